What follows belongs to an exercise in optimizing a design on an open flow for small area and a short achievable clock period; a production flow would make more cautious choices. RTL that was checked went through simulation tests only; none was proved equivalent to the original. The runs stand in the order in which they began. Some may have run side by side, so a run need not build on the results above it, and the first need not be the original design. Not every run is shown, and edits may drop behaviour that the tests do not exercise. The RTL of runs 3, 4, 11, 14 and 17 to 19 was laid out without a check of its function. No activity file was given, so power comes from the tool's default toggle rates. The clock port is modelled as an ideal driver; clocking choices that lean on that would not hold on a real chip.

===== flow/run.sh =====
#!/bin/bash
# synth_recipe.tcl (not shown) runs the flow's synth.tcl, then flattens the netlist and writes it again
# the make line also repeats each setting of config.mk as NAME=value (left out here)
make -C /OpenROAD-flow-scripts/flow DESIGN_CONFIG=/design/flow/config.mk WORK_HOME=/design/flow/orfs CLKGATE_MAP_FILE= SYNTH_SCRIPT=/design/flow/synth_recipe.tcl finish

===== flow/config.mk =====
export PLATFORM = sky130hd
export DESIGN_NAME = cam_search_top
export DESIGN_NICKNAME = cam_search_top
export VERILOG_FILES = /design/flow/design.v
export SDC_FILE = /design/flow/constraint.sdc
export NUM_CORES = 4
export LEC_CHECK = 0
export CAP_MARGIN = 20
export CORE_MARGIN = 2
export CORE_UTILIZATION = 40
export SLEW_MARGIN = 20

===== flow/constraint.sdc =====
create_clock -name core_clock -period 3.6 [get_ports {aclk}]
set_input_delay 0.7200 -clock core_clock [delete_from_list [all_inputs] [get_ports {aclk}]]
set_output_delay 0.7200 -clock core_clock [all_outputs]
set_load 0.01 [all_outputs]

===== flow/design.v =====
package cam_pkg;
  typedef enum logic [2:0] {
    OP_IDLE       = 3'd0,   
    OP_UPDATE_ALL = 3'd1,   
    OP_SEARCH     = 3'd2,   
    OP_UPDATE_ONE = 3'd3    
  } cam_op_t;
  localparam int LANES  = 16;   
  localparam int LANE_W = 32;   
  localparam int BEAT_W = LANES * LANE_W;
  typedef logic [LANE_W-1:0] lane_t;   
  typedef logic [BEAT_W-1:0] beat_t;   
  localparam lane_t TOPOLOGY_CODE    = 32'd4;     
  localparam lane_t UPDATE_DONE_CODE = 32'd100;   
endpackage
`timescale 1ns/1ns
module cam_control #(
  parameter int CAM_SIZE = 64,
  parameter int IDX_W    = 6
) (
  input  logic             aclk,
  input  logic             areset,
  input  cam_pkg::cam_op_t state,
  input  logic [31:0]      update_num,
  input  logic             s_tvalid,
  input  cam_pkg::beat_t   s_tdata,
  output logic             load_wr_en,
  output logic [IDX_W-1:0] load_wr_base,
  output cam_pkg::beat_t   load_wr_data,
  output logic             load_srch_en,
  output cam_pkg::lane_t   load_srch_key,
  output logic             done_pulse,
  output logic             echo_pulse,
  output cam_pkg::beat_t   echo_data
);
  logic             load_beat;    
  logic             srch_beat;    
  logic             idle_beat;    
  logic [IDX_W-1:0] wr_ptr;       
  logic [31:0]      last_base;    
  logic             last_beat;    
  logic             at_end;       
  logic             wrap;         
  assign load_beat = s_tvalid && (state == cam_pkg::OP_UPDATE_ALL);
  assign srch_beat = s_tvalid && (state == cam_pkg::OP_SEARCH);
  assign idle_beat = s_tvalid && (state == cam_pkg::OP_IDLE);
  assign last_base = (update_num - 32'd1) * cam_pkg::LANES;   
  assign last_beat = (32'(wr_ptr) == last_base);
  assign at_end    = (wr_ptr == IDX_W'(CAM_SIZE - cam_pkg::LANES));   
  assign wrap      = last_beat || at_end;
  always_ff @(posedge aclk) begin
    if (areset) begin
      wr_ptr <= '0;
    end else if (load_beat) begin
      if (wrap) begin
        wr_ptr <= '0;                                   
      end else begin
        wr_ptr <= wr_ptr + IDX_W'(cam_pkg::LANES);      
      end
    end
  end
  assign load_wr_en    = load_beat;
  assign load_wr_base  = wr_ptr;                                    
  assign load_wr_data  = s_tdata;
  assign load_srch_en  = srch_beat;
  assign load_srch_key = s_tdata[cam_pkg::LANE_W-1:0];              
  assign done_pulse = load_beat && wrap;        
  assign echo_pulse = idle_beat && (s_tdata[cam_pkg::LANE_W-1:0] == cam_pkg::TOPOLOGY_CODE);
  assign echo_data  = s_tdata;                  
endmodule
`timescale 1ns/1ns
module cam_entry_array #(
  parameter int CAM_SIZE = 64,
  parameter int IDX_W    = 6
) (
  input  logic                aclk,
  input  logic                areset,
  input  logic                load_wr_en,
  input  logic [IDX_W-1:0]    load_wr_base,
  input  cam_pkg::beat_t      load_wr_data,
  input  logic                load_srch_en,
  input  cam_pkg::lane_t      load_srch_key,
  output logic [CAM_SIZE-1:0] match_vec,
  output logic                match_valid
);
  localparam int LANE_BITS = $clog2(cam_pkg::LANES);
  cam_pkg::lane_t      key_q;    
  logic                key_vld;  
  logic [CAM_SIZE-1:0] hit;      
  always_ff @(posedge aclk) begin
    if (areset) begin
      key_vld <= 1'b0;
    end else begin
      key_vld <= load_srch_en;
    end
  end
  always_ff @(posedge aclk) begin
    if (load_srch_en) begin
      key_q <= load_srch_key;   
    end
  end
  for (genvar i = 0; i < CAM_SIZE; i++) begin : g_entry
    localparam int LANE = i % cam_pkg::LANES;    
    localparam int BASE = i - LANE;              
    cam_pkg::lane_t entry_q;
    always_ff @(posedge aclk) begin
      if (load_wr_en && (load_wr_base == IDX_W'(BASE))) begin
        entry_q <= load_wr_data[LANE*cam_pkg::LANE_W +: cam_pkg::LANE_W];
      end
    end
    assign hit[i] = ~|(entry_q ^ key_q);   
  end : g_entry
  always_ff @(posedge aclk) begin
    if (areset) begin
      match_valid <= 1'b0;
    end else begin
      match_valid <= key_vld;
    end
  end
  always_ff @(posedge aclk) begin
    match_vec <= hit;   
  end
endmodule
`timescale 1ns/1ns
module cam_match_encoder #(
  parameter int CAM_SIZE = 64,
  parameter int IDX_W    = 6
) (
  input  logic                aclk,
  input  logic                areset,
  input  logic [CAM_SIZE-1:0] match_vec,
  input  logic                match_valid,
  output logic [IDX_W:0]      match_index,
  output logic                index_valid
);
  localparam int HALF = CAM_SIZE / 2;
  function automatic logic [IDX_W:0] first_set(
    input logic [HALF-1:0] v,
    input int              base
  );
    logic [IDX_W:0] idx;
    idx = '1;   
    for (int i = HALF - 1; i >= 0; i--) begin
      if (v[i]) begin
        idx = base + i;   
      end
    end
    first_set = idx;
  endfunction
  logic [IDX_W:0] lo_idx;    
  logic [IDX_W:0] hi_idx;    
  logic           half_vld;  
  always_ff @(posedge aclk) begin
    if (areset) begin
      half_vld <= 1'b0;
    end else begin
      half_vld <= match_valid;
    end
  end
  always_ff @(posedge aclk) begin
    lo_idx <= first_set(match_vec[HALF-1:0], 0);
    hi_idx <= first_set(match_vec[CAM_SIZE-1:HALF], HALF);   
  end
  always_comb begin
    if (lo_idx != '1) begin
      match_index = lo_idx;   
    end else begin
      match_index = hi_idx;   
    end
  end
  assign index_valid = half_vld;
endmodule
`timescale 1ns/1ns
module cam_result_stage #(
  parameter int IDX_W = 6
) (
  input  logic           aclk,
  input  logic           areset,
  input  logic [IDX_W:0] match_index,
  input  logic           index_valid,
  input  logic           done_pulse,
  input  logic           echo_pulse,
  input  cam_pkg::beat_t echo_data,
  output logic           m_tvalid,
  output cam_pkg::beat_t m_tdata,
  output logic           update_all_end
);
  always_ff @(posedge aclk) begin
    if (areset) begin
      m_tvalid       <= 1'b0;
      update_all_end <= 1'b0;
    end else begin
      m_tvalid       <= index_valid || done_pulse || echo_pulse;   
      update_all_end <= done_pulse;
    end
  end
  always_ff @(posedge aclk) begin
    if (index_valid) begin
      m_tdata <= cam_pkg::beat_t'(match_index);                  
    end else if (done_pulse) begin
      m_tdata <= cam_pkg::beat_t'(cam_pkg::UPDATE_DONE_CODE);
    end else if (echo_pulse) begin
      m_tdata <= echo_data;                                      
    end
  end
endmodule
`timescale 1ns/1ns
module cam_search_top #(
  parameter int CAM_SIZE = 64
) (
  input  logic         aclk,
  input  logic         areset,
  input  logic [31:0]  update_num,
  input  logic [2:0]   state,
  input  logic         s_tvalid,
  input  logic [511:0] s_tdata,
  output logic         m_tvalid,
  output logic [511:0] m_tdata,
  output logic         update_all_end
);
  localparam int IDX_W = $clog2(CAM_SIZE);
  if (CAM_SIZE % 32 != 0) begin : g_size_check
    $error("CAM_SIZE must be a multiple of 32");
  end
  cam_pkg::cam_op_t    op;            
  logic [CAM_SIZE-1:0] match_vec;
  logic                match_valid;
  logic [IDX_W:0]      match_index;   
  logic                index_valid;
  logic                done_pulse;
  logic                echo_pulse;
  cam_pkg::beat_t      echo_data;
  assign op = cam_pkg::cam_op_t'(state);
  logic                load_wr_en;
  logic [IDX_W-1:0]    load_wr_base;
  cam_pkg::beat_t      load_wr_data;
  logic                load_srch_en;
  cam_pkg::lane_t      load_srch_key;
  cam_control #(
    .CAM_SIZE (CAM_SIZE),
    .IDX_W    (IDX_W)
  ) cam_control_inst (
    .aclk       (aclk),
    .areset     (areset),
    .state      (op),
    .update_num (update_num),
    .s_tvalid   (s_tvalid),
    .s_tdata    (s_tdata),
    .load_wr_en    (load_wr_en),
    .load_wr_base  (load_wr_base),
    .load_wr_data  (load_wr_data),
    .load_srch_en  (load_srch_en),
    .load_srch_key (load_srch_key),
    .done_pulse (done_pulse),
    .echo_pulse (echo_pulse),
    .echo_data  (echo_data)
  );
  cam_entry_array #(
    .CAM_SIZE (CAM_SIZE),
    .IDX_W    (IDX_W)
  ) cam_entry_array_inst (
    .aclk        (aclk),
    .areset      (areset),
    .load_wr_en    (load_wr_en),
    .load_wr_base  (load_wr_base),
    .load_wr_data  (load_wr_data),
    .load_srch_en  (load_srch_en),
    .load_srch_key (load_srch_key),
    .match_vec   (match_vec),
    .match_valid (match_valid)
  );
  cam_match_encoder #(
    .CAM_SIZE (CAM_SIZE),
    .IDX_W    (IDX_W)
  ) cam_match_encoder_inst (
    .aclk        (aclk),
    .areset      (areset),
    .match_vec   (match_vec),
    .match_valid (match_valid),
    .match_index (match_index),
    .index_valid (index_valid)
  );
  cam_result_stage #(
    .IDX_W (IDX_W)
  ) cam_result_stage_inst (
    .aclk           (aclk),
    .areset         (areset),
    .match_index    (match_index),
    .index_valid    (index_valid),
    .done_pulse     (done_pulse),
    .echo_pulse     (echo_pulse),
    .echo_data      (echo_data),
    .m_tvalid       (m_tvalid),
    .m_tdata        (m_tdata),
    .update_all_end (update_all_end)
  );
endmodule

==> results of run 1 <==
==> through the flow <==
stage                     hold WS (ns)  setup WS (ns)   util
after global placement           0.422         -0.549  0.469
after CTS                        0.408          0.411  0.505
after floorplan                  0.414          -2.02      -
final                            0.444          0.319  0.506
after global routing             0.434          0.231  0.505
after detailed placement         0.426         -0.576  0.469
==> logic make-up (layout without fill, tap and decap cells) <==
group,after synthesis,in the layout,share of synthesized area
AO/OA/AOI/OAI,70,70,0.00441
other,0,25,0
flip-flops,2675,2675,0.701
XOR/XNOR,2051,2051,0.169
buffers and inverters,358,1966,0.0133
AND/OR/NAND/NOR,1352,1352,0.0661
multiplexers,481,481,0.0453
adder cells (fa/ha/maj),5,5,0.000589
==> cell usage after synthesis, drive strengths merged (4+ instances only) <==
| library cell | n |
|---|---|
| buf | 108 |
| nand2 | 14 |
| clkbuf | 226 |
| o221ai | 4 |
| and4 | 4 |
| ha | 5 |
| inv | 24 |
| and2 | 31 |
| mux2i | 481 |
| o31ai | 6 |
| o21bai | 6 |
| nand4 | 135 |
| a21oi | 23 |
| xor2 | 2050 |
| nor3 | 9 |
| or4 | 4 |
| dfxtp | 588 |
| edfxtp | 2087 |
| nand3 | 4 |
| nor4 | 537 |
| o21ai | 9 |
| nor2b | 8 |
| nor2 | 584 |
| nor4b | 4 |
==> critical path, delay by kind of cell <==
kind	cells	cell delay, ns
buffers and inverters	5	1.25
AO/OA/AOI/OAI	2	0.83
AND/OR/NAND/NOR	3	1.02
adder cells (fa/ha/maj)	1	0.16
==> per-layer routing <==
layer  global-route usage  wire length (um)  vias to the layer above
li1                     -                 -                    28000
met1                0.353            151000                    32900
met2                0.415            167000                     2542
met3               0.0452             25000                      474
met4               0.0601              8020                       16
met5                    0               100                        -
==> flip-flops by register name, summed over array words and instances, names as in the netlist <==
| register | count |
|---|---|
| cam_control_inst.wr_ptr | 2 |
| cam_entry_array_inst.g_entry.entry_q | 2048 |
| cam_entry_array_inst.key_q | 32 |
| cam_entry_array_inst.key_vld | 1 |
| cam_entry_array_inst.match_valid | 1 |
| cam_entry_array_inst.match_vec | 64 |
| cam_match_encoder_inst.half_vld | 1 |
| cam_match_encoder_inst.hi_idx | 6 |
| cam_match_encoder_inst.lo_idx | 6 |
| cam_result_stage_inst.m_tdata | 512 |
| cam_result_stage_inst.m_tvalid | 1 |
| cam_result_stage_inst.update_all_end | 1 |
==> power by group through the flow <==
stage | logic [mW] | clock network [mW] | registers, mW
4_1_cts | 2.92 | 31.0 | 33.5
5_1_grt | 3.03 | 32.2 | 33.5
6_report | 2.91 | 30.4 | 33.5
3_3_place_gp | 2.89 | 0 | 34.1
2_1_floorplan | 0.890 | 0 | 34.1
3_5_place_dp | 2.91 | 0 | 34.1
==> area by class of cell <==
cell class | count | area (um^2)
Clock inverter | 121 | 1140
Clock buffer | 417 | 8590
Fill cell | 22000 | 131000
Inverter | 24 | 95.1
Antenna cell | 25 | 62.6
Timing Repair Buffer | 1404 | 14700
Sequential cell | 2675 | 74400
Multi-Input combinational cell | 3959 | 30400
Tap cell | 3533 | 4420
==> path summary, 6_finish.rpt <==
| kind | from | end | slack, ns | cells past startpoint |
|---|---|---|---|---|
| setup reg to reg | cam_control_inst.wr_ptr[4]$_SDFFE_PP0P_ | cam_result_stage_inst.m_tdata[228]$_SDFFE_PP0P_ | 0.87 | 9 |
| hold / removal | cam_entry_array_inst.key_vld$_SDFF_PP0_ | cam_entry_array_inst.match_valid$_SDFF_PP0_ | 0.44 | 1 |
| setup / recovery | update_num[1] | cam_result_stage_inst.m_tdata[228]$_SDFFE_PP0P_ | 0.32 | 11 |
| hold reg to reg | cam_entry_array_inst.key_vld$_SDFF_PP0_ | cam_entry_array_inst.match_valid$_SDFF_PP0_ | 0.44 | 1 |
==> results.cfg, run 1 <==
[run_status]
status = timing/DRC/antenna clean

[synthesis]
synth_edf_count = 2087
ys_seq_area_frac = 0.701
synth_seq_cells = 2675
synthTopCellsByArea = edfxtp_1 59%, xor2_1 17%, dfxtp_1 11%
yosysTopAreaCellShare = 0.590
synth_warnings = 4
synth.largest_area_cell = edfxtp_1
syn_inst = 6992
synth_area_mm2 = 0.106
async_flop_share = 0
yosys.cell_types.count = 51
avgSynthCellArea_um2 = 15.2
synth_ff_type = edfxtp_1

[detailed_routing]
viasPerCell = 5.26
post-route-drc-count = 0
drt-wirelength-per-cell_um = 28.9
vias = 63900
drt_iter0_markers = 5472
drtAntennaViolNets = 0
routed_wirelength_um = 351000
drtPass1Iterations = 5

[global_routing]
grt_usage = 0.255
grt_pass1_wl_um = 488000
antenna_found_initial = 54
grt_pass1_vias = 63500
grt_max_degree = 90
overflow = 0

[run]
maxCapViolations = 0

[final_layout]
drive_gt1_frac = 0.0928
fin_area_mm2 = 0.134
instances_no_fill = 12200
area_growth_syn_to_layout_pct = 26.0
final_nets = 8924
final_cell_mix = 2087 x edfxtp_1, 2050 x xor2_1, 1059 x clkdlybuf4s50_1
layout_commonest_cell = edfxtp_1

[timing]
worst_pin_slew_ns = 0.919
fin_crit_ns = 3.28
period_share = 0.911
grt_setup_unrepaired = false
max_freq_mhz = 305
hold_viol_final = 0
tns_ns = 0
slew_viol_final = 0
slew_headroom = 0.386
finalSetupViolCount = 0
fin_skew_ns = 0.0618

[pwr]
pwr-share-comb = 0.044
clkPwrFrac = 0.456
p_leak_nw = 46.4
internal_power_mw = 52.5
p_total_mw = 66.8
vdd_drop_max_mv = 0.530
p_sw_mw = 14.3
sw_frac_of_total = 0.215
seq_power_share = 0.501
powerDensity_mw_per_mm2 = 499

[placed_design]
dp_hpwl_um = 243000
port_buffers = 1059
gp_congestion = 0.868
placed_cells = 11600
dpl-instance-area_mm2 = 0.124

[worst_setup_path]
end_kind = register
crit_chain = clkdlybuf4s50_1 > inv_1 > ha_1 > or3b_1 > o41a_1 > or4_1 > o41ai_4 > buf_12 > buf_12 > buf_12 > nor2_1
path_max_fanout = 30
crit_arrival_ns = 4.09
worstSetupPathType = in2reg
critical_path.most_common_cell = buf_12
max_stage_delay_ns = 0.57
required_ns = 4.41
cp_slowest_cell = or4_1
cp-start-kind = input pin

[clocking]
cts_max_level = 5
clk_path_buf_depth = 4
cts.sinks = 2675
cts_hold_buffers = 0
cts-buffers-inserted = 305
cts_resized = 0
clkLatencyLatePin_ns = 0.94
cts.clk_slew.worst_paths_ns = 0.06
root_buffer = clkbuf_16
post_cts_buffers = 0
cts_tree = built

[floorplanning]
dieWidth_um = 519
start_util = 0.401
die_h_um = 519
num_rows = 189
die_area_mm2 = 0.270
ios = 1064
core_mm2 = 0.265

[hold_path]
hp-class = reg2reg
==> inputs of run 2 (changes only) <==
==> flow/design.v (replaced) <==
package cam_pkg;
  typedef enum logic [2:0] {
    OP_IDLE       = 3'd0,   
    OP_UPDATE_ALL = 3'd1,   
    OP_SEARCH     = 3'd2,   
    OP_UPDATE_ONE = 3'd3    
  } cam_op_t;
  localparam int LANES  = 16;   
  localparam int LANE_W = 32;   
  localparam int BEAT_W = LANES * LANE_W;
  typedef logic [LANE_W-1:0] lane_t;   
  typedef logic [BEAT_W-1:0] beat_t;   
  localparam lane_t TOPOLOGY_CODE    = 32'd4;     
  localparam lane_t UPDATE_DONE_CODE = 32'd100;   
endpackage
`timescale 1ns/1ns
module cam_control (
  input  logic         aclk,
  input  logic         areset,
  input  logic [2:0]   state,
  input  logic [31:0]  update_num,
  input  logic         s_tvalid,
  input  logic [31:0]  s_lo,
  output logic [3:0]   bank_we,
  output logic         srch_beat,
  output logic         done_pulse,
  output logic         echo_pulse
);
  logic [3:0] ptr;       
  logic       load_beat;
  logic       num_hi0;   
  logic       wrap;
  assign load_beat = s_tvalid && (state == 3'd1);
  assign srch_beat = s_tvalid && (state == 3'd2);
  assign echo_pulse = s_tvalid && (state == 3'd0) && (s_lo == 32'd4);
  assign num_hi0 = (update_num[27:2] == 26'd0);
  assign wrap = ptr[3] ||
                (num_hi0 && ((ptr[0] && update_num[1:0] == 2'd1) ||
                             (ptr[1] && update_num[1:0] == 2'd2) ||
                             (ptr[2] && update_num[1:0] == 2'd3)));
  always_ff @(posedge aclk) begin
    if (areset) begin
      ptr <= 4'b0001;
    end else if (load_beat) begin
      ptr <= wrap ? 4'b0001 : {ptr[2:0], 1'b0};
    end
  end
  assign bank_we    = {4{load_beat}} & ptr;
  assign done_pulse = load_beat && wrap;
endmodule
`timescale 1ns/1ns
module cam_entry_array (
  input  logic         aclk,
  input  logic [3:0]   bank_we,
  input  logic [511:0] wr_data,
  input  logic [31:0]  key,
  output logic [63:0]  hit
);
  for (genvar i = 0; i < 64; i++) begin : g_entry
    logic [31:0] entry_q;
    always_ff @(posedge aclk) begin
      if (bank_we[i / 16]) begin
        entry_q <= wr_data[(i % 16) * 32 +: 32];
      end
    end
    assign hit[i] = (entry_q == key);
  end
endmodule
`timescale 1ns/1ns
module cam_match_encoder #(
  parameter int G = 8   
) (
  input  logic         aclk,
  input  logic         areset,
  input  logic         srch_beat,
  input  logic [31:0]  s_key,
  input  logic [63:0]  hit,
  output logic [31:0]  key,
  output logic [6:0]   idx,
  output logic         idx_vld
);
  localparam int NG = 64 / G;
  localparam int LW = $clog2(G);
  logic          v0;    
  logic          v1;    
  logic [NG-1:0] g_any;
  logic [LW-1:0] g_loc [NG];
  always_ff @(posedge aclk) begin
    key <= s_key;
  end
  always_ff @(posedge aclk) begin
    if (areset) begin
      v0      <= 1'b0;
      v1      <= 1'b0;
      idx_vld <= 1'b0;
    end else begin
      v0      <= srch_beat;
      v1      <= v0;
      idx_vld <= v1;
    end
  end
  for (genvar g = 0; g < NG; g++) begin : g_grp
    logic [LW-1:0] loc;
    always_comb begin
      loc = '0;
      for (int j = G - 1; j >= 0; j--) begin
        if (hit[g * G + j]) loc = LW'(j);
      end
    end
    always_ff @(posedge aclk) begin
      g_any[g] <= |hit[g * G +: G];
      g_loc[g] <= loc;
    end
  end
  logic [6:0] idx_d;
  always_comb begin
    idx_d = 7'h7f;
    for (int g = NG - 1; g >= 0; g--) begin
      if (g_any[g]) idx_d = 7'(g * G) | 7'(g_loc[g]);
    end
  end
  always_ff @(posedge aclk) begin
    idx <= idx_d;
  end
endmodule
`timescale 1ns/1ns
module cam_result_stage (
  input  logic           aclk,
  input  logic           areset,
  input  logic [6:0]     idx,
  input  logic           idx_vld,
  input  logic           done_pulse,
  input  logic           echo_pulse,
  input  logic           is_load,     
  input  logic [479:0]   s_hi,
  output logic           m_tvalid,
  output logic [511:0]   m_tdata,
  output logic           update_all_end
);
  logic [6:0]   lo_q;
  logic [479:0] hi_q;
  always_ff @(posedge aclk) begin
    if (areset) begin
      m_tvalid       <= 1'b0;
      update_all_end <= 1'b0;
    end else begin
      m_tvalid       <= idx_vld || done_pulse || echo_pulse;
      update_all_end <= done_pulse;
    end
  end
  always_ff @(posedge aclk) begin
    lo_q <= idx_vld ? idx : (is_load ? 7'd100 : 7'd4);
    hi_q <= s_hi & {480{~(idx_vld | is_load)}};
  end
  assign m_tdata = {hi_q, 25'd0, lo_q};
endmodule
`timescale 1ns/1ns
module cam_search_top #(
  parameter int CAM_SIZE = 64
) (
  input  logic         aclk,
  input  logic         areset,
  input  logic [31:0]  update_num,
  input  logic [2:0]   state,
  input  logic         s_tvalid,
  input  logic [511:0] s_tdata,
  output logic         m_tvalid,
  output logic [511:0] m_tdata,
  output logic         update_all_end
);
  logic [3:0]  bank_we;
  logic        srch_beat;
  logic        done_pulse;
  logic        echo_pulse;
  logic [31:0] key;
  logic [63:0] hit;
  logic [6:0]  idx;
  logic        idx_vld;
  cam_control u_ctl (
    .aclk       (aclk),
    .areset     (areset),
    .state      (state),
    .update_num (update_num),
    .s_tvalid   (s_tvalid),
    .s_lo       (s_tdata[31:0]),
    .bank_we    (bank_we),
    .srch_beat  (srch_beat),
    .done_pulse (done_pulse),
    .echo_pulse (echo_pulse)
  );
  cam_entry_array u_arr (
    .aclk    (aclk),
    .bank_we (bank_we),
    .wr_data (s_tdata),
    .key     (key),
    .hit     (hit)
  );
  cam_match_encoder u_enc (
    .aclk      (aclk),
    .areset    (areset),
    .srch_beat (srch_beat),
    .s_key     (s_tdata[31:0]),
    .hit       (hit),
    .key       (key),
    .idx       (idx),
    .idx_vld   (idx_vld)
  );
  cam_result_stage u_res (
    .aclk           (aclk),
    .areset         (areset),
    .idx            (idx),
    .idx_vld        (idx_vld),
    .done_pulse     (done_pulse),
    .echo_pulse     (echo_pulse),
    .is_load        (state[0]),
    .s_hi           (s_tdata[511:32]),
    .m_tvalid       (m_tvalid),
    .m_tdata        (m_tdata),
    .update_all_end (update_all_end)
  );
endmodule
==> results.cfg, run 2 <==
[global_routing]
grt_max_degree = 157
grt_use_met3 = 0.0452
overflow = 0
grt_pass1_wl_um = 447000
grt_use_met2 = 0.409
grtUsageMet1 = 0.334
antenna_found_initial = 38
grt_busiest_layer = met2
grt_usage = 0.247
grt_pass1_vias = 57400

[synthesis]
yosysTopAreaCellShare = 0.603
syn_inst = 6394
synth_warnings = 5
ys_seq_area_frac = 0.715
synth_edf_count = 2048
yosys.cell_types.count = 34
synthMostInstantiatedCell = edfxtp_1
synth_seq_cells = 2615
synthTopCellsByArea = edfxtp_1 60%, dfxtp_1 11%, xnor2_1 11%
synth_area_mm2 = 0.102
synth.largest_area_cell = edfxtp_1
async_flop_share = 0
avgSynthCellArea_um2 = 15.9
synth_ff_type = edfxtp_1
synth_common_cells = 2048 x edfxtp_1, 1280 x xnor2_1, 768 x xor2_1

[clocking]
post_cts_buffers = 0
cts_resized = 0
cts_hold_buffers = 0
root_buffer = clkbuf_16
cts.clk_slew.worst_paths_ns = 0.06
cts_max_level = 5
cts-buffers-inserted = 302
cts_tree = built
cts.sinks = 2615
clk_path_buf_depth = 4
clkLatencyLatePin_ns = 0.96

[pwr]
p_leak_nw = 41.7
seq_power_share = 0.494
powerDensity_mw_per_mm2 = 530
vdd_drop_max_mv = 0.461
pwr-share-comb = 0.071
sw_frac_of_total = 0.223
p_total_mw = 67.3
p_sw_mw = 15.0
internal_power_mw = 52.3
clkPwrFrac = 0.434

[placed_design]
dpl_worst_slack_ns = 0.245
gp_congestion = 0.840
dp_hpwl_um = 230000
dpl-instance-area_mm2 = 0.118
placed_cells = 10800
port_buffers = 1034

[floorplanning]
die_area_mm2 = 0.259
die_h_um = 509
core_mm2 = 0.254
dieWidth_um = 509
num_rows = 185
start_util = 0.402
ios = 1064

[run_status]
status = timing/DRC/antenna clean

[worst_setup_path]
reg2reg_to = u_enc.g_loc[0][0]$_SDFF_PP0_
r2r-start = u_enc.key[15]$_DFF_P_
path_max_fanout = 21
cp-start-kind = register
required_ns = 4.37
worstSetupPathType = reg2reg
reg2regPathDepth = 10
rrSetupSlack_ns = 0.16
crit_arrival_ns = 4.21
end_kind = register

[final_layout]
final_nets = 8298
layout_commonest_cell = edfxtp_1
instances_no_fill = 11400
fin_area_mm2 = 0.127
final_cell_mix = 2048 x edfxtp_1, 1280 x xnor2_1, 1034 x clkdlybuf4s50_1
reg.largest.list = u_arr.g_entry.entry_q (2048), u_res.hi_q (480), u_enc.key (32)
largest_reg_flops = 2048
area_growth_syn_to_layout_pct = 24.7
largest-register = u_arr.g_entry.entry_q
drive_gt1_frac = 0.0985

[detailed_routing]
drtAntennaViolNets = 0
drtPass1Iterations = 6
drt_iter0_markers = 6154
post-route-drc-count = 0
routed_wirelength_um = 328000
drt-wirelength-per-cell_um = 28.9
vias = 58000
viasPerCell = 5.11

[timing]
setup_ws_ns = 0.155
fin_skew_ns = 0.0787
slew_viol_final = 0
fin_crit_ns = 3.45
grt_setup_unrepaired = false
max_freq_mhz = 290
slew_headroom = 0.344
tns_ns = 0
hold_viol_final = 0
worst_pin_slew_ns = 0.975
period_share = 0.957
finalSetupViolCount = 0

[hold_path]
hold_depth = 1
hold_path_startpoint = u_enc.idx[2]$_DFF_P_
min_to = u_res.lo_q[2]$_SDFF_PN1_
hp-class = reg2reg

[run]
maxCapViolations = 0
-- run 2: cell count changes after synthesis, moves of 39 or more --
cell,previous run,this run
and2_1,31,496
buf_1,54,0
buf_4,1,72
buf_6,0,143
clkbuf_1,226,58
edfxtp_1,2087,2048
mux2i_1,481,0
nand2_1,14,91
nand4_1,135,370
nor2_1,584,45
nor4_1,536,270
xnor2_1,1,1280
xor2_1,2050,768
-- run 2: power by group through the flow --
| stage | Combinational [mW] | Sequential, mW | Clock (mW) |
|---|---|---|---|
| floorplan | 2.01 | 33.9 | 0 |
| global placement | 4.79 | 33.9 | 0 |
| detailed placement | 4.81 | 33.9 | 0 |
| CTS | 4.84 | 33.3 | 29.8 |
| global route | 5.05 | 33.3 | 31.0 |
| finish | 4.80 | 33.3 | 29.2 |
-- run 2: stage by stage --
stage,hold WS (ns),util
final,0.405,0.501
after global routing,0.422,0.501
after CTS,0.379,0.501
after detailed placement,0.393,0.464
after global placement,0.406,0.464
after floorplan,0.386,-
-- run 2: worst max-delay path, cell delays in order (launching register included) --
cell and delay [ns]:
dfxtp_4 0.66, buf_12 0.27, buf_4 0.29, xor2_1 0.10, nor4_1 0.72, nand4_1 0.17
nor2_1 0.55, buf_4 0.23, nand2_1 0.05, o211ai_1 0.11, a21oi_1 0.09
-- run 2: final cells by class --
type,instances,area [um^2]
Multi-Input combinational cell,3481,26600
Clock buffer,408,8350
Timing Repair Buffer,1333,13800
Clock inverter,120,978
Tap cell,3366,4210
Inverter,15,56.3
Sequential cell,2615,73000
Fill cell,21200,127000
Antenna cell,14,35.0
-- run 2: per-layer routing --
| metal | vias to the layer above | wire length (um) |
|---|---|---|
| met5 | - | 12 |
| met4 | 2 | 8570 |
| met3 | 418 | 25400 |
| met2 | 2552 | 158000 |
| met1 | 29600 | 135000 |
| li1 | 25500 | - |
-- run 2: cells by family after synthesis --
| kind of cell | after synthesis | synth area share |
|---|---|---|
| compound gates | 63 | 0.00349 |
| xor+xnor | 2048 | 0.176 |
| buf+inv | 322 | 0.0257 |
| flops | 2615 | 0.715 |
| other cells | 1 | 0.0000368 |
| simple gates | 1345 | 0.0803 |
-- run 2: worst max-delay path by stage --
stage,from,to,slack [ns]
final,u_enc.key[15]$_DFF_P_,u_enc.g_loc[0][0]$_SDFF_PP0_,0.16
after global routing,u_enc.key[15]$_DFF_P_,u_enc.g_loc[0][0]$_SDFF_PP0_,0.04
after CTS,u_enc.key[15]$_DFF_P_,u_enc.g_loc[0][0]$_SDFF_PP0_,0.21
after detailed placement,u_enc.key[8]$_DFF_P_,u_enc.g_loc[0][0]$_SDFF_PP0_,0.25
after global placement,update_num[5],u_res.m_tvalid$_SDFF_PP0_,0.20
after floorplan,state[2],u_arr.g_entry[0].entry_q[0]$_DFFE_PP_,-1.57
==> inputs of run 3 (changes only) <==
--- a/flow/design.v
+++ b/flow/design.v
@@ -75,5 +75,3 @@
   input  logic         srch_beat,
-  input  logic [31:0]  s_key,
   input  logic [63:0]  hit,
-  output logic [31:0]  key,
   output logic [6:0]   idx,
@@ -87,5 +85,3 @@
   logic [LW-1:0] g_loc [NG];
-  always_ff @(posedge aclk) begin
-    key <= s_key;
-  end
+  logic [6:0]    idx1;
   always_ff @(posedge aclk) begin
@@ -122,3 +118,4 @@
   always_ff @(posedge aclk) begin
-    idx <= idx_d;
+    idx1 <= idx_d;
+    idx  <= idx1;
   end
@@ -174,3 +171,2 @@
   logic        echo_pulse;
-  logic [31:0] key;
   logic [63:0] hit;
@@ -194,3 +190,3 @@
     .wr_data (s_tdata),
-    .key     (key),
+    .key     (s_tdata[31:0]),
     .hit     (hit)
@@ -201,5 +197,3 @@
     .srch_beat (srch_beat),
-    .s_key     (s_tdata[31:0]),
     .hit       (hit),
-    .key       (key),
     .idx       (idx),
--- a/flow/config.mk
+++ b/flow/config.mk
@@ -9,3 +9,4 @@
 export CORE_MARGIN = 2
-export CORE_UTILIZATION = 40
+export CORE_UTILIZATION = 60
+export SETUP_SLACK_MARGIN = 0.7
 export SLEW_MARGIN = 20
==> results.cfg, run 3 <==
[global_routing]
grt_usage = 0.336
grt_busiest_layer = met2
grt_max_degree = 173
grt_use_met2 = 0.571
grt_pass1_vias = 57800
overflow = 0
grtUsageMet1 = 0.439
antenna_found_initial = 19
grt_pass1_wl_um = 413000
grt_use_met3 = 0.0522

[worst_setup_path]
critPathTopFamily = buffers and inverters
required_ns = 2.88
cp-start-kind = register
cp_num_buf_inv = 1
end_kind = output port
path_max_fanout = 1
endpoint = m_tdata[437]
cp_slowest_cell = clkdlybuf4s50_1
crit_arrival_ns = 1.98
crit_start = u_res.hi_q[405]$_DFF_P_
reg2reg_to = u_enc.g_loc[4][0]$_SDFF_PP0_
reg2regPathDepth = 8
r2r-start = u_arr.g_entry[39].entry_q[22]$_DFFE_PP_
crit_chain = clkdlybuf4s50_1
max_stage_delay_ns = 0.62
crit_cells = 1
rrSetupSlack_ns = 0.99
worstSetupPathType = reg2out

[detailed_routing]
drtAntennaViolNets = 0
drt_iter0_markers = 6026
drt-wirelength-per-cell_um = 28.9
drtPass1Iterations = 6
post-route-drc-count = 0
routed_wirelength_um = 292000
vias = 58300
viasPerCell = 5.76

[clocking]
cts.sinks = 2590
cts_resized = 0
cts_tree = built
post_cts_buffers = 0
cts_hold_buffers = 0
clkLatencyLatePin_ns = 0.93
cts-buffers-inserted = 280
cts_max_level = 5
root_buffer = clkbuf_16
clk_path_buf_depth = 4
cts.clk_slew.worst_paths_ns = 0.06

[synthesis]
yosysTopAreaCellShare = 0.608
async_flop_share = 0
synth_area_mm2 = 0.101
avgSynthCellArea_um2 = 15.9
synth_edf_count = 2048
yosys.cell_types.count = 34
synthTopCellsByArea = edfxtp_1 61%, xnor2_1 11%, dfxtp_1 11%
synth.largest_area_cell = edfxtp_1
synth_seq_cells = 2590
synth_ff_type = edfxtp_1
synth_warnings = 5
syn_inst = 6368
synthMostInstantiatedCell = edfxtp_1
synth_common_cells = 2048 x edfxtp_1, 1279 x xnor2_1, 768 x xor2_1
ys_seq_area_frac = 0.716

[final_layout]
area_growth_syn_to_layout_pct = 22.7
regArea_mm2 = 0.0723
fin_area_mm2 = 0.124
multi_input_area_mm2 = 0.0265
layout_commonest_cell = edfxtp_1
final_cell_mix = 2048 x edfxtp_1, 1279 x xnor2_1, 1002 x clkdlybuf4s50_1
reg.largest.list = u_arr.g_entry.entry_q (2048), u_res.hi_q (480), u_enc.g_loc (24)
largest_reg_flops = 2048
postLayoutCoreUtil = 0.742
num-fill-cells = 10600
largest-register = u_arr.g_entry.entry_q
final_nets = 8277
drive_gt1_frac = 0.0907
instances_no_fill = 10100

[pwr]
sw_frac_of_total = 0.218
p_sw_mw = 14.0
seq_power_share = 0.510
powerDensity_mw_per_mm2 = 518
p_total_mw = 64.3
clkPwrFrac = 0.415
vdd_drop_max_mv = 0.537
p_leak_nw = 41.1
pwr-share-comb = 0.075
internal_power_mw = 50.4

[placed_design]
gp_congestion = 0.894
dp_hpwl_um = 201000
dpl-instance-area_mm2 = 0.116
port_buffers = 1034
placed_cells = 9649

[hold_path]
hp-class = in2reg
hold_path_startpoint = s_tdata[27]

[timing]
slew_headroom = 0.521
tns_ns = 0
hold_viol_final = 0
fin_crit_ns = 2.70
worst_pin_slew_ns = 0.712
max_freq_mhz = 371
period_share = 0.749
grt_setup_unrepaired = false
finalSetupViolCount = 0
fin_skew_ns = 0.0390
slew_viol_final = 0

[floorplanning]
dieWidth_um = 415
num_rows = 150
start_util = 0.605
die_h_um = 415
ios = 1064
core_mm2 = 0.167
die_area_mm2 = 0.172

[run_status]
status = timing/DRC/antenna clean

[run]
maxCapViolations = 0
-- run 3: layout make-up --
cell class | count | area share
Antenna cell | 9 | 0.000181
Multi-Input combinational cell | 3480 | 0.214
Timing Repair Buffer | 1360 | 0.113
Inverter | 15 | 0.000454
Sequential cell | 2590 | 0.583
Clock inverter | 66 | 0.00381
Tap cell | 2204 | 0.0222
Clock buffer | 408 | 0.0633
-- run 3: how the worst min path moves through the flow --
| stage | cells past startpoint | slack (ns) | endpoint |
|---|---|---|---|
| floorplan | 0 | 0.31 | u_enc.idx[0]$_DFF_P_ |
| global placement | 0 | 0.31 | u_enc.idx[0]$_DFF_P_ |
| detailed placement | 0 | 0.31 | u_enc.idx[2]$_DFF_P_ |
| CTS | 1 | 0.20 | u_arr.g_entry[48].entry_q[7]$_DFFE_PP_ |
| global route | 1 | 0.22 | u_arr.g_entry[48].entry_q[5]$_DFFE_PP_ |
| finish | 1 | 0.25 | u_arr.g_entry[48].entry_q[27]$_DFFE_PP_ |
-- run 3: cell families after synthesis --
family                 count (synthesis)  synth area share
buffers and inverters                322            0.0232
XOR/XNOR                            2048             0.177
AO/OA/AOI/OAI                         63           0.00359
AND/OR/NAND/NOR                     1344            0.0801
flip-flops                          2590             0.716
other                                  1         0.0000371
-- run 3: through the flow --
step	hold WS (ns)	setup WS (ns)
floorplan	0.310	-1.50
global placement	0.313	0.0423
detailed placement	0.312	0.0321
CTS	0.204	0.833
global route	0.223	0.840
finish	0.253	0.905
-- run 3: power by group through the flow --
stage	sequential [mW]	clock, mW	combinational [mW]
after global placement	33.4	0	4.77
after detailed placement	33.4	0	4.82
final	32.8	26.7	4.85
after floorplan	33.6	0	1.97
after CTS	32.8	26.9	4.86
after global routing	32.8	28.1	5.07
-- run 3: per-layer routing --
metal,up-vias,share of wire
met5,-,0
met4,0,0.040
met3,535,0.076
met2,2725,0.50
met1,29700,0.38
li1,25300,-
==> inputs of run 4 (changes only) <==
--- a/flow/config.mk
+++ b/flow/config.mk
@@ -10,3 +10,3 @@
 export CORE_UTILIZATION = 60
-export SETUP_SLACK_MARGIN = 0.7
+export SETUP_SLACK_MARGIN = 1.3
 export SLEW_MARGIN = 20
==> results.cfg, run 4 <==
[worst_setup_path]
required_ns = 4.38
r2r-start = u_arr.g_entry[49].entry_q[19]$_DFFE_PP_
path_max_fanout = 2
reg2reg_to = u_enc.g_loc[6][2]$_SDFF_PP0_
cp-start-kind = register
crit_arrival_ns = 3.10
end_kind = register
endpoint = u_enc.g_loc[6][2]$_SDFF_PP0_
crit_start = u_arr.g_entry[49].entry_q[19]$_DFFE_PP_
worstSetupPathType = reg2reg
rrSetupSlack_ns = 1.28
reg2regPathDepth = 8

[timing]
finalSetupViolCount = 0
whs_ns = 0.254
period_share = 0.644
fin_crit_ns = 2.32
hold_viol_final = 0
max_freq_mhz = 431
setup_ws_ns = 1.28
slew_headroom = 0.512
slew_viol_final = 0
worst_pin_slew_ns = 0.730
fin_skew_ns = 0.0389
grt_setup_unrepaired = true

[detailed_routing]
drt_iter0_markers = 6162
drtAntennaViolNets = 0
vias = 58300
drtPass1Iterations = 5
post-route-drc-count = 0
drt-wirelength-per-cell_um = 28.9
viasPerCell = 5.76
routed_wirelength_um = 293000

[final_layout]
area_growth_syn_to_layout_pct = 22.5
reg.largest.list = u_arr.g_entry.entry_q (2048), u_res.hi_q (480), u_enc.g_loc (24)
drive_gt1_frac = 0.0982
final_cell_mix = 2048 x edfxtp_1, 1279 x xnor2_1, 768 x xor2_1
largest-register = u_arr.g_entry.entry_q
final_nets = 8280
instances_no_fill = 10100
layout_commonest_cell = edfxtp_1
postLayoutCoreUtil = 0.740
num-fill-cells = 10800
largest_reg_flops = 2048

[placed_design]
port_buffers = 1034
gp_congestion = 0.894
dp_hpwl_um = 201000
dpl_worst_slack_ns = 0.0321
placed_cells = 9649

[run]
maxCapViolations = 0

[clocking]
cts.sinks = 2590
cts_tree = built
cts.clk_slew.worst_paths_ns = 0.06
clk_path_buf_depth = 4
clkLatencyLatePin_ns = 0.93
cts_hold_buffers = 0
root_buffer = clkbuf_16
cts_max_level = 5
cts-buffers-inserted = 280

[synthesis]
synthSimpleGateAreaFrac = 0.0801
synth_edf_count = 2048
synth_fa_ha_area_frac = 0
synth.area.mux_share = 0
synth_area_mm2 = 0.101
synthTopCellsByArea = edfxtp_1 61%, xnor2_1 11%, dfxtp_1 11%
synth_comb_area_leader = XOR/XNOR gates
synthMostInstantiatedCell = edfxtp_1
synth_compound_area_frac = 0.00359
synth_seq_cells = 2590
yosys.cell_types.count = 34
synth.largest_area_cell = edfxtp_1
ys_seq_area_frac = 0.716
async_flop_share = 0
syn_inst = 6368
synth_ff_type = edfxtp_1
synth-xor-area-share = 0.177
avgSynthCellArea_um2 = 15.9
synth_common_cells = 2048 x edfxtp_1, 1279 x xnor2_1, 768 x xor2_1
yosysTopAreaCellShare = 0.608
synth_warnings = 5

[global_routing]
antenna_found_initial = 18
grt_usage = 0.337
grt_pass1_wl_um = 413000
grt_pass1_vias = 58000
overflow = 0
grt_max_degree = 173

[hold_path]
hp-class = in2reg
hold_path_startpoint = s_tdata[7]

[pwr]
p_leak_nw = 42.7
sw_frac_of_total = 0.218
internal_power_mw = 50.2
p_total_mw = 64.1
pwr-share-comb = 0.073
p_sw_mw = 14.0
vdd_drop_max_mv = 0.535
seq_power_share = 0.511
powerDensity_mw_per_mm2 = 518
clkPwrFrac = 0.416

[floorplanning]
die_area_mm2 = 0.172
start_util = 0.605
dieWidth_um = 415
die_h_um = 415
num_rows = 150
ios = 1064
core_mm2 = 0.167

[run_status]
status = timing/DRC/antenna clean
[run 4: what timing repair did]
| item | 4_1_cts | 5_1_grt |
|---|---|---|
| setup buffers | 0 | 3 |
| gates resized for setup | 549 | 45 |
| endpoints found under the setup margin | 501 | 31 |
[run 4: cells by family (layout without fill, tap and decap cells)]
logic type / count (synthesis) / in the layout
and+or+nand+nor: 1344 / 1344
DFF: 2590 / 2590
other: 1 / 32
buffers and inverters: 322 / 1852
AOI/OAI and AO/OA: 63 / 63
xor gates and xnor gates: 2048 / 2048
[run 4: worst min-delay path by stage]
stage	end	depth (start not counted)
final	u_arr.g_entry[48].entry_q[7]$_DFFE_PP_	1
after CTS	u_arr.g_entry[48].entry_q[7]$_DFFE_PP_	1
after global placement	u_enc.idx[0]$_DFF_P_	0
after global routing	u_arr.g_entry[48].entry_q[5]$_DFFE_PP_	1
after floorplan	u_enc.idx[0]$_DFF_P_	0
after detailed placement	u_enc.idx[2]$_DFF_P_	0
[run 4: through the flow]
step | setup TNS (ns) | area, um^2
floorplan | -3080.55 | 101000
global placement | 0 | 116000
detailed placement | 0 | 116000
CTS | 0 | 124000
global route | 0 | 124000
finish | 0 | 124000
[run 4: power groups by stage]
stage	registers, mW	clock network [mW]	logic [mW]
CTS	32.8	26.9	4.66
floorplan	33.6	0	1.97
detailed placement	33.4	0	4.82
finish	32.8	26.7	4.67
global placement	33.4	0	4.77
global route	32.8	28.1	4.89
[run 4: metal layers]
| metal | up-vias | global-route usage | wire length, um |
|---|---|---|---|
| met5 | - | 0 | 16 |
| met4 | 2 | 0.127 | 11700 |
| met3 | 550 | 0.0515 | 22400 |
| met2 | 2730 | 0.572 | 146000 |
| met1 | 29700 | 0.440 | 112000 |
| li1 | 25400 | - | - |
[run 4: worst max-delay path: stages, from the launching register on]
cell and delay (ns):
edfxtp_1 0.38, xor2_1 0.15, nor4_1 0.60, nand4_1 0.31
nor2_1 0.28, buf_4 0.18, or2_2 0.12, nor2b_1 0.05
nor2b_1 0.12
[run 4: cell type report]
class	count	area, um^2	area share
diodes	7	17.5	0.000141
clock buffers	408	7850	0.0634
clock inverters	66	473	0.00382
inverters	15	56.3	0.000455
multi-input cells	3480	26700	0.216
flip-flops and latches	2590	72400	0.584
well taps	2204	2760	0.0223
repair buffers	1363	13500	0.109
==> inputs of run 5 (changes only) <==
--- a/flow/design.v
+++ b/flow/design.v
@@ -69,5 +69,3 @@
 `timescale 1ns/1ns
-module cam_match_encoder #(
-  parameter int G = 8   
-) (
+module cam_match_encoder (
   input  logic         aclk,
@@ -79,9 +77,6 @@
 );
-  localparam int NG = 64 / G;
-  localparam int LW = $clog2(G);
-  logic          v0;    
-  logic          v1;    
-  logic [NG-1:0] g_any;
-  logic [LW-1:0] g_loc [NG];
-  logic [6:0]    idx1;
+  logic        v0;    
+  logic        v1;    
+  logic [63:0] hit_q;
+  logic [6:0]  idx1;
   always_ff @(posedge aclk) begin
@@ -97,14 +92,4 @@
   end
-  for (genvar g = 0; g < NG; g++) begin : g_grp
-    logic [LW-1:0] loc;
-    always_comb begin
-      loc = '0;
-      for (int j = G - 1; j >= 0; j--) begin
-        if (hit[g * G + j]) loc = LW'(j);
-      end
-    end
-    always_ff @(posedge aclk) begin
-      g_any[g] <= |hit[g * G +: G];
-      g_loc[g] <= loc;
-    end
+  always_ff @(posedge aclk) begin
+    hit_q <= hit;
   end
@@ -113,4 +98,4 @@
     idx_d = 7'h7f;
-    for (int g = NG - 1; g >= 0; g--) begin
-      if (g_any[g]) idx_d = 7'(g * G) | 7'(g_loc[g]);
+    for (int i = 63; i >= 0; i--) begin
+      if (hit_q[i]) idx_d = 7'(i);
     end
--- a/flow/config.mk
+++ b/flow/config.mk
@@ -10,3 +10,3 @@
 export CORE_UTILIZATION = 60
-export SETUP_SLACK_MARGIN = 1.3
+export SETUP_SLACK_MARGIN = 0.7
 export SLEW_MARGIN = 20
==> results.cfg, run 5 <==
[clocking]
cts.sinks = 2622
clk_path_buf_depth = 4
cts_max_level = 5
cts.clk_slew.worst_paths_ns = 0.05
clkLatencyLatePin_ns = 0.92
cts_hold_buffers = 0
root_buffer = clkbuf_16
cts_tree = built
cts_resized = 0
cts-buffers-inserted = 281
post_cts_buffers = 0

[pwr]
p_sw_mw = 13.9
pwr-share-comb = 0.069
p_total_mw = 64.7
powerDensity_mw_per_mm2 = 522
vdd_drop_max_mv = 0.575
sw_frac_of_total = 0.215
seq_power_share = 0.513
clkPwrFrac = 0.418
internal_power_mw = 50.8
p_leak_nw = 43.7

[floorplanning]
num_rows = 150
dieWidth_um = 414
ios = 1064
core_mm2 = 0.167
start_util = 0.603
die_h_um = 414
die_area_mm2 = 0.171

[final_layout]
largest_reg_flops = 2048
drive_gt1_frac = 0.0831
multi_input_area_mm2 = 0.0264
regArea_mm2 = 0.0730
num-fill-cells = 10600
area_growth_syn_to_layout_pct = 22.9
final_nets = 8196
largest-register = u_arr.g_entry.entry_q
reg.largest.list = u_arr.g_entry.entry_q (2048), u_res.hi_q (480), u_enc.hit_q (64)
final_cell_mix = 2048 x xor2_1, 2048 x edfxtp_1, 1002 x clkdlybuf4s50_1

[worst_setup_path]
critPathTopFamily = buffers and inverters
end_kind = output port
max_stage_delay_ns = 0.63
reg2regPathDepth = 6
crit_arrival_ns = 2.04
r2r-start = u_enc.hit_q[59]$_DFF_P_
rrSetupSlack_ns = 1.50
cp_slowest_cell = clkdlybuf4s50_1
endpoint = m_tdata[4]
path_max_fanout = 1
crit_start = u_res.lo_q[4]$_SDFF_PN0_
crit_chain = clkdlybuf4s50_1
cp_num_buf_inv = 1
crit_cells = 1
required_ns = 2.88
reg2reg_to = u_enc.idx1[0]$_SDFF_PP0_
cp-start-kind = register
worstSetupPathType = reg2out

[detailed_routing]
drtAntennaViolNets = 0
drtPass1Iterations = 5
viasPerCell = 5.64
routed_wirelength_um = 274000
drt_iter0_markers = 5512
post-route-drc-count = 0
drt-wirelength-per-cell_um = 27.3
vias = 56700

[timing]
period_share = 0.766
hold_viol_final = 0
setup_ws_ns = 0.843
max_freq_mhz = 363
slew_headroom = 0.283
slew_viol_final = 0
finalSetupViolCount = 0
worst_pin_slew_ns = 1.08
whs_ns = 0.310
grt_setup_unrepaired = false
tns_ns = 0
fin_crit_ns = 2.76
fin_skew_ns = 0.0264

[hold_path]
hp-class = reg2reg

[synthesis]
synth.largest_area_cell = edfxtp_1
syn_inst = 6358
yosys.cell_types.count = 48
async_flop_share = 0
synth_seq_cells = 2622
ys_seq_area_frac = 0.724
synth_warnings = 4
yosysTopAreaCellShare = 0.610
synthTopCellsByArea = edfxtp_1 61%, xor2_1 18%, dfxtp_1 11%
avgSynthCellArea_um2 = 15.9
synth_ff_type = edfxtp_1
synth_common_cells = 2048 x edfxtp_1, 2048 x xor2_1, 574 x dfxtp_1
synth_edf_count = 2048
synth_area_mm2 = 0.101

[global_routing]
grt_pass1_vias = 55800
antenna_found_initial = 15
grt_usage = 0.316
overflow = 0
grt_max_degree = 121
grt_pass1_wl_um = 384000

[run_status]
status = timing/DRC/antenna clean

[placed_design]
gp_congestion = 0.865
dpl_worst_slack_ns = 0.528
dp_hpwl_um = 192000
port_buffers = 1034

[run]
maxCapViolations = 0
[run 5: metal layers]
layer	GRT usage	vias to the layer above	wire, um
met5	0	-	92
met4	0.0997	14	8390
met3	0.0597	433	20800
met1	0.419	28800	109000
met2	0.529	2293	136000
li1	-	25200	-
[run 5: area by class of cell]
cell class | count | area share
Antenna cell | 2 | 0.0000404
Clock buffer | 410 | 0.0642
Clock inverter | 70 | 0.00451
Inverter | 11 | 0.000333
Multi-Input combinational cell | 3445 | 0.213
Sequential cell | 2622 | 0.589
Tap cell | 2204 | 0.0223
Timing Repair Buffer | 1285 | 0.107
[run 5: how the worst min path moves through the flow]
stage	end	slack, ns	startpoint	cells past startpoint
after floorplan	u_enc.idx[0]$_DFF_P_	0.31	u_enc.idx1[0]$_SDFF_PP0_	0
after global placement	u_enc.idx[3]$_DFF_P_	0.31	u_enc.idx1[3]$_SDFF_PP0_	0
after detailed placement	u_enc.idx[2]$_DFF_P_	0.31	u_enc.idx1[2]$_SDFF_PP0_	0
after CTS	u_arr.g_entry[32].entry_q[29]$_DFFE_PP_	0.28	s_tdata[29]	1
after global routing	u_arr.g_entry[32].entry_q[29]$_DFFE_PP_	0.30	s_tdata[29]	1
final	u_enc.idx[2]$_DFF_P_	0.31	u_enc.idx1[2]$_SDFF_PP0_	0
[run 5: logic make-up (layout without fill, tap and decap cells)]
family | count (synthesis) | in the layout | share of synthesized area
compound gates | 54 | 54 | 0.00364
flops | 2622 | 2622 | 0.724
xor+xnor | 2048 | 2048 | 0.178
simple gates | 1318 | 1318 | 0.0789
buf+inv | 315 | 1776 | 0.0152
other cells | 1 | 27 | 0.0000372
[run 5: metrics by stage]
step	instance area, um^2	std cells	util
finish	124000	10000	0.742
global route	124000	10000	0.742
CTS	124000	10000	0.742
detailed placement	115000	9567	0.691
global placement	115000	9567	0.691
floorplan	101000	6382	-
[run 5: power groups by stage]
stage | Sequential, mW | Combinational (mW) | Clock [mW]
floorplan | 34.0 | 1.69 | 0
global placement | 33.8 | 4.39 | 0
detailed placement | 33.8 | 4.45 | 0
CTS | 33.2 | 4.48 | 27.4
global route | 33.2 | 4.71 | 28.5
finish | 33.2 | 4.46 | 27.1
==> inputs of run 6 (changes only) <==
==> flow/flow/run.sh (new file) <==
#!/bin/bash
# Standard layout; output ports buffered with buf_4 instead of the default cell;
# larger clock sink clusters and no dummy loads in the clock tree.
set -euo pipefail
W=$(pwd)
export PRE_GLOBAL_PLACE_TCL=$W/flow/pre_gp.tcl
export BUFFER_PORTS_ARGS="-outputs -buffer_cell sky130_fd_sc_hd__buf_4"
export CTS_ARGS="-sink_clustering_enable -repair_clock_nets -sink_clustering_size 30 -sink_clustering_max_diameter 100 -dont_use_dummy_load"
bash standard.sh > $W/standard.log 2>&1
==> flow/flow/pre_gp.tcl (new file) <==
# Input ports keep the standard buffer; the outputs get a stronger one below.
buffer_ports -inputs
==> flow/standard.sh (new file) <==
#!/bin/bash
# synth_recipe.tcl (not shown) runs the flow's synth.tcl, then flattens the netlist and writes it again
# the make line also repeats each setting of config.mk as NAME=value (left out here)
make -C /OpenROAD-flow-scripts/flow DESIGN_CONFIG=/design/flow/config.mk WORK_HOME=/design/flow/orfs CLKGATE_MAP_FILE= SYNTH_SCRIPT=/design/flow/synth_recipe.tcl "${@:-finish}"
removed: flow/run.sh
==> results.cfg, run 6 <==
[floorplanning]
num_rows = 150
ios = 1064
dieWidth_um = 414
die_h_um = 414
die_area_mm2 = 0.171
core_mm2 = 0.167
start_util = 0.603

[final_layout]
reg.largest.list = u_arr.g_entry.entry_q (2048), u_res.hi_q (480), u_enc.hit_q (64)
area_growth_syn_to_layout_pct = 9.76
drive_gt1_frac = 0.101
final_cell_mix = 2048 x xor2_1, 2048 x edfxtp_1, 574 x dfxtp_1
largest_reg_flops = 2048
largest-register = u_arr.g_entry.entry_q
instances_no_fill = 9094
final_nets = 7424
fin_area_mm2 = 0.111

[timing]
period_share = 0.605
worst_pin_slew_ns = 0.984
fin_crit_ns = 2.18
grt_setup_unrepaired = false
hold_viol_final = 0
finalSetupViolCount = 0
fin_skew_ns = 0.0412
slew_viol_final = 0
tns_ns = 0
max_freq_mhz = 459
slew_headroom = 0.338

[synthesis]
synth_warnings = 4
syn_inst = 6358
yosysTopAreaCellShare = 0.610
avgSynthCellArea_um2 = 15.9
yosys.cell_types.count = 48
ys_seq_area_frac = 0.724
synth_edf_count = 2048
synth_seq_cells = 2622
synth_ff_type = edfxtp_1
synth.largest_area_cell = edfxtp_1
async_flop_share = 0
synth_common_cells = 2048 x edfxtp_1, 2048 x xor2_1, 574 x dfxtp_1
synthTopCellsByArea = edfxtp_1 61%, xor2_1 18%, dfxtp_1 11%
synth_area_mm2 = 0.101

[worst_setup_path]
crit_arrival_ns = 2.86
cp-start-kind = register
r2r-start = u_enc.idx_vld$_SDFF_PP0_
crit_cells = 4
path_max_fanout = 84
reg2regPathDepth = 4
required_ns = 4.28
cp_slowest_cell = dfxtp_1
crit_chain = nor2_4 > buf_12 > buf_4 > and2_1
max_stage_delay_ns = 0.59
critPathTopFamily = buffers and inverters
cp_num_buf_inv = 2
worstSetupPathType = reg2reg
rrSetupSlack_ns = 1.42
end_kind = register
reg2reg_to = u_res.hi_q[414]$_DFF_P_

[global_routing]
grt_usage = 0.304
grt_pass1_wl_um = 369000
antenna_found_initial = 20
overflow = 0
grt_pass1_vias = 51000
grt_max_degree = 179

[detailed_routing]
routed_wirelength_um = 266000
drtPass1Iterations = 5
drtAntennaViolNets = 0
drt-wirelength-per-cell_um = 29.2
vias = 53000
drt_iter0_markers = 5101
post-route-drc-count = 0
viasPerCell = 5.83

[clocking]
clk_path_buf_depth = 3
cts_max_level = 3
cts_resized = 0
cts.sinks = 2622
clkLatencyLatePin_ns = 0.77
cts.clk_slew.worst_paths_ns = 0.12
root_buffer = clkbuf_16
cts_tree = built
post_cts_buffers = 0
cts_hold_buffers = 107
cts-buffers-inserted = 97

[placed_design]
gp_congestion = 0.837
dp_hpwl_um = 167000
dpl-instance-area_mm2 = 0.107
port_buffers = 1033
placed_cells = 8869

[pwr]
p_leak_nw = 38.8
p_total_mw = 48.7
powerDensity_mw_per_mm2 = 440
vdd_drop_max_mv = 0.407

[run]
maxCapViolations = 0

[hold_path]
hold_path_startpoint = s_tdata[92]
min_to = u_arr.g_entry[34].entry_q[28]$_DFFE_PP_
hold_depth = 0
hp-class = in2reg

[run_status]
status = timing/DRC/antenna clean
==> run 6: cell count changes in the layout (fill, tap and decap cells not counted), sizes merged <==
cell | previous run | this run
clkdlybuf4s50 | 1002 | 0
clkbuf | 410 | 97
buf | 283 | 587
dlygate4sd3 | 0 | 110
clkinv | 55 | 0
diode | 2 | 18
bufinv | 9 | 0
clkinvlp | 4 | 0
inv | 13 | 11
==> run 6: final cells by class <==
cell class,count,area [um^2]
Inverter,11,41.3
Clock buffer,97,2430
Antenna cell,18,45.0
Fill cell,11900,56400
Timing Repair Buffer,697,5970
Multi-Input combinational cell,3445,26400
Sequential cell,2622,73000
Tap cell,2204,2760
==> run 6: logic make-up after synthesis <==
logic type | count (synthesis) | synth area share
xor+xnor | 2048 | 0.178
flops | 2622 | 0.724
simple gates | 1318 | 0.0789
buf+inv | 315 | 0.0152
other cells | 1 | 0.0000372
compound gates | 54 | 0.00364
==> run 6: how the worst max path moves through the flow <==
| stage | from | to | slack [ns] |
|---|---|---|---|
| after detailed placement | state[2] | u_arr.g_entry[7].entry_q[31]$_DFFE_PP_ | 0.73 |
| final | u_enc.idx_vld$_SDFF_PP0_ | u_res.hi_q[414]$_DFF_P_ | 1.42 |
| after floorplan | state[2] | u_arr.g_entry[0].entry_q[0]$_DFFE_PP_ | -1.57 |
| after global routing | u_enc.idx_vld$_SDFF_PP0_ | u_res.hi_q[106]$_DFF_P_ | 1.32 |
| after global placement | state[2] | u_arr.g_entry[7].entry_q[4]$_DFFE_PP_ | 0.70 |
| after CTS | u_res.hi_q[91]$_DFF_P_ | m_tdata[123] | 1.43 |
==> run 6: per-layer routing <==
| metal | share of wire | wire length, um | global-route usage | up-vias |
|---|---|---|---|---|
| li1 | - | - | - | 23400 |
| met1 | 0.41 | 108000 | 0.411 | 27500 |
| met2 | 0.50 | 133000 | 0.524 | 1910 |
| met3 | 0.068 | 18100 | 0.0463 | 252 |
| met4 | 0.023 | 6160 | 0.0643 | 10 |
| met5 | 0.00022 | 59 | 0 | - |
==> run 6: stage by stage <==
step	utilization	hold WS [ns]	setup WS, ns
2_1_floorplan	-	0.310	-1.57
6_report	0.662	0.0514	1.42
5_1_grt	0.662	0.000777	1.32
3_5_place_dp	0.641	0.318	0.735
4_1_cts	0.662	0.000205	1.43
3_3_place_gp	0.641	0.314	0.704
==> run 6: report_power, final <==
part | leakage [nW] | switching [mW] | total [mW] | internal [mW]
Combinational | 14.4 | 1.01 | 2.17 | 1.17
Clock | 1.20 | 8.53 | 13.4 | 4.87
Sequential | 23.2 | 0.131 | 33.1 | 33.0
==> inputs of run 7 (changes only) <==
==> flow/flow/run.sh (replaced) <==
#!/bin/bash
# Standard layout; output ports buffered with buf_4 instead of the default cell.
set -euo pipefail
W=$(pwd)
export PRE_GLOBAL_PLACE_TCL=$W/flow/pre_gp.tcl
export BUFFER_PORTS_ARGS="-outputs -buffer_cell sky130_fd_sc_hd__buf_4"
bash standard.sh > $W/standard.log 2>&1
==> results.cfg, run 7 <==
[worst_setup_path]
path_max_fanout = 1
critPathTopFamily = flip-flops
required_ns = 2.88
cp-start-kind = register
rrSetupSlack_ns = 1.43
cp_slowest_cell = dfxtp_1
worstSetupPathType = reg2out
crit_arrival_ns = 1.55
crit_chain = buf_4
max_stage_delay_ns = 0.46
cp_num_buf_inv = 1
end_kind = output port

[detailed_routing]
post-route-drc-count = 0
drtAntennaViolNets = 0
vias = 58100
drt-wirelength-per-cell_um = 30.0
routed_wirelength_um = 298000
drtPass1Iterations = 6
viasPerCell = 5.84
drt_iter0_markers = 6296

[final_layout]
reg.largest.list = u_arr.g_entry.entry_q (2048), u_res.hi_q (480), u_enc.hit_q (64)
final_cell_mix = 2048 x xor2_1, 2048 x edfxtp_1, 574 x dfxtp_1
num-fill-cells = 10900
multi_input_area_mm2 = 0.0264
regArea_mm2 = 0.0730
largest-register = u_arr.g_entry.entry_q
area_growth_syn_to_layout_pct = 20.2
postLayoutCoreUtil = 0.725
instances_no_fill = 9953
largest_reg_flops = 2048
final_nets = 8017
drive_gt1_frac = 0.129

[global_routing]
antenna_found_initial = 123
grt_pass1_wl_um = 411000
grt_max_degree = 179
grt_pass1_vias = 56000
overflow = 0
grt_usage = 0.343

[timing]
period_share = 0.630
fin_crit_ns = 2.27
whs_ns = 0.0708
hold_viol_final = 0
slew_viol_final = 0
fin_skew_ns = 0.0272
max_freq_mhz = 441
finalSetupViolCount = 0
grt_setup_unrepaired = false
worst_pin_slew_ns = 0.921
slew_headroom = 0.380

[floorplanning]
core_mm2 = 0.167
start_util = 0.603
dieWidth_um = 414
num_rows = 150
die_area_mm2 = 0.171
die_h_um = 414
ios = 1064

[pwr]
p_leak_nw = 43.6
vdd_drop_max_mv = 0.508
p_total_mw = 63.7
powerDensity_mw_per_mm2 = 526

[synthesis]
synth_seq_cells = 2622
avgSynthCellArea_um2 = 15.9
async_flop_share = 0
synth_warnings = 4
yosysTopAreaCellShare = 0.610
synth_common_cells = 2048 x edfxtp_1, 2048 x xor2_1, 574 x dfxtp_1
synthTopCellsByArea = edfxtp_1 61%, xor2_1 18%, dfxtp_1 11%
ys_seq_area_frac = 0.724
synth_area_mm2 = 0.101
synth.largest_area_cell = edfxtp_1
yosys.cell_types.count = 48
syn_inst = 6358
synth_edf_count = 2048
synth_ff_type = edfxtp_1

[clocking]
cts.clk_slew.worst_paths_ns = 0.06
cts_resized = 0
cts_tree = built
cts-buffers-inserted = 282
cts.sinks = 2622
cts_max_level = 5
post_cts_buffers = 0
clkLatencyLatePin_ns = 0.92
root_buffer = clkbuf_16
cts_hold_buffers = 518
clk_path_buf_depth = 4

[placed_design]
placed_cells = 8869
gp_congestion = 0.837
dp_hpwl_um = 167000
port_buffers = 1033

[run]
maxCapViolations = 0

[hold_path]
hp-class = in2reg

[run_status]
status = timing/DRC/antenna clean
## run 7: metal layers
metal / part of all wire / global-route usage / up-vias
met1: 0.38 / 0.444 / 29400
li1: - / - / 25000
met5: 0.0011 / 0 / -
met2: 0.48 / 0.562 / 2964
met3: 0.096 / 0.0846 / 711
met4: 0.039 / 0.128 / 54
## run 7: stage by stage
stage          TNS (ns)  instance area [um^2]  setup WS (ns)
6_report              0                121000           1.33
5_1_grt               0                121000           1.32
4_1_cts               0                121000           1.26
3_5_place_dp          0                107000          0.735
3_3_place_gp          0                107000          0.704
2_1_floorplan  -3204.80                101000          -1.57
## run 7: report_power, final
group	internal, mW	switching, mW
logic	1.47	1.72
registers	33.0	0.135
clock network	16.0	11.3
total	50.5	13.2
## run 7: final cells by class
class | instances | share of cell area
antenna | 81 | 0.00167
clock inverter | 67 | 0.00306
sequential | 2622 | 0.603
timing repair buffer | 1105 | 0.0830
multi-input combinational | 3445 | 0.218
tap | 2204 | 0.0228
inverter | 11 | 0.000341
clock buffer | 418 | 0.0685
## run 7: final timing paths
| kind | startpoint | end | cells past startpoint |
|---|---|---|---|
| max | u_res.hi_q[91]$_DFF_P_ | m_tdata[123] | 1 |
| min | state[1] | u_res.update_all_end$_SDFF_PP0_ | 3 |
| max reg2reg | u_enc.idx_vld$_SDFF_PP0_ | u_res.hi_q[414]$_DFF_P_ | 4 |
| min reg2reg | u_enc.idx1[5]$_SDFF_PP0_ | u_enc.idx[5]$_DFF_P_ | 0 |
## run 7: cell families (layout without fill, tap and decap cells)
logic type | count (synthesis) | count (layout) | synth area share
flip-flops | 2622 | 2622 | 0.724
other | 1 | 106 | 0.0000372
AND/OR/NAND/NOR | 1318 | 1318 | 0.0789
XOR/XNOR | 2048 | 2048 | 0.178
buffers and inverters | 315 | 1601 | 0.0152
AO/OA/AOI/OAI | 54 | 54 | 0.00364
==> inputs of run 8 (changes only) <==
==> flow/flow/run.sh (replaced) <==
#!/bin/bash
# The standard layout with three changes: inputs buffered with buf_1 and
# outputs with buf_2 (instead of the default delay cell), and larger clock
# sink clusters without dummy loads in the clock tree.
set -euo pipefail
W=$(pwd)
export PRE_GLOBAL_PLACE_TCL=$W/flow/pre_gp.tcl
export BUFFER_PORTS_ARGS="-outputs -buffer_cell sky130_fd_sc_hd__buf_2"
export CTS_ARGS="-sink_clustering_enable -repair_clock_nets -sink_clustering_size 25 -sink_clustering_max_diameter 100 -dont_use_dummy_load"
bash standard.sh > $W/standard.log 2>&1
==> flow/flow/pre_gp.tcl (replaced) <==
# Runs before global placement's own port buffering: buffer the inputs with
# buf_1 here, after the usual removal of synthesis buffers, and make the
# script's later remove_buffers a no-op so these buffers stay. The script's
# own buffer_ports then buffers the outputs only (BUFFER_PORTS_ARGS).
if { $::env(GPL_TIMING_DRIVEN) } {
  remove_buffers
}
buffer_ports -inputs -buffer_cell sky130_fd_sc_hd__buf_1
rename remove_buffers my_flow_remove_buffers
proc remove_buffers {args} {}
--- a/flow/config.mk
+++ b/flow/config.mk
@@ -10,3 +10,3 @@
 export CORE_UTILIZATION = 60
-export SETUP_SLACK_MARGIN = 0.7
+export SETUP_SLACK_MARGIN = 1.0
 export SLEW_MARGIN = 20
==> results.cfg, run 8 <==
[run_status]
status = timing/DRC/antenna clean

[final_layout]
final_cell_mix = 2048 x xor2_1, 2048 x edfxtp_1, 574 x dfxtp_1
area_growth_syn_to_layout_pct = 11.6
postLayoutCoreUtil = 0.673
final_nets = 8025
num-fill-cells = 11900
drive_gt1_frac = 0.119
instances_no_fill = 9678
largest-register = u_arr.g_entry.entry_q
reg.largest.list = u_arr.g_entry.entry_q (2048), u_res.hi_q (480), u_enc.hit_q (64)
fin_area_mm2 = 0.112
largest_reg_flops = 2048

[worst_setup_path]
required_ns = 4.24
max_stage_delay_ns = 0.64
cp_slowest_cell = nor4_1
path_max_fanout = 37
cp-start-kind = input pin
reg2regPathDepth = 6
end_kind = register
worstSetupPathType = in2reg
crit_arrival_ns = 2.86
crit_chain = clkbuf_4 > buf_12 > xor2_1 > nor4_1 > nand4_1 > nor2_1

[timing]
tns_ns = 0
fin_crit_ns = 2.21
grt_setup_unrepaired = false
setup_ws_ns = 1.39
period_share = 0.615
fin_skew_ns = 0.0515
slew_viol_final = 0
finalSetupViolCount = 0
worst_pin_slew_ns = 0.961
max_freq_mhz = 452
hold_viol_final = 0
whs_ns = 0.227
slew_headroom = 0.360

[floorplanning]
die_area_mm2 = 0.171
die_h_um = 414
start_util = 0.603
num_rows = 150
dieWidth_um = 414
ios = 1064
core_mm2 = 0.167

[synthesis]
synth_area_mm2 = 0.101
yosysTopAreaCellShare = 0.610
synthSimpleGateAreaFrac = 0.0789
synthTopCellsByArea = edfxtp_1 61%, xor2_1 18%, dfxtp_1 11%
yosys.cell_types.count = 48
synth.largest_area_cell = edfxtp_1
synth-xor-area-share = 0.178
synth_common_cells = 2048 x edfxtp_1, 2048 x xor2_1, 574 x dfxtp_1
ys_seq_area_frac = 0.724
synth_compound_area_frac = 0.00364
synth_fa_ha_area_frac = 0
synth_edf_count = 2048
syn_inst = 6358
avgSynthCellArea_um2 = 15.9
synth_comb_area_leader = XOR/XNOR gates
synth.area.mux_share = 0
synth_seq_cells = 2622
synth_warnings = 4
async_flop_share = 0
synth_ff_type = edfxtp_1

[clocking]
cts_resized = 0
cts.clk_slew.worst_paths_ns = 0.09
cts_tree = built
clk_path_buf_depth = 3
clkLatencyLatePin_ns = 0.79
post_cts_buffers = 0
cts-buffers-inserted = 114
cts_hold_buffers = 0
cts.sinks = 2622
cts_max_level = 3
root_buffer = clkbuf_16

[detailed_routing]
vias = 55000
routed_wirelength_um = 266000
drt-wirelength-per-cell_um = 27.5
post-route-drc-count = 0
drtAntennaViolNets = 0
drt_iter0_markers = 5087
viasPerCell = 5.69
drtPass1Iterations = 6

[placed_design]
dpl_worst_slack_ns = 0.619
dp_hpwl_um = 192000
dpl-instance-area_mm2 = 0.110
gp_congestion = 0.868
port_buffers = 1034
placed_cells = 9563

[global_routing]
grt_pass1_vias = 52500
grt_max_degree = 161
antenna_found_initial = 14
grt_pass1_wl_um = 371000
grt_usage = 0.305
overflow = 0

[run]
maxCapViolations = 0

[pwr]
p_total_mw = 51.2
p_leak_nw = 40.0
powerDensity_mw_per_mm2 = 456
vdd_drop_max_mv = 0.507

[hold_path]
hold_depth = 1
hp-class = in2reg
[run 8: power by group]
part | leakage, nW | switching, mW | internal [mW]
clock | 1.40 | 8.72 | 5.65
sequential | 23.2 | 0.120 | 33.0
combinational | 15.4 | 2.55 | 1.23
[run 8: final timing paths]
kind	startpoint	endpoint	slack (ns)
hold / removal	s_tdata[452]	u_arr.g_entry[46].entry_q[4]$_DFFE_PP_	0.23
setup reg to reg	u_enc.hit_q[55]$_DFF_P_	u_enc.idx1[0]$_SDFF_PP0_	1.55
hold reg to reg	u_enc.idx1[0]$_SDFF_PP0_	u_enc.idx[0]$_DFF_P_	0.34
setup / recovery	s_tdata[30]	u_enc.hit_q[21]$_DFF_P_	1.39
[run 8: critical path, delay by kind of cell]
family	cells	cell delay [ns]
AND/OR/NAND/NOR	3	1.13
buffers and inverters	2	0.84
XOR/XNOR	1	0.12
[run 8: logic make-up after synthesis]
logic type,after synthesis
buffers and inverters,315
other,1
AO/OA/AOI/OAI,54
flip-flops,2622
XOR/XNOR,2048
AND/OR/NAND/NOR,1318
[run 8: layer usage]
metal,up-vias,part of all wire,global-route usage
met5,-,0.00023,0
met4,10,0.022,0.0677
met3,262,0.066,0.0398
met2,1922,0.49,0.510
met1,28300,0.42,0.430
li1,24600,-,-
[run 8: final cells by class]
class                   count  area [um^2]  area share
diodes                      1         2.50   0.0000223
clock buffers             114         2850      0.0254
inverters                  11         41.3    0.000367
multi-input cells        3445        26400       0.235
flip-flops and latches   2622        73000       0.649
well taps                2204         2760      0.0245
repair buffers           1281         7430      0.0661
==> inputs of run 9 (changes only) <==
==> flow/flow/run.sh (replaced) <==
#!/bin/bash
# The standard layout with three changes: inputs buffered with buf_1 and
# outputs with buf_4 (instead of the default delay cell), and larger clock
# sink clusters without dummy loads in the clock tree.
set -euo pipefail
W=$(pwd)
export PRE_GLOBAL_PLACE_TCL=$W/flow/pre_gp.tcl
export BUFFER_PORTS_ARGS="-outputs -buffer_cell sky130_fd_sc_hd__buf_4"
export CTS_ARGS="-sink_clustering_enable -repair_clock_nets -sink_clustering_size 25 -sink_clustering_max_diameter 100 -dont_use_dummy_load"
bash standard.sh > $W/standard.log 2>&1
--- a/flow/config.mk
+++ b/flow/config.mk
@@ -10,3 +10,3 @@
 export CORE_UTILIZATION = 60
-export SETUP_SLACK_MARGIN = 1.0
+export SETUP_SLACK_MARGIN = 1.5
 export SLEW_MARGIN = 20
==> results.cfg, run 9 <==
[run_status]
status = timing/DRC/antenna clean

[pwr]
powerDensity_mw_per_mm2 = 451
p_leak_nw = 40.3
p_total_mw = 51.4
seq_power_share = 0.644
clkPwrFrac = 0.279
sw_frac_of_total = 0.221
internal_power_mw = 40.0
vdd_drop_max_mv = 0.467
p_sw_mw = 11.4
pwr-share-comb = 0.077

[final_layout]
fin_area_mm2 = 0.114
final_cell_mix = 2048 x xor2_1, 2048 x edfxtp_1, 667 x buf_4
drive_gt1_frac = 0.122
largest_reg_flops = 2048
reg.largest.list = u_arr.g_entry.entry_q (2048), u_res.hi_q (480), u_enc.hit_q (64)
area_growth_syn_to_layout_pct = 13.0
final_nets = 8035
num-fill-cells = 11700
regArea_mm2 = 0.0730
multi_input_area_mm2 = 0.0264
largest-register = u_arr.g_entry.entry_q

[placed_design]
port_buffers = 1034
dp_hpwl_um = 190000
dpl-instance-area_mm2 = 0.111
gp_congestion = 0.893

[detailed_routing]
routed_wirelength_um = 265000
drtAntennaViolNets = 0
drt-wirelength-per-cell_um = 27.3
viasPerCell = 5.64
drtPass1Iterations = 6
vias = 54700
post-route-drc-count = 0
drt_iter0_markers = 5137

[timing]
period_share = 0.595
fin_crit_ns = 2.14
hold_viol_final = 0
grt_setup_unrepaired = false
fin_skew_ns = 0.0269
worst_pin_slew_ns = 0.887
slew_headroom = 0.408
slew_viol_final = 0
max_freq_mhz = 467
whs_ns = 0.243
finalSetupViolCount = 0
tns_ns = 0

[clocking]
cts_tree = built
cts_hold_buffers = 0
cts.clk_slew.worst_paths_ns = 0.10
cts_max_level = 3
clkLatencyLatePin_ns = 0.78
cts-buffers-inserted = 114
root_buffer = clkbuf_16
cts.sinks = 2622
clk_path_buf_depth = 3

[worst_setup_path]
reg2reg_to = u_enc.idx1[0]$_SDFF_PP0_
path_max_fanout = 21
required_ns = 4.30
cp-start-kind = input pin
worstSetupPathType = in2reg
r2r-start = u_enc.hit_q[59]$_DFF_P_
reg2regPathDepth = 6
crit_arrival_ns = 2.84
rrSetupSlack_ns = 1.56
end_kind = register

[hold_path]
hp-class = in2reg
min_to = u_enc.v0$_SDFF_PP0_
hold_depth = 3
hold_path_startpoint = s_tvalid

[floorplanning]
num_rows = 150
dieWidth_um = 414
ios = 1064
die_area_mm2 = 0.171
die_h_um = 414
core_mm2 = 0.167
start_util = 0.603

[synthesis]
synth_seq_cells = 2622
synth_common_cells = 2048 x edfxtp_1, 2048 x xor2_1, 574 x dfxtp_1
synth_warnings = 4
yosysTopAreaCellShare = 0.610
synth_edf_count = 2048
synth_area_mm2 = 0.101
synthTopCellsByArea = edfxtp_1 61%, xor2_1 18%, dfxtp_1 11%
avgSynthCellArea_um2 = 15.9
synth_ff_type = edfxtp_1
synth.largest_area_cell = edfxtp_1
ys_seq_area_frac = 0.724
async_flop_share = 0
syn_inst = 6358
yosys.cell_types.count = 48

[global_routing]
grt_max_degree = 172
overflow = 0
grt_usage = 0.304
grt_pass1_vias = 52700
grt_pass1_wl_um = 369000
antenna_found_initial = 26

[run]
maxCapViolations = 0
-- run 9: cell count changes in the layout (fill, tap and decap cells not counted), sizes merged --
cell    previous run  this run
buf             1249      1264
diode              1         6
clkbuf           146       141
-- run 9: cell families (layout without fill, tap and decap cells) --
group | count (synthesis) | after routing | synth area share
flops | 2622 | 2622 | 0.724
xor+xnor | 2048 | 2048 | 0.178
simple gates | 1318 | 1318 | 0.0789
buf+inv | 315 | 1416 | 0.0152
compound gates | 54 | 54 | 0.00364
other cells | 1 | 31 | 0.0000372
-- run 9: layout make-up --
type / instances / area share
multi-input cells: 3445 / 0.232
repair buffers: 1291 / 0.0774
inverters: 11 / 0.000363
well taps: 2204 / 0.0242
clock buffers: 114 / 0.0250
diodes: 6 / 0.000132
flip-flops and latches: 2622 / 0.641
-- run 9: metal layers --
layer,GRT usage,up-vias,share of wire
met1,0.414,27900,0.41
met5,0,-,0.00025
met3,0.0439,290,0.069
li1,-,24600,-
met2,0.517,1919,0.50
met4,0.0791,12,0.025
-- run 9: how the worst max path moves through the flow --
stage | startpoint | to | slack [ns] | cells past startpoint
2_1_floorplan | state[2] | u_arr.g_entry[0].entry_q[0]$_DFFE_PP_ | -1.57 | 3
3_3_place_gp | s_tdata[26] | u_enc.hit_q[23]$_DFF_P_ | 0.76 | 6
3_5_place_dp | s_tdata[15] | u_enc.hit_q[61]$_DFF_P_ | 0.75 | 6
4_1_cts | u_res.lo_q[4]$_SDFF_PN0_ | m_tdata[4] | 1.47 | 1
5_1_grt | u_res.lo_q[4]$_SDFF_PN0_ | m_tdata[4] | 1.51 | 1
6_report | s_tdata[19] | u_enc.hit_q[10]$_DFF_P_ | 1.46 | 6
-- run 9: critical path: stages --
cell and delay, ns:
clkbuf_4 0.56, buf_4 0.34, xor2_1 0.11, nor4_1 0.55
nand4_1 0.32, nor2_1 0.16
-- run 9: timing repair --
item / 4_1_cts / 5_1_grt
resized for setup: 13 / 8
setup buffers: 0 / 0
gates cloned: 0 / 0
setup endpoints to repair: 8 / 8
-- run 9: power groups by stage --
stage	Combinational (mW)	Sequential, mW	Clock, mW
finish	3.94	33.1	14.3
floorplan	1.69	34.0	0
CTS	3.96	33.1	14.6
global route	4.20	33.1	15.6
global placement	3.90	33.8	0
detailed placement	3.94	33.8	0
-- run 9: through the flow --
stage | setup slack [ns] | util | std cells
6_report | 1.46 | 0.682 | 9693
3_5_place_dp | 0.747 | 0.664 | 9573
2_1_floorplan | -1.57 | - | 6382
4_1_cts | 1.47 | 0.682 | 9687
5_1_grt | 1.51 | 0.682 | 9688
3_3_place_gp | 0.762 | 0.664 | 9573
==> inputs of run 10 (changes only) <==
--- a/flow/config.mk
+++ b/flow/config.mk
@@ -7,2 +7,3 @@
 export LEC_CHECK = 0
+export ABC_CLOCK_PERIOD_IN_PS = 1800
 export CAP_MARGIN = 20
==> results.cfg, run 10 <==
[final_layout]
multi_input_area_mm2 = 0.0264
area_growth_syn_to_layout_pct = 13.0
largest_reg_flops = 2048
largest-register = u_arr.g_entry.entry_q
reg.largest.list = u_arr.g_entry.entry_q (2048), u_res.hi_q (480), u_enc.hit_q (64)
drive_gt1_frac = 0.122
num-fill-cells = 11700
final_nets = 8035
regArea_mm2 = 0.0730
postLayoutCoreUtil = 0.682
final_cell_mix = 2048 x xor2_1, 2048 x edfxtp_1, 667 x buf_4

[synthesis]
avgSynthCellArea_um2 = 15.9
synth_seq_cells = 2622
synth_area_mm2 = 0.101
synth_edf_count = 2048
synth_warnings = 4
synth.largest_area_cell = edfxtp_1
yosysTopAreaCellShare = 0.610
synthTopCellsByArea = edfxtp_1 61%, xor2_1 18%, dfxtp_1 11%
synth_common_cells = 2048 x edfxtp_1, 2048 x xor2_1, 574 x dfxtp_1
yosys.cell_types.count = 48
ys_seq_area_frac = 0.724
async_flop_share = 0
syn_inst = 6358
synth_ff_type = edfxtp_1

[detailed_routing]
drt_iter0_markers = 5137
vias = 54700
viasPerCell = 5.64
drtAntennaViolNets = 0
post-route-drc-count = 0
drt-wirelength-per-cell_um = 27.3
routed_wirelength_um = 265000
drtPass1Iterations = 6

[clocking]
cts-buffers-inserted = 114
cts.clk_slew.worst_paths_ns = 0.10
cts_hold_buffers = 0
cts_resized = 13
clkLatencyLatePin_ns = 0.78
cts_max_level = 3
cts_tree = built
clk_path_buf_depth = 3
root_buffer = clkbuf_16
cts.sinks = 2622
post_cts_buffers = 0

[worst_setup_path]
crit_arrival_ns = 2.84
crit_chain = clkbuf_4 > buf_4 > xor2_1 > nor4_1 > nand4_1 > nor2_1
rrSetupSlack_ns = 1.56
critPathTopFamily = simple AND/OR/NAND/NOR gates
reg2regPathDepth = 6
path_max_fanout = 21
cp_num_buf_inv = 2
cp_slowest_cell = clkbuf_4
worstSetupPathType = in2reg
r2r-start = u_enc.hit_q[59]$_DFF_P_
reg2reg_to = u_enc.idx1[0]$_SDFF_PP0_
end_kind = register
cp-start-kind = input pin
required_ns = 4.30
max_stage_delay_ns = 0.56
crit_start = s_tdata[19]

[timing]
fin_crit_ns = 2.14
grt_setup_unrepaired = false
hold_viol_final = 0
finalSetupViolCount = 0
slew_viol_final = 0
slew_headroom = 0.408
fin_skew_ns = 0.0269
tns_ns = 0
period_share = 0.595
worst_pin_slew_ns = 0.887
max_freq_mhz = 467

[floorplanning]
die_h_um = 414
start_util = 0.603
ios = 1064
num_rows = 150
dieWidth_um = 414
core_mm2 = 0.167
die_area_mm2 = 0.171

[pwr]
vdd_drop_max_mv = 0.467
p_leak_nw = 40.3
p_total_mw = 51.4
powerDensity_mw_per_mm2 = 451

[global_routing]
grt_pass1_vias = 52700
grt_usage = 0.304
antenna_found_initial = 26
overflow = 0
grt_max_degree = 172
grt_pass1_wl_um = 369000

[placed_design]
gp_congestion = 0.893
port_buffers = 1034
dp_hpwl_um = 190000

[hold_path]
hp-class = in2reg
hold_path_startpoint = s_tvalid
hold_depth = 3
min_to = u_enc.v0$_SDFF_PP0_

[run_status]
status = timing/DRC/antenna clean

[run]
maxCapViolations = 0
run 10: area by class of cell:
type,instances,area share
clock buffers,114,0.0250
multi-input cells,3445,0.232
diodes,6,0.000132
repair buffers,1291,0.0774
well taps,2204,0.0242
flip-flops and latches,2622,0.641
inverters,11,0.000363
run 10: stage by stage:
step	setup WS, ns	hold slack [ns]	area (um^2)	cells
global placement	0.762	0.314	111000	9573
floorplan	-1.57	0.310	101000	6382
global route	1.51	0.211	114000	9688
finish	1.46	0.243	114000	9693
CTS	1.47	0.177	114000	9687
detailed placement	0.747	0.313	111000	9573
run 10: worst max-delay path by stage:
stage	end	slack, ns	depth (start not counted)
finish	u_enc.hit_q[10]$_DFF_P_	1.46	6
global route	m_tdata[4]	1.51	1
CTS	m_tdata[4]	1.47	1
detailed placement	u_enc.hit_q[61]$_DFF_P_	0.75	6
global placement	u_enc.hit_q[23]$_DFF_P_	0.76	6
floorplan	u_arr.g_entry[0].entry_q[0]$_DFFE_PP_	-1.57	3
run 10: cells by family after synthesis:
family | Yosys count | share of synthesized area
buffers and inverters | 315 | 0.0152
AO/OA/AOI/OAI | 54 | 0.00364
other | 1 | 0.0000372
XOR/XNOR | 2048 | 0.178
flip-flops | 2622 | 0.724
AND/OR/NAND/NOR | 1318 | 0.0789
run 10: power by group:
group / total (mW) / internal (mW) / switching, mW
Combinational: 3.94 / 1.39 / 2.55
Sequential: 33.1 / 33.0 / 0.129
Clock: 14.3 / 5.65 / 8.69
Total: 51.4 / 40.0 / 11.4
run 10: layer usage:
layer / global-route usage / up-vias / share of wire
li1: - / 24600 / -
met1: 0.414 / 27900 / 0.41
met2: 0.517 / 1919 / 0.50
met3: 0.0439 / 290 / 0.069
met4: 0.0791 / 12 / 0.025
met5: 0 / - / 0.00025
run 10: worst reg2reg max path: cells and delay by family, from the launching register on:
kind / cells / cell delay, ns
DFF: 1 / 0.65
AOI/OAI and AO/OA: 5 / 1.22
and+or+nand+nor: 1 / 0.12
==> inputs of run 11 (changes only) <==
--- a/flow/design.v
+++ b/flow/design.v
@@ -56,3 +56,4 @@
   input  logic [31:0]  key,
-  output logic [63:0]  hit
+  output logic [63:0]  hit_lo,
+  output logic [63:0]  hit_hi
 );
@@ -65,3 +66,4 @@
     end
-    assign hit[i] = (entry_q == key);
+    assign hit_lo[i] = (entry_q[15:0]  == key[15:0]);
+    assign hit_hi[i] = (entry_q[31:16] == key[31:16]);
   end
@@ -73,3 +75,4 @@
   input  logic         srch_beat,
-  input  logic [63:0]  hit,
+  input  logic [63:0]  hit_lo,
+  input  logic [63:0]  hit_hi,
   output logic [6:0]   idx,
@@ -79,4 +82,7 @@
   logic        v1;    
-  logic [63:0] hit_q;
-  logic [6:0]  idx1;
+  logic [63:0] lo_q;
+  logic [63:0] hi_q;
+  logic [63:0] hit;
+  logic [7:0]  g_any;
+  logic [2:0]  g_loc [8];
   always_ff @(posedge aclk) begin
@@ -93,3 +99,18 @@
   always_ff @(posedge aclk) begin
-    hit_q <= hit;
+    lo_q <= hit_lo;
+    hi_q <= hit_hi;
+  end
+  assign hit = lo_q & hi_q;
+  for (genvar g = 0; g < 8; g++) begin : g_grp
+    logic [2:0] loc;
+    always_comb begin
+      loc = '0;
+      for (int j = 7; j >= 0; j--) begin
+        if (hit[g * 8 + j]) loc = 3'(j);
+      end
+    end
+    always_ff @(posedge aclk) begin
+      g_any[g] <= |hit[g * 8 +: 8];
+      g_loc[g] <= loc;
+    end
   end
@@ -98,9 +119,8 @@
     idx_d = 7'h7f;
-    for (int i = 63; i >= 0; i--) begin
-      if (hit_q[i]) idx_d = 7'(i);
-    end
-  end
-  always_ff @(posedge aclk) begin
-    idx1 <= idx_d;
-    idx  <= idx1;
+    for (int g = 7; g >= 0; g--) begin
+      if (g_any[g]) idx_d = {1'b0, 3'(g), g_loc[g]};
+    end
+  end
+  always_ff @(posedge aclk) begin
+    idx <= idx_d;
   end
@@ -156,3 +176,4 @@
   logic        echo_pulse;
-  logic [63:0] hit;
+  logic [63:0] hit_lo;
+  logic [63:0] hit_hi;
   logic [6:0]  idx;
@@ -176,3 +197,4 @@
     .key     (s_tdata[31:0]),
-    .hit     (hit)
+    .hit_lo  (hit_lo),
+    .hit_hi  (hit_hi)
   );
@@ -182,3 +204,4 @@
     .srch_beat (srch_beat),
-    .hit       (hit),
+    .hit_lo    (hit_lo),
+    .hit_hi    (hit_hi),
     .idx       (idx),
--- a/flow/config.mk
+++ b/flow/config.mk
@@ -7,3 +7,2 @@
 export LEC_CHECK = 0
-export ABC_CLOCK_PERIOD_IN_PS = 1800
 export CAP_MARGIN = 20
==> results.cfg, run 11 <==
[pwr]
p_total_mw = 53.1
clkPwrFrac = 0.280
vdd_drop_max_mv = 0.493
p_sw_mw = 11.6
pwr-share-comb = 0.078
powerDensity_mw_per_mm2 = 458
seq_power_share = 0.643
sw_frac_of_total = 0.219
p_leak_nw = 36.5
internal_power_mw = 41.4

[global_routing]
grt_use_met3 = 0.0328
grt_use_met2 = 0.514
grtUsageMet1 = 0.404
antenna_found_initial = 18
grt_max_degree = 174
grt_busiest_layer = met2
grt_usage = 0.298
grt_pass1_vias = 53600
grt_pass1_wl_um = 374000
overflow = 0

[placed_design]
gp_congestion = 0.853
dp_hpwl_um = 182000
dpl-instance-area_mm2 = 0.113
dpl_worst_slack_ns = 0.451
port_buffers = 1034
placed_cells = 9647

[final_layout]
num-fill-cells = 11800
regArea_mm2 = 0.0748
final_nets = 8104
drive_gt1_frac = 0.122
multi_input_area_mm2 = 0.0266
instances_no_fill = 9780
postLayoutCoreUtil = 0.683
fin_area_mm2 = 0.116
reg.largest.list = u_arr.g_entry.entry_q (2048), u_res.hi_q (480)
area_growth_syn_to_layout_pct = 12.8
largest-register = u_arr.g_entry.entry_q
largest_reg_flops = 2048
final_cell_mix = 2048 x xnor2_1, 2048 x edfxtp_1, 660 x buf_4

[timing]
setup_ws_ns = 1.48
max_freq_mhz = 472
grt_setup_unrepaired = true
worst_pin_slew_ns = 1.23
hold_viol_final = 0
slew_headroom = 0.179
period_share = 0.588
fin_crit_ns = 2.12
whs_ns = 0.232
finalSetupViolCount = 0
fin_skew_ns = 0.0371
slew_viol_final = 0
tns_ns = 0

[clocking]
cts_max_level = 3
cts.sinks = 2711
cts.clk_slew.worst_paths_ns = 0.10
cts_tree = built
root_buffer = clkbuf_16
cts_hold_buffers = 0
clk_path_buf_depth = 3
clkLatencyLatePin_ns = 0.79
cts-buffers-inserted = 118

[worst_setup_path]
crit_chain = buf_1 > nor4bb_2 > buf_4 > and2_4 > buf_16
cp_slowest_cell = nor4bb_2
crit_arrival_ns = 2.50
required_ns = 3.98
cp-start-kind = input pin
max_stage_delay_ns = 0.39
cp_num_buf_inv = 3
path_max_fanout = 114
worstSetupPathType = in2reg
critPathTopFamily = buffers and inverters
end_kind = register

[floorplanning]
ios = 1064
core_mm2 = 0.170
die_area_mm2 = 0.174
num_rows = 151
die_h_um = 418
dieWidth_um = 418
start_util = 0.605

[synthesis]
yosysTopAreaCellShare = 0.599
yosys.cell_types.count = 44
synth.largest_area_cell = edfxtp_1
synth_area_mm2 = 0.103
ys_seq_area_frac = 0.728
async_flop_share = 0
synth_edf_count = 2048
syn_inst = 6435
synth_common_cells = 2048 x edfxtp_1, 2048 x xnor2_1, 663 x dfxtp_1
synth_warnings = 5
synth_ff_type = edfxtp_1
synthTopCellsByArea = edfxtp_1 60%, xnor2_1 17%, dfxtp_1 13%
synth_seq_cells = 2711
avgSynthCellArea_um2 = 16.0

[detailed_routing]
vias = 55500
post-route-drc-count = 0
drt_iter0_markers = 5224
routed_wirelength_um = 265000
drt-wirelength-per-cell_um = 27.0
drtAntennaViolNets = 0
drtPass1Iterations = 5
viasPerCell = 5.68

[run_status]
status = timing/DRC/antenna clean

[hold_path]
hp-class = in2reg

[run]
maxCapViolations = 0
run 11: routing by layer:
metal / up-vias / routed length (um)
met5: - / 13
li1: 24900 / -
met4: 2 / 8320
met1: 28400 / 108000
met2: 1985 / 133000
met3: 302 / 14600
run 11: repair_timing:
item,4_1_cts,5_1_grt
resized for setup,28,6
setup endpoints to repair,114,272
setup buffers,0,5
run 11: power by group through the flow:
stage | clock network, mW | registers, mW | logic, mW
CTS | 15.1 | 34.1 | 4.16
floorplan | 0 | 35.0 | 1.95
detailed placement | 0 | 34.8 | 4.14
global placement | 0 | 34.8 | 4.09
global route | 16.0 | 34.1 | 4.39
finish | 14.8 | 34.1 | 4.13
run 11: final cells by class:
type	instances	area share
multi-input combinational	3432	0.229
tap	2218	0.0240
timing repair buffer	1283	0.0747
antenna	10	0.000216
inverter	8	0.000259
clock buffer	118	0.0255
sequential	2711	0.646
run 11: cell families (layout without fill, tap and decap cells):
kind of cell              after synthesis  count (layout)  synth area share
other                                   1              35         0.0000365
AOI/OAI and AO/OA                      88              88           0.00613
xor gates and xnor gates             2048            2048             0.175
muxes                                   1               1         0.0000975
buffers and inverters                 316            1409            0.0149
and+or+nand+nor                      1270            1270            0.0760
DFF                                  2711            2711             0.728
run 11: final timing paths:
| check | startpoint | end | slack (ns) | cells after the start |
|---|---|---|---|---|
| setup / recovery | state[1] | u_arr.g_entry[47].entry_q[18]$_DFFE_PP_ | 1.48 | 5 |
| hold / removal | s_tdata[204] | u_arr.g_entry[6].entry_q[12]$_DFFE_PP_ | 0.23 | 1 |
| setup reg to reg | u_enc.idx_vld$_SDFF_PP0_ | u_res.hi_q[193]$_DFF_P_ | 1.60 | 3 |
| hold reg to reg | u_enc.idx[2]$_DFF_P_ | u_res.lo_q[2]$_SDFF_PN1_ | 0.42 | 1 |
==> inputs of run 12 (changes only) <==
--- a/flow/design.v
+++ b/flow/design.v
@@ -56,4 +56,3 @@
   input  logic [31:0]  key,
-  output logic [63:0]  hit_lo,
-  output logic [63:0]  hit_hi
+  output logic [63:0]  hit
 );
@@ -66,4 +65,3 @@
     end
-    assign hit_lo[i] = (entry_q[15:0]  == key[15:0]);
-    assign hit_hi[i] = (entry_q[31:16] == key[31:16]);
+    assign hit[i] = (entry_q == key);
   end
@@ -75,4 +73,3 @@
   input  logic         srch_beat,
-  input  logic [63:0]  hit_lo,
-  input  logic [63:0]  hit_hi,
+  input  logic [63:0]  hit,
   output logic [6:0]   idx,
@@ -82,7 +79,4 @@
   logic        v1;    
-  logic [63:0] lo_q;
-  logic [63:0] hi_q;
-  logic [63:0] hit;
-  logic [7:0]  g_any;
-  logic [2:0]  g_loc [8];
+  logic [63:0] hit_q;
+  logic [6:0]  idx1;
   always_ff @(posedge aclk) begin
@@ -99,18 +93,3 @@
   always_ff @(posedge aclk) begin
-    lo_q <= hit_lo;
-    hi_q <= hit_hi;
-  end
-  assign hit = lo_q & hi_q;
-  for (genvar g = 0; g < 8; g++) begin : g_grp
-    logic [2:0] loc;
-    always_comb begin
-      loc = '0;
-      for (int j = 7; j >= 0; j--) begin
-        if (hit[g * 8 + j]) loc = 3'(j);
-      end
-    end
-    always_ff @(posedge aclk) begin
-      g_any[g] <= |hit[g * 8 +: 8];
-      g_loc[g] <= loc;
-    end
+    hit_q <= hit;
   end
@@ -119,8 +98,9 @@
     idx_d = 7'h7f;
-    for (int g = 7; g >= 0; g--) begin
-      if (g_any[g]) idx_d = {1'b0, 3'(g), g_loc[g]};
-    end
-  end
-  always_ff @(posedge aclk) begin
-    idx <= idx_d;
+    for (int i = 63; i >= 0; i--) begin
+      if (hit_q[i]) idx_d = 7'(i);
+    end
+  end
+  always_ff @(posedge aclk) begin
+    idx1 <= idx_d;
+    idx  <= idx1;
   end
@@ -176,4 +156,3 @@
   logic        echo_pulse;
-  logic [63:0] hit_lo;
-  logic [63:0] hit_hi;
+  logic [63:0] hit;
   logic [6:0]  idx;
@@ -197,4 +176,3 @@
     .key     (s_tdata[31:0]),
-    .hit_lo  (hit_lo),
-    .hit_hi  (hit_hi)
+    .hit     (hit)
   );
@@ -204,4 +182,3 @@
     .srch_beat (srch_beat),
-    .hit_lo    (hit_lo),
-    .hit_hi    (hit_hi),
+    .hit       (hit),
     .idx       (idx),
--- a/flow/config.mk
+++ b/flow/config.mk
@@ -9,3 +9,3 @@
 export CORE_MARGIN = 2
-export CORE_UTILIZATION = 60
+export CORE_UTILIZATION = 78
 export SETUP_SLACK_MARGIN = 1.5
==> results.cfg, run 12 <==
[run_status]
status = timing/DRC/antenna clean

[synthesis]
async_flop_share = 0
synthSimpleGateAreaFrac = 0.0789
synth_ff_type = edfxtp_1
ys_seq_area_frac = 0.724
yosysTopAreaCellShare = 0.610
synth.area.mux_share = 0
synth-xor-area-share = 0.178
synth.largest_area_cell = edfxtp_1
syn_inst = 6358
synth_warnings = 4
synth_common_cells = 2048 x edfxtp_1, 2048 x xor2_1, 574 x dfxtp_1
avgSynthCellArea_um2 = 15.9
synth_seq_cells = 2622
synth_compound_area_frac = 0.00364
synth_fa_ha_area_frac = 0
yosys.cell_types.count = 48
synth_edf_count = 2048
synth_comb_area_leader = XOR/XNOR gates
synth_area_mm2 = 0.101
synthTopCellsByArea = edfxtp_1 61%, xor2_1 18%, dfxtp_1 11%

[global_routing]
grt_pass1_vias = 58400
grt_pass1_wl_um = 381000
antenna_found_initial = 25
overflow = 0
grt_max_degree = 219
grt_usage = 0.403

[clocking]
clkLatencyLatePin_ns = 0.78
cts.clk_slew.worst_paths_ns = 0.09
cts.sinks = 2622
cts_max_level = 3
clk_path_buf_depth = 3
cts_tree = built
root_buffer = clkbuf_16
cts_hold_buffers = 0
cts-buffers-inserted = 114

[detailed_routing]
drtAntennaViolNets = 0
routed_wirelength_um = 269000
vias = 58400
viasPerCell = 6.40
drtPass1Iterations = 6
drt_iter0_markers = 7773
drt-wirelength-per-cell_um = 29.5
post-route-drc-count = 0

[final_layout]
reg.largest.list = u_arr.g_entry.entry_q (2048), u_res.hi_q (480), u_enc.hit_q (64)
final_cell_mix = 2048 x xor2_1, 2048 x edfxtp_1, 645 x buf_4
drive_gt1_frac = 0.118
largest-register = u_arr.g_entry.entry_q
instances_no_fill = 9130
final_nets = 8001
area_growth_syn_to_layout_pct = 12.0
largest_reg_flops = 2048
postLayoutCoreUtil = 0.883
fin_area_mm2 = 0.113

[timing]
slew_viol_final = 0
finalSetupViolCount = 0
slew_headroom = 0.333
max_freq_mhz = 452
worst_pin_slew_ns = 1.00
grt_setup_unrepaired = true
fin_skew_ns = 0.0594
fin_crit_ns = 2.21
hold_viol_final = 0
period_share = 0.615

[pwr]
vdd_drop_max_mv = 0.567
p_total_mw = 51.3
p_leak_nw = 40.1
powerDensity_mw_per_mm2 = 455

[placed_design]
dpl-instance-area_mm2 = 0.110
dp_hpwl_um = 188000
placed_cells = 8992
gp_congestion = 0.921
port_buffers = 1034

[worst_setup_path]
path_max_fanout = 25
required_ns = 4.28
worstSetupPathType = in2reg
end_kind = register
crit_arrival_ns = 2.89
cp-start-kind = input pin

[floorplanning]
ios = 1064
dieWidth_um = 363
core_mm2 = 0.128
die_h_um = 363
num_rows = 131
start_util = 0.788
die_area_mm2 = 0.132

[run]
maxCapViolations = 0

[hold_path]
hp-class = in2reg
==> run 12: cell type report <==
type | count | area, um^2
inverter | 11 | 41.3
fill | 5230 | 14900
tap | 1662 | 2080
sequential | 2622 | 73000
timing repair buffer | 1257 | 8500
clock buffer | 114 | 2850
antenna | 19 | 47.5
multi-input combinational | 3445 | 26400
==> run 12: kinds of logic (layout without fill, tap and decap cells) <==
family	Yosys count	count (layout)
compound gates	54	54
xor+xnor	2048	2048
buf+inv	315	1382
flops	2622	2622
other cells	1	44
simple gates	1318	1318
==> run 12: layer usage <==
metal,up-vias,part of all wire,routed length [um],global-route usage
li1,24600,-,-,-
met1,29000,0.34,90500,0.518
met2,4113,0.49,132000,0.667
met3,737,0.12,31600,0.0763
met4,12,0.055,14900,0.201
met5,-,0.00095,255,0
==> run 12: path summary, 6_finish.rpt <==
kind	from	end	slack, ns	cells after the start
worst max register to register	u_arr.g_entry[41].entry_q[13]$_DFFE_PP_	u_enc.hit_q[41]$_DFF_P_	1.69	4
worst max-delay path	s_tdata[11]	u_enc.hit_q[25]$_DFF_P_	1.39	6
worst min-delay path	s_tdata[228]	u_arr.g_entry[39].entry_q[4]$_DFFE_PP_	0.25	1
worst min register to register	u_enc.idx1[6]$_SDFF_PP0_	u_enc.idx[6]$_DFF_P_	0.34	0
==> run 12: worst max-delay path, cell delays in order <==
cell,delay (ns)
buf_4,0.56
buf_12,0.31
xor2_1,0.11
nor4_1,0.54
nand4_1,0.39
nor2_1,0.19
==> run 12: report_power, final <==
part           internal [mW]  leakage [nW]  total, mW  switching [mW]
Combinational           1.36          15.5       3.98            2.62
Clock                   5.64          1.40       14.2            8.57
Sequential              33.0          23.2       33.1           0.156
==> run 12: metrics by stage <==
stage                     hold WS (ns)  TNS (ns)  setup WS (ns)
after floorplan                  0.310  -3204.80          -1.57
after global routing             0.253         0           1.47
after detailed placement         0.312         0          0.584
after global placement           0.311         0          0.516
after CTS                        0.221         0           1.50
final                            0.248         0           1.39
==> run 12: timing repair <==
item                       CTS  global route
pin swaps                    0             1
gates cloned                 0             2
setup endpoints to repair  103           394
resized for setup           11            18
setup buffers                0             3
==> inputs of run 13 (changes only) <==
--- a/flow/config.mk
+++ b/flow/config.mk
@@ -9,4 +9,4 @@
 export CORE_MARGIN = 2
-export CORE_UTILIZATION = 78
-export SETUP_SLACK_MARGIN = 1.5
+export CORE_UTILIZATION = 70
+export SETUP_SLACK_MARGIN = 2.0
 export SLEW_MARGIN = 20
==> results.cfg, run 13 <==
[synthesis]
avgSynthCellArea_um2 = 15.9
synth_edf_count = 2048
async_flop_share = 0
synth_common_cells = 2048 x edfxtp_1, 2048 x xor2_1, 574 x dfxtp_1
yosysTopAreaCellShare = 0.610
synth_seq_cells = 2622
synth_warnings = 4
synth_area_mm2 = 0.101
ys_seq_area_frac = 0.724
synth_ff_type = edfxtp_1
syn_inst = 6358
synthTopCellsByArea = edfxtp_1 61%, xor2_1 18%, dfxtp_1 11%
yosys.cell_types.count = 48
synth.largest_area_cell = edfxtp_1

[timing]
finalSetupViolCount = 0
fin_skew_ns = 0.0599
fin_crit_ns = 2.07
hold_viol_final = 0
grt_setup_unrepaired = true
max_freq_mhz = 484
slew_viol_final = 0
worst_pin_slew_ns = 1.02
tns_ns = 0
slew_headroom = 0.323
period_share = 0.574
whs_ns = 0.212

[floorplanning]
ios = 1064
die_h_um = 383
num_rows = 139
core_mm2 = 0.143
die_area_mm2 = 0.147
start_util = 0.703
dieWidth_um = 383

[clocking]
root_buffer = clkbuf_16
clk_path_buf_depth = 3
cts_max_level = 3
cts_hold_buffers = 0
cts_tree = built
cts.sinks = 2622
cts-buffers-inserted = 114
cts.clk_slew.worst_paths_ns = 0.11
clkLatencyLatePin_ns = 0.80

[final_layout]
reg.largest.list = u_arr.g_entry.entry_q (2048), u_res.hi_q (480), u_enc.hit_q (64)
largest-register = u_arr.g_entry.entry_q
final_cell_mix = 2048 x edfxtp_1, 2047 x xor2_1, 559 x buf_6
final_nets = 8529
largest_reg_flops = 2048
instances_no_fill = 9896
area_growth_syn_to_layout_pct = 27.3
layout_commonest_cell = edfxtp_1
drive_gt1_frac = 0.261

[pwr]
p_leak_nw = 46.0
powerDensity_mw_per_mm2 = 411
p_total_mw = 52.8
vdd_drop_max_mv = 0.449

[worst_setup_path]
crit_chain = buf_6
required_ns = 2.88
cp_slowest_cell = dfxtp_4
crit_arrival_ns = 1.35
cp-start-kind = register
crit_start = u_res.lo_q[3]$_SDFF_PN0_
r2r-start = u_enc.hit_q[52]$_DFF_P_
cp_num_buf_inv = 1
critPathTopFamily = flip-flops
path_max_fanout = 1
max_stage_delay_ns = 0.44
end_kind = output port
worstSetupPathType = reg2out

[detailed_routing]
drtAntennaViolNets = 0
drt_iter0_markers = 10400
post-route-drc-count = 0
vias = 64700
routed_wirelength_um = 340000
drtPass1Iterations = 7
drt-wirelength-per-cell_um = 34.4
viasPerCell = 6.53

[hold_path]
hp-class = in2reg
hold_path_startpoint = s_tdata[293]

[placed_design]
placed_cells = 9228
port_buffers = 1034
dp_hpwl_um = 181000
gp_congestion = 0.893

[global_routing]
grt_max_degree = 90
grt_pass1_wl_um = 394000
overflow = 0
grt_pass1_vias = 57100
grt_usage = 0.379
antenna_found_initial = 27

[run]
maxCapViolations = 0

[run_status]
status = timing/DRC/antenna clean
## run 13: cell counts after synthesis
Identical to the previous run, type by type.
## run 13: worst paths after layout
check | endpoint | cells after the start | slack, ns
hold reg to reg | u_enc.idx[3]$_DFF_P_ | 0 | 0.34
hold / removal | u_arr.g_entry[25].entry_q[5]$_DFFE_PP_ | 1 | 0.21
setup / recovery | m_tdata[3] | 1 | 1.53
setup reg to reg | u_enc.idx1[0]$_SDFF_PP0_ | 6 | 1.58
## run 13: cell families (layout without fill, tap and decap cells)
group | after synthesis | in the layout | synth area share
DFF | 2622 | 2622 | 0.724
xor gates and xnor gates | 2048 | 2048 | 0.178
and+or+nand+nor | 1318 | 1320 | 0.0789
buffers and inverters | 315 | 1908 | 0.0152
AOI/OAI and AO/OA | 54 | 54 | 0.00364
other | 1 | 41 | 0.0000372
## run 13: cell type report
| class | count | area (um^2) |
|---|---|---|
| Antenna cell | 16 | 40.0 |
| Timing Repair Buffer | 1783 | 21700 |
| Inverter | 11 | 41.3 |
| Clock buffer | 114 | 2850 |
| Fill cell | 5304 | 15000 |
| Sequential cell | 2622 | 73700 |
| Multi-Input combinational cell | 3447 | 27600 |
| Tap cell | 1903 | 2380 |
## run 13: timing repair
action / CTS / global route
pin swaps: 30 / 58
gates resized for setup: 1147 / 584
setup buffers: 81 / 145
endpoints found under the setup margin: 2650 / 2582
gates cloned: 55 / 257
## run 13: layer usage
| metal | wire length [um] | vias up | global-route usage |
|---|---|---|---|
| li1 | - | 25700 | - |
| met1 | 108000 | 31900 | 0.500 |
| met2 | 158000 | 5729 | 0.630 |
| met3 | 48000 | 1231 | 0.0673 |
| met4 | 25800 | 24 | 0.151 |
| met5 | 153 | - | 0 |
## run 13: where the power goes
group,internal [mW],switching [mW],total (mW),leakage (nW)
sequential,33.0,0.211,33.2,23.4
combinational,1.95,3.04,4.99,21.2
clock,5.65,8.92,14.6,1.40
total,40.6,12.2,52.8,46.0
## run 13: through the flow
stage	area (um^2)	util	setup slack (ns)
detailed placement	110000	0.768	0.650
global route	128000	0.895	1.52
CTS	119000	0.832	1.54
floorplan	101000	-	-1.57
global placement	110000	0.768	0.681
finish	128000	0.895	1.53
==> inputs of run 14 (changes only) <==
--- a/flow/design.v
+++ b/flow/design.v
@@ -56,3 +56,4 @@
   input  logic [31:0]  key,
-  output logic [63:0]  hit
+  output logic [63:0]  hit_lo,
+  output logic [63:0]  hit_hi
 );
@@ -65,3 +66,4 @@
     end
-    assign hit[i] = (entry_q == key);
+    assign hit_lo[i] = (entry_q[15:0]  == key[15:0]);
+    assign hit_hi[i] = (entry_q[31:16] == key[31:16]);
   end
@@ -73,3 +75,4 @@
   input  logic         srch_beat,
-  input  logic [63:0]  hit,
+  input  logic [63:0]  hit_lo,
+  input  logic [63:0]  hit_hi,
   output logic [6:0]   idx,
@@ -79,4 +82,7 @@
   logic        v1;    
-  logic [63:0] hit_q;
-  logic [6:0]  idx1;
+  logic [63:0] lo_q;
+  logic [63:0] hi_q;
+  logic [63:0] hit;
+  logic [7:0]  g_any;
+  logic [2:0]  g_loc [8];
   always_ff @(posedge aclk) begin
@@ -93,3 +99,18 @@
   always_ff @(posedge aclk) begin
-    hit_q <= hit;
+    lo_q <= hit_lo;
+    hi_q <= hit_hi;
+  end
+  assign hit = lo_q & hi_q;
+  for (genvar g = 0; g < 8; g++) begin : g_grp
+    logic [2:0] loc;
+    always_comb begin
+      loc = '0;
+      for (int j = 7; j >= 0; j--) begin
+        if (hit[g * 8 + j]) loc = 3'(j);
+      end
+    end
+    always_ff @(posedge aclk) begin
+      g_any[g] <= |hit[g * 8 +: 8];
+      g_loc[g] <= loc;
+    end
   end
@@ -98,9 +119,8 @@
     idx_d = 7'h7f;
-    for (int i = 63; i >= 0; i--) begin
-      if (hit_q[i]) idx_d = 7'(i);
-    end
-  end
-  always_ff @(posedge aclk) begin
-    idx1 <= idx_d;
-    idx  <= idx1;
+    for (int g = 7; g >= 0; g--) begin
+      if (g_any[g]) idx_d = {1'b0, 3'(g), g_loc[g]};
+    end
+  end
+  always_ff @(posedge aclk) begin
+    idx <= idx_d;
   end
@@ -156,3 +176,4 @@
   logic        echo_pulse;
-  logic [63:0] hit;
+  logic [63:0] hit_lo;
+  logic [63:0] hit_hi;
   logic [6:0]  idx;
@@ -176,3 +197,4 @@
     .key     (s_tdata[31:0]),
-    .hit     (hit)
+    .hit_lo  (hit_lo),
+    .hit_hi  (hit_hi)
   );
@@ -182,3 +204,4 @@
     .srch_beat (srch_beat),
-    .hit       (hit),
+    .hit_lo    (hit_lo),
+    .hit_hi    (hit_hi),
     .idx       (idx),
--- a/flow/config.mk
+++ b/flow/config.mk
@@ -10,3 +10,3 @@
 export CORE_UTILIZATION = 70
-export SETUP_SLACK_MARGIN = 2.0
+export SETUP_SLACK_MARGIN = 1.5
 export SLEW_MARGIN = 20
==> results.cfg, run 14 <==
[timing]
setup_ws_ns = 1.47
grt_setup_unrepaired = false
period_share = 0.593
worst_pin_slew_ns = 0.924
max_freq_mhz = 469
hold_viol_final = 0
finalSetupViolCount = 0
slew_viol_final = 0
whs_ns = 0.239
fin_crit_ns = 2.13
fin_skew_ns = 0.0383
slew_headroom = 0.384

[worst_setup_path]
crit_arrival_ns = 2.84
r2r-start = u_enc.idx_vld$_SDFF_PP0_
worstSetupPathType = in2reg
end_kind = register
rrSetupSlack_ns = 1.56
path_max_fanout = 24
required_ns = 4.31
reg2regPathDepth = 3
cp-start-kind = input pin
reg2reg_to = u_res.hi_q[176]$_DFF_P_

[floorplanning]
dieWidth_um = 387
die_area_mm2 = 0.150
start_util = 0.705
die_h_um = 387
ios = 1064
num_rows = 140
core_mm2 = 0.146

[synthesis]
yosys.cell_types.count = 44
synthSimpleGateAreaFrac = 0.0760
synth.area.mux_share = 0.0000975
synthTopCellsByArea = edfxtp_1 60%, xnor2_1 17%, dfxtp_1 13%
synth_comb_area_leader = XOR/XNOR gates
synth_fa_ha_area_frac = 0
synth_area_mm2 = 0.103
syn_inst = 6435
synth_warnings = 5
synth-xor-area-share = 0.175
synth_compound_area_frac = 0.00613
synth.largest_area_cell = edfxtp_1
async_flop_share = 0
yosysTopAreaCellShare = 0.599
avgSynthCellArea_um2 = 16.0
synth_ff_type = edfxtp_1
synth_common_cells = 2048 x edfxtp_1, 2048 x xnor2_1, 663 x dfxtp_1
synth_seq_cells = 2711
ys_seq_area_frac = 0.728
synth_edf_count = 2048

[global_routing]
grt_pass1_wl_um = 381000
grt_usage = 0.351
grt_pass1_vias = 56000
overflow = 0
antenna_found_initial = 31
grt_max_degree = 202

[clocking]
cts-buffers-inserted = 118
cts_max_level = 3
clkLatencyLatePin_ns = 0.79
root_buffer = clkbuf_16
cts.clk_slew.worst_paths_ns = 0.09
cts.sinks = 2711
cts_tree = built
clk_path_buf_depth = 3

[detailed_routing]
drtAntennaViolNets = 0
vias = 57400
drt-wirelength-per-cell_um = 28.1
viasPerCell = 6.06
routed_wirelength_um = 265000
post-route-drc-count = 0
drt_iter0_markers = 6632
drtPass1Iterations = 7

[final_layout]
largest_reg_flops = 2048
reg.largest.list = u_arr.g_entry.entry_q (2048), u_res.hi_q (480)
drive_gt1_frac = 0.116
fin_area_mm2 = 0.115
area_growth_syn_to_layout_pct = 12.4
largest-register = u_arr.g_entry.entry_q
final_cell_mix = 2048 x xnor2_1, 2048 x edfxtp_1, 655 x dfxtp_1
final_nets = 8074

[placed_design]
dpl-instance-area_mm2 = 0.112
dpl_worst_slack_ns = 0.551
port_buffers = 1034
dp_hpwl_um = 182000
gp_congestion = 0.886

[hold_path]
hold_path_startpoint = s_tdata[200]
hold_depth = 1
min_to = u_arr.g_entry[22].entry_q[8]$_DFFE_PP_
hp-class = in2reg

[pwr]
p_leak_nw = 36.4
p_total_mw = 52.9
vdd_drop_max_mv = 0.395
powerDensity_mw_per_mm2 = 459

[run]
maxCapViolations = 0

[run_status]
status = timing/DRC/antenna clean
-- run 14: how the worst max path moves through the flow --
stage / slack [ns] / endpoint / cells after the start / startpoint
after floorplan: -1.59 / u_arr.g_entry[48].entry_q[0]$_DFFE_PP_ / 3 / state[1]
after global placement: 0.23 / u_enc.hi_q[4]$_DFF_P_ / 6 / s_tdata[25]
after detailed placement: 0.55 / u_arr.g_entry[36].entry_q[23]$_DFFE_PP_ / 5 / state[1]
after CTS: 1.45 / m_tdata[1] / 1 / u_res.lo_q[1]$_SDFF_PN0_
after global routing: 1.52 / m_tdata[209] / 1 / u_res.hi_q[177]$_DFF_P_
final: 1.47 / u_enc.lo_q[50]$_DFF_P_ / 6 / s_tdata[2]
-- run 14: logic make-up after synthesis --
group / Yosys count
XOR/XNOR: 2048
other: 1
buffers and inverters: 316
multiplexers: 1
AND/OR/NAND/NOR: 1270
flip-flops: 2711
AO/OA/AOI/OAI: 88
-- run 14: critical path, stage by stage --
cell,delay (ns)
clkbuf_4,0.48
buf_4,0.45
xnor2_1,0.16
nand4_1,0.18
nor4_1,0.60
buf_4,0.21
-- run 14: final cells by class --
type	count	area [um^2]
repair buffers	1253	8650
flip-flops and latches	2711	74800
well taps	1917	2400
clock buffers	118	2950
multi-input cells	3432	26500
inverters	8	30.0
fillers	8364	30200
diodes	18	45.0
-- run 14: power by group --
group | switching (mW) | internal, mW | leakage, nW
sequential | 0.144 | 34.0 | 23.9
combinational | 2.53 | 1.62 | 11.1
clock | 8.85 | 5.84 | 1.45
-- run 14: metrics by stage --
stage | std cells | util | TNS [ns]
final | 9457 | 0.793 | 0
after global routing | 9453 | 0.793 | 0
after CTS | 9439 | 0.792 | 0
after detailed placement | 9311 | 0.770 | 0
after global placement | 9311 | 0.770 | 0
after floorplan | 6459 | - | -3261.54
-- run 14: metal layers --
layer | share of wire | vias to the layer above | track usage
li1 | - | 24900 | -
met1 | 0.38 | 29000 | 0.484
met2 | 0.49 | 3031 | 0.576
met3 | 0.093 | 420 | 0.0510
met4 | 0.040 | 6 | 0.130
met5 | 0.00015 | - | 0
-- run 14: repair_timing --
| item | CTS | global route |
|---|---|---|
| hold buffers | 0 | 0 |
| cloned | 4 | 0 |
| resized for setup | 18 | 4 |
| endpoints found under the setup margin | 784 | 4 |
| setup buffers | 6 | 0 |
==> inputs of run 15 (changes only) <==
--- a/flow/design.v
+++ b/flow/design.v
@@ -56,4 +56,3 @@
   input  logic [31:0]  key,
-  output logic [63:0]  hit_lo,
-  output logic [63:0]  hit_hi
+  output logic [63:0]  hit
 );
@@ -66,4 +65,3 @@
     end
-    assign hit_lo[i] = (entry_q[15:0]  == key[15:0]);
-    assign hit_hi[i] = (entry_q[31:16] == key[31:16]);
+    assign hit[i] = (entry_q == key);
   end
@@ -75,4 +73,3 @@
   input  logic         srch_beat,
-  input  logic [63:0]  hit_lo,
-  input  logic [63:0]  hit_hi,
+  input  logic [63:0]  hit,
   output logic [6:0]   idx,
@@ -82,7 +79,4 @@
   logic        v1;    
-  logic [63:0] lo_q;
-  logic [63:0] hi_q;
-  logic [63:0] hit;
-  logic [7:0]  g_any;
-  logic [2:0]  g_loc [8];
+  logic [63:0] hit_q;
+  logic [6:0]  idx1;
   always_ff @(posedge aclk) begin
@@ -99,18 +93,3 @@
   always_ff @(posedge aclk) begin
-    lo_q <= hit_lo;
-    hi_q <= hit_hi;
-  end
-  assign hit = lo_q & hi_q;
-  for (genvar g = 0; g < 8; g++) begin : g_grp
-    logic [2:0] loc;
-    always_comb begin
-      loc = '0;
-      for (int j = 7; j >= 0; j--) begin
-        if (hit[g * 8 + j]) loc = 3'(j);
-      end
-    end
-    always_ff @(posedge aclk) begin
-      g_any[g] <= |hit[g * 8 +: 8];
-      g_loc[g] <= loc;
-    end
+    hit_q <= hit;
   end
@@ -119,8 +98,9 @@
     idx_d = 7'h7f;
-    for (int g = 7; g >= 0; g--) begin
-      if (g_any[g]) idx_d = {1'b0, 3'(g), g_loc[g]};
-    end
-  end
-  always_ff @(posedge aclk) begin
-    idx <= idx_d;
+    for (int i = 63; i >= 0; i--) begin
+      if (hit_q[i]) idx_d = 7'(i);
+    end
+  end
+  always_ff @(posedge aclk) begin
+    idx1 <= idx_d;
+    idx  <= idx1;
   end
@@ -176,4 +156,3 @@
   logic        echo_pulse;
-  logic [63:0] hit_lo;
-  logic [63:0] hit_hi;
+  logic [63:0] hit;
   logic [6:0]  idx;
@@ -197,4 +176,3 @@
     .key     (s_tdata[31:0]),
-    .hit_lo  (hit_lo),
-    .hit_hi  (hit_hi)
+    .hit     (hit)
   );
@@ -204,4 +182,3 @@
     .srch_beat (srch_beat),
-    .hit_lo    (hit_lo),
-    .hit_hi    (hit_hi),
+    .hit       (hit),
     .idx       (idx),
==> results.cfg, run 15 <==
[run_status]
status = timing/DRC/antenna clean

[pwr]
p_leak_nw = 40.0
vdd_drop_max_mv = 0.518
powerDensity_mw_per_mm2 = 452

[worst_setup_path]
required_ns = 4.26
end_kind = register
crit_arrival_ns = 2.78
rrSetupSlack_ns = 1.64
cp-start-kind = input pin
worstSetupPathType = in2reg
path_max_fanout = 11

[floorplanning]
ios = 1064
die_area_mm2 = 0.147
dieWidth_um = 383
num_rows = 139
start_util = 0.703
core_mm2 = 0.143
die_h_um = 383

[timing]
slew_headroom = 0.441
whs_ns = 0.237
fin_skew_ns = 0.0446
slew_viol_final = 0
finalSetupViolCount = 0
period_share = 0.589
hold_viol_final = 0
worst_pin_slew_ns = 0.839
fin_crit_ns = 2.12
max_freq_mhz = 472
grt_setup_unrepaired = true

[global_routing]
grt_max_degree = 179
grt_usage = 0.341
grt_pass1_wl_um = 360000
overflow = 0
antenna_found_initial = 22
grt_pass1_vias = 53700

[synthesis]
synth_fa_ha_area_frac = 0
syn_inst = 6358
synth_area_mm2 = 0.101
synth.largest_area_cell = edfxtp_1
yosys.cell_types.count = 48
synthTopCellsByArea = edfxtp_1 61%, xor2_1 18%, dfxtp_1 11%
synth_ff_type = edfxtp_1
synth_warnings = 4
synth_compound_area_frac = 0.00364
synth_common_cells = 2048 x edfxtp_1, 2048 x xor2_1, 574 x dfxtp_1
synth_comb_area_leader = XOR/XNOR gates
synth_edf_count = 2048
synth.area.mux_share = 0
synth_seq_cells = 2622
ys_seq_area_frac = 0.724
yosysTopAreaCellShare = 0.610
synth-xor-area-share = 0.178
avgSynthCellArea_um2 = 15.9
synthSimpleGateAreaFrac = 0.0789
async_flop_share = 0

[detailed_routing]
drt_iter0_markers = 5988
post-route-drc-count = 0
drt-wirelength-per-cell_um = 27.1
viasPerCell = 5.92
vias = 55300
drtPass1Iterations = 7
drtAntennaViolNets = 0
routed_wirelength_um = 254000

[hold_path]
hp-class = in2reg

[final_layout]
largest-register = u_arr.g_entry.entry_q
reg.largest.list = u_arr.g_entry.entry_q (2048), u_res.hi_q (480), u_enc.hit_q (64)
postLayoutCoreUtil = 0.788
largest_reg_flops = 2048
area_growth_syn_to_layout_pct = 12.1
final_nets = 7991
drive_gt1_frac = 0.117
final_cell_mix = 2048 x xor2_1, 2048 x edfxtp_1, 636 x buf_4

[clocking]
clkLatencyLatePin_ns = 0.78
root_buffer = clkbuf_16
cts_max_level = 3
cts_hold_buffers = 0
cts-buffers-inserted = 114
cts.clk_slew.worst_paths_ns = 0.09
cts_tree = built
cts.sinks = 2622
clk_path_buf_depth = 3

[placed_design]
gp_congestion = 0.893
port_buffers = 1034
dp_hpwl_um = 181000

[run]
maxCapViolations = 0
## run 15: path summary, 6_finish.rpt
path,startpoint,endpoint,depth (start not counted)
worst min-delay path,s_tdata[293],u_arr.g_entry[9].entry_q[5]$_DFFE_PP_,1
worst min register to register,u_enc.idx1[4]$_SDFF_PP0_,u_enc.idx[4]$_DFF_P_,0
worst max-delay path,s_tdata[24],u_enc.hit_q[43]$_DFF_P_,6
worst max register to register,u_enc.hit_q[55]$_DFF_P_,u_enc.idx1[0]$_SDFF_PP0_,6
## run 15: cells by family after synthesis
| logic type | Yosys count |
|---|---|
| compound gates | 54 |
| xor+xnor | 2048 |
| buf+inv | 315 |
| flops | 2622 |
| other cells | 1 |
| simple gates | 1318 |
## run 15: layout make-up
class / count / area, um^2
diodes: 6 / 15.0
clock buffers: 114 / 2850
fillers: 8292 / 30300
inverters: 11 / 41.3
multi-input cells: 3445 / 26400
flip-flops and latches: 2622 / 73000
well taps: 1903 / 2380
repair buffers: 1247 / 8320
## run 15: power by group
group | switching (mW) | internal, mW | leakage, nW | total [mW]
Combinational | 2.50 | 1.37 | 15.4 | 3.87
Clock | 8.47 | 5.65 | 1.40 | 14.1
Sequential | 0.139 | 33.0 | 23.2 | 33.1
Total | 11.1 | 40.0 | 40.0 | 51.1
## run 15: worst max-delay path, cell delays in order
cell      delay, ns
clkbuf_4       0.34
buf_4          0.37
xor2_1         0.12
nor4_1         0.44
nand4_1        0.48
nor2_1         0.29
## run 15: routing by layer
metal	wire, um	track usage
met5	78	0
met4	7620	0.101
met3	22400	0.0545
met2	127000	0.581
met1	96200	0.458
## run 15: what timing repair did
| item | 4_1_cts | 5_1_grt |
|---|---|---|
| endpoints found under the setup margin | 14 | 147 |
| pin swaps | 0 | 2 |
| hold endpoints to repair | 0 | 0 |
| resized for setup | 15 | 11 |
| setup buffers | 0 | 0 |
## run 15: per-stage QoR
| step | setup TNS, ns | area [um^2] | instances | power (mW) | worst slack, ns |
|---|---|---|---|---|---|
| after detailed placement | 0 | 110000 | 9228 | 37.6 | 0.650 |
| after floorplan | -3204.80 | 101000 | 6382 | 35.7 | -1.57 |
| after global routing | 0 | 113000 | 9346 | 52.5 | 1.42 |
| after CTS | 0 | 113000 | 9342 | 51.2 | 1.48 |
| final | 0 | 113000 | 9348 | 51.1 | 1.48 |
| after global placement | 0 | 110000 | 9228 | 37.5 | 0.681 |
==> inputs of run 16 (changes only) <==
==> flow/flow/run.sh (replaced) <==
#!/bin/bash
# The standard layout with three changes: inputs buffered with buf_1 and
# outputs with buf_2 (instead of the default delay cell), and larger clock
# sink clusters without dummy loads in the clock tree.
set -euo pipefail
W=$(pwd)
export PRE_GLOBAL_PLACE_TCL=$W/flow/pre_gp.tcl
export BUFFER_PORTS_ARGS="-outputs -buffer_cell sky130_fd_sc_hd__buf_2"
export CTS_ARGS="-sink_clustering_enable -repair_clock_nets -sink_clustering_size 25 -sink_clustering_max_diameter 100 -dont_use_dummy_load"
bash standard.sh > $W/standard.log 2>&1
==> results.cfg, run 16 <==
[pwr]
sw_frac_of_total = 0.219
p_leak_nw = 40.0
clkPwrFrac = 0.277
powerDensity_mw_per_mm2 = 455
pwr-share-comb = 0.074
p_total_mw = 51.0
p_sw_mw = 11.2
internal_power_mw = 39.9
seq_power_share = 0.649
vdd_drop_max_mv = 0.495

[clocking]
cts-buffers-inserted = 114
cts.sinks = 2622
cts_tree = built
root_buffer = clkbuf_16
clk_path_buf_depth = 3
clkLatencyLatePin_ns = 0.77
cts_max_level = 3
cts.clk_slew.worst_paths_ns = 0.09

[worst_setup_path]
required_ns = 4.29
worstSetupPathType = in2reg
end_kind = register
cp-start-kind = input pin
max_stage_delay_ns = 0.48
crit_arrival_ns = 2.81
crit_chain = buf_4 > buf_6 > xor2_1 > nor4_1 > nand4_1 > nor2_1
path_max_fanout = 19
cp_slowest_cell = nor4_1

[timing]
worst_pin_slew_ns = 0.910
fin_skew_ns = 0.0381
fin_crit_ns = 2.13
slew_viol_final = 0
finalSetupViolCount = 0
tns_ns = 0
grt_setup_unrepaired = true
whs_ns = 0.243
slew_headroom = 0.393
hold_viol_final = 0
period_share = 0.591
max_freq_mhz = 470

[placed_design]
dp_hpwl_um = 182000
gp_congestion = 0.893
port_buffers = 1034

[detailed_routing]
drtPass1Iterations = 7
drt-wirelength-per-cell_um = 27.3
routed_wirelength_um = 257000
viasPerCell = 5.97
vias = 56000
drtAntennaViolNets = 0
post-route-drc-count = 0
drt_iter0_markers = 5729

[final_layout]
drive_gt1_frac = 0.121
largest-register = u_arr.g_entry.entry_q
reg.largest.list = u_arr.g_entry.entry_q (2048), u_res.hi_q (480), u_enc.hit_q (64)
num-fill-cells = 8442
area_growth_syn_to_layout_pct = 11.2
final_cell_mix = 2048 x xor2_1, 2048 x edfxtp_1, 564 x dfxtp_1
largest_reg_flops = 2048
final_nets = 8022

[floorplanning]
dieWidth_um = 383
die_h_um = 383
start_util = 0.703
die_area_mm2 = 0.147
num_rows = 139
core_mm2 = 0.143
ios = 1064

[synthesis]
synth_common_cells = 2048 x edfxtp_1, 2048 x xor2_1, 574 x dfxtp_1
async_flop_share = 0
synth_ff_type = edfxtp_1
synth_warnings = 4
synthTopCellsByArea = edfxtp_1 61%, xor2_1 18%, dfxtp_1 11%
synth_area_mm2 = 0.101
synth.largest_area_cell = edfxtp_1
yosys.cell_types.count = 48
yosysTopAreaCellShare = 0.610
synth_seq_cells = 2622
avgSynthCellArea_um2 = 15.9
synth_edf_count = 2048
syn_inst = 6358
ys_seq_area_frac = 0.724

[run_status]
status = timing/DRC/antenna clean

[hold_path]
hp-class = in2reg

[run]
maxCapViolations = 0

[global_routing]
overflow = 0
grt_pass1_wl_um = 362000
grt_usage = 0.344
grt_pass1_vias = 54500
antenna_found_initial = 25
grt_max_degree = 184
run 16: cell counts after synthesis:
Identical to the previous run, type by type.
run 16: what timing repair did:
item                                    CTS  global route
gates resized for setup                  13             9
hold buffers                              0             0
gates cloned                              0             1
endpoints found under the setup margin   12            70
hold endpoints to repair                  0             0
setup buffers                             0             9
pin swaps                                 0             2
run 16: worst paths after layout:
path                                  start  slack (ns)  depth (start not counted)                                      end
hold / removal                  s_tdata[59]        0.24                          1  u_arr.g_entry[49].entry_q[27]$_DFFE_PP_
setup reg to reg  u_ctl.ptr[0]$_SDFFE_PP1P_        1.55                          5                u_res.m_tvalid$_SDFF_PP0_
hold reg to reg    u_enc.idx1[4]$_SDFF_PP0_        0.31                          0                     u_enc.idx[4]$_DFF_P_
setup / recovery                s_tdata[11]        1.47                          6                  u_enc.hit_q[26]$_DFF_P_
run 16: metal layers:
metal | GRT usage | vias up | share of wire
li1 | - | 24600 | -
met1 | 0.468 | 28300 | 0.38
met2 | 0.579 | 2716 | 0.49
met3 | 0.0511 | 393 | 0.090
met4 | 0.111 | 12 | 0.033
met5 | 0 | - | 0.00030
run 16: logic make-up (layout without fill, tap and decap cells):
kind of cell	after synthesis	count (layout)	share of synthesized area
and+or+nand+nor	1318	1319	0.0789
xor gates and xnor gates	2048	2048	0.178
DFF	2622	2622	0.724
other	1	33	0.0000372
buffers and inverters	315	1402	0.0152
AOI/OAI and AO/OA	54	54	0.00364
run 16: through the flow:
step | instances | worst slack, ns | area [um^2] | utilization
3_3_place_gp | 9249 | 0.648 | 109000 | 0.761
2_1_floorplan | 6382 | -1.57 | 101000 | -
6_report | 9381 | 1.47 | 112000 | 0.782
5_1_grt | 9376 | 1.48 | 112000 | 0.782
4_1_cts | 9363 | 1.50 | 112000 | 0.781
3_5_place_dp | 9249 | 0.608 | 109000 | 0.761
run 16: power by group through the flow:
stage	clock, mW	sequential (mW)	combinational (mW)
6_report	14.1	33.1	3.77
5_1_grt	15.2	33.1	3.99
4_1_cts	14.3	33.1	3.75
3_5_place_dp	0	33.8	3.72
3_3_place_gp	0	33.8	3.64
2_1_floorplan	0	34.0	1.69
run 16: final cells by class:
type	instances	area (um^2)	area share
antenna	8	20.0	0.000179
clock buffer	114	2850	0.0255
inverter	11	41.3	0.000368
multi-input combinational	3446	26400	0.236
sequential	2622	73000	0.651
tap	1903	2380	0.0212
timing repair buffer	1277	7370	0.0658
run 16: worst max-delay path: cells and delay by family:
kind / cells / cell delay [ns]
and+or+nand+nor: 3 / 1.04
buffers and inverters: 2 / 0.87
xor gates and xnor gates: 1 / 0.12
==> inputs of run 17 (changes only) <==
--- a/flow/design.v
+++ b/flow/design.v
@@ -56,3 +56,4 @@
   input  logic [31:0]  key,
-  output logic [63:0]  hit
+  output logic [63:0]  hit_lo,
+  output logic [63:0]  hit_hi
 );
@@ -65,3 +66,4 @@
     end
-    assign hit[i] = (entry_q == key);
+    assign hit_lo[i] = (entry_q[15:0]  == key[15:0]);
+    assign hit_hi[i] = (entry_q[31:16] == key[31:16]);
   end
@@ -73,3 +75,4 @@
   input  logic         srch_beat,
-  input  logic [63:0]  hit,
+  input  logic [63:0]  hit_lo,
+  input  logic [63:0]  hit_hi,
   output logic [6:0]   idx,
@@ -79,4 +82,7 @@
   logic        v1;    
-  logic [63:0] hit_q;
-  logic [6:0]  idx1;
+  logic [63:0] lo_q;
+  logic [63:0] hi_q;
+  logic [63:0] hit;
+  logic [7:0]  g_any;
+  logic [2:0]  g_loc [8];
   always_ff @(posedge aclk) begin
@@ -93,3 +99,18 @@
   always_ff @(posedge aclk) begin
-    hit_q <= hit;
+    lo_q <= hit_lo;
+    hi_q <= hit_hi;
+  end
+  assign hit = lo_q & hi_q;
+  for (genvar g = 0; g < 8; g++) begin : g_grp
+    logic [2:0] loc;
+    always_comb begin
+      loc = '0;
+      for (int j = 7; j >= 0; j--) begin
+        if (hit[g * 8 + j]) loc = 3'(j);
+      end
+    end
+    always_ff @(posedge aclk) begin
+      g_any[g] <= |hit[g * 8 +: 8];
+      g_loc[g] <= loc;
+    end
   end
@@ -98,9 +119,8 @@
     idx_d = 7'h7f;
-    for (int i = 63; i >= 0; i--) begin
-      if (hit_q[i]) idx_d = 7'(i);
-    end
-  end
-  always_ff @(posedge aclk) begin
-    idx1 <= idx_d;
-    idx  <= idx1;
+    for (int g = 7; g >= 0; g--) begin
+      if (g_any[g]) idx_d = {1'b0, 3'(g), g_loc[g]};
+    end
+  end
+  always_ff @(posedge aclk) begin
+    idx <= idx_d;
   end
@@ -156,3 +176,4 @@
   logic        echo_pulse;
-  logic [63:0] hit;
+  logic [63:0] hit_lo;
+  logic [63:0] hit_hi;
   logic [6:0]  idx;
@@ -176,3 +197,4 @@
     .key     (s_tdata[31:0]),
-    .hit     (hit)
+    .hit_lo  (hit_lo),
+    .hit_hi  (hit_hi)
   );
@@ -182,3 +204,4 @@
     .srch_beat (srch_beat),
-    .hit       (hit),
+    .hit_lo    (hit_lo),
+    .hit_hi    (hit_hi),
     .idx       (idx),
==> flow/flow/run.sh (replaced) <==
#!/bin/bash
# The standard layout with three changes: inputs buffered with buf_1 and
# outputs with buf_4 (instead of the default delay cell), and larger clock
# sink clusters without dummy loads in the clock tree.
set -euo pipefail
W=$(pwd)
export PRE_GLOBAL_PLACE_TCL=$W/flow/pre_gp.tcl
export BUFFER_PORTS_ARGS="-outputs -buffer_cell sky130_fd_sc_hd__buf_4"
export CTS_ARGS="-sink_clustering_enable -repair_clock_nets -sink_clustering_size 25 -sink_clustering_max_diameter 100 -dont_use_dummy_load"
bash standard.sh > $W/standard.log 2>&1
--- a/flow/config.mk
+++ b/flow/config.mk
@@ -7,3 +7,3 @@
 export LEC_CHECK = 0
-export CAP_MARGIN = 20
+export CAP_MARGIN = 0
 export CORE_MARGIN = 2
@@ -11,2 +11,2 @@
 export SETUP_SLACK_MARGIN = 1.5
-export SLEW_MARGIN = 20
+export SLEW_MARGIN = 0
==> results.cfg, run 17 <==
[run_status]
status = timing/DRC/antenna clean

[final_layout]
largest-register = u_arr.g_entry.entry_q
postLayoutCoreUtil = 0.793
final_nets = 8076
final_cell_mix = 2048 x xnor2_1, 2048 x edfxtp_1, 656 x dfxtp_1
drive_gt1_frac = 0.117
largest_reg_flops = 2048
reg.largest.list = u_arr.g_entry.entry_q (2048), u_res.hi_q (480)
area_growth_syn_to_layout_pct = 12.4

[synthesis]
synth_warnings = 5
synth_common_cells = 2048 x edfxtp_1, 2048 x xnor2_1, 663 x dfxtp_1
synth_seq_cells = 2711
syn_inst = 6435
avgSynthCellArea_um2 = 16.0
synth_edf_count = 2048
yosys.cell_types.count = 44
synth_ff_type = edfxtp_1
synthTopCellsByArea = edfxtp_1 60%, xnor2_1 17%, dfxtp_1 13%
synth_area_mm2 = 0.103
synth.largest_area_cell = edfxtp_1
ys_seq_area_frac = 0.728
async_flop_share = 0
yosysTopAreaCellShare = 0.599

[pwr]
vdd_drop_max_mv = 0.490
powerDensity_mw_per_mm2 = 459
p_leak_nw = 36.4

[worst_setup_path]
critPathTopFamily = buffers and inverters
cp-start-kind = input pin
worstSetupPathType = in2reg
critical_path.most_common_cell = buf_4
crit_cells = 6
path_max_fanout = 31
required_ns = 4.31
end_kind = register
cp_slowest_cell = nor4_2
max_stage_delay_ns = 0.67
cp_num_buf_inv = 3
reg2regPathDepth = 3
crit_arrival_ns = 2.85
crit_chain = buf_4 > buf_4 > xnor2_1 > nand4_1 > nor4_2 > buf_4

[timing]
slew_viol_final = 0
grt_setup_unrepaired = true
hold_viol_final = 0
period_share = 0.594
fin_crit_ns = 2.14
fin_skew_ns = 0.0460
setup_ws_ns = 1.46
finalSetupViolCount = 0
tns_ns = 0
max_freq_mhz = 467
worst_pin_slew_ns = 0.922
slew_headroom = 0.386

[placed_design]
dpl_worst_slack_ns = 0.249
dp_hpwl_um = 182000
gp_congestion = 0.886
port_buffers = 1034

[detailed_routing]
viasPerCell = 6.08
post-route-drc-count = 0
drt-wirelength-per-cell_um = 28.1
routed_wirelength_um = 265000
vias = 57500
drtAntennaViolNets = 0
drt_iter0_markers = 6435
drtPass1Iterations = 7

[hold_path]
hp-class = in2reg
hold_depth = 1

[clocking]
cts.sinks = 2711
cts_max_level = 3
cts_hold_buffers = 0
clk_path_buf_depth = 3
root_buffer = clkbuf_16
cts_tree = built
clkLatencyLatePin_ns = 0.80
cts.clk_slew.worst_paths_ns = 0.10
cts-buffers-inserted = 118

[run]
maxCapViolations = 0

[global_routing]
overflow = 0
grt_usage = 0.351
grt_pass1_vias = 55800
grt_max_degree = 202
grt_pass1_wl_um = 380000
antenna_found_initial = 27

[floorplanning]
die_area_mm2 = 0.150
dieWidth_um = 387
ios = 1064
start_util = 0.705
num_rows = 140
die_h_um = 387
core_mm2 = 0.146
## run 17: changes by cell type after synthesis, moves of 8 or more
cell	previous run	this run
and4_1	0	8
nand2_1	20	62
a22oi_1	0	16
nor2_1	100	13
nor4_1	535	140
dfxtp_1	574	663
nand3b_1	0	8
a21oi_1	18	30
a22o_1	0	18
a32o_1	0	8
nand4_1	132	514
xor2_1	2048	0
xnor2_1	0	2048
## run 17: layer usage
layer  global-route usage  vias up  part of all wire
met1                0.481    29200              0.38
met2                0.577     3003              0.49
met5                    0        -           0.00016
met4                0.130        6             0.040
met3               0.0527      420             0.091
li1                     -    24900                 -
## run 17: kinds of logic after synthesis
logic type / count (synthesis) / synth area share
other cells: 1 / 0.0000365
mux: 1 / 0.0000975
simple gates: 1270 / 0.0760
flops: 2711 / 0.728
xor+xnor: 2048 / 0.175
buf+inv: 316 / 0.0149
compound gates: 88 / 0.00613
## run 17: where the power goes
part	internal, mW	total (mW)	switching, mW
clock	5.84	14.7	8.85
combinational	1.62	4.15	2.53
sequential	34.0	34.1	0.146
total	41.4	52.9	11.5
## run 17: path summary, 6_finish.rpt
kind	start	to	slack, ns
max	s_tdata[24]	u_enc.hi_q[4]$_DFF_P_	1.46
min	s_tdata[200]	u_arr.g_entry[54].entry_q[8]$_DFFE_PP_	0.24
max reg2reg	u_enc.idx_vld$_SDFF_PP0_	u_res.hi_q[176]$_DFF_P_	1.57
min reg2reg	u_enc.idx[3]$_SDFF_PP0_	u_res.lo_q[3]$_SDFF_PN0_	0.44
## run 17: worst register-to-register path: cells and delay by family, from the launching register on
| family | cells | cell delay [ns] |
|---|---|---|
| AND/OR/NAND/NOR | 2 | 1.08 |
| flip-flops | 1 | 0.49 |
| buffers and inverters | 1 | 0.35 |
## run 17: area by class of cell
class                      instances  area (um^2)
tap                             1917         2400
antenna                           17         42.5
multi-input combinational       3432        26500
sequential                      2711        74800
clock buffer                     118         2950
timing repair buffer            1255         8660
inverter                           8         30.0
fill                            8336        30200
## run 17: timing repair
item | in CTS | in global routing
setup buffers | 8 | 0
cloned | 4 | 0
endpoints found under the setup margin | 757 | 3
gates resized for setup | 18 | 5
pin swaps | 0 | 0
## run 17: metrics by stage
stage,cells,power [mW],instance area [um^2],hold WS (ns)
final,9458,52.9,115000,0.237
after global routing,9453,54.3,115000,0.227
after CTS,9441,53.0,115000,0.195
after detailed placement,9311,38.9,112000,0.428
after global placement,9311,38.8,112000,0.420
after floorplan,6459,36.9,103000,0.386
==> inputs of run 18 (changes only) <==
--- a/flow/config.mk
+++ b/flow/config.mk
@@ -7,6 +7,6 @@
 export LEC_CHECK = 0
-export CAP_MARGIN = 0
+export CAP_MARGIN = 20
 export CORE_MARGIN = 2
 export CORE_UTILIZATION = 70
-export SETUP_SLACK_MARGIN = 1.5
-export SLEW_MARGIN = 0
+export SETUP_SLACK_MARGIN = 1.7
+export SLEW_MARGIN = 20
==> results.cfg, run 18 <==
[run_status]
status = timing/DRC/antenna clean

[worst_setup_path]
worstSetupPathType = reg2out
cp_slowest_cell = dfxtp_4
end_kind = output port
max_stage_delay_ns = 0.43
critPathTopFamily = flip-flops
cp-start-kind = register
crit_arrival_ns = 1.32
required_ns = 2.88
path_max_fanout = 1
crit_chain = buf_6
cp_num_buf_inv = 1

[detailed_routing]
drtPass1Iterations = 5
viasPerCell = 6.11
post-route-drc-count = 0
drt-wirelength-per-cell_um = 28.7
drtAntennaViolNets = 0
vias = 57800
drt_iter0_markers = 6787
routed_wirelength_um = 272000

[run]
maxCapViolations = 0

[global_routing]
overflow = 0
grt_pass1_wl_um = 386000
grt_usage = 0.356
antenna_found_initial = 31
grt_max_degree = 202
grt_pass1_vias = 56700

[final_layout]
largest_reg_flops = 2048
instances_no_fill = 9470
area_growth_syn_to_layout_pct = 15.1
reg.largest.list = u_arr.g_entry.entry_q (2048), u_res.hi_q (480)
fin_area_mm2 = 0.118
largest-register = u_arr.g_entry.entry_q
final_cell_mix = 2048 x xnor2_1, 2048 x edfxtp_1, 514 x nand4_1
final_nets = 8084
regArea_mm2 = 0.0754
drive_gt1_frac = 0.179
postLayoutCoreUtil = 0.812
num-fill-cells = 7722
multi_input_area_mm2 = 0.0265

[timing]
hold_viol_final = 0
slew_headroom = 0.496
slew_viol_final = 0
fin_crit_ns = 2.04
worst_pin_slew_ns = 0.757
fin_skew_ns = 0.0378
tns_ns = 0
whs_ns = 0.226
max_freq_mhz = 490
period_share = 0.567
finalSetupViolCount = 0
grt_setup_unrepaired = true

[clocking]
cts-buffers-inserted = 118
cts.sinks = 2711
clkLatencyLatePin_ns = 0.79
cts_tree = built
cts_max_level = 3
root_buffer = clkbuf_16
cts.clk_slew.worst_paths_ns = 0.09
clk_path_buf_depth = 3

[placed_design]
dp_hpwl_um = 182000
gp_congestion = 0.886
placed_cells = 9311
dpl-instance-area_mm2 = 0.112
port_buffers = 1034

[pwr]
p_leak_nw = 37.2
powerDensity_mw_per_mm2 = 451
sw_frac_of_total = 0.219
clkPwrFrac = 0.276
vdd_drop_max_mv = 0.423
pwr-share-comb = 0.082
seq_power_share = 0.642
p_sw_mw = 11.7
internal_power_mw = 41.7

[floorplanning]
start_util = 0.705
die_area_mm2 = 0.150
core_mm2 = 0.146
dieWidth_um = 387
ios = 1064
num_rows = 140
die_h_um = 387

[synthesis]
synth.largest_area_cell = edfxtp_1
synth_seq_cells = 2711
synthTopCellsByArea = edfxtp_1 60%, xnor2_1 17%, dfxtp_1 13%
synth.area.mux_share = 0.0000975
ys_seq_area_frac = 0.728
syn_inst = 6435
yosys.cell_types.count = 44
synth-xor-area-share = 0.175
synth_fa_ha_area_frac = 0
avgSynthCellArea_um2 = 16.0
synth_compound_area_frac = 0.00613
synth_common_cells = 2048 x edfxtp_1, 2048 x xnor2_1, 663 x dfxtp_1
async_flop_share = 0
synth_area_mm2 = 0.103
synth_warnings = 5
synth_ff_type = edfxtp_1
synth_edf_count = 2048
yosysTopAreaCellShare = 0.599
synthSimpleGateAreaFrac = 0.0760
synth_comb_area_leader = XOR/XNOR gates

[hold_path]
hp-class = in2reg
## run 18: cell count changes in the layout (fill, tap and decap cells not counted), sizes merged
cell    delta
buf        +7
bufbuf     -2
clkbuf     +3
diode      +4
## run 18: repair_timing
item,CTS,global route
cloned,5,7
setup buffers,8,0
hold buffers,0,0
endpoints found under the setup margin,2176,798
gates resized for setup,857,163
## run 18: cells by family after synthesis
family | after synthesis
xor+xnor | 2048
flops | 2711
buf+inv | 316
simple gates | 1270
other cells | 1
compound gates | 88
mux | 1
## run 18: worst paths after layout
path,start,to,slack [ns],depth (start not counted)
max reg2reg,u_enc.idx_vld$_SDFF_PP0_,u_res.hi_q[190]$_DFF_P_,1.68,3
max,u_res.lo_q[1]$_SDFF_PN0_,m_tdata[1],1.56,1
min,s_tdata[203],u_arr.g_entry[22].entry_q[11]$_DFFE_PP_,0.23,1
min reg2reg,u_enc.idx[3]$_SDFF_PP0_,u_res.lo_q[3]$_SDFF_PN0_,0.44,1
## run 18: final cells by class
type / count / area share
inverters: 8 / 0.000254
flip-flops and latches: 2711 / 0.638
clock buffers: 118 / 0.0250
well taps: 1917 / 0.0203
repair buffers: 1263 / 0.0913
multi-input cells: 3432 / 0.225
diodes: 21 / 0.000445
## run 18: power groups by stage
stage / clock (mW) / combinational (mW) / sequential [mW]
CTS: 14.8 / 4.32 / 34.2
floorplan: 0 / 1.95 / 35.0
detailed placement: 0 / 4.10 / 34.8
global placement: 0 / 4.02 / 34.8
global route: 15.8 / 4.58 / 34.2
finish: 14.7 / 4.36 / 34.2
## run 18: per-layer routing
| layer | track usage | vias up | share of wire |
|---|---|---|---|
| met2 | 0.588 | 3198 | 0.49 |
| li1 | - | 24900 | - |
| met5 | 0 | - | 0.00013 |
| met4 | 0.132 | 6 | 0.041 |
| met1 | 0.485 | 29300 | 0.38 |
| met3 | 0.0552 | 433 | 0.094 |
## run 18: metrics by stage
step / setup slack [ns] / power (mW)
2_1_floorplan: -1.59 / 36.9
3_3_place_gp: 0.226 / 38.8
3_5_place_dp: 0.551 / 38.9
4_1_cts: 1.45 / 53.3
5_1_grt: 1.55 / 54.6
6_report: 1.56 / 53.3
==> inputs of run 19 (changes only) <==
--- a/flow/config.mk
+++ b/flow/config.mk
@@ -10,3 +10,3 @@
 export CORE_UTILIZATION = 70
-export SETUP_SLACK_MARGIN = 1.7
+export SETUP_SLACK_MARGIN = 1.85
 export SLEW_MARGIN = 20
==> results.cfg, run 19 <==
[run_status]
status = timing/DRC/antenna clean

[global_routing]
grt_use_met2 = 0.595
grt_pass1_vias = 57000
grt_busiest_layer = met2
grt_use_met3 = 0.0576
grt_pass1_wl_um = 390000
overflow = 0
grtUsageMet1 = 0.488
grt_usage = 0.361
antenna_found_initial = 31
grt_max_degree = 155

[final_layout]
instances_no_fill = 9530
drive_gt1_frac = 0.187
final_cell_mix = 2048 x xnor2_1, 2048 x edfxtp_1, 514 x nand4_1
final_nets = 8147
num-fill-cells = 7539
area_growth_syn_to_layout_pct = 16.4
largest_reg_flops = 2048
largest-register = u_arr.g_entry.entry_q
reg.largest.list = u_arr.g_entry.entry_q (2048), u_res.hi_q (480)

[synthesis]
synthTopCellsByArea = edfxtp_1 60%, xnor2_1 17%, dfxtp_1 13%
synth_ff_type = edfxtp_1
synth_comb_area_leader = XOR/XNOR gates
synth_fa_ha_area_frac = 0
synth_area_mm2 = 0.103
yosys.cell_types.count = 44
synth_common_cells = 2048 x edfxtp_1, 2048 x xnor2_1, 663 x dfxtp_1
synth-xor-area-share = 0.175
syn_inst = 6435
synth_edf_count = 2048
synth_compound_area_frac = 0.00613
yosysTopAreaCellShare = 0.599
synthSimpleGateAreaFrac = 0.0760
avgSynthCellArea_um2 = 16.0
synth_seq_cells = 2711
synth.area.mux_share = 0.0000975
async_flop_share = 0
ys_seq_area_frac = 0.728
synth.largest_area_cell = edfxtp_1
synth_warnings = 5

[detailed_routing]
viasPerCell = 6.17
post-route-drc-count = 0
routed_wirelength_um = 279000
drt_iter0_markers = 7207
vias = 58800
drt-wirelength-per-cell_um = 29.3
drtAntennaViolNets = 0
drtPass1Iterations = 7

[worst_setup_path]
max_stage_delay_ns = 0.43
path_max_fanout = 1
worstSetupPathType = reg2out
cp_slowest_cell = dfxtp_4
cp_num_buf_inv = 1
critPathTopFamily = flip-flops
required_ns = 2.88
cp-start-kind = register
end_kind = output port
crit_chain = buf_6
crit_arrival_ns = 1.32

[timing]
setup_ws_ns = 1.56
finalSetupViolCount = 0
slew_headroom = 0.513
fin_skew_ns = 0.0383
hold_viol_final = 0
max_freq_mhz = 489
slew_viol_final = 0
grt_setup_unrepaired = true
worst_pin_slew_ns = 0.730
fin_crit_ns = 2.04
period_share = 0.568

[floorplanning]
num_rows = 140
ios = 1064
die_h_um = 387
dieWidth_um = 387
core_mm2 = 0.146
die_area_mm2 = 0.150
start_util = 0.705

[clocking]
cts_hold_buffers = 0
cts.clk_slew.worst_paths_ns = 0.10
cts_max_level = 3
cts_tree = built
cts.sinks = 2711
cts-buffers-inserted = 118
clk_path_buf_depth = 3
clkLatencyLatePin_ns = 0.79
root_buffer = clkbuf_16

[placed_design]
dpl_worst_slack_ns = 0.551
port_buffers = 1034
placed_cells = 9311
dp_hpwl_um = 182000
gp_congestion = 0.886

[pwr]
vdd_drop_max_mv = 0.425
powerDensity_mw_per_mm2 = 447
p_leak_nw = 37.8

[run]
maxCapViolations = 0

[hold_path]
hp-class = in2reg
==> run 19: metal layers <==
metal | vias up | wire length [um]
li1 | 25000 | -
met1 | 29800 | 104000
met2 | 3510 | 136000
met3 | 483 | 27500
met4 | 2 | 11800
met5 | - | 13
==> run 19: timing repair <==
action                                   CTS  global route
resized for setup                        901           186
pin swaps                                  2             2
setup buffers                             10            31
endpoints found under the setup margin  2492          1557
cloned                                    17            25
==> run 19: logic make-up after synthesis <==
family / after synthesis
AOI/OAI and AO/OA: 88
xor gates and xnor gates: 2048
buffers and inverters: 316
DFF: 2711
muxes: 1
other: 1
and+or+nand+nor: 1270
==> run 19: worst paths after layout <==
check,from,cells past startpoint,slack (ns),endpoint
setup / recovery,u_res.lo_q[1]$_SDFF_PN0_,1,1.56,m_tdata[1]
hold / removal,s_tdata[203],1,0.23,u_arr.g_entry[6].entry_q[11]$_DFFE_PP_
hold reg to reg,u_enc.lo_q[16]$_DFF_P_,1,0.44,u_enc.g_loc[2][0]$_SDFF_PP0_
setup reg to reg,u_enc.idx_vld$_SDFF_PP0_,4,1.99,u_res.hi_q[271]$_DFF_P_
==> run 19: layout make-up <==
| cell class | count | area, um^2 | share of cell area |
|---|---|---|---|
| multi-input cells | 3432 | 26600 | 0.222 |
| clock buffers | 118 | 2950 | 0.0247 |
| diodes | 18 | 45.0 | 0.000377 |
| well taps | 1917 | 2400 | 0.0201 |
| flip-flops and latches | 2711 | 75400 | 0.631 |
| repair buffers | 1326 | 12200 | 0.102 |
| inverters | 8 | 30.0 | 0.000251 |
==> run 19: stage by stage <==
step                total power, mW  utilization  hold WS, ns  cell area (um^2)  TNS (ns)
finish                         53.4        0.821        0.226            120000         0
global route                   54.7        0.821        0.233            120000         0
CTS                            53.3        0.813        0.193            118000         0
detailed placement             38.9        0.770        0.428            112000         0
global placement               38.8        0.770        0.420            112000         0
floorplan                      36.9            -        0.386            103000  -3261.54
==> run 19: where the power goes <==
| part | switching [mW] | total (mW) | internal (mW) |
|---|---|---|---|
| registers | 0.203 | 34.2 | 34.0 |
| clock network | 8.95 | 14.8 | 5.84 |
| logic | 2.59 | 4.43 | 1.84 |
| total | 11.7 | 53.4 | 41.7 |
==> inputs of run 20 (changes only) <==
--- a/flow/design.v
+++ b/flow/design.v
@@ -56,4 +56,3 @@
   input  logic [31:0]  key,
-  output logic [63:0]  hit_lo,
-  output logic [63:0]  hit_hi
+  output logic [63:0]  hit
 );
@@ -66,4 +65,3 @@
     end
-    assign hit_lo[i] = (entry_q[15:0]  == key[15:0]);
-    assign hit_hi[i] = (entry_q[31:16] == key[31:16]);
+    assign hit[i] = (entry_q == key);
   end
@@ -75,4 +73,3 @@
   input  logic         srch_beat,
-  input  logic [63:0]  hit_lo,
-  input  logic [63:0]  hit_hi,
+  input  logic [63:0]  hit,
   output logic [6:0]   idx,
@@ -82,7 +79,4 @@
   logic        v1;    
-  logic [63:0] lo_q;
-  logic [63:0] hi_q;
-  logic [63:0] hit;
-  logic [7:0]  g_any;
-  logic [2:0]  g_loc [8];
+  logic [63:0] hit_q;
+  logic [6:0]  idx1;
   always_ff @(posedge aclk) begin
@@ -99,18 +93,3 @@
   always_ff @(posedge aclk) begin
-    lo_q <= hit_lo;
-    hi_q <= hit_hi;
-  end
-  assign hit = lo_q & hi_q;
-  for (genvar g = 0; g < 8; g++) begin : g_grp
-    logic [2:0] loc;
-    always_comb begin
-      loc = '0;
-      for (int j = 7; j >= 0; j--) begin
-        if (hit[g * 8 + j]) loc = 3'(j);
-      end
-    end
-    always_ff @(posedge aclk) begin
-      g_any[g] <= |hit[g * 8 +: 8];
-      g_loc[g] <= loc;
-    end
+    hit_q <= hit;
   end
@@ -119,8 +98,9 @@
     idx_d = 7'h7f;
-    for (int g = 7; g >= 0; g--) begin
-      if (g_any[g]) idx_d = {1'b0, 3'(g), g_loc[g]};
-    end
-  end
-  always_ff @(posedge aclk) begin
-    idx <= idx_d;
+    for (int i = 63; i >= 0; i--) begin
+      if (hit_q[i]) idx_d = 7'(i);
+    end
+  end
+  always_ff @(posedge aclk) begin
+    idx1 <= idx_d;
+    idx  <= idx1;
   end
@@ -176,4 +156,3 @@
   logic        echo_pulse;
-  logic [63:0] hit_lo;
-  logic [63:0] hit_hi;
+  logic [63:0] hit;
   logic [6:0]  idx;
@@ -197,4 +176,3 @@
     .key     (s_tdata[31:0]),
-    .hit_lo  (hit_lo),
-    .hit_hi  (hit_hi)
+    .hit     (hit)
   );
@@ -204,4 +182,3 @@
     .srch_beat (srch_beat),
-    .hit_lo    (hit_lo),
-    .hit_hi    (hit_hi),
+    .hit       (hit),
     .idx       (idx),
--- a/flow/config.mk
+++ b/flow/config.mk
@@ -10,3 +10,3 @@
 export CORE_UTILIZATION = 70
-export SETUP_SLACK_MARGIN = 1.85
+export SETUP_SLACK_MARGIN = 1.7
 export SLEW_MARGIN = 20
==> results.cfg, run 20 <==
[run_status]
status = timing/DRC/antenna clean

[clocking]
cts_tree = built
cts-buffers-inserted = 114
cts.clk_slew.worst_paths_ns = 0.10
root_buffer = clkbuf_16
cts.sinks = 2622
clkLatencyLatePin_ns = 0.78
cts_max_level = 3
clk_path_buf_depth = 3

[worst_setup_path]
worstSetupPathType = reg2out
cp-start-kind = register
cp_num_buf_inv = 1
critPathTopFamily = flip-flops
end_kind = output port
cp_slowest_cell = dfxtp_4
crit_chain = buf_6
path_max_fanout = 1
crit_arrival_ns = 1.31
required_ns = 2.88
max_stage_delay_ns = 0.42

[global_routing]
antenna_found_initial = 23
grt_usage = 0.346
grt_pass1_wl_um = 366000
grt_pass1_vias = 54800
grt_max_degree = 179
overflow = 0

[detailed_routing]
viasPerCell = 5.98
routed_wirelength_um = 259000
drtAntennaViolNets = 0
post-route-drc-count = 0
drtPass1Iterations = 7
drt-wirelength-per-cell_um = 27.7
vias = 56000
drt_iter0_markers = 5838

[synthesis]
synth_common_cells = 2048 x edfxtp_1, 2048 x xor2_1, 574 x dfxtp_1
yosysTopAreaCellShare = 0.610
async_flop_share = 0
avgSynthCellArea_um2 = 15.9
synth_seq_cells = 2622
synthTopCellsByArea = edfxtp_1 61%, xor2_1 18%, dfxtp_1 11%
syn_inst = 6358
synth_area_mm2 = 0.101
synth_edf_count = 2048
synth_ff_type = edfxtp_1
synth_warnings = 4
ys_seq_area_frac = 0.724
yosys.cell_types.count = 48
synth.largest_area_cell = edfxtp_1

[floorplanning]
die_area_mm2 = 0.147
start_util = 0.703
num_rows = 139
core_mm2 = 0.143
die_h_um = 383
dieWidth_um = 383
ios = 1064

[final_layout]
num-fill-cells = 7647
final_cell_mix = 2048 x xor2_1, 2048 x edfxtp_1, 524 x nor4_1
instances_no_fill = 9366
drive_gt1_frac = 0.183
reg.largest.list = u_arr.g_entry.entry_q (2048), u_res.hi_q (480), u_enc.hit_q (64)
area_growth_syn_to_layout_pct = 15.0
final_nets = 8008
largest-register = u_arr.g_entry.entry_q
largest_reg_flops = 2048
fin_area_mm2 = 0.116

[timing]
fin_skew_ns = 0.0458
slew_headroom = 0.428
tns_ns = 0
finalSetupViolCount = 0
hold_viol_final = 0
fin_crit_ns = 2.03
whs_ns = 0.226
slew_viol_final = 0
grt_setup_unrepaired = true
period_share = 0.565
max_freq_mhz = 491
worst_pin_slew_ns = 0.857

[placed_design]
gp_congestion = 0.893
dpl-instance-area_mm2 = 0.110
port_buffers = 1034
dp_hpwl_um = 181000
placed_cells = 9228

[pwr]
clkPwrFrac = 0.275
p_sw_mw = 11.3
sw_frac_of_total = 0.219
vdd_drop_max_mv = 0.449
internal_power_mw = 40.2
p_leak_nw = 40.8
seq_power_share = 0.645
powerDensity_mw_per_mm2 = 444
pwr-share-comb = 0.080

[run]
maxCapViolations = 0

[hold_path]
hp-class = in2reg
[run 20: changes by cell type in the layout (fill, tap and decap cells not counted), sizes merged, moves of 87 or more]
cell	before	now
xor2	0	2048
nor4	141	535
nor2	13	100
xnor2	2048	0
dfxtp	663	574
nand4	514	132
[run 20: cell families (layout without fill, tap and decap cells)]
| group | count (synthesis) | after routing | share of synthesized area |
|---|---|---|---|
| xor+xnor | 2048 | 2048 | 0.178 |
| compound gates | 54 | 54 | 0.00364 |
| buf+inv | 315 | 1388 | 0.0152 |
| flops | 2622 | 2622 | 0.724 |
| other cells | 1 | 32 | 0.0000372 |
| simple gates | 1318 | 1319 | 0.0789 |
[run 20: timing repair]
| action | 4_1_cts | 5_1_grt |
|---|---|---|
| hold buffers | 0 | 0 |
| resized for setup | 868 | 174 |
| gates cloned | 0 | 2 |
| setup buffers | 7 | 8 |
| endpoints found under the setup margin | 1310 | 1757 |
| pin swaps | 3 | 4 |
[run 20: path summary, 6_finish.rpt]
kind                            startpoint                                     end  slack (ns)  cells past startpoint
setup / recovery  u_res.lo_q[3]$_SDFF_PN0_                              m_tdata[3]        1.57                      1
hold / removal                s_tdata[293]  u_arr.g_entry[57].entry_q[5]$_DFFE_PP_        0.23                      1
setup reg to reg  u_enc.idx_vld$_SDFF_PP0_                 u_res.hi_q[411]$_DFF_P_        1.70                      3
hold reg to reg   u_enc.idx1[4]$_SDFF_PP0_                    u_enc.idx[4]$_DFF_P_        0.34                      0
[run 20: through the flow]
step / setup slack, ns / util / power, mW
4_1_cts: 1.53 / 0.806 / 51.5
2_1_floorplan: -1.57 / - / 35.7
3_3_place_gp: 0.681 / 0.768 / 37.5
5_1_grt: 1.54 / 0.809 / 52.8
3_5_place_dp: 0.650 / 0.768 / 37.6
6_report: 1.57 / 0.809 / 51.5
[run 20: layout make-up]
cell class | instances | area (um^2) | share of cell area
multi-input combinational | 3446 | 26500 | 0.228
timing repair buffer | 1263 | 10500 | 0.0908
inverter | 11 | 41.3 | 0.000356
antenna | 7 | 17.5 | 0.000151
tap | 1903 | 2380 | 0.0205
clock buffer | 114 | 2850 | 0.0246
sequential | 2622 | 73600 | 0.635
[run 20: power by group through the flow]
| stage | Combinational, mW | Clock, mW | Sequential, mW |
|---|---|---|---|
| global placement | 3.75 | 0 | 33.8 |
| finish | 4.10 | 14.2 | 33.2 |
| floorplan | 1.69 | 0 | 34.0 |
| global route | 4.32 | 15.2 | 33.3 |
| detailed placement | 3.83 | 0 | 33.8 |
| CTS | 4.05 | 14.2 | 33.2 |
[run 20: worst register-to-register path, stage by stage (launching register included)]
cell	delay [ns]
dfxtp_1	0.72
nor2_4	0.12
buf_12	0.21
and2_1	0.75
[run 20: routing by layer]
| metal | up-vias | wire [um] | track usage |
|---|---|---|---|
| li1 | 24600 | - | - |
| met2 | 2703 | 130000 | 0.593 |
| met5 | - | 103 | 0 |
| met1 | 28300 | 97400 | 0.465 |
| met4 | 16 | 8470 | 0.102 |
| met3 | 383 | 22600 | 0.0513 |
==> inputs of run 21 (changes only) <==
--- a/flow/flow/run.sh
+++ b/flow/flow/run.sh
@@ -8,3 +8,3 @@
 export BUFFER_PORTS_ARGS="-outputs -buffer_cell sky130_fd_sc_hd__buf_4"
-export CTS_ARGS="-sink_clustering_enable -repair_clock_nets -sink_clustering_size 25 -sink_clustering_max_diameter 100 -dont_use_dummy_load"
+export CTS_ARGS="-sink_clustering_enable -repair_clock_nets -sink_clustering_size 20 -sink_clustering_max_diameter 80 -dont_use_dummy_load"
 bash standard.sh > $W/standard.log 2>&1
==> results.cfg, run 21 <==
[detailed_routing]
routed_wirelength_um = 261000
drt-wirelength-per-cell_um = 27.7
drtPass1Iterations = 6
drt_iter0_markers = 5533
maxUsedRoutingLayer = met5
wl_met3_um = 23100
met2_wirelength_um = 132000
viasPerCell = 5.97
post-route-drc-count = 0
drtAntennaViolNets = 0
vias = 56100
met1_length_um = 97300

[worst_setup_path]
cp_slowest_cell = dfxtp_4
crit_arrival_ns = 1.34
rrSetupSlack_ns = 1.77
max_stage_delay_ns = 0.42
required_ns = 2.88
critPathTopFamily = flip-flops
cp-start-kind = register
cp_num_buf_inv = 1
path_max_fanout = 1
end_kind = output port
crit_chain = buf_6
worstSetupPathType = reg2out

[floorplanning]
start_util = 0.703
ios = 1064
dieWidth_um = 383
die_h_um = 383
die_area_mm2 = 0.147
num_rows = 139
core_mm2 = 0.143

[timing]
whs_ns = 0.216
period_share = 0.571
tns_ns = 0
hold_viol_final = 0
setup_ws_ns = 1.54
grt_setup_unrepaired = true
worst_pin_slew_ns = 0.825
slew_headroom = 0.450
max_freq_mhz = 486
fin_crit_ns = 2.06
fin_skew_ns = 0.0434
slew_viol_final = 0
finalSetupViolCount = 0

[synthesis]
avgSynthCellArea_um2 = 15.9
synth_edf_count = 2048
synth_warnings = 4
synth_area_mm2 = 0.101
synth_common_cells = 2048 x edfxtp_1, 2048 x xor2_1, 574 x dfxtp_1
yosysTopAreaCellShare = 0.610
yosys.cell_types.count = 48
synthTopCellsByArea = edfxtp_1 61%, xor2_1 18%, dfxtp_1 11%
synth.largest_area_cell = edfxtp_1
ys_seq_area_frac = 0.724
synth_seq_cells = 2622
syn_inst = 6358
async_flop_share = 0
synth_ff_type = edfxtp_1

[clocking]
clk_path_buf_depth = 3
cts.sinks = 2622
cts-buffers-inserted = 149
cts_hold_buffers = 0
cts_max_level = 4
root_buffer = clkbuf_16
clkLatencyLatePin_ns = 0.80
cts.clk_slew.worst_paths_ns = 0.08
cts_tree = built

[final_layout]
final_cell_mix = 2048 x xor2_1, 2048 x edfxtp_1, 530 x nor4_1
largest-register = u_arr.g_entry.entry_q
reg.largest.list = u_arr.g_entry.entry_q (2048), u_res.hi_q (480), u_enc.hit_q (64)
drive_gt1_frac = 0.186
fin_area_mm2 = 0.117
instances_no_fill = 9402
final_nets = 8043
area_growth_syn_to_layout_pct = 15.8
largest_reg_flops = 2048

[placed_design]
port_buffers = 1034
dpl-instance-area_mm2 = 0.110
placed_cells = 9228
gp_congestion = 0.893
dp_hpwl_um = 181000
dpl_worst_slack_ns = 0.650

[pwr]
powerDensity_mw_per_mm2 = 459
p_leak_nw = 41.2
vdd_drop_max_mv = 0.535

[hold_path]
hp-class = in2reg

[global_routing]
grt_max_degree = 179
grt_usage = 0.350
antenna_found_initial = 26
grt_pass1_wl_um = 369000
grt_pass1_vias = 55600
overflow = 0

[run]
maxCapViolations = 0

[run_status]
status = timing/DRC/antenna clean
==> run 21: cell counts after synthesis <==
No cell type changed its count.
==> run 21: layout make-up <==
cell class | count | area, um^2
timing repair buffer | 1262 | 10500
fill | 7482 | 26600
tap | 1903 | 2380
multi-input combinational | 3447 | 26400
antenna | 8 | 20.0
sequential | 2622 | 73600
clock buffer | 149 | 3730
inverter | 11 | 41.3
==> run 21: worst paths after layout <==
path | start | endpoint | cells past startpoint
max reg2reg | u_enc.hit_q[1]$_DFF_P_ | u_enc.idx1[6]$_SDFF_PP0_ | 5
max | u_res.lo_q[3]$_SDFF_PN0_ | m_tdata[3] | 1
min reg2reg | u_enc.idx1[4]$_SDFF_PP0_ | u_enc.idx[4]$_DFF_P_ | 0
min | s_tdata[255] | u_res.hi_q[223]$_DFF_P_ | 2
==> run 21: logic make-up after synthesis <==
| kind of cell | after synthesis | synth area share |
|---|---|---|
| simple gates | 1318 | 0.0789 |
| xor+xnor | 2048 | 0.178 |
| compound gates | 54 | 0.00364 |
| flops | 2622 | 0.724 |
| other cells | 1 | 0.0000372 |
| buf+inv | 315 | 0.0152 |
==> run 21: repair_timing <==
action,in CTS,in global routing
pin swaps,3,4
resized for setup,858,169
setup buffers,4,11
endpoints found under the setup margin,903,1541
gates cloned,0,2
==> run 21: metrics by stage <==
step                      power [mW]  utilization
after floorplan                 35.7            -
after global placement          37.5        0.768
after detailed placement        37.6        0.768
after CTS                       53.6        0.811
after global routing            54.9        0.814
final                           53.6        0.814
==> run 21: report_power, final <==
| part | internal, mW | total (mW) | switching (mW) |
|---|---|---|---|
| clock network | 7.36 | 16.3 | 8.91 |
| registers | 33.0 | 33.2 | 0.199 |
| logic | 1.56 | 4.10 | 2.53 |
==> run 21: metal layers <==
layer,global-route usage,vias to the layer above
li1,-,24700
met1,0.464,28400
met2,0.598,2671
met3,0.0578,392
met4,0.111,16
met5,0,-
==> inputs of run 22 (changes only) <==
--- a/flow/flow/run.sh
+++ b/flow/flow/run.sh
@@ -8,3 +8,3 @@
 export BUFFER_PORTS_ARGS="-outputs -buffer_cell sky130_fd_sc_hd__buf_4"
-export CTS_ARGS="-sink_clustering_enable -repair_clock_nets -sink_clustering_size 20 -sink_clustering_max_diameter 80 -dont_use_dummy_load"
+export CTS_ARGS="-sink_clustering_enable -repair_clock_nets -sink_clustering_size 25 -sink_clustering_max_diameter 100 -dont_use_dummy_load"
 bash standard.sh > $W/standard.log 2>&1
--- a/flow/config.mk
+++ b/flow/config.mk
@@ -9,3 +9,3 @@
 export CORE_MARGIN = 2
-export CORE_UTILIZATION = 70
+export CORE_UTILIZATION = 65
 export SETUP_SLACK_MARGIN = 1.7
==> results.cfg, run 22 <==
[detailed_routing]
drt_iter0_markers = 5378
routed_wirelength_um = 261000
maxUsedRoutingLayer = met5
vias = 55600
met2_wirelength_um = 129000
met1_length_um = 102000
viasPerCell = 5.84
wl_met3_um = 21100
post-route-drc-count = 0
drtAntennaViolNets = 0
drtPass1Iterations = 5
drt-wirelength-per-cell_um = 27.4

[pwr]
p_leak_nw = 40.9
powerDensity_mw_per_mm2 = 443
vdd_drop_max_mv = 0.429

[placed_design]
dpl_worst_slack_ns = 0.773
dp_hpwl_um = 185000
dpl-instance-area_mm2 = 0.111
gp_congestion = 0.886
port_buffers = 1034
placed_cells = 9388

[synthesis]
avgSynthCellArea_um2 = 15.9
synth.largest_area_cell = edfxtp_1
synth_common_cells = 2048 x edfxtp_1, 2048 x xor2_1, 574 x dfxtp_1
synth_ff_type = edfxtp_1
synth_warnings = 4
synth_area_mm2 = 0.101
async_flop_share = 0
yosysTopAreaCellShare = 0.610
yosys.cell_types.count = 48
synthTopCellsByArea = edfxtp_1 61%, xor2_1 18%, dfxtp_1 11%
synth_edf_count = 2048
synth_seq_cells = 2622
syn_inst = 6358
ys_seq_area_frac = 0.724

[timing]
finalSetupViolCount = 0
max_freq_mhz = 497
grt_setup_unrepaired = true
hold_viol_final = 0
slew_viol_final = 0
slew_headroom = 0.410
fin_skew_ns = 0.0544
period_share = 0.559
setup_ws_ns = 1.59
fin_crit_ns = 2.01
worst_pin_slew_ns = 0.885
tns_ns = 0

[worst_setup_path]
endpoint = m_tdata[1]
path_max_fanout = 1
worstSetupPathType = reg2out
cp-start-kind = register
end_kind = output port
rrSetupSlack_ns = 1.68
cp_slowest_cell = dfxtp_4
critPathTopFamily = flip-flops
crit_cells = 1
reg2regPathDepth = 3
r2r-start = u_enc.idx_vld$_SDFF_PP0_
crit_arrival_ns = 1.29
crit_start = u_res.lo_q[1]$_SDFF_PN0_
crit_chain = buf_6
cp_num_buf_inv = 1
max_stage_delay_ns = 0.41
required_ns = 2.88
reg2reg_to = u_res.hi_q[383]$_DFF_P_

[clocking]
cts_max_level = 3
clk_path_buf_depth = 3
cts-buffers-inserted = 114
cts.sinks = 2622
cts_tree = built
root_buffer = clkbuf_16
cts.clk_slew.worst_paths_ns = 0.10
clkLatencyLatePin_ns = 0.78
cts_hold_buffers = 0

[floorplanning]
num_rows = 144
die_area_mm2 = 0.158
start_util = 0.654
dieWidth_um = 398
core_mm2 = 0.154
ios = 1064
die_h_um = 398

[global_routing]
grt_usage = 0.325
overflow = 0
grt_pass1_vias = 54200
antenna_found_initial = 20
grt_pass1_wl_um = 368000
grt_max_degree = 174

[final_layout]
largest_reg_flops = 2048
final_nets = 8028
drive_gt1_frac = 0.183
instances_no_fill = 9526
area_growth_syn_to_layout_pct = 15.4
final_cell_mix = 2048 x xor2_1, 2048 x edfxtp_1, 530 x nor4_1
reg.largest.list = u_arr.g_entry.entry_q (2048), u_res.hi_q (480), u_enc.hit_q (64)
fin_area_mm2 = 0.116
largest-register = u_arr.g_entry.entry_q

[run]
maxCapViolations = 0

[hold_path]
hp-class = in2reg
hold_depth = 1

[run_status]
status = timing/DRC/antenna clean
run 22: cell count changes in the layout (fill, tap and decap cells not counted), moves of 3 or more:
cell       delta
buf_12       +21
buf_16        -3
buf_4        +14
buf_6        -10
clkbuf_16    -35
dfxtp_1       +9
dfxtp_2      -10
run 22: timing repair:
item	4_1_cts	5_1_grt
gates cloned	0	1
endpoints found under the setup margin	524	1070
pin swaps	0	4
setup buffers	0	17
gates resized for setup	833	170
run 22: logic make-up (layout without fill, tap and decap cells):
kind of cell	Yosys count	after routing	share of synthesized area
flip-flops	2622	2622	0.724
AO/OA/AOI/OAI	54	54	0.00364
AND/OR/NAND/NOR	1318	1319	0.0789
XOR/XNOR	2048	2048	0.178
other	1	31	0.0000372
buffers and inverters	315	1408	0.0152
run 22: power by group:
group	internal, mW	switching [mW]
Clock	5.65	8.60
Sequential	33.0	0.194
Combinational	1.57	2.54
Total	40.2	11.3
run 22: worst min path at each step:
| stage | startpoint | end | slack (ns) |
|---|---|---|---|
| global placement | u_enc.idx1[4]$_SDFF_PP0_ | u_enc.idx[4]$_DFF_P_ | 0.31 |
| finish | s_tdata[396] | u_arr.g_entry[28].entry_q[12]$_DFFE_PP_ | 0.23 |
| floorplan | u_enc.idx1[0]$_SDFF_PP0_ | u_enc.idx[0]$_DFF_P_ | 0.31 |
| global route | s_tdata[396] | u_arr.g_entry[28].entry_q[12]$_DFFE_PP_ | 0.23 |
| detailed placement | u_enc.idx1[4]$_SDFF_PP0_ | u_enc.idx[4]$_DFF_P_ | 0.31 |
| CTS | s_tdata[396] | u_arr.g_entry[28].entry_q[12]$_DFFE_PP_ | 0.18 |
run 22: per-layer routing:
layer | GRT usage | vias to the layer above
met2 | 0.546 | 2402
met3 | 0.0419 | 367
li1 | - | 24600
met5 | 0 | -
met1 | 0.446 | 28200
met4 | 0.0990 | 14
run 22: layout make-up:
type,count,area [um^2]
inverter,11,41.3
clock buffer,114,2850
multi-input combinational,3446,26400
antenna,6,15.0
tap,2044,2560
sequential,2622,73600
timing repair buffer,1283,10800
fill,9355,37700
run 22: metrics by stage:
stage                      util  power [mW]  hold slack (ns)
final                     0.755        51.6            0.227
after global routing      0.755        53.0            0.226
after CTS                 0.752        51.7            0.183
after detailed placement  0.718        37.7            0.312
after global placement    0.718        37.6            0.314
after floorplan               -        35.7            0.310

==> port drivers added, routing unchanged <==
No port has a modelled driver above. Below, the same layouts with a new extraction and two added sets of constraints. Step 1 sets driving cells, clkbuf_16 on the clock port and buf_2 on the other inputs (assumed; they add their load-dependent delay and slew). Step 2 also shifts input and output timing later by t, the mid clock arrival at the registers, as if the neighbouring blocks saw the same clock. a / b / c = ideal ports / drivers / drivers and shift; a / b = the first two.
| run | t (ns) | slack for setup (ns) | worst setup path at the end | slew at the worst register clock pin (ns) | max-slew violations | max-capacitance violations | cell pins on the clock port's net |
|---|---|---|---|---|---|---|---|
| run 1 | 1.015 | 0.319 / 0.389 / -0.627 | input to register | 0.06 / 0.06 | 0 / 0 | 0 / 0 | 1 |
| run 2 | 1.016 | 0.155 / 0.155 / 0.155 | register to register | 0.06 / 0.06 | 0 / 0 | 0 / 0 | 1 |
| run 3 | 1.002 | 0.905 / 0.810 / 0.058 | input to register | 0.06 / 0.06 | 0 / 0 | 0 / 0 | 1 |
| run 4 | 0.998 | 1.281 / 1.241 / 0.318 | input to register | 0.06 / 0.06 | 0 / 0 | 0 / 0 | 1 |
| run 5 | 1.002 | 0.843 / 0.750 / 0.468 | input to register | 0.06 / 0.06 | 0 / 0 | 0 / 0 | 1 |
| run 6 | 0.839 | 1.423 / -0.269 / -1.108 | input to register | 0.12 / 0.12 | 0 / 2240 | 0 / 32 | 1 |
| run 7 | 1.003 | 1.332 / -0.010 / -1.013 | input to register | 0.06 / 0.06 | 0 / 2146 | 0 / 32 | 1 |
| run 8 | 0.857 | 1.386 / 1.306 / 0.597 | input to register | 0.10 / 0.10 | 0 / 0 | 0 / 0 | 1 |
| run 9 | 0.858 | 1.459 / 1.460 / 0.670 | input to register | 0.11 / 0.11 | 0 / 0 | 0 / 0 | 1 |
| run 10 | 0.858 | 1.459 / 1.460 / 0.670 | input to register | 0.11 / 0.11 | 0 / 0 | 0 / 0 | 1 |
| run 11 | 0.873 | 1.482 / 1.465 / 0.644 | input to register | 0.10 / 0.10 | 0 / 0 | 0 / 0 | 1 |
| run 12 | 0.832 | 1.386 / 1.425 / 0.593 | input to register | 0.10 / 0.10 | 0 / 0 | 0 / 0 | 1 |
| run 13 | 0.867 | 1.533 / 1.440 / 0.862 | input to register | 0.11 / 0.11 | 0 / 0 | 0 / 0 | 1 |
| run 14 | 0.857 | 1.467 / 1.420 / 0.678 | input to register | 0.10 / 0.10 | 0 / 0 | 0 / 0 | 1 |
| run 15 | 0.845 | 1.480 / 1.440 / 0.641 | input to register | 0.10 / 0.10 | 0 / 0 | 0 / 0 | 1 |
| run 16 | 0.837 | 1.473 / 1.416 / 0.686 | input to register | 0.10 / 0.10 | 0 / 0 | 0 / 0 | 1 |
| run 17 | 0.864 | 1.460 / 1.408 / 0.648 | input to register | 0.10 / 0.10 | 0 / 0 | 0 / 0 | 1 |
| run 18 | 0.858 | 1.560 / 1.467 / 0.836 | input to register | 0.10 / 0.10 | 0 / 0 | 0 / 0 | 1 |
| run 19 | 0.861 | 1.556 / 1.463 / 0.945 | input to register | 0.10 / 0.10 | 0 / 0 | 0 / 0 | 1 |
| run 20 | 0.843 | 1.565 / 1.475 / 0.857 | input to register | 0.10 / 0.10 | 0 / 0 | 0 / 0 | 1 |
| run 21 | 0.873 | 1.543 / 1.454 / 0.827 | input to register | 0.09 / 0.09 | 0 / 0 | 0 / 0 | 1 |
| run 22 | 0.843 | 1.588 / 1.495 / 0.863 | input to register | 0.10 / 0.10 | 0 / 0 | 0 / 0 | 1 |
Met with ideal ports but missed after step 2: setup timing in run 1, run 6 and run 7. The drivers bring new slew violations in run 6 and run 7. The drivers bring new capacitance violations in run 6 and run 7. The setup slack of run 6, which loses most, moves by -1.692 ns with the drivers and by -2.531 ns with both steps.
